This is an optimization exercise on Yosys and OpenROAD, whose aim is small area, a short achievable clock period and few clock cycles, not a production implementation. RTL that was checked went through simulation tests only; none was proved equivalent to the original. The runs stand in the order in which they began. Some may have run side by side, so a run need not build on the results above it, and the first need not be the original design. Some runs may be left out. An edit can pass the tests and still lose a function that they never use. The RTL of runs 2, 3, 13, 16, 17 and 21 was laid out without a check of its function.

**run.sh**
```bash
#!/bin/bash
# synth_recipe.tcl (not shown) runs the flow's synth.tcl, then flattens the netlist and writes it again
# the make line also repeats each setting of config.mk as NAME=value (left out here)
make -C /OpenROAD-flow-scripts/flow DESIGN_CONFIG=/design/flow/config.mk WORK_HOME=/design/flow/orfs CLKGATE_MAP_FILE= SYNTH_SCRIPT=/design/flow/synth_recipe.tcl finish
```
**config.mk**
```make
export PLATFORM = sky130hd
export DESIGN_NAME = histogram_top
export DESIGN_NICKNAME = histogram_top
export VERILOG_FILES = /design/flow/design.v
export SDC_FILE = /design/flow/constraint.sdc
export NUM_CORES = 4
export LEC_CHECK = 0
export CAP_MARGIN = 20
export CORE_MARGIN = 2
export CORE_UTILIZATION = 40
export SLEW_MARGIN = 20
```
**constraint.sdc**
```tcl
create_clock -name core_clock -period 5.0 [get_ports {port_0_clock}]
set_input_delay 1.0000 -clock core_clock [delete_from_list [all_inputs] [get_ports {port_0_clock}]]
set_output_delay 1.0000 -clock core_clock [all_outputs]
set_load 0.01 [all_outputs]
```
**design.v**
```verilog
package hist_pkg;
  localparam int sample_width = 12;
  localparam int bin_count = 64;
  localparam int bin_width = 6;
  localparam int count_width = 16;
  localparam logic [count_width-1:0] count_max = {count_width{1'b1}};
  typedef enum logic {
    op_clear = 1'b0,
    op_read  = 1'b1
  } hist_op_e;
  typedef enum logic [2:0] {
    st_run     = 3'd0,
    st_drain   = 3'd1,
    st_clear   = 3'd2,
    st_read    = 3'd3,
    st_respond = 3'd4
  } ctrl_state_e;
endpackage
`timescale 1ns/1ps
module histogram_top (
  input  logic                             port_0_clock,
  input  logic                             rst,
  input  logic                             in_valid,
  output logic                             in_ready,
  input  logic [hist_pkg::sample_width-1:0] in_sample,
  input  logic                             cmd_valid,
  output logic                             cmd_ready,
  input  logic                             cmd_op,
  input  logic [hist_pkg::bin_width-1:0]   cmd_bin,
  output logic                             rsp_valid,
  output logic [hist_pkg::count_width-1:0] rsp_count
);
  localparam int BW = hist_pkg::bin_width;
  localparam int CW = hist_pkg::count_width;
  localparam int NB = hist_pkg::bin_count;
  logic [CW-1:0] mem [NB];
  logic          hold_v;
  logic          hold_op;
  logic [BW-1:0] hold_bin;
  logic          s0_v;
  logic          s0_smp;    
  logic          s0_clr;    
  logic [BW-1:0] s0_bin;
  logic          s1_v;
  logic          s1_smp;
  logic          s1_clr;
  logic [BW-1:0] s1_bin;
  logic [CW-1:0] s1_rd;
  logic          s1_fm;
  logic [CW-1:0] s1_fd;
  logic          acc_in;
  logic          acc_cmd;
  logic [CW-1:0] s1_old;
  logic [CW-1:0] s1_new;
  logic          s1_wr;
  logic          s1_wclr;
  assign in_ready  = !hold_v;
  assign cmd_ready = !hold_v;
  assign acc_in  = in_valid && !hold_v;
  assign acc_cmd = cmd_valid && !hold_v;
  always_ff @(posedge port_0_clock) begin
    if (rst) begin
      hold_v <= 1'b0;
      s0_v <= 1'b0;
    end else begin
      hold_v <= acc_in && acc_cmd;
      s0_v <= hold_v || acc_in || acc_cmd;
    end
  end
  always_ff @(posedge port_0_clock) begin
    if (acc_cmd) begin
      hold_op <= cmd_op;
      hold_bin <= cmd_bin;
    end
    if (hold_v) begin
      s0_smp <= 1'b0;
      s0_clr <= !hold_op;
      s0_bin <= hold_bin;
    end else if (acc_in) begin
      s0_smp <= 1'b1;
      s0_clr <= 1'b0;
      s0_bin <= in_sample[hist_pkg::sample_width-1 -: BW];
    end else begin
      s0_smp <= 1'b0;
      s0_clr <= !cmd_op;
      s0_bin <= cmd_bin;
    end
  end
  always_ff @(posedge port_0_clock) begin
    if (rst) begin
      s1_v <= 1'b0;
    end else begin
      s1_v <= s0_v;
    end
  end
  always_ff @(posedge port_0_clock) begin
    s1_smp <= s0_smp;
    s1_clr <= s0_clr;
    s1_bin <= s0_bin;
    s1_rd <= mem[s0_bin];
    s1_fm <= s1_wclr || (s1_wr && (s1_bin == s0_bin));
    s1_fd <= s1_wclr ? '0 : s1_new;
  end
  assign s1_old = s1_fm ? s1_fd : s1_rd;
  assign s1_new = (&s1_old) ? s1_old : s1_old + 1'b1;
  assign s1_wr = s1_v && s1_smp;
  assign s1_wclr = s1_v && !s1_smp && s1_clr;
  for (genvar b = 0; b < NB; b++) begin : g_bin
    always_ff @(posedge port_0_clock) begin
      if (s1_wclr) begin
        mem[b] <= '0;
      end else if (s1_wr && (s1_bin == BW'(b))) begin
        mem[b] <= s1_new;
      end
    end
  end
  always_ff @(posedge port_0_clock) begin
    if (rst) begin
      rsp_valid <= 1'b0;
    end else begin
      rsp_valid <= s1_v && !s1_smp;
    end
  end
  always_ff @(posedge port_0_clock) begin
    rsp_count <= s1_clr ? '0 : s1_old;
  end
endmodule
```
==> results of run 1 <==
critical path: stages (launching register included):
cell      delay, ns
dfxtp_1        0.75
and4bb_2       0.41
and2_0         0.30
buf_4          0.27
a22oi_1        0.33
nand4_1        0.50
nor4_1         0.72
a31oi_1        0.47
final cells by class:
cell class                 instances  area [um2]  area share [%]
antenna                            4        10.0          0.0206
clock buffer                     172        3370            6.93
clock inverter                    32         430           0.886
inverter                           7        26.3          0.0541
multi-input combinational       3537       19200            39.6
sequential                      1100       22100            45.5
tap                             1403        1760            3.61
timing repair buffer             184        1680            3.46
worst max-delay path by stage:
| stage | cells after the start | slack [ns] | startpoint | endpoint |
|---|---|---|---|---|
| finish | 7 | 0.96 | s0_bin[3]$_DFF_P_ | s1_rd[10]$_DFF_P_ |
| global route | 10 | 0.85 | s1_fm$_DFF_P_ | mem[25][7]$_SDFFE_PP0P_ |
| CTS | 10 | 1.10 | s1_fm$_DFF_P_ | mem[20][7]$_SDFFE_PP0P_ |
| floorplan | 14 | 2.24 | s1_fm$_DFF_P_ | mem[36][11]$_SDFFE_PP0P_ |
| global placement | 10 | 1.20 | s1_fm$_DFF_P_ | mem[10][7]$_SDFFE_PP0P_ |
| detailed placement | 10 | 1.12 | s1_fm$_DFF_P_ | mem[42][9]$_SDFFE_PP0P_ |
routing by layer:
metal | up-vias | global-route usage, % | part of all wire, %
li1 | 18000 | - | -
met1 | 19900 | 46.8 | 38
met2 | 3014 | 50.2 | 40
met3 | 731 | 11.0 | 14
met4 | 10 | 22.6 | 7.8
met5 | - | 0 | 0.032
logic make-up after synthesis:
family,after synthesis
flops,1100
simple gates,1777
fa+ha+maj,1
buf+inv,526
xor+xnor,17
mux,27
compound gates,1715
synth_stat cells, types with 2 or more instances:
cell type  count  area (um2)
nand3_1      471        2360
nand2_1      754        2830
and3b_1        2        17.5
a211oi_1     110         826
o21ai_2       28         245
nor3_1        16        80.1
nor4_1        28         175
and2_0         7        43.8
a2111oi_0      9        78.8
dfxtp_1     1093       21900
nor2b_1       11        68.8
and4bb_2       5        62.6
nand4b_1       4        35.0
a22oi_1      478        3590
xor2_1        13         114
nand4_1      119         744
nor2_1       240         901
buf_6         17         191
buf_1          2        7.51
o21ai_0      552        2760
nand3b_1       2        15.0
nand2b_1       7        43.8
o21ai_1       25         125
and2_1        63         394
and4b_1        4        40.0
buf_4          3        22.5
edfxtp_1       7         210
a21oi_1      497        2490
nor4b_1        3        26.3
xnor2_1        4        35.0
buf_2         75         375
clkbuf_1     407        1530
clkbuf_2      14        70.1
mux2_2         4        45.0
mux2i_1       21         210
nor4b_2        2        30.0
a31oi_1       10        62.6
and3_1        29         181
inv_1          7        26.3
sequential cells by signal, summed over array words and instances, names as in the netlist:
register and flops:
hold_bin 6, hold_op 1, hold_v 1, mem 1024
rsp_count 16, rsp_valid 1, s0_bin 6, s0_clr 1
s0_smp 1, s0_v 1, s1_bin 6, s1_clr 1
s1_fd 16, s1_fm 1, s1_rd 16, s1_smp 1
s1_v 1
stage by stage:
step,instance area [um2],setup WS (ns),hold slack (ns),std cells
detailed placement,44700,1.12,0.315,6225
global route,48600,0.849,0.337,6435
finish,48600,0.956,0.327,6439
global placement,44600,1.20,0.312,6221
CTS,48500,1.10,0.331,6429
floorplan,43200,2.24,0.310,5163
==> results.json, run 1 <==
{
  "drt_pass1_iterations": 8,
  "setup_viol": 0,
  "drt_wl_total_mm": 204,
  "ctsResizeCount": 0,
  "core_area_um2": 107000,
  "setup_tns_ns": 0,
  "slew_headroom_pct": 14.3,
  "grt_util_all_layers_pct": 35.6,
  "place_hpwl_mm": 126,
  "die_w_um": 333,
  "synthAdderAreaFrac_pct": 0.0290,
  "num_io_pins": 42,
  "cap_violations": 0,
  "dieHeight_um": 333,
  "die_area_um2": 111000,
  "synth_compound_area_share_pct": 23.7,
  "cts_buffers": 110,
  "fin_nets": 4964,
  "drc": 0,
  "synth-edff-count": 7,
  "slew_viol_final": 0,
  "cts_tree": "built",
  "insertion_delay_ns": 0.72,
  "status": "complete, no violations",
  "cts-root-buf": "clkbuf_16",
  "synth_comb_area_leader": "compound AO/OA/AOI/OAI gates",
  "hold_viol_final": 0,
  "synth-seq-cells": 1100,
  "syn_area_um2": 43200,
  "place.gp.congestion": 1.04,
  "cp-end-kind": "flip-flop",
  "post_cts_buffers": 0,
  "synthMuxAreaShare_pct": 0.675,
  "finClkSkew_ns": 0.0332,
  "r2r_end": "s1_rd[10]$_DFF_P_",
  "final_util_pct": 45.4,
  "fmax_mhz": 247,
  "grt_max_degree": 158,
  "synthCells": 5163,
  "path_clk_slew_ns": 0.06,
  "min_period_ns": 4.04,
  "synth_xor_area_share_pct": 0.345,
  "port_buffers": 35,
  "r2r_start": "s0_bin[3]$_DFF_P_",
  "crit_type": "reg2reg",
  "grt_pass1_wl_mm": 281,
  "htreeDepth": 3,
  "worstRegToRegCells": 7,
  "syn_nets": 5187,
  "yosys.area_share.simple_pct": 18.9,
  "fillers": 10400,
  "via_per_inst": 6.46,
  "hp-class": "reg2reg",
  "yosys_warnings": 2,
  "final_cell_mix": "dfxtp_1, nand2_1, o21ai_0",
  "grt_pass1_vias": 36300,
  "async_reset_ff_share_pct": 0,
  "vias": 41600,
  "syn2layout_area_growth_pct": 12.5,
  "worst_pin_slew_ns": 1.28,
  "final_common_cell": "dfxtp_1",
  "final_layout_size_suffix_gt1_share_pct": 9.82,
  "cp-start-kind": "flip-flop",
  "worstHoldPathCells": 0,
  "worstPathArrival_ns": 4.49,
  "ys.flop_type": "dfxtp_1",
  "num_rows": 120,
  "seq_area_frac_synth_pct": 51.2,
  "hold_buffers": 0,
  "synth_cell_types": 59,
  "syn_area_per_cell_um2": 8.36,
  "min_to": "s1_clr$_DFF_P_",
  "r2r_setup_slack_ns": 0.96,
  "cts_sinks": 1100,
  "antenna_left": 0,
  "rsz0062_at_grt": "no",
  "antenna_found_initial": 9,
  "finalCritPeriodShare_pct": 80.9,
  "ctsLongestPathBuffers": 3,
  "cp.required_ns": 5.45,
  "wire_per_inst_um": 31.7,
  "drt-initial-drc-count": 7178,
  "hp-start": "s0_clr$_DFF_P_",
  "gr-total-overflow": 0,
  "start_util_pct": 40.3,
  "crit_fanout": 18
}
Testbench counts, summed over its fixed seeds: cycles 23,385.
Power of run 1 is not shown: the default activity estimate is doubtful for this run.
==> inputs of run 2 (changes only) <==
--- a/design.v
+++ b/design.v
@@ -35,5 +35,6 @@
   localparam int NB = hist_pkg::bin_count;
   logic [CW-1:0] mem [NB];
-  logic          hold_v;
+  logic          rdy_q;
+  logic          rdy_out_q;
   logic          hold_op;
   logic [BW-1:0] hold_bin;
@@ -42,28 +43,29 @@
   logic          s0_clr;    
   logic [BW-1:0] s0_bin;
-  logic          s1_v;
-  logic          s1_smp;
-  logic          s1_clr;
+  logic          s1_smp;    
+  logic          s1_wclr;   
+  logic          s1_cmd;    
   logic [BW-1:0] s1_bin;
-  logic [CW-1:0] s1_rd;
-  logic          s1_fm;
-  logic [CW-1:0] s1_fd;
+  logic [CW-1:0] s1_old;
+  logic [CW-1:0] s1_new;
+  logic          s2_wr;
+  logic          s2_wclr;
+  logic [BW-1:0] s2_bin;
+  logic [CW-1:0] s2_data;
   logic          acc_in;
   logic          acc_cmd;
-  logic [CW-1:0] s1_old;
-  logic [CW-1:0] s1_new;
-  logic          s1_wr;
-  logic          s1_wclr;
-  assign in_ready  = !hold_v;
-  assign cmd_ready = !hold_v;
-  assign acc_in  = in_valid && !hold_v;
-  assign acc_cmd = cmd_valid && !hold_v;
+  assign in_ready  = rdy_out_q;
+  assign cmd_ready = rdy_out_q;
+  assign acc_in  = in_valid && rdy_q;
+  assign acc_cmd = cmd_valid && rdy_q;
   always_ff @(posedge port_0_clock) begin
     if (rst) begin
-      hold_v <= 1'b0;
+      rdy_q <= 1'b1;
+      rdy_out_q <= 1'b1;
       s0_v <= 1'b0;
     end else begin
-      hold_v <= acc_in && acc_cmd;
-      s0_v <= hold_v || acc_in || acc_cmd;
+      rdy_q <= !(acc_in && acc_cmd);
+      rdy_out_q <= !(acc_in && acc_cmd);
+      s0_v <= !rdy_q || acc_in || acc_cmd;
     end
   end
@@ -73,5 +75,5 @@
       hold_bin <= cmd_bin;
     end
-    if (hold_v) begin
+    if (!rdy_q) begin
       s0_smp <= 1'b0;
       s0_clr <= !hold_op;
@@ -89,39 +91,51 @@
   always_ff @(posedge port_0_clock) begin
     if (rst) begin
-      s1_v <= 1'b0;
+      s1_smp <= 1'b0;
+      s1_wclr <= 1'b0;
+      s1_cmd <= 1'b0;
     end else begin
-      s1_v <= s0_v;
+      s1_smp <= s0_v && s0_smp;
+      s1_wclr <= s0_v && !s0_smp && s0_clr;
+      s1_cmd <= s0_v && !s0_smp;
     end
   end
   always_ff @(posedge port_0_clock) begin
-    s1_smp <= s0_smp;
-    s1_clr <= s0_clr;
     s1_bin <= s0_bin;
-    s1_rd <= mem[s0_bin];
-    s1_fm <= s1_wclr || (s1_wr && (s1_bin == s0_bin));
-    s1_fd <= s1_wclr ? '0 : s1_new;
+    if ((!s0_smp && s0_clr) || s1_wclr) begin
+      s1_old <= '0;
+    end else if (s1_smp && (s1_bin == s0_bin)) begin
+      s1_old <= s1_new;
+    end else if (s2_wclr) begin
+      s1_old <= '0;
+    end else if (s2_wr && (s2_bin == s0_bin)) begin
+      s1_old <= s2_data;
+    end else begin
+      s1_old <= mem[s0_bin];
+    end
   end
-  assign s1_old = s1_fm ? s1_fd : s1_rd;
   assign s1_new = (&s1_old) ? s1_old : s1_old + 1'b1;
-  assign s1_wr = s1_v && s1_smp;
-  assign s1_wclr = s1_v && !s1_smp && s1_clr;
+  always_ff @(posedge port_0_clock) begin
+    if (rst) begin
+      s2_wr <= 1'b0;
+      s2_wclr <= 1'b0;
+    end else begin
+      s2_wr <= s1_smp;
+      s2_wclr <= s1_wclr;
+    end
+  end
+  always_ff @(posedge port_0_clock) begin
+    s2_bin <= s1_bin;
+    s2_data <= s1_wclr ? '0 : s1_new;
+  end
   for (genvar b = 0; b < NB; b++) begin : g_bin
+    logic we;
+    assign we = s2_wclr || (s2_wr && (s2_bin == BW'(b)));
     always_ff @(posedge port_0_clock) begin
-      if (s1_wclr) begin
-        mem[b] <= '0;
-      end else if (s1_wr && (s1_bin == BW'(b))) begin
-        mem[b] <= s1_new;
+      if (we) begin
+        mem[b] <= s2_data;
       end
     end
   end
-  always_ff @(posedge port_0_clock) begin
-    if (rst) begin
-      rsp_valid <= 1'b0;
-    end else begin
-      rsp_valid <= s1_v && !s1_smp;
-    end
-  end
-  always_ff @(posedge port_0_clock) begin
-    rsp_count <= s1_clr ? '0 : s1_old;
-  end
+  assign rsp_valid = s1_cmd;
+  assign rsp_count = s1_old;
 endmodule
--- a/config.mk
+++ b/config.mk
@@ -8,4 +8,6 @@
 export CAP_MARGIN = 20
 export CORE_MARGIN = 2
-export CORE_UTILIZATION = 40
+export CORE_UTILIZATION = 60
+export SETUP_SLACK_MARGIN = 2.7
 export SLEW_MARGIN = 20
+export TNS_END_PERCENT = 0
==> run 2 against run 1 <==
Compared with the run above:
- final area increased by 2.5%
- sequential share of layout area increased by 19 points
- worst hold slack improved by 0.039 ns
- non-clock buffer count increased by 185
- cell count decreased by 42%
- critical path type unchanged
- largest cell class unchanged
==> results.json, run 2 <==
{
  "cp_cell_sequence": "buf_6, buf_12, nor4b_1, buf_4, and3_4, a2111oi_4, nand3_2, nor4_4, a31oi_2, a221o_1",
  "worstPathArrival_ns": 3.67,
  "cp_top_family": "compound AO/OA/AOI/OAI gates",
  "min_period_ns": 3.11,
  "finClkSkew_ns": 0.0435,
  "cts-root-buf": "clkbuf_16",
  "cp.required_ns": 5.57,
  "finalCritPeriodShare_pct": 62.1,
  "largest_reg_flops": 1024,
  "synth_most_common_cell": "edfxtp_1",
  "fin_nets": 2790,
  "num_io_pins": 42,
  "antenna_left": 0,
  "final_cell_mix": "edfxtp_1, a22oi_1, buf_4",
  "path_clk_slew_ns": 0.06,
  "synth-seq-cells": 1090,
  "hp-class": "reg2reg",
  "drt_wl_total_mm": 173,
  "vias": 29000,
  "cp-start-kind": "flip-flop",
  "synth_cell_types": 76,
  "async_reset_ff_share_pct": 0,
  "ctsLongestPathBuffers": 3,
  "final_layout_size_suffix_gt1_share_pct": 25.7,
  "fmax_mhz": 322,
  "crit_fanout": 7,
  "grt_pass1_vias": 26600,
  "cp-end-kind": "flip-flop",
  "r2r_setup_slack_ns": 1.89,
  "grt_max_degree": 67,
  "worst_pin_slew_ns": 1.22,
  "start_util_pct": 60.9,
  "grt_util_all_layers_pct": 49.2,
  "drc": 0,
  "crit_type": "reg2reg",
  "fillers": 4102,
  "insertion_delay_ns": 0.71,
  "rsz0062_at_grt": "yes",
  "antenna_found_initial": 7,
  "cap_violations": 0,
  "yosys_warnings": 2,
  "die_area_um2": 70500,
  "syn_area_um2": 41000,
  "seq_area_frac_synth_pct": 78.3,
  "slew_viol_final": 0,
  "via_per_inst": 7.79,
  "ys.flop_type": "edfxtp_1",
  "synth-edff-count": 1031,
  "critical_path_buf_inv_count": 3,
  "port_buffers": 35,
  "grt_pass1_wl_mm": 227,
  "synthCells": 2426,
  "max_stage_delay_ns": 0.70,
  "multiInputGateArea_um2": 9340,
  "hold_viol_final": 0,
  "wire_per_inst_um": 46.5,
  "dieHeight_um": 265,
  "top_register": "mem",
  "num_rows": 95,
  "syn2layout_area_growth_pct": 21.4,
  "status": "complete, no violations",
  "drt-initial-drc-count": 5993,
  "cts_buffers": 106,
  "synth_area_leaders": "edfxtp_1, a22oi_1, dfxtp_1, mux2i_1, nand4_1",
  "synth_common_cells": "edfxtp_1, a22oi_1, nand2_1",
  "cts_tree": "built",
  "regArea_um2": 32200,
  "syn_area_per_cell_um2": 16.9,
  "final_common_cell": "edfxtp_1",
  "gr-total-overflow": 0,
  "setup_viol": 0,
  "cts_sinks": 1090,
  "place.gp.congestion": 0.966,
  "core_area_um2": 67400,
  "largestRegisters": "mem (1024), s1_old (16), s2_data (16)",
  "yosysTopAreaCellShare_pct": 75.5,
  "setup_tns_ns": 0,
  "htreeDepth": 3,
  "die_w_um": 265,
  "place_hpwl_mm": 101,
  "syn_nets": 2450,
  "cpMaxStageDelayCell": "a2111oi_4",
  "slew_headroom_pct": 18.4,
  "synth_top_area_cell": "edfxtp_1",
  "drt_pass1_iterations": 10
}
-- run 2: cell types whose count changed in the layout (fill, tap and decap cells not counted), moves of 37 or more --
| cell | previous run | this run |
|---|---|---|
| buf_6 | 3 | 47 |
| a22oi_1 | 478 | 356 |
| dfxtp_1 | 1093 | 35 |
| nand2_1 | 746 | 87 |
| buf_4 | 128 | 238 |
| nand4_1 | 119 | 69 |
| nand3_1 | 471 | 28 |
| nor2_2 | 49 | 12 |
| a211oi_1 | 110 | 1 |
| o21ai_0 | 552 | 22 |
| nor2_1 | 188 | 60 |
| and2_2 | 43 | 3 |
| edfxtp_1 | 7 | 1031 |
| a21oi_1 | 496 | 48 |
-- run 2: final timing paths --
kind,end,depth (start not counted),startpoint
worst max-delay path,s1_old[5]$_SDFF_PP0_,10,s0_bin[0]$_DFF_P_
worst min-delay path,s2_bin[1]$_DFF_P_,0,s1_bin[1]$_DFF_P_
worst max register to register,s1_old[5]$_SDFF_PP0_,10,s0_bin[0]$_DFF_P_
worst min register to register,s2_bin[1]$_DFF_P_,0,s1_bin[1]$_DFF_P_
-- run 2: metal layers --
layer / global-route usage (%) / share of wire [%] / wire length [um] / vias up
met5: 0 / 0.14 / 240 / -
met4: 35.0 / 9.2 / 15900 / 10
met3: 23.6 / 18 / 32000 / 841
met2: 67.1 / 41 / 70400 / 3163
met1: 61.8 / 32 / 54800 / 14400
li1: - / - / - / 10700
-- run 2: kinds of logic (layout without fill, tap and decap cells) --
family / after synthesis / after routing / share of synthesized area (%)
DFF: 1090 / 1090 / 78.3
buffers and inverters: 143 / 565 / 1.80
other: 0 / 4 / 0
and+or+nand+nor: 491 / 494 / 6.68
AOI/OAI and AO/OA: 618 / 618 / 11.1
muxes: 64 / 64 / 1.61
xor gates and xnor gates: 19 / 19 / 0.406
adders and majority gates: 1 / 1 / 0.0305
-- run 2: timing repair --
| item | CTS | global route |
|---|---|---|
| hold buffers | 0 | 0 |
| setup endpoints to repair | 422 | 615 |
| resized for setup | 233 | 42 |
| setup buffers | 109 | 42 |
| gates cloned | 10 | 1 |
| pin swaps | 58 | 35 |
-- run 2: metrics by stage --
stage / area [um2] / worst slack [ns] / hold WS (ns) / util, % / std cells
2_1_floorplan: 41000 / 2.75 / 0.326 / - / 2426
3_3_place_gp: 43500 / 0.955 / 0.354 / 64.5 / 3368
3_5_place_dp: 43500 / 0.953 / 0.354 / 64.5 / 3369
4_1_cts: 49200 / 2.19 / 0.362 / 73.0 / 3681
5_1_grt: 49800 / 1.97 / 0.372 / 73.9 / 3724
6_report: 49800 / 1.89 / 0.367 / 73.9 / 3728
-- run 2: final cells by class --
cell class	instances	share of cell area, %
clock inverter	62	1.30
sequential	1090	64.6
clock buffer	131	5.68
tap	873	2.19
multi-input combinational	1196	18.7
antenna	4	0.0201
timing repair buffer	369	7.39
inverter	3	0.0226
Power of run 2 is not shown: the default activity estimate is doubtful for this run.
==> inputs of run 3 (changes only) <==
--- a/design.v
+++ b/design.v
@@ -34,4 +34,7 @@
   localparam int CW = hist_pkg::count_width;
   localparam int NB = hist_pkg::bin_count;
+  function automatic logic [7:0] oct(input logic [2:0] v);
+    oct = 8'b0000_0001 << v;
+  endfunction
   logic [CW-1:0] mem [NB];
   logic          rdy_q;
@@ -42,17 +45,24 @@
   logic          s0_smp;    
   logic          s0_clr;    
-  logic [BW-1:0] s0_bin;
+  logic [7:0]    s0_hi;
+  logic [7:0]    s0_lo;
   logic          s1_smp;    
   logic          s1_wclr;   
   logic          s1_cmd;    
-  logic [BW-1:0] s1_bin;
+  logic [7:0]    s1_hi;
+  logic [7:0]    s1_lo;
   logic [CW-1:0] s1_old;
   logic [CW-1:0] s1_new;
   logic          s2_wr;
   logic          s2_wclr;
-  logic [BW-1:0] s2_bin;
+  logic [7:0]    s2_hi;
+  logic [7:0]    s2_lo;
   logic [CW-1:0] s2_data;
   logic          acc_in;
   logic          acc_cmd;
+  logic [CW-1:0] rd_grp [8];
+  logic [CW-1:0] rd_data;
+  logic          hit1;
+  logic          hit2;
   assign in_ready  = rdy_out_q;
   assign cmd_ready = rdy_out_q;
@@ -78,15 +88,32 @@
       s0_smp <= 1'b0;
       s0_clr <= !hold_op;
-      s0_bin <= hold_bin;
+      s0_hi <= oct(hold_bin[5:3]);
+      s0_lo <= oct(hold_bin[2:0]);
     end else if (acc_in) begin
       s0_smp <= 1'b1;
       s0_clr <= 1'b0;
-      s0_bin <= in_sample[hist_pkg::sample_width-1 -: BW];
+      s0_hi <= oct(in_sample[11:9]);
+      s0_lo <= oct(in_sample[8:6]);
     end else begin
       s0_smp <= 1'b0;
       s0_clr <= !cmd_op;
-      s0_bin <= cmd_bin;
+      s0_hi <= oct(cmd_bin[5:3]);
+      s0_lo <= oct(cmd_bin[2:0]);
     end
   end
+  always_comb begin
+    for (int i = 0; i < 8; i++) begin
+      rd_grp[i] = '0;
+      for (int j = 0; j < 8; j++) begin
+        rd_grp[i] = rd_grp[i] | (mem[8*i+j] & {CW{s0_lo[j]}});
+      end
+    end
+    rd_data = '0;
+    for (int i = 0; i < 8; i++) begin
+      rd_data = rd_data | (rd_grp[i] & {CW{s0_hi[i]}});
+    end
+  end
+  assign hit1 = s1_smp && (|(s1_hi & s0_hi)) && (|(s1_lo & s0_lo));
+  assign hit2 = s2_wr && (|(s2_hi & s0_hi)) && (|(s2_lo & s0_lo));
   always_ff @(posedge port_0_clock) begin
     if (rst) begin
@@ -101,15 +128,16 @@
   end
   always_ff @(posedge port_0_clock) begin
-    s1_bin <= s0_bin;
+    s1_hi <= s0_hi;
+    s1_lo <= s0_lo;
     if ((!s0_smp && s0_clr) || s1_wclr) begin
       s1_old <= '0;
-    end else if (s1_smp && (s1_bin == s0_bin)) begin
+    end else if (hit1) begin
       s1_old <= s1_new;
     end else if (s2_wclr) begin
       s1_old <= '0;
-    end else if (s2_wr && (s2_bin == s0_bin)) begin
+    end else if (hit2) begin
       s1_old <= s2_data;
     end else begin
-      s1_old <= mem[s0_bin];
+      s1_old <= rd_data;
     end
   end
@@ -125,10 +153,11 @@
   end
   always_ff @(posedge port_0_clock) begin
-    s2_bin <= s1_bin;
+    s2_hi <= s1_hi;
+    s2_lo <= s1_lo;
     s2_data <= s1_wclr ? '0 : s1_new;
   end
   for (genvar b = 0; b < NB; b++) begin : g_bin
     logic we;
-    assign we = s2_wclr || (s2_wr && (s2_bin == BW'(b)));
+    assign we = s2_wclr || (s2_wr && s2_hi[b/8] && s2_lo[b%8]);
     always_ff @(posedge port_0_clock) begin
       if (we) begin
--- a/config.mk
+++ b/config.mk
@@ -9,5 +9,7 @@
 export CORE_MARGIN = 2
 export CORE_UTILIZATION = 60
-export SETUP_SLACK_MARGIN = 2.7
+export CTS_CLUSTER_DIAMETER = 100
+export CTS_CLUSTER_SIZE = 30
+export SETUP_SLACK_MARGIN = 2.8
 export SLEW_MARGIN = 20
 export TNS_END_PERCENT = 0
==> run 3 against run 2 <==
Compared with the run above:
- clock-buffer cell count fell by 78
- via count fell by 21%
- sequential share of layout area rose by 9.4 points
- wire length fell by 32%
- register-to-register slack improved by 0.50 ns
- cell count fell by 15%
- global-route usage fell by 15 points
- non-clock buffer count fell by 223
- die area fell by 1.5%
- maximum frequency rose by 19%
==> results.json, run 3 <==
{
  "cap_violations": 0,
  "syn_nets": 2297,
  "synth_most_common_cell": "edfxtp_1",
  "slew_headroom_pct": 32.0,
  "syn_area_um2": 40400,
  "insertion_delay_ns": 0.64,
  "start_util_pct": 60.4,
  "fillers": 4535,
  "dieHeight_um": 263,
  "gr-total-overflow": 0,
  "fmax_mhz": 384,
  "grt_pass1_vias": 21400,
  "antenna_left": 0,
  "syn2layout_area_growth_pct": 9.81,
  "setup_tns_ns": 0,
  "via_per_inst": 7.18,
  "synth_common_cells": "edfxtp_1, a22oi_1, nand4_1",
  "die_w_um": 263,
  "rsz0062_at_grt": "yes",
  "place_hpwl_mm": 60.1,
  "ctsLongestPathBuffers": 3,
  "htreeDepth": 2,
  "num_io_pins": 42,
  "min_period_ns": 2.60,
  "synth-seq-cells": 1120,
  "drt_wl_total_mm": 118,
  "die_area_um2": 69400,
  "hp-start": "s1_lo[4]$_DFF_P_",
  "fin_nets": 2328,
  "min_to": "s2_lo[4]$_DFF_P_",
  "crit_fanout": 7,
  "worstPathArrival_ns": 3.14,
  "yosysTopAreaCellShare_pct": 76.7,
  "worst_pin_slew_ns": 1.02,
  "cts_buffers": 43,
  "grt_pass1_wl_mm": 164,
  "ys.flop_type": "edfxtp_1",
  "final_cell_mix": "edfxtp_1, a22oi_1, nand4_1",
  "wire_per_inst_um": 37.1,
  "synth_cell_types": 51,
  "r2r_start": "s0_lo[1]$_SDFF_PP0_",
  "crit_type": "reg2reg",
  "num_rows": 95,
  "worstHoldPathCells": 0,
  "slew_viol_final": 0,
  "status": "complete, no violations",
  "largestRegisters": "mem (1024), s1_old (16), s2_data (16)",
  "final_layout_size_suffix_gt1_share_pct": 11.4,
  "hold_buffers": 0,
  "cts-root-buf": "clkbuf_16",
  "grt_util_all_layers_pct": 34.0,
  "synthCells": 2273,
  "r2r_end": "s1_old[6]$_SDFF_PP0_",
  "drt_pass1_iterations": 6,
  "synth_top_area_cell": "edfxtp_1",
  "finalCritPeriodShare_pct": 52.1,
  "final_common_cell": "edfxtp_1",
  "drc": 0,
  "core_area_um2": 66900,
  "r2r_setup_slack_ns": 2.40,
  "port_buffers": 35,
  "syn_area_per_cell_um2": 17.8,
  "cts_tree": "built",
  "seq_area_frac_synth_pct": 81.1,
  "synth-edff-count": 1031,
  "async_reset_ff_share_pct": 0,
  "cp.required_ns": 5.53,
  "synth_area_leaders": "edfxtp_1, a22oi_1, dfxtp_1, nand4_1, a21o_1",
  "top_register": "mem",
  "yosys_warnings": 3,
  "vias": 22900,
  "largest_reg_flops": 1024,
  "hp-class": "reg2reg",
  "setup_viol": 0,
  "cts_sinks": 1120,
  "hold_viol_final": 0,
  "cp-start-kind": "flip-flop",
  "finClkSkew_ns": 0.0459,
  "place.gp.congestion": 0.855,
  "worstRegToRegCells": 7,
  "path_clk_slew_ns": 0.12,
  "grt_max_degree": 66,
  "antenna_found_initial": 0,
  "cp-end-kind": "flip-flop",
  "drt-initial-drc-count": 3460
}
==> run 3: changes by cell type in the layout (fill, tap and decap cells not counted), moves of 22 or more <==
cell       previous run  this run
buf_4               238        47
a21oi_1              48        16
nor2_1               60        26
nand3_1              28         3
a22oi_1             356       543
nand2_1              87        16
a22oi_2              23        49
clkinv_1             27         0
buf_6                47        10
a22o_1               22         0
a21o_1               23        70
nand4_1              69       147
mux2i_1              47         9
clkbuf_16           108        45
==> run 3: stage by stage <==
step | hold WS (ns) | std cells | setup WS, ns | cell area, um2 | util [%]
2_1_floorplan | 0.326 | 2273 | 2.85 | 40400 | -
3_3_place_gp | 0.334 | 3066 | 1.94 | 41700 | 62.4
3_5_place_dp | 0.339 | 3068 | 1.90 | 41800 | 62.4
4_1_cts | 0.354 | 3181 | 2.51 | 44200 | 66.0
5_1_grt | 0.360 | 3186 | 2.47 | 44300 | 66.3
6_report | 0.349 | 3187 | 2.40 | 44400 | 66.3
==> run 3: timing repair <==
action                                  in CTS  in global routing
resized for setup                           97                 29
setup buffers                               52                  5
endpoints found under the setup margin      53                186
pin swaps                                   46                 36
gates cloned                                 7                  0
==> run 3: logic make-up after synthesis <==
logic type | share of synthesized area (%)
mux | 0.251
flops | 81.1
simple gates | 3.62
fa+ha+maj | 0.0310
xor+xnor | 0.0217
compound gates | 13.3
buf+inv | 1.66
==> run 3: worst max-delay path by stage <==
| stage | startpoint | end | slack [ns] |
|---|---|---|---|
| after global placement | s0_lo[2]$_SDFF_PP0_ | s1_old[1]$_SDFF_PP0_ | 1.94 |
| after detailed placement | s0_lo[4]$_SDFF_PN0_ | s1_old[1]$_SDFF_PP0_ | 1.90 |
| after global routing | s0_lo[6]$_SDFF_PN0_ | s1_old[0]$_SDFF_PP0_ | 2.47 |
| final | s0_lo[1]$_SDFF_PP0_ | s1_old[6]$_SDFF_PP0_ | 2.40 |
| after floorplan | in_valid | s0_lo[1]$_SDFF_PP0_ | 2.85 |
| after CTS | s0_lo[2]$_SDFF_PP0_ | s1_old[4]$_SDFF_PP0_ | 2.51 |
==> run 3: critical path, stage by stage, from the launching register on <==
cell,delay [ns]
dfxtp_4,0.41
buf_12,0.17
buf_16,0.17
a22oi_1,0.18
nand4_1,0.30
a22oi_2,0.43
nand4_1,0.41
a221o_1,0.40
==> run 3: layer usage <==
layer / global-route usage, % / up-vias / wire (um)
li1: - / 9531 / -
met4: 10.8 / 0 / 4010
met5: 0 / - / 0
met2: 52.5 / 1285 / 54900
met1: 50.1 / 11900 / 46800
met3: 5.99 / 171 / 12400
==> run 3: final cells by class <==
type                    count  area, um2  share of cell area, %
diodes                      1       2.50                0.00564
clock buffers              53       1160                   2.61
clock inverters             1       20.0                 0.0451
inverters                  15       56.3                  0.127
multi-input cells         978       7240                   16.3
flip-flops and latches   1120      32800                   74.0
well taps                 873       1090                   2.46
repair buffers            146       1960                   4.42
Power of run 3 is not shown: the default activity estimate is doubtful for this run.
==> inputs of run 4 (changes only) <==
--- a/design.v
+++ b/design.v
@@ -45,22 +45,24 @@
   logic          s0_smp;    
   logic          s0_clr;    
-  logic [7:0]    s0_hi;
-  logic [7:0]    s0_lo;
+  logic [BW-1:0] s0_bin;
+  logic [NB-1:0] s0_row;    
   logic          s1_smp;    
   logic          s1_wclr;   
   logic          s1_cmd;    
-  logic [7:0]    s1_hi;
-  logic [7:0]    s1_lo;
+  logic [BW-1:0] s1_bin;
+  logic [CW-1:0] s1_rd;     
+  logic          s1_fsel;   
+  logic [CW-1:0] s1_fd;     
   logic [CW-1:0] s1_old;
   logic [CW-1:0] s1_new;
-  logic          s2_wr;
   logic          s2_wclr;
-  logic [7:0]    s2_hi;
-  logic [7:0]    s2_lo;
+  logic [7:0]    s2_hi;     
+  logic [7:0]    s2_lo;     
   logic [CW-1:0] s2_data;
   logic          acc_in;
   logic          acc_cmd;
-  logic [CW-1:0] rd_grp [8];
+  logic [BW-1:0] nxt_bin;
   logic [CW-1:0] rd_data;
+  logic          s0_isclr;
   logic          hit1;
   logic          hit2;
@@ -80,4 +82,13 @@
     end
   end
+  always_comb begin
+    if (!rdy_q) begin
+      nxt_bin = hold_bin;
+    end else if (acc_in) begin
+      nxt_bin = in_sample[hist_pkg::sample_width-1 -: BW];
+    end else begin
+      nxt_bin = cmd_bin;
+    end
+  end
   always_ff @(posedge port_0_clock) begin
     if (acc_cmd) begin
@@ -88,32 +99,23 @@
       s0_smp <= 1'b0;
       s0_clr <= !hold_op;
-      s0_hi <= oct(hold_bin[5:3]);
-      s0_lo <= oct(hold_bin[2:0]);
     end else if (acc_in) begin
       s0_smp <= 1'b1;
       s0_clr <= 1'b0;
-      s0_hi <= oct(in_sample[11:9]);
-      s0_lo <= oct(in_sample[8:6]);
     end else begin
       s0_smp <= 1'b0;
       s0_clr <= !cmd_op;
-      s0_hi <= oct(cmd_bin[5:3]);
-      s0_lo <= oct(cmd_bin[2:0]);
+    end
+    s0_bin <= nxt_bin;
+    s0_row <= NB'(1) << nxt_bin;
+  end
+  always_comb begin
+    rd_data = '0;
+    for (int r = 0; r < NB; r++) begin
+      rd_data = rd_data | (mem[r] & {CW{s0_row[r]}});
     end
   end
-  always_comb begin
-    for (int i = 0; i < 8; i++) begin
-      rd_grp[i] = '0;
-      for (int j = 0; j < 8; j++) begin
-        rd_grp[i] = rd_grp[i] | (mem[8*i+j] & {CW{s0_lo[j]}});
-      end
-    end
-    rd_data = '0;
-    for (int i = 0; i < 8; i++) begin
-      rd_data = rd_data | (rd_grp[i] & {CW{s0_hi[i]}});
-    end
-  end
-  assign hit1 = s1_smp && (|(s1_hi & s0_hi)) && (|(s1_lo & s0_lo));
-  assign hit2 = s2_wr && (|(s2_hi & s0_hi)) && (|(s2_lo & s0_lo));
+  assign s0_isclr = !s0_smp && s0_clr;
+  assign hit1 = s1_smp && (s1_bin == s0_bin);
+  assign hit2 = |(s2_hi & oct(s0_bin[5:3])) && |(s2_lo & oct(s0_bin[2:0]));
   always_ff @(posedge port_0_clock) begin
     if (rst) begin
@@ -123,41 +125,43 @@
     end else begin
       s1_smp <= s0_v && s0_smp;
-      s1_wclr <= s0_v && !s0_smp && s0_clr;
+      s1_wclr <= s0_v && s0_isclr;
       s1_cmd <= s0_v && !s0_smp;
     end
   end
   always_ff @(posedge port_0_clock) begin
-    s1_hi <= s0_hi;
-    s1_lo <= s0_lo;
-    if ((!s0_smp && s0_clr) || s1_wclr) begin
-      s1_old <= '0;
+    s1_bin <= s0_bin;
+    s1_rd <= rd_data;
+    s1_fsel <= s0_isclr || s1_wclr || hit1 || s2_wclr || hit2;
+    if (s0_isclr || s1_wclr) begin
+      s1_fd <= '0;
     end else if (hit1) begin
-      s1_old <= s1_new;
+      s1_fd <= s1_new;
     end else if (s2_wclr) begin
-      s1_old <= '0;
-    end else if (hit2) begin
-      s1_old <= s2_data;
+      s1_fd <= '0;
     end else begin
-      s1_old <= rd_data;
+      s1_fd <= s2_data;
     end
   end
+  assign s1_old = s1_fsel ? s1_fd : s1_rd;
   assign s1_new = (&s1_old) ? s1_old : s1_old + 1'b1;
   always_ff @(posedge port_0_clock) begin
     if (rst) begin
-      s2_wr <= 1'b0;
       s2_wclr <= 1'b0;
+      s2_hi <= '0;
+      rsp_valid <= 1'b0;
     end else begin
-      s2_wr <= s1_smp;
       s2_wclr <= s1_wclr;
+      s2_hi <= s1_smp ? oct(s1_bin[5:3]) : '0;
+      rsp_valid <= s1_cmd;
     end
   end
   always_ff @(posedge port_0_clock) begin
-    s2_hi <= s1_hi;
-    s2_lo <= s1_lo;
+    s2_lo <= oct(s1_bin[2:0]);
     s2_data <= s1_wclr ? '0 : s1_new;
+    rsp_count <= s1_old;
   end
   for (genvar b = 0; b < NB; b++) begin : g_bin
     logic we;
-    assign we = s2_wclr || (s2_wr && s2_hi[b/8] && s2_lo[b%8]);
+    assign we = s2_wclr || (s2_hi[b/8] && s2_lo[b%8]);
     always_ff @(posedge port_0_clock) begin
       if (we) begin
@@ -166,5 +170,3 @@
     end
   end
-  assign rsp_valid = s1_cmd;
-  assign rsp_count = s1_old;
 endmodule
--- a/config.mk
+++ b/config.mk
@@ -8,8 +8,8 @@
 export CAP_MARGIN = 20
 export CORE_MARGIN = 2
-export CORE_UTILIZATION = 60
+export CORE_UTILIZATION = 75
 export CTS_CLUSTER_DIAMETER = 100
-export CTS_CLUSTER_SIZE = 30
-export SETUP_SLACK_MARGIN = 2.8
+export CTS_CLUSTER_SIZE = 25
+export SETUP_SLACK_MARGIN = 2.9
 export SLEW_MARGIN = 20
 export TNS_END_PERCENT = 0
==> run 4 against run 3 <==
Compared with the run above:
- first-iteration DRC count is 71% higher
- clock skew fell by 0.0054 ns
- die area shrank 15%
- sequential share of layout area grew 0.95 points
- setup slack got worse by 0.057 ns
- critical path depth is 2 lower
- cell count down 0.91%
- still clean on timing, DRC and antenna
- synthesized cell count is 3.0% higher
==> results.json, run 4 <==
{
  "fin_nets": 2396,
  "antenna_left": 0,
  "async_reset_ff_share_pct": 0,
  "yosys_warnings": 2,
  "synth_top_area_cell": "edfxtp_1",
  "hold_buffers": 0,
  "syn2layout_area_growth_pct": 7.68,
  "dieHeight_um": 242,
  "largestRegisters": "mem (1024), s0_row (64)",
  "final_layout_size_suffix_gt1_share_pct": 12.3,
  "rsz0062_at_grt": "yes",
  "num_io_pins": 42,
  "synth-edff-count": 1031,
  "die_w_um": 242,
  "worstPathArrival_ns": 3.15,
  "place.gp.congestion": 0.972,
  "core_area_um2": 56300,
  "grt_pass1_vias": 24700,
  "synth_cell_types": 66,
  "setup_viol": 0,
  "drc": 0,
  "cts_buffers": 53,
  "gr-total-overflow": 0,
  "wire_per_inst_um": 46.9,
  "synth_most_common_cell": "edfxtp_1",
  "finClkSkew_ns": 0.0405,
  "htreeDepth": 2,
  "place_hpwl_mm": 81.6,
  "cap_violations": 0,
  "yosysTopAreaCellShare_pct": 72.7,
  "min_period_ns": 2.66,
  "insertion_delay_ns": 0.70,
  "hp-class": "reg2reg",
  "top_register": "mem",
  "synth_area_leaders": "edfxtp_1, dfxtp_1, a22o_1, a221oi_1, clkbuf_1",
  "num_rows": 87,
  "vias": 26800,
  "drt_pass1_iterations": 8,
  "status": "complete, no violations",
  "ys.flop_type": "edfxtp_1",
  "largest_reg_flops": 1024,
  "path_clk_slew_ns": 0.10,
  "cts_tree": "built",
  "slew_viol_final": 0,
  "worst_pin_slew_ns": 1.29,
  "drt_wl_total_mm": 148,
  "antenna_found_initial": 7,
  "grt_util_all_layers_pct": 51.0,
  "ctsLongestPathBuffers": 3,
  "fillers": 2831,
  "hold_viol_final": 0,
  "cp.required_ns": 5.49,
  "fmax_mhz": 376,
  "synth_common_cells": "edfxtp_1, a22o_1, a221oi_1",
  "grt_pass1_wl_mm": 197,
  "final_cell_mix": "edfxtp_1, a22o_1, a221oi_1",
  "drt-initial-drc-count": 5904,
  "setup_tns_ns": 0,
  "cp-end-kind": "flip-flop",
  "seq_area_frac_synth_pct": 80.5,
  "start_util_pct": 75.6,
  "cts-root-buf": "clkbuf_16",
  "syn_area_per_cell_um2": 18.2,
  "synthCells": 2341,
  "synth-seq-cells": 1197,
  "port_buffers": 35,
  "crit_fanout": 15,
  "cts_sinks": 1197,
  "die_area_um2": 58700,
  "crit_type": "reg2reg",
  "syn_area_um2": 42600,
  "syn_nets": 2365,
  "final_common_cell": "edfxtp_1",
  "via_per_inst": 8.50,
  "finalCritPeriodShare_pct": 53.2,
  "slew_headroom_pct": 14.0,
  "cp-start-kind": "flip-flop",
  "grt_max_degree": 67
}
run 4: changes by cell type in the layout (fill, tap and decap cells not counted), moves of 13 or more:
cell / delta
buf_12: -31
a221oi_1: +243
a22o_1: +257
a22oi_2: -48
nand4_1: -80
dfxtp_1: +84
a22oi_1: -541
nor3_1: +50
a221oi_2: +13
buf_4: +63
run 4: path summary, 6_finish.rpt:
check | cells past startpoint | endpoint | startpoint | slack [ns]
worst max register to register | 5 | s1_rd[14]$_DFF_P_ | s0_row[62]$_SDFF_PN0_ | 2.34
worst min register to register | 0 | s1_bin[3]$_DFF_P_ | s0_bin[3]$_DFF_P_ | 0.43
worst max-delay path | 5 | s1_rd[14]$_DFF_P_ | s0_row[62]$_SDFF_PN0_ | 2.34
worst min-delay path | 0 | s1_bin[3]$_DFF_P_ | s0_bin[3]$_DFF_P_ | 0.43
run 4: cell type report:
cell class / instances / area (um2) / share of cell area [%]
inverters: 8 / 30.0 / 0.0655
clock buffers: 72 / 1400 / 3.05
flip-flops and latches: 1197 / 34400 / 75.0
repair buffers: 162 / 1370 / 2.99
well taps: 756 / 946 / 2.06
diodes: 9 / 22.5 / 0.0491
clock inverters: 4 / 46.3 / 0.101
multi-input cells: 950 / 7660 / 16.7
run 4: per-stage QoR:
stage / setup WS, ns / hold WS [ns] / area [um2] / std cells / util [%]
global route: 2.49 / 0.443 / 45800 / 3149 / 81.4
floorplan: 2.85 / 0.375 / 42700 / 2341 / -
CTS: 2.60 / 0.439 / 45700 / 3147 / 81.2
global placement: 1.93 / 0.421 / 44100 / 3066 / 78.3
finish: 2.34 / 0.434 / 45800 / 3158 / 81.5
detailed placement: 1.84 / 0.424 / 44100 / 3066 / 78.3
run 4: worst max-delay path, cell delays in order, from the launching register on:
cell	delay (ns)
dfxtp_1	0.42
buf_6	0.26
a22o_1	0.21
a221oi_1	0.31
nand4_1	0.50
or4_1	0.77
run 4: logic make-up (layout without fill, tap and decap cells):
kind of cell | count (synthesis) | count (layout) | share of synthesized area [%]
AO/OA/AOI/OAI | 631 | 631 | 12.6
XOR/XNOR | 15 | 15 | 0.309
adder cells (fa/ha/maj) | 1 | 1 | 0.0294
buffers and inverters | 194 | 246 | 1.90
flip-flops | 1197 | 1197 | 80.5
multiplexers | 30 | 30 | 0.861
other | 0 | 9 | 0
AND/OR/NAND/NOR | 273 | 273 | 3.72
run 4: timing repair:
item                       in CTS  in global routing
gates resized for setup        70                 19
setup buffers                   5                  2
setup endpoints to repair     442                210
pin swaps                       8                 10
run 4: layer usage:
layer / wire length, um / GRT usage, % / vias up
li1: - / - / 9767
met1: 43000 / 65.7 / 12900
met2: 59200 / 69.0 / 3346
met3: 31100 / 23.1 / 835
met4: 14700 / 37.1 / 6
met5: 41 / 0 / -
Testbench counts for the RTL of run 4, summed over its fixed seeds: cycles 23,385.
Power of run 4 is not shown: the default activity estimate is doubtful for this run.
==> inputs of run 5 (changes only) <==
--- a/config.mk
+++ b/config.mk
@@ -8,8 +8,8 @@
 export CAP_MARGIN = 20
 export CORE_MARGIN = 2
-export CORE_UTILIZATION = 75
+export CORE_UTILIZATION = 60
 export CTS_CLUSTER_DIAMETER = 100
 export CTS_CLUSTER_SIZE = 25
 export SETUP_SLACK_MARGIN = 2.9
 export SLEW_MARGIN = 20
-export TNS_END_PERCENT = 0
+export TNS_END_PERCENT = 15
==> run 5 against run 4 <==
Compared with the run above:
- register-to-register slack improved by 0.29 ns
- area after synthesis stayed put
- global-route usage down 7.4 points
- worst hold slack improved by 0.0063 ns
- synthesized cell count did not move
- sequential cell count stayed put
- highest routed layer unchanged
- final area rose by 6.1%
- maximum frequency up 12%
- via count grew 0.60%
==> results.json, run 5 <==
{
  "status": "complete, no violations",
  "gr-total-overflow": 0,
  "yosys_warnings": 2,
  "r2r_setup_slack_ns": 2.63,
  "r2r_end": "s1_rd[5]$_DFF_P_",
  "crit_type": "reg2reg",
  "r2r_start": "s0_row[20]$_SDFF_PP0_",
  "final_cell_mix": "edfxtp_1, a22o_1, a221oi_1",
  "hp-class": "reg2reg",
  "async_reset_ff_share_pct": 0,
  "synth_compound_area_share_pct": 12.6,
  "antenna_left": 0,
  "synth_xor_area_share_pct": 0.309,
  "synth_area_leaders": "edfxtp_1, dfxtp_1, a22o_1, a221oi_1, clkbuf_1",
  "place_ws_ns": 1.80,
  "core_area_um2": 70100,
  "drt_pass1_iterations": 5,
  "rsz0062_at_grt": "yes",
  "antenna_found_initial": 5,
  "port_buffers": 35,
  "final_common_cell": "edfxtp_1",
  "yosys.area_share.simple_pct": 3.72,
  "yosysTopAreaCellShare_pct": 72.7,
  "cap_violations": 0,
  "finClkSkew_ns": 0.0391,
  "ctsLongestPathBuffers": 3,
  "drc": 0,
  "cts_buffers": 53,
  "syn_nets": 2365,
  "grt_pass1_vias": 24200,
  "place.gp.congestion": 0.891,
  "path_clk_slew_ns": 0.10,
  "crit_fanout": 13,
  "syn_area_per_cell_um2": 18.2,
  "synthMuxAreaShare_pct": 0.861,
  "setup_viol": 0,
  "wire_per_inst_um": 46.3,
  "num_rows": 97,
  "synth_cell_types": 66,
  "synth_most_common_cell": "edfxtp_1",
  "cts_tree": "built",
  "setup_tns_ns": 0,
  "drt_wl_total_mm": 161,
  "slew_viol_final": 0,
  "finalCritPeriodShare_pct": 47.5,
  "worstHoldPathCells": 0,
  "dp.cells": 3232,
  "critPathLaunch": "s0_row[20]$_SDFF_PP0_",
  "grt_pass1_wl_mm": 211,
  "ys.flop_type": "edfxtp_1",
  "grt_max_degree": 67,
  "seq_area_frac_synth_pct": 80.5,
  "fin_hold_ws_ns": 0.440,
  "drt-initial-drc-count": 5519,
  "synthAdderAreaFrac_pct": 0.0294,
  "grt_util_all_layers_pct": 43.6,
  "min_period_ns": 2.37,
  "syn_area_um2": 42600,
  "fin_nets": 2534,
  "cp-end-kind": "flip-flop",
  "num_io_pins": 42,
  "cp-start-kind": "flip-flop",
  "largestRegisters": "mem (1024), s0_row (64)",
  "synth-edff-count": 1031,
  "worstRegToRegCells": 5,
  "synth_common_cells": "edfxtp_1, a22o_1, a221oi_1",
  "final_cells": 3475,
  "syn2layout_area_growth_pct": 14.3,
  "hold_viol_final": 0,
  "vias": 27000,
  "via_per_inst": 7.77,
  "setup_ws_ns": 2.63,
  "fmax_mhz": 421,
  "die_area_um2": 73100,
  "insertion_delay_ns": 0.67,
  "cts_sinks": 1197,
  "htreeDepth": 2,
  "start_util_pct": 60.7,
  "synthCells": 2341,
  "final_layout_size_suffix_gt1_share_pct": 23.1,
  "crit_path_end": "s1_rd[5]$_DFF_P_",
  "largest_reg_flops": 1024,
  "fillers": 4629,
  "top_register": "mem",
  "synth_comb_area_leader": "compound AO/OA/AOI/OAI gates",
  "dieHeight_um": 270,
  "synth_top_area_cell": "edfxtp_1",
  "worstPathArrival_ns": 2.90,
  "slew_headroom_pct": 23.3,
  "cp.required_ns": 5.53,
  "cts-root-buf": "clkbuf_16",
  "synth-seq-cells": 1197,
  "die_w_um": 270,
  "worst_pin_slew_ns": 1.15,
  "place_hpwl_mm": 85.7
}
run 5: logic make-up (layout without fill, tap and decap cells):
group,Yosys count,count (layout)
buffers and inverters,194,385
AND/OR/NAND/NOR,273,273
XOR/XNOR,15,15
other,0,3
AO/OA/AOI/OAI,631,631
flip-flops,1197,1197
multiplexers,30,30
adder cells (fa/ha/maj),1,1
run 5: what timing repair did:
action / 4_1_cts / 5_1_grt
hold buffers: 0 / 0
cloned: 2 / 1
gates resized for setup: 289 / 86
pin swaps: 48 / 35
setup endpoints to repair: 183 / 378
setup buffers: 123 / 37
run 5: cell type report:
cell class,count,area (um2),share of cell area [%]
clock buffer,75,1450,2.98
clock inverter,2,13.8,0.0283
tap,940,1180,2.42
timing repair buffer,300,3220,6.61
sequential,1197,34400,70.8
antenna,3,7.51,0.0154
multi-input combinational,950,8310,17.1
inverter,8,30.0,0.0617
run 5: how the worst min path moves through the flow:
stage / from / end / slack [ns]
floorplan: s0_bin[2]$_DFF_P_ / s1_bin[2]$_DFF_P_ / 0.37
global placement: hold_op$_DFFE_PP_ / s0_clr$_DFF_P_ / 0.42
detailed placement: s0_bin[5]$_DFF_P_ / s1_bin[5]$_DFF_P_ / 0.43
CTS: s0_bin[2]$_DFF_P_ / s1_bin[2]$_DFF_P_ / 0.44
global route: s0_bin[2]$_DFF_P_ / s1_bin[2]$_DFF_P_ / 0.45
finish: s0_bin[2]$_DFF_P_ / s1_bin[2]$_DFF_P_ / 0.44
run 5: layer usage:
metal | wire [um] | up-vias | part of all wire, % | track usage [%]
li1 | - | 10100 | - | -
met1 | 55000 | 13900 | 34 | 59.8
met2 | 67700 | 2484 | 42 | 62.1
met3 | 25100 | 591 | 16 | 13.3
met4 | 12900 | 4 | 8.0 | 25.6
met5 | 28 | - | 0.017 | 0
run 5: critical path, cell delays in order (launching register included):
cell      delay, ns
dfxtp_2        0.34
buf_12         0.15
a22o_4         0.28
a221oi_4       0.25
nand4_1        0.46
or4_4          0.71
run 5: stage by stage:
stage               cell area [um2]  utilization, %
CTS                           47900            68.3
detailed placement            44200            63.1
floorplan                     42700               -
finish                        48700            69.4
global route                  48600            69.3
global placement              44200            63.1
Power of run 5 is not shown: the default activity estimate is doubtful for this run.
==> inputs of run 6 (changes only) <==
--- a/config.mk
+++ b/config.mk
@@ -13,3 +13,3 @@
 export SETUP_SLACK_MARGIN = 2.9
 export SLEW_MARGIN = 20
-export TNS_END_PERCENT = 15
+export TNS_END_PERCENT = 0
==> run 6 against run 5 <==
Compared with the run above:
- still clean
- wire length shrank 3.7%
- maximum frequency fell by 2.6%
- first-iteration DRC count decreased by 1.3%
- final area down 3.9%
- register-to-register slack worse by 0.06 ns
- synthesized cell count unchanged
- sequential cell count did not move
- global-route usage down 1.5 points
- clock-buffer cell count stayed put
- cell count fell by 3.2%
- setup slack worse by 0.064 ns
- critical endpoint is now s1_rd[4]$_DFF_P_
- highest routed layer unchanged
==> results.json, run 6 <==
{
  "status": "complete, no violations",
  "grt_pass1_vias": 23400,
  "syn_nets": 2365,
  "final_cells": 3363,
  "fmax_mhz": 410,
  "crit_type": "reg2reg",
  "place.gp.congestion": 0.901,
  "syn_area_per_cell_um2": 18.2,
  "multiInputGateArea_um2": 7860,
  "largest_reg_flops": 1024,
  "path_clk_slew_ns": 0.10,
  "largestRegisters": "mem (1024), s0_row (64)",
  "hp-class": "reg2reg",
  "num_io_pins": 42,
  "yosysTopAreaCellShare_pct": 72.7,
  "worstHoldPathCells": 0,
  "final_cell_mix": "edfxtp_1, a22o_1, a221oi_1",
  "fillers": 4782,
  "synth_most_common_cell": "edfxtp_1",
  "grt_pass1_wl_mm": 203,
  "synth-seq-cells": 1197,
  "cp_cell_sequence": "buf_8, a22o_4, a221oi_4, nand4_1, or4_4",
  "worstRegToRegCells": 5,
  "synth_area_leaders": "edfxtp_1, dfxtp_1, a22o_1, a221oi_1, clkbuf_1",
  "min_to": "s1_bin[2]$_DFF_P_",
  "worst_pin_slew_ns": 1.13,
  "start_util_pct": 60.7,
  "setup_ws_ns": 2.56,
  "dp.cells": 3233,
  "synthCells": 2341,
  "regArea_um2": 34400,
  "fin_nets": 2422,
  "place_hpwl_mm": 84.6,
  "critical_path_buf_inv_count": 1,
  "cp-start-kind": "flip-flop",
  "seq_area_frac_synth_pct": 80.5,
  "drt_wl_total_mm": 155,
  "ctsLongestPathBuffers": 3,
  "max_stage_delay_ns": 0.74,
  "cap_violations": 0,
  "final_layout_size_suffix_gt1_share_pct": 15.5,
  "drt-initial-drc-count": 5446,
  "fin_hold_ws_ns": 0.424,
  "insertion_delay_ns": 0.68,
  "die_area_um2": 73100,
  "port_buffers": 35,
  "crit_fanout": 16,
  "num_rows": 97,
  "grt_util_all_layers_pct": 42.1,
  "place_ws_ns": 1.84,
  "hold_viol_final": 0,
  "die_w_um": 270,
  "dieHeight_um": 270,
  "worstPathArrival_ns": 2.94,
  "setup_tns_ns": 0,
  "gr-total-overflow": 0,
  "drt_pass1_iterations": 8,
  "synth_common_cells": "edfxtp_1, a22o_1, a221oi_1",
  "r2r_setup_slack_ns": 2.56,
  "cts-root-buf": "clkbuf_16",
  "finalCritPeriodShare_pct": 48.8,
  "synth_top_area_cell": "edfxtp_1",
  "cts_sinks": 1197,
  "grt_max_degree": 67,
  "cp-end-kind": "flip-flop",
  "cts_buffers": 53,
  "r2r_start": "s0_row[36]$_SDFF_PN0_",
  "antenna_found_initial": 9,
  "drc": 0,
  "min_period_ns": 2.44,
  "synth-edff-count": 1031,
  "finClkSkew_ns": 0.0364,
  "ys.flop_type": "edfxtp_1",
  "syn2layout_area_growth_pct": 9.85,
  "core_area_um2": 70100,
  "wire_per_inst_um": 46.0,
  "antenna_left": 0,
  "top_register": "mem",
  "final_common_cell": "edfxtp_1",
  "hp-start": "s0_bin[2]$_DFF_P_",
  "cp.required_ns": 5.50,
  "vias": 26100,
  "cp_top_family": "simple AND/OR/NAND/NOR gates",
  "rsz0062_at_grt": "yes",
  "via_per_inst": 7.76,
  "htreeDepth": 2,
  "cts_tree": "built",
  "synth_cell_types": 66,
  "cpMaxStageDelayCell": "or4_4",
  "yosys_warnings": 2,
  "r2r_end": "s1_rd[4]$_DFF_P_",
  "syn_area_um2": 42600,
  "slew_viol_final": 0,
  "async_reset_ff_share_pct": 0,
  "setup_viol": 0,
  "slew_headroom_pct": 24.5
}
run 6: cell count changes in the layout (fill, tap and decap cells not counted), sizes merged:
cell	delta
buf	-124
bufbuf	-1
clkbuf	-1
clkdlybuf4s15	+2
dlygate4sd2	+12
run 6: cell families (layout without fill, tap and decap cells):
| group | count (synthesis) | after routing | share of synthesized area (%) |
|---|---|---|---|
| compound gates | 631 | 631 | 12.6 |
| xor+xnor | 15 | 15 | 0.309 |
| fa+ha+maj | 1 | 1 | 0.0294 |
| buf+inv | 194 | 273 | 1.90 |
| flops | 1197 | 1197 | 80.5 |
| mux | 30 | 30 | 0.861 |
| other cells | 0 | 3 | 0 |
| simple gates | 273 | 273 | 3.72 |
run 6: layer usage:
layer	track usage, %	vias to the layer above	routed length, um
li1	-	9812	-
met1	57.8	13300	52100
met2	61.2	2496	66100
met3	11.9	495	25200
met4	23.5	4	11300
met5	0	-	26
run 6: how the worst max path moves through the flow:
stage,cells past startpoint,end,slack (ns),startpoint
2_1_floorplan,11,s1_fd[11]$_SDFF_PP0_,2.85,s1_fsel$_DFF_P_
5_1_grt,5,s1_rd[11]$_DFF_P_,2.65,s0_row[11]$_SDFF_PP0_
6_report,5,s1_rd[4]$_DFF_P_,2.56,s0_row[36]$_SDFF_PN0_
3_5_place_dp,5,s0_row[3]$_SDFF_PP0_,1.84,in_valid
3_3_place_gp,6,s0_row[60]$_SDFF_PN0_,1.88,in_valid
4_1_cts,5,s1_rd[10]$_DFF_P_,2.63,s0_row[25]$_SDFF_PP0_
run 6: cell type report:
type / count / share of cell area, %
Inverter: 8 / 0.0642
Sequential cell: 1197 / 73.6
Clock inverter: 2 / 0.0294
Tap cell: 940 / 2.51
Antenna cell: 3 / 0.0161
Clock buffer: 75 / 3.10
Timing Repair Buffer: 188 / 3.88
Multi-Input combinational cell: 950 / 16.8
run 6: metrics by stage:
| step | util, % | instance area, um2 |
|---|---|---|
| floorplan | - | 42700 |
| global placement | 63.0 | 44200 |
| detailed placement | 63.0 | 44200 |
| CTS | 65.4 | 45900 |
| global route | 66.7 | 46800 |
| finish | 66.7 | 46800 |
run 6: repair_timing:
item | 4_1_cts | 5_1_grt
hold buffers | 0 | 0
gates resized for setup | 83 | 79
pin swaps | 12 | 31
setup endpoints to repair | 635 | 205
setup buffers | 1 | 49
Power of run 6 is not shown: the default activity estimate is doubtful for this run.
==> inputs of run 7 (changes only) <==
--- a/design.v
+++ b/design.v
@@ -51,5 +51,6 @@
   logic          s1_cmd;    
   logic [BW-1:0] s1_bin;
-  logic [CW-1:0] s1_rd;     
+  logic [CW-1:0] s1_rd_a;   
+  logic [CW-1:0] s1_rd_b;   
   logic          s1_fsel;   
   logic [CW-1:0] s1_fd;     
@@ -63,5 +64,6 @@
   logic          acc_cmd;
   logic [BW-1:0] nxt_bin;
-  logic [CW-1:0] rd_data;
+  logic [CW-1:0] rd_a;
+  logic [CW-1:0] rd_b;
   logic          s0_isclr;
   logic          hit1;
@@ -110,7 +112,9 @@
   end
   always_comb begin
-    rd_data = '0;
-    for (int r = 0; r < NB; r++) begin
-      rd_data = rd_data | (mem[r] & {CW{s0_row[r]}});
+    rd_a = '0;
+    rd_b = '0;
+    for (int r = 0; r < NB/2; r++) begin
+      rd_a = rd_a | (mem[r] & {CW{s0_row[r]}});
+      rd_b = rd_b | (mem[NB/2+r] & {CW{s0_row[NB/2+r]}});
     end
   end
@@ -131,5 +135,6 @@
   always_ff @(posedge port_0_clock) begin
     s1_bin <= s0_bin;
-    s1_rd <= rd_data;
+    s1_rd_a <= rd_a;
+    s1_rd_b <= rd_b;
     s1_fsel <= s0_isclr || s1_wclr || hit1 || s2_wclr || hit2;
     if (s0_isclr || s1_wclr) begin
@@ -143,5 +148,5 @@
     end
   end
-  assign s1_old = s1_fsel ? s1_fd : s1_rd;
+  assign s1_old = s1_fsel ? s1_fd : (s1_rd_a | s1_rd_b);
   assign s1_new = (&s1_old) ? s1_old : s1_old + 1'b1;
   always_ff @(posedge port_0_clock) begin
==> run 7 against run 6 <==
Compared with the run above:
- critical path depth down 3
- worst hold slack worse by 0.034 ns
- synthesized cell count grew 5.5%
- global-route usage decreased by 6.3 points
- wire length fell by 15%
- maximum frequency rose by 8.9%
- critical path type unchanged
- highest routed layer unchanged
==> results.json, run 7 <==
{
  "status": "complete, no violations",
  "final_layout_size_suffix_gt1_share_pct": 12.9,
  "antenna_left": 0,
  "fmax_mhz": 447,
  "via_per_inst": 7.17,
  "cts_sinks": 1213,
  "worstHoldPathCells": 0,
  "cap_violations": 0,
  "crit_type": "reg2reg",
  "start_util_pct": 60.9,
  "async_reset_ff_share_pct": 0,
  "gr-total-overflow": 0,
  "synth_top_area_cell": "edfxtp_1",
  "synth_area_leaders": "edfxtp_1, dfxtp_1, a22oi_1, clkbuf_1, a221oi_1",
  "final_cell_mix": "edfxtp_1, a22oi_1, dfxtp_1",
  "drt_pass1_iterations": 6,
  "dieHeight_um": 271,
  "synth-seq-cells": 1213,
  "die_area_um2": 73500,
  "synth_common_cells": "edfxtp_1, a22oi_1, dfxtp_1",
  "vias": 25100,
  "slew_headroom_pct": 21.7,
  "syn_area_per_cell_um2": 17.3,
  "rsz0062_at_grt": "yes",
  "r2r_setup_slack_ns": 2.76,
  "drt-initial-drc-count": 4684,
  "syn_area_um2": 42800,
  "cp-end-kind": "flip-flop",
  "setup_viol": 0,
  "syn2layout_area_growth_pct": 8.82,
  "grt_pass1_wl_mm": 181,
  "hp-start": "s0_bin[2]$_DFF_P_",
  "cp.required_ns": 5.33,
  "die_w_um": 271,
  "cts-root-buf": "clkbuf_16",
  "path_clk_slew_ns": 0.10,
  "htreeDepth": 2,
  "synth-edff-count": 1031,
  "grt_util_all_layers_pct": 35.8,
  "wire_per_inst_um": 37.7,
  "r2r_start": "s2_wclr$_SDFF_PP0_",
  "fin_hold_ws_ns": 0.390,
  "hold_viol_final": 0,
  "min_period_ns": 2.24,
  "seq_area_frac_synth_pct": 80.9,
  "num_io_pins": 42,
  "r2r_end": "mem[40][8]$_DFFE_PP_",
  "setup_tns_ns": 0,
  "num_rows": 97,
  "drt_wl_total_mm": 132,
  "crit_fanout": 67,
  "ctsLongestPathBuffers": 3,
  "insertion_delay_ns": 0.67,
  "port_buffers": 35,
  "worstRegToRegCells": 2,
  "synth_cell_types": 67,
  "worstPathArrival_ns": 2.57,
  "drc": 0,
  "synthCells": 2470,
  "hp-class": "reg2reg",
  "final_common_cell": "edfxtp_1",
  "stdcell_area_um2": 46600,
  "place_area_um2": 44500,
  "yosysTopAreaCellShare_pct": 72.3,
  "cts_buffers": 54,
  "finClkSkew_ns": 0.0276,
  "yosys_warnings": 2,
  "place.gp.congestion": 0.864,
  "top_register": "mem",
  "min_to": "s1_bin[2]$_DFF_P_",
  "fin_nets": 2536,
  "slew_viol_final": 0,
  "finalCritPeriodShare_pct": 44.8,
  "cp-start-kind": "flip-flop",
  "core_area_um2": 70300,
  "ys.flop_type": "edfxtp_1",
  "final_util_pct": 66.3,
  "grt_pass1_vias": 23000,
  "antenna_found_initial": 4,
  "largest_reg_flops": 1024,
  "cts_tree": "built",
  "place_hpwl_mm": 75.0,
  "syn_nets": 2494,
  "grt_max_degree": 68,
  "worst_pin_slew_ns": 1.17,
  "synth_most_common_cell": "edfxtp_1",
  "largestRegisters": "mem (1024), s0_row (64)"
}
## run 7: final cells by class
type                    instances  area, um2
inverters                       8       31.3
clock buffers                 101       1600
well taps                     940       1180
diodes                          4       10.0
clock inverters                 1       11.3
multi-input cells            1074       7740
flip-flops and latches       1213      34700
repair buffers                161       1330
fillers                      4798      23700
## run 7: how the worst max path moves through the flow
stage	startpoint	to	slack, ns	depth (start not counted)
after global placement	s1_fsel$_DFF_P_	s1_fd[1]$_SDFF_PP0_	1.83	6
after CTS	s0_row[40]$_SDFF_PN0_	s1_rd_b[0]$_DFF_P_	2.54	5
after detailed placement	in_valid	s0_row[34]$_SDFF_PN0_	1.77	5
final	s2_wclr$_SDFF_PP0_	mem[40][8]$_DFFE_PP_	2.76	2
after floorplan	s1_fsel$_DFF_P_	s1_fd[14]$_SDFF_PP0_	2.87	8
after global routing	s0_row[15]$_SDFF_PP0_	s1_rd_a[4]$_DFF_P_	2.78	5
## run 7: through the flow
step | std cells | worst slack (ns)
2_1_floorplan | 2470 | 2.87
3_3_place_gp | 3369 | 1.83
3_5_place_dp | 3373 | 1.77
4_1_cts | 3480 | 2.54
5_1_grt | 3498 | 2.78
6_report | 3502 | 2.76
## run 7: kinds of logic (layout without fill, tap and decap cells)
| kind of cell | count (synthesis) | in the layout | share of synthesized area [%] |
|---|---|---|---|
| DFF | 1213 | 1213 | 80.9 |
| AOI/OAI and AO/OA | 641 | 641 | 11.5 |
| and+or+nand+nor | 408 | 409 | 5.22 |
| buffers and inverters | 184 | 271 | 1.72 |
| muxes | 16 | 16 | 0.491 |
| xor gates and xnor gates | 7 | 7 | 0.143 |
| adders and majority gates | 1 | 1 | 0.0292 |
| other | 0 | 4 | 0 |
## run 7: per-layer routing
layer  up-vias  routed length [um]  GRT usage, %
met3       192               20700          10.3
met5         -                   8             0
met2      1927               55900          50.4
li1      10100                   -             -
met4         2                3320          8.08
met1     12900               52000          55.9
## run 7: critical path, stage by stage, from the launching register on
cell	delay, ns
dfxtp_4	0.83
a21o_1	0.65
buf_4	0.39
## run 7: what timing repair did
action                                  CTS  global route
cloned                                    0             2
setup buffers                             5            15
pin swaps                                 1            13
endpoints found under the setup margin  744           417
hold buffers                              0             0
resized for setup                        39           100
Testbench counts for the RTL of run 7, summed over its fixed seeds: cycles 23,385.
Power of run 7 is not shown: the default activity estimate is doubtful for this run.
==> inputs of run 8 (changes only) <==
--- a/config.mk
+++ b/config.mk
@@ -11,5 +11,5 @@
 export CTS_CLUSTER_DIAMETER = 100
 export CTS_CLUSTER_SIZE = 25
-export SETUP_SLACK_MARGIN = 2.9
+export SETUP_SLACK_MARGIN = 3.0
 export SLEW_MARGIN = 20
-export TNS_END_PERCENT = 0
+export TNS_END_PERCENT = 30
==> run 8 against run 7 <==
Compared with the run above:
- highest routed layer unchanged
- sequential cell count is the same
- die area unchanged
- largest cell class unchanged
- register-to-register slack better by 0.03 ns
==> results.json, run 8 <==
{
  "status": "complete, no violations",
  "hp-class": "reg2reg",
  "place_hpwl_mm": 74.9,
  "grt_pass1_vias": 23600,
  "final_cell_mix": "edfxtp_1, a22oi_1, buf_4",
  "critPathLaunch": "s1_fsel$_DFF_P_",
  "min_period_ns": 2.20,
  "yosysTopAreaCellShare_pct": 72.3,
  "insertion_delay_ns": 0.67,
  "path_clk_slew_ns": 0.11,
  "r2r_start": "s1_fsel$_DFF_P_",
  "cts_sinks": 1213,
  "synth_area_leaders": "edfxtp_1, dfxtp_1, a22oi_1, clkbuf_1, a221oi_1",
  "final_common_cell": "edfxtp_1",
  "syn_area_per_cell_um2": 17.3,
  "cts_tree": "built",
  "crit_type": "reg2reg",
  "gr-total-overflow": 0,
  "syn2layout_area_growth_pct": 10.8,
  "yosys_warnings": 2,
  "synth_top_area_cell": "edfxtp_1",
  "slew_headroom_pct": 25.8,
  "place.gp.congestion": 0.863,
  "finalCritPeriodShare_pct": 44.1,
  "antenna_found_initial": 8,
  "drt-initial-drc-count": 4448,
  "async_reset_ff_share_pct": 0,
  "die_w_um": 271,
  "crit_fanout": 13,
  "syn_nets": 2494,
  "drc": 0,
  "syn_area_um2": 42800,
  "fmax_mhz": 454,
  "largest_reg_flops": 1024,
  "worst_pin_slew_ns": 1.11,
  "synth_cell_types": 67,
  "cap_violations": 0,
  "num_rows": 97,
  "grt_util_all_layers_pct": 36.2,
  "fin_hold_ws_ns": 0.399,
  "slew_viol_final": 0,
  "fin_nets": 2582,
  "hp-start": "s0_bin[1]$_DFF_P_",
  "hold_viol_final": 0,
  "core_area_um2": 70300,
  "setup_viol": 0,
  "crit_path_end": "s1_fd[14]$_SDFF_PP0_",
  "worstPathArrival_ns": 2.76,
  "antenna_left": 0,
  "synth-edff-count": 1031,
  "final_layout_size_suffix_gt1_share_pct": 16.9,
  "drt_pass1_iterations": 6,
  "hold_buffers": 0,
  "synth_common_cells": "edfxtp_1, a22oi_1, dfxtp_1",
  "dieHeight_um": 271,
  "finClkSkew_ns": 0.0321,
  "synthCells": 2470,
  "grt_pass1_wl_mm": 183,
  "largestRegisters": "mem (1024), s0_row (64)",
  "cts-root-buf": "clkbuf_16",
  "cp-start-kind": "flip-flop",
  "via_per_inst": 7.15,
  "grt_max_degree": 66,
  "wire_per_inst_um": 37.6,
  "num_io_pins": 42,
  "synth_most_common_cell": "edfxtp_1",
  "setup_ws_ns": 2.80,
  "ctsLongestPathBuffers": 3,
  "rsz0062_at_grt": "yes",
  "ys.flop_type": "edfxtp_1",
  "htreeDepth": 2,
  "drt_wl_total_mm": 133,
  "synth-seq-cells": 1213,
  "setup_tns_ns": 0,
  "top_register": "mem",
  "place_ws_ns": 1.79,
  "die_area_um2": 73500,
  "cp.required_ns": 5.56,
  "r2r_end": "s1_fd[14]$_SDFF_PP0_",
  "seq_area_frac_synth_pct": 80.9,
  "worstRegToRegCells": 7,
  "r2r_setup_slack_ns": 2.80,
  "cp-end-kind": "flip-flop",
  "cts_buffers": 54,
  "port_buffers": 35,
  "start_util_pct": 60.9,
  "vias": 25400
}
## run 8: cell counts after synthesis
Identical to the previous run, type by type.
## run 8: critical path, cell delays in order, from the launching register on
cell and delay [ns]:
dfxtp_4 0.38, buf_16 0.16, buf_4 0.17, o21ai_4 0.26, nand3_4 0.19, or4_4 0.59
o211ai_1 0.23, a21oi_1 0.10
## run 8: layer usage
layer / vias up / share of wire [%] / global-route usage (%)
met5: - / 0.0097 / 0
met4: 2 / 2.6 / 8.85
met3: 207 / 16 / 11.2
met2: 1985 / 43 / 51.0
met1: 13000 / 39 / 55.5
li1: 10200 / - / -
## run 8: cell families after synthesis
family                   count (synthesis)  share of synthesized area, %
flip-flops                            1213                          80.9
AO/OA/AOI/OAI                          641                          11.5
AND/OR/NAND/NOR                        408                          5.22
buffers and inverters                  184                          1.72
multiplexers                            16                         0.491
XOR/XNOR                                 7                         0.143
adder cells (fa/ha/maj)                  1                        0.0292
## run 8: worst min-delay path by stage
stage          cells after the start  slack, ns                 to
2_1_floorplan                      0       0.37  s1_bin[3]$_DFF_P_
3_3_place_gp                       0       0.41  s1_bin[3]$_DFF_P_
3_5_place_dp                       0       0.40  s1_bin[3]$_DFF_P_
4_1_cts                            0       0.41  s1_bin[2]$_DFF_P_
5_1_grt                            0       0.42  s1_bin[1]$_DFF_P_
6_report                           0       0.40  s1_bin[1]$_DFF_P_
## run 8: cell type report
type / count / area [um2]
clock inverter: 2 / 25.0
timing repair buffer: 207 / 1780
inverter: 8 / 31.3
sequential: 1213 / 34700
tap: 940 / 1180
antenna: 4 / 10.0
multi-input combinational: 1074 / 8140
fill: 4703 / 22900
clock buffer: 99 / 1540
## run 8: repair_timing
item                                    in CTS  in global routing
setup buffers                               43                 22
cloned                                       2                  0
gates resized for setup                    202                 88
pin swaps                                   35                 41
endpoints found under the setup margin     955                122
## run 8: metrics by stage
stage	utilization (%)	area [um2]	std cells
after CTS	66.7	46800	3521
final	67.5	47400	3547
after detailed placement	63.3	44500	3375
after floorplan	-	42900	2470
after global routing	67.5	47400	3543
after global placement	63.3	44500	3374
Power of run 8 is not shown: the default activity estimate is doubtful for this run.
==> inputs of run 9 (changes only) <==
--- a/config.mk
+++ b/config.mk
@@ -9,6 +9,6 @@
 export CORE_MARGIN = 2
 export CORE_UTILIZATION = 60
-export CTS_CLUSTER_DIAMETER = 100
-export CTS_CLUSTER_SIZE = 25
+export CTS_CLUSTER_DIAMETER = 120
+export CTS_CLUSTER_SIZE = 30
 export SETUP_SLACK_MARGIN = 3.0
 export SLEW_MARGIN = 20
==> run 9 against run 8 <==
Compared with the run above:
- cell count shrank 0.25%
- first-iteration DRC count up 3.4%
- setup slack got worse by 0.0094 ns
- global-route usage barely moved
- non-clock buffer count grew 7
- utilization down 0.12 points
- sequential cell count unchanged
- critical path depth shrank 2
- register-to-register slack about the same
- via count about the same
- die area unchanged
- area after synthesis is the same
- critical endpoint is now s1_rd_a[6]$_DFF_P_
==> results.json, run 9 <==
{
  "status": "complete, no violations",
  "r2r_end": "s1_rd_a[6]$_DFF_P_",
  "largestRegisters": "mem (1024), s0_row (64)",
  "min_to": "s1_bin[1]$_DFF_P_",
  "cts_buffers": 46,
  "worstRegToRegCells": 5,
  "die_w_um": 271,
  "synth_common_cells": "edfxtp_1, a22oi_1, dfxtp_1",
  "wire_per_inst_um": 37.7,
  "core_area_um2": 70300,
  "num_io_pins": 42,
  "r2r_setup_slack_ns": 2.79,
  "setup_viol": 0,
  "r2r_start": "s0_row[13]$_SDFF_PP0_",
  "final_common_cell": "edfxtp_1",
  "hold_buffers": 0,
  "via_per_inst": 7.16,
  "cts_tree": "built",
  "syn_area_per_cell_um2": 17.3,
  "final_cell_mix": "edfxtp_1, a22oi_1, buf_4",
  "syn_nets": 2494,
  "grt_max_degree": 66,
  "cap_violations": 0,
  "drt_wl_total_mm": 133,
  "drc": 0,
  "start_util_pct": 60.9,
  "htreeDepth": 2,
  "async_reset_ff_share_pct": 0,
  "final_util_pct": 67.3,
  "synth-edff-count": 1031,
  "synth_area_leaders": "edfxtp_1, dfxtp_1, a22oi_1, clkbuf_1, a221oi_1",
  "rsz0062_at_grt": "yes",
  "cp_cell_sequence": "buf_4, a22o_1, a221oi_2, nand3_2, or4_1",
  "insertion_delay_ns": 0.65,
  "fin_nets": 2581,
  "yosys_warnings": 2,
  "antenna_found_initial": 8,
  "place_hpwl_mm": 74.9,
  "slew_headroom_pct": 24.8,
  "vias": 25300,
  "final_layout_size_suffix_gt1_share_pct": 17.3,
  "cp-end-kind": "flip-flop",
  "port_buffers": 35,
  "antenna_left": 0,
  "synthCells": 2470,
  "ys.flop_type": "edfxtp_1",
  "dieHeight_um": 271,
  "drt_pass1_iterations": 5,
  "grt_pass1_vias": 23500,
  "path_clk_slew_ns": 0.12,
  "synth-seq-cells": 1213,
  "place.gp.congestion": 0.863,
  "crit_fanout": 16,
  "syn_area_um2": 42800,
  "finClkSkew_ns": 0.0251,
  "cpMaxStageDelayCell": "or4_1",
  "hp-class": "reg2reg",
  "synth_most_common_cell": "edfxtp_1",
  "max_stage_delay_ns": 0.63,
  "grt_pass1_wl_mm": 183,
  "crit_type": "reg2reg",
  "num_rows": 97,
  "setup_tns_ns": 0,
  "synth_top_area_cell": "edfxtp_1",
  "syn2layout_area_growth_pct": 10.6,
  "cts_sinks": 1213,
  "fillers": 4678,
  "min_period_ns": 2.21,
  "slew_viol_final": 0,
  "synth_cell_types": 67,
  "worst_pin_slew_ns": 1.13,
  "gr-total-overflow": 0,
  "worstHoldPathCells": 0,
  "yosysTopAreaCellShare_pct": 72.3,
  "die_area_um2": 73500,
  "seq_area_frac_synth_pct": 80.9,
  "fmax_mhz": 452,
  "top_register": "mem",
  "worstPathArrival_ns": 2.71,
  "finalCritPeriodShare_pct": 44.3,
  "cp-start-kind": "flip-flop",
  "ctsLongestPathBuffers": 3,
  "cp.required_ns": 5.50,
  "hp-start": "s0_bin[1]$_DFF_P_",
  "cts-root-buf": "clkbuf_16",
  "hold_viol_final": 0,
  "drt-initial-drc-count": 4599,
  "largest_reg_flops": 1024,
  "grt_util_all_layers_pct": 36.2
}
## run 9: kinds of logic (layout without fill, tap and decap cells)
kind of cell               after synthesis  after routing  share of synthesized area [%]
AOI/OAI and AO/OA                      641            641                           11.5
DFF                                   1213           1213                           80.9
other                                    0              3                              0
adders and majority gates                1              1                         0.0292
and+or+nand+nor                        408            409                           5.22
xor gates and xnor gates                 7              7                          0.143
muxes                                   16             16                          0.491
buffers and inverters                  184            308                           1.72
## run 9: layer usage
| layer | GRT usage, % | vias up | wire (um) |
|---|---|---|---|
| li1 | - | 10100 | - |
| met1 | 56.1 | 13000 | 52100 |
| met2 | 50.7 | 1964 | 56600 |
| met3 | 10.9 | 220 | 21000 |
| met4 | 8.75 | 4 | 3610 |
| met5 | 0 | - | 17 |
## run 9: final cells by class
| class | instances | area [um2] | area share (%) |
|---|---|---|---|
| clock inverters | 1 | 20.0 | 0.0423 |
| flip-flops and latches | 1213 | 34700 | 73.3 |
| repair buffers | 214 | 1860 | 3.94 |
| clock buffers | 85 | 1360 | 2.88 |
| multi-input cells | 1074 | 8160 | 17.2 |
| inverters | 8 | 31.3 | 0.0661 |
| well taps | 940 | 1180 | 2.49 |
| diodes | 3 | 7.51 | 0.0159 |
## run 9: worst max path at each step
| stage | depth (start not counted) | from | slack, ns | end |
|---|---|---|---|---|
| finish | 5 | s0_row[13]$_SDFF_PP0_ | 2.79 | s1_rd_a[6]$_DFF_P_ |
| global route | 9 | s1_fsel$_DFF_P_ | 2.73 | s1_fd[14]$_SDFF_PP0_ |
| CTS | 4 | s0_row[55]$_SDFF_PN0_ | 2.63 | s1_rd_b[5]$_DFF_P_ |
| detailed placement | 6 | s1_fsel$_DFF_P_ | 1.79 | s1_fd[1]$_SDFF_PP0_ |
| global placement | 6 | s1_fsel$_DFF_P_ | 1.81 | s1_fd[1]$_SDFF_PP0_ |
| floorplan | 7 | in_valid | 2.94 | s0_row[24]$_SDFF_PP0_ |
## run 9: critical path, delay by kind of cell (launching register included)
family / cells / cell delay [ns]
flops: 1 / 0.32
simple gates: 2 / 0.84
compound gates: 2 / 0.65
buf+inv: 1 / 0.24
## run 9: timing repair
action / 4_1_cts / 5_1_grt
cloned: 3 / 0
setup endpoints to repair: 983 / 124
pin swaps: 32 / 39
gates resized for setup: 200 / 101
setup buffers: 51 / 20
## run 9: metrics by stage
step	hold slack (ns)	worst slack, ns	instances	instance area (um2)
global placement	0.406	1.81	3374	44500
CTS	0.411	2.63	3515	46700
floorplan	0.375	2.94	2470	42900
finish	0.408	2.79	3538	47300
detailed placement	0.403	1.79	3375	44500
global route	0.419	2.73	3535	47300
Power of run 9 is not shown: the default activity estimate is doubtful for this run.
==> inputs of run 10 (changes only) <==
==> flow/run.sh (new file) <==
#!/bin/bash
# Standard layout, unchanged
set -e
bash standard.sh finish > standard.log 2>&1
==> standard.sh (new file) <==
#!/bin/bash
# synth_recipe.tcl (not shown) runs the flow's synth.tcl, then flattens the netlist and writes it again
# the make line also repeats each setting of config.mk as NAME=value (left out here)
make -C /OpenROAD-flow-scripts/flow DESIGN_CONFIG=/design/flow/config.mk WORK_HOME=/design/flow/orfs CLKGATE_MAP_FILE= SYNTH_SCRIPT=/design/flow/synth_recipe.tcl "${@:-finish}"
--- a/config.mk
+++ b/config.mk
@@ -9,6 +9,6 @@
 export CORE_MARGIN = 2
 export CORE_UTILIZATION = 60
-export CTS_CLUSTER_DIAMETER = 120
-export CTS_CLUSTER_SIZE = 30
+export CTS_CLUSTER_DIAMETER = 100
+export CTS_CLUSTER_SIZE = 25
 export SETUP_SLACK_MARGIN = 3.0
 export SLEW_MARGIN = 20
removed: run.sh
==> run 10 against run 9 <==
Compared with the run above:
- sequential cell count unchanged
- register-to-register slack about the same
- clock skew grew 0.0070 ns
- worst hold slack got worse by 0.0082 ns
- critical path type unchanged
==> results.json, run 10 <==
{
  "status": "complete, no violations",
  "synth_common_cells": "edfxtp_1, a22oi_1, dfxtp_1",
  "synth_most_common_cell": "edfxtp_1",
  "yosysTopAreaCellShare_pct": 72.3,
  "syn_area_per_cell_um2": 17.3,
  "synth_area_leaders": "edfxtp_1, dfxtp_1, a22oi_1, clkbuf_1, a221oi_1",
  "setup_tns_ns": 0,
  "finClkSkew_ns": 0.0321,
  "path_clk_slew_ns": 0.11,
  "port_buffers": 35,
  "fmax_mhz": 454,
  "r2r_setup_slack_ns": 2.80,
  "largestRegisters": "mem (1024), s0_row (64)",
  "synthCells": 2470,
  "antenna_left": 0,
  "r2r_end": "s1_fd[14]$_SDFF_PP0_",
  "top_register": "mem",
  "gr-total-overflow": 0,
  "cp-end-kind": "flip-flop",
  "crit_type": "reg2reg",
  "wire_per_inst_um": 37.6,
  "largest_reg_flops": 1024,
  "yosys_warnings": 2,
  "setup_viol": 0,
  "drt-initial-drc-count": 4448,
  "die_w_um": 271,
  "slew_viol_final": 0,
  "hold_viol_final": 0,
  "final_layout_size_suffix_gt1_share_pct": 16.9,
  "fin_nets": 2582,
  "syn_nets": 2494,
  "ctsLongestPathBuffers": 3,
  "r2r_start": "s1_fsel$_DFF_P_",
  "cp.required_ns": 5.56,
  "num_io_pins": 42,
  "syn_area_um2": 42800,
  "dp.cells": 3375,
  "cts-root-buf": "clkbuf_16",
  "final_common_cell": "edfxtp_1",
  "htreeDepth": 2,
  "synth-seq-cells": 1213,
  "final_util_pct": 67.5,
  "cp-start-kind": "flip-flop",
  "die_area_um2": 73500,
  "slew_headroom_pct": 25.8,
  "cap_violations": 0,
  "finalCritPeriodShare_pct": 44.1,
  "synth_cell_types": 67,
  "grt_max_degree": 66,
  "antenna_found_initial": 8,
  "setup_ws_ns": 2.80,
  "syn2layout_area_growth_pct": 10.8,
  "core_area_um2": 70300,
  "async_reset_ff_share_pct": 0,
  "cts_sinks": 1213,
  "drt_wl_total_mm": 133,
  "cts_buffers": 54,
  "worst_pin_slew_ns": 1.11,
  "crit_fanout": 13,
  "place.gp.congestion": 0.863,
  "min_period_ns": 2.20,
  "cts_tree": "built",
  "grt_pass1_wl_mm": 183,
  "min_to": "s1_bin[1]$_DFF_P_",
  "multiInputGateArea_um2": 8140,
  "hp-start": "s0_bin[1]$_DFF_P_",
  "place_hpwl_mm": 74.9,
  "final_cell_mix": "edfxtp_1, a22oi_1, buf_4",
  "regArea_um2": 34700,
  "hold_buffers": 0,
  "grt_pass1_vias": 23600,
  "worstHoldPathCells": 0,
  "fillers": 4703,
  "final_cells": 3547,
  "ys.flop_type": "edfxtp_1",
  "hp-class": "reg2reg",
  "dieHeight_um": 271,
  "num_rows": 97,
  "worstRegToRegCells": 7,
  "grt_util_all_layers_pct": 36.2,
  "seq_area_frac_synth_pct": 80.9,
  "drt_pass1_iterations": 6,
  "vias": 25400,
  "start_util_pct": 60.9,
  "rsz0062_at_grt": "yes",
  "synth_top_area_cell": "edfxtp_1",
  "synth-edff-count": 1031,
  "worstPathArrival_ns": 2.76,
  "place_ws_ns": 1.79,
  "insertion_delay_ns": 0.67,
  "via_per_inst": 7.15,
  "drc": 0
}
[run 10: worst max path at each step]
| stage | from | to | slack, ns | depth (start not counted) |
|---|---|---|---|---|
| floorplan | in_valid | s0_row[24]$_SDFF_PP0_ | 2.94 | 7 |
| global placement | s1_fsel$_DFF_P_ | s1_fd[1]$_SDFF_PP0_ | 1.81 | 6 |
| detailed placement | s1_fsel$_DFF_P_ | s1_fd[1]$_SDFF_PP0_ | 1.79 | 6 |
| CTS | s0_row[55]$_SDFF_PN0_ | s1_rd_b[5]$_DFF_P_ | 2.63 | 4 |
| global route | s1_fsel$_DFF_P_ | s2_data[9]$_SDFF_PP0_ | 2.71 | 8 |
| finish | s1_fsel$_DFF_P_ | s1_fd[14]$_SDFF_PP0_ | 2.80 | 7 |
[run 10: cell families (layout without fill, tap and decap cells)]
kind of cell,Yosys count,count (layout),share of synthesized area [%]
adder cells (fa/ha/maj),1,1,0.0292
multiplexers,16,16,0.491
XOR/XNOR,7,7,0.143
other,0,4,0
buffers and inverters,184,316,1.72
AND/OR/NAND/NOR,408,409,5.22
flip-flops,1213,1213,80.9
AO/OA/AOI/OAI,641,641,11.5
[run 10: cell type report]
| cell class | instances | area share, % |
|---|---|---|
| diodes | 4 | 0.0211 |
| clock buffers | 99 | 3.25 |
| clock inverters | 2 | 0.0528 |
| inverters | 8 | 0.0660 |
| multi-input cells | 1074 | 17.2 |
| flip-flops and latches | 1213 | 73.2 |
| well taps | 940 | 2.48 |
| repair buffers | 207 | 3.76 |
[run 10: what timing repair did]
action                                  in CTS  in global routing
endpoints found under the setup margin     955                122
setup buffers                               43                 22
resized for setup                          202                 88
gates cloned                                 2                  0
pin swaps                                   35                 41
[run 10: routing by layer]
layer  vias to the layer above  global-route usage (%)  share of wire (%)
met5                         -                       0             0.0097
met4                         2                    8.85                2.6
met3                       207                    11.2                 16
met2                      1985                    51.0                 43
met1                     13000                    55.5                 39
li1                      10200                       -                  -
[run 10: worst max-delay path: stages (launching register included)]
cell      delay [ns]
dfxtp_4         0.38
buf_16          0.16
buf_4           0.17
o21ai_4         0.26
nand3_4         0.19
or4_4           0.59
o211ai_1        0.23
a21oi_1         0.10
[run 10: stage by stage]
stage	hold slack [ns]	instance area (um2)
after floorplan	0.375	42900
after detailed placement	0.403	44500
after CTS	0.405	46800
final	0.399	47400
after global routing	0.417	47400
after global placement	0.406	44500
Power of run 10 is not shown: the default activity estimate is doubtful for this run.
==> inputs of run 11 (changes only) <==
==> run.sh (new file) <==
#!/bin/bash
# synth_recipe.tcl (not shown) runs the flow's synth.tcl, then flattens the netlist and writes it again
# the make line also repeats each setting of config.mk as NAME=value (left out here)
make -C /OpenROAD-flow-scripts/flow DESIGN_CONFIG=/design/flow/config.mk WORK_HOME=/design/flow/orfs CLKGATE_MAP_FILE= SYNTH_SCRIPT=/design/flow/synth_recipe.tcl finish
--- a/config.mk
+++ b/config.mk
@@ -11,5 +11,5 @@
 export CTS_CLUSTER_DIAMETER = 100
 export CTS_CLUSTER_SIZE = 25
-export SETUP_SLACK_MARGIN = 3.0
+export SETUP_SLACK_MARGIN = 2.9
 export SLEW_MARGIN = 20
-export TNS_END_PERCENT = 30
+export TNS_END_PERCENT = 100
removed: flow/run.sh
removed: standard.sh
==> run 11 against run 10 <==
Compared with the run above:
- wire length shrank 0.75%
- area after synthesis is the same
- die area is the same
- highest routed layer unchanged
- critical path type is now reg2out
- clock skew is essentially flat
==> results.json, run 11 <==
{
  "core_area_um2": 70300,
  "syn2layout_area_growth_pct": 10.4,
  "cts-root-buf": "clkbuf_16",
  "grt_util_all_layers_pct": 35.7,
  "hold_viol_final": 0,
  "async_reset_ff_share_pct": 0,
  "cpMaxStageDelayCell": "dfxtp_4",
  "hp-class": "reg2reg",
  "crit_fanout": 3,
  "top_register": "mem",
  "synthCells": 2470,
  "cp_top_family": "flip-flops",
  "worstPathArrival_ns": 1.27,
  "path_clk_slew_ns": 0.10,
  "crit_type": "reg2out",
  "seq_area_frac_synth_pct": 80.9,
  "finClkSkew_ns": 0.0324,
  "worstRegToRegCells": 9,
  "synth_top_area_cell": "edfxtp_1",
  "min_period_ns": 2.27,
  "max_stage_delay_ns": 0.37,
  "fillers": 4762,
  "cts_tree": "built",
  "synth_most_common_cell": "edfxtp_1",
  "cp_cell_sequence": "buf_6, buf_6",
  "cts_buffers": 54,
  "synth-edff-count": 1031,
  "syn_area_um2": 42800,
  "place.gp.congestion": 0.874,
  "fmax_mhz": 441,
  "insertion_delay_ns": 0.67,
  "synth_area_leaders": "edfxtp_1, dfxtp_1, a22oi_1, clkbuf_1, a221oi_1",
  "place_area_um2": 44500,
  "finalCritPeriodShare_pct": 45.3,
  "regArea_um2": 34700,
  "slew_viol_final": 0,
  "antenna_found_initial": 6,
  "yosysTopAreaCellShare_pct": 72.3,
  "wire_per_inst_um": 37.4,
  "drt_wl_total_mm": 132,
  "worst_pin_slew_ns": 1.04,
  "r2r_setup_slack_ns": 2.78,
  "r2r_start": "s1_fsel$_DFF_P_",
  "cp-start-kind": "flip-flop",
  "cts_sinks": 1213,
  "setup_tns_ns": 0,
  "final_layout_size_suffix_gt1_share_pct": 16.7,
  "critical_path_buf_inv_count": 2,
  "die_area_um2": 73500,
  "rsz0062_at_grt": "yes",
  "cap_violations": 0,
  "setup_viol": 0,
  "grt_pass1_vias": 23200,
  "final_cell_mix": "edfxtp_1, a22oi_1, buf_4",
  "grt_max_degree": 68,
  "ctsLongestPathBuffers": 3,
  "drc": 0,
  "syn_nets": 2494,
  "port_buffers": 35,
  "grt_pass1_wl_mm": 181,
  "num_io_pins": 42,
  "place_hpwl_mm": 74.4,
  "min_to": "s1_bin[2]$_DFF_P_",
  "vias": 25400,
  "cp-end-kind": "primary output",
  "antenna_left": 0,
  "critical_path.most_common_cell": "buf_6",
  "fin_nets": 2577,
  "die_w_um": 271,
  "hp-start": "s0_bin[2]$_DFF_P_",
  "drt_pass1_iterations": 6,
  "worstHoldPathCells": 0,
  "num_rows": 97,
  "drt-initial-drc-count": 4613,
  "status": "complete, no violations",
  "synth_cell_types": 67,
  "dieHeight_um": 271,
  "ys.flop_type": "edfxtp_1",
  "stdcell_area_um2": 47300,
  "largestRegisters": "mem (1024), s0_row (64)",
  "r2r_end": "s1_fd[11]$_SDFF_PP0_",
  "slew_headroom_pct": 31.0,
  "final_common_cell": "edfxtp_1",
  "synth_common_cells": "edfxtp_1, a22oi_1, dfxtp_1",
  "start_util_pct": 60.9,
  "synth-seq-cells": 1213,
  "cp.required_ns": 4.00,
  "htreeDepth": 2,
  "gr-total-overflow": 0,
  "via_per_inst": 7.18,
  "yosys_warnings": 2,
  "syn_area_per_cell_um2": 17.3,
  "largest_reg_flops": 1024,
  "multiInputGateArea_um2": 8100
}
[run 11: cell counts after synthesis]
No cell type changed its count.
[run 11: logic make-up (layout without fill, tap and decap cells)]
logic type / Yosys count / count (layout) / synth area share [%]
buffers and inverters: 184 / 310 / 1.72
adders and majority gates: 1 / 1 / 0.0292
other: 0 / 1 / 0
DFF: 1213 / 1213 / 80.9
muxes: 16 / 16 / 0.491
AOI/OAI and AO/OA: 641 / 641 / 11.5
xor gates and xnor gates: 7 / 7 / 0.143
and+or+nand+nor: 408 / 411 / 5.22
[run 11: stage by stage]
stage / cells / hold WS, ns / worst slack, ns / utilization, %
2_1_floorplan: 2470 / 0.375 / 2.91 / -
3_3_place_gp: 3376 / 0.421 / 1.83 / 63.3
3_5_place_dp: 3377 / 0.422 / 1.72 / 63.3
4_1_cts: 3510 / 0.398 / 2.70 / 66.4
5_1_grt: 3539 / 0.405 / 2.69 / 67.2
6_report: 3540 / 0.400 / 2.73 / 67.2
[run 11: final cells by class]
class,count,share of cell area [%]
inverter,8,0.0688
sequential,1213,73.4
tap,940,2.49
antenna,1,0.00530
multi-input combinational,1076,17.1
timing repair buffer,200,3.48
clock buffer,100,3.36
clock inverter,2,0.0344
[run 11: routing by layer]
layer | track usage (%) | part of all wire [%] | vias to the layer above
met4 | 7.92 | 2.4 | 2
met2 | 51.5 | 44 | 1895
met3 | 8.12 | 14 | 217
met5 | 0 | 0.014 | -
li1 | - | - | 10200
met1 | 56.1 | 40 | 13100
[run 11: timing repair]
item / CTS / global route
hold endpoints to repair: 0 / 0
cloned: 2 / 2
resized for setup: 168 / 95
hold buffers: 0 / 0
setup buffers: 29 / 27
endpoints found under the setup margin: 747 / 214
pin swaps: 29 / 35
[run 11: how the worst max path moves through the flow]
stage / cells past startpoint / end / startpoint
CTS: 2 / cmd_ready / rdy_out_q$_SDFF_PP1_
finish: 2 / cmd_ready / rdy_out_q$_SDFF_PP1_
global placement: 6 / s1_fd[1]$_SDFF_PP0_ / s1_fsel$_DFF_P_
detailed placement: 6 / s1_fd[1]$_SDFF_PP0_ / s1_fsel$_DFF_P_
global route: 9 / s1_fd[11]$_SDFF_PP0_ / s1_fsel$_DFF_P_
floorplan: 8 / s1_fd[14]$_SDFF_PP0_ / s1_fsel$_DFF_P_
Power of run 11 is not shown: the default activity estimate is doubtful for this run.
==> inputs of run 12 (changes only) <==
--- a/config.mk
+++ b/config.mk
@@ -11,5 +11,5 @@
 export CTS_CLUSTER_DIAMETER = 100
 export CTS_CLUSTER_SIZE = 25
-export SETUP_SLACK_MARGIN = 2.9
+export SETUP_SLACK_MARGIN = 2.8
 export SLEW_MARGIN = 20
 export TNS_END_PERCENT = 100
==> run 12 against run 11 <==
Compared with the run above:
- first-iteration DRC count down 2.4%
- via count down 0.59%
- non-clock buffer count down 18
- utilization down 0.82 points
- clock skew down 0.0021 ns
- sequential share of layout area up 0.84 points
==> results.json, run 12 <==
{
  "syn_nets": 2494,
  "cts-root-buf": "clkbuf_16",
  "synth-edff-count": 1031,
  "use_met2_pct": 51.2,
  "worst_pin_slew_ns": 1.35,
  "finalCritPeriodShare_pct": 45.2,
  "wire_per_inst_um": 37.7,
  "worstHoldPathCells": 0,
  "syn2layout_area_growth_pct": 9.07,
  "async_reset_ff_share_pct": 0,
  "final_common_cell": "edfxtp_1",
  "yosysTopAreaCellShare_pct": 72.3,
  "grt_pass1_vias": 23500,
  "syn_area_um2": 42800,
  "stdcell_area_um2": 46700,
  "synth_common_cells": "edfxtp_1, a22oi_1, dfxtp_1",
  "final_layout_size_suffix_gt1_share_pct": 14.0,
  "synth_area_leaders": "edfxtp_1, dfxtp_1, a22oi_1, clkbuf_1, a221oi_1",
  "use_met1_pct": 55.0,
  "grt_max_degree": 68,
  "die_w_um": 271,
  "num_io_pins": 42,
  "hold_viol_final": 0,
  "port_buffers": 35,
  "cap_violations": 0,
  "cts_sinks": 1213,
  "synth_most_common_cell": "edfxtp_1",
  "drt_wl_total_mm": 133,
  "die_area_um2": 73500,
  "hp-start": "s0_bin[4]$_DFF_P_",
  "top_register": "mem",
  "start_util_pct": 60.9,
  "grt_pass1_wl_mm": 182,
  "place.gp.congestion": 0.853,
  "largest_reg_flops": 1024,
  "antenna_found_initial": 3,
  "rsz0062_at_grt": "yes",
  "synth_cell_types": 67,
  "setup_tns_ns": 0,
  "grt_util_all_layers_pct": 36.1,
  "synthCells": 2470,
  "final_cell_mix": "edfxtp_1, a22oi_1, dfxtp_1",
  "worstPathArrival_ns": 2.77,
  "insertion_delay_ns": 0.68,
  "cts_buffers": 54,
  "path_clk_slew_ns": 0.10,
  "seq_area_frac_synth_pct": 80.9,
  "core_area_um2": 70300,
  "setup_viol": 0,
  "drc": 0,
  "place_hpwl_mm": 73.8,
  "r2r_setup_slack_ns": 2.74,
  "status": "complete, no violations",
  "largestRegisters": "mem (1024), s0_row (64)",
  "cp.required_ns": 5.51,
  "finClkSkew_ns": 0.0303,
  "crit_fanout": 16,
  "gr-total-overflow": 0,
  "synth_top_area_cell": "edfxtp_1",
  "min_period_ns": 2.26,
  "busiest_layer": "met1",
  "dieHeight_um": 271,
  "fmax_mhz": 442,
  "cts_tree": "built",
  "place_ws_ns": 1.78,
  "worstRegToRegCells": 3,
  "via_per_inst": 7.18,
  "slew_headroom_pct": 10.1,
  "syn_area_per_cell_um2": 17.3,
  "cp-end-kind": "flip-flop",
  "hp-class": "reg2reg",
  "drt_pass1_iterations": 6,
  "ys.flop_type": "edfxtp_1",
  "num_rows": 97,
  "vias": 25300,
  "slew_viol_final": 0,
  "drt-initial-drc-count": 4500,
  "min_to": "s1_bin[4]$_DFF_P_",
  "htreeDepth": 2,
  "cp-start-kind": "flip-flop",
  "grt_use_met3_pct": 10.7,
  "place_area_um2": 44500,
  "fin_nets": 2557,
  "crit_type": "reg2reg",
  "yosys_warnings": 2,
  "ctsLongestPathBuffers": 3,
  "r2r_end": "s1_rd_b[8]$_DFF_P_",
  "antenna_left": 0,
  "synth-seq-cells": 1213,
  "r2r_start": "s0_row[44]$_SDFF_PN0_",
  "setup_ws_ns": 2.74
}
## run 12: changes by cell type in the layout (fill, tap and decap cells not counted), moves of 8 or more
cell,change
or4_4,-9
dfxtp_4,-8
buf_2,+9
a21o_1,+11
or4_1,+9
buf_6,-17
a21o_2,-11
buf_4,-11
dfxtp_1,+9
## run 12: metrics by stage
step	hold WS, ns	util [%]	cells
global placement	0.420	63.3	3377
global route	0.431	66.4	3518
finish	0.410	66.4	3519
CTS	0.427	65.9	3496
detailed placement	0.420	63.3	3378
floorplan	0.375	-	2470
## run 12: per-layer routing
| layer | wire (um) | share of wire [%] |
|---|---|---|
| met2 | 56600 | 43 |
| met1 | 51500 | 39 |
| met5 | 27 | 0.020 |
| met3 | 20600 | 16 |
| met4 | 3890 | 2.9 |
## run 12: cell families after synthesis
kind of cell	count (synthesis)	share of synthesized area [%]
AOI/OAI and AO/OA	641	11.5
xor gates and xnor gates	7	0.143
adders and majority gates	1	0.0292
buffers and inverters	184	1.72
DFF	1213	80.9
muxes	16	0.491
and+or+nand+nor	408	5.22
## run 12: layout make-up
class                           count  area (um2)
Timing Repair Buffer              182        1430
Inverter                            8        31.3
Clock inverter                      2        25.0
Tap cell                          940        1180
Clock buffer                       99        1540
Fill cell                        4751       23600
Multi-Input combinational cell   1074        7810
Antenna cell                        1        2.50
Sequential cell                  1213       34700
## run 12: worst max-delay path, stage by stage (launching register included)
cell     delay [ns]
dfxtp_1        0.78
a22oi_1        0.43
nand4_1        0.23
or4_1          0.67
## run 12: worst max-delay path by stage
stage                            end  slack (ns)             startpoint  cells after the start
6_report          s1_rd_b[8]$_DFF_P_        2.74  s0_row[44]$_SDFF_PN0_                      3
5_1_grt         s1_fd[14]$_SDFF_PP0_        2.67        s1_fsel$_DFF_P_                      9
4_1_cts          s1_fd[1]$_SDFF_PP0_        2.79        s1_fsel$_DFF_P_                      9
3_5_place_dp     s1_fd[1]$_SDFF_PP0_        1.78        s1_fsel$_DFF_P_                      7
3_3_place_gp     s1_fd[1]$_SDFF_PP0_        1.81        s1_fsel$_DFF_P_                      7
2_1_floorplan  s0_row[24]$_SDFF_PP0_        2.81               in_valid                      7
## run 12: timing repair
item / 4_1_cts / 5_1_grt
endpoints found under the setup margin: 554 / 90
gates resized for setup: 114 / 51
hold endpoints to repair: 0 / 0
pin swaps: 5 / 16
setup buffers: 16 / 18
hold buffers: 0 / 0
gates cloned: 1 / 1
Power of run 12 is not shown: the default activity estimate is doubtful for this run.
==> inputs of run 13 (changes only) <==
--- a/design.v
+++ b/design.v
@@ -51,8 +51,8 @@
   logic          s1_cmd;    
   logic [BW-1:0] s1_bin;
-  logic [CW-1:0] s1_rd_a;   
-  logic [CW-1:0] s1_rd_b;   
+  logic [CW-1:0] s1_rd [4];  
   logic          s1_fsel;   
   logic [CW-1:0] s1_fd;     
+  logic [CW-1:0] s1_rdj;    
   logic [CW-1:0] s1_old;
   logic [CW-1:0] s1_new;
@@ -64,6 +64,5 @@
   logic          acc_cmd;
   logic [BW-1:0] nxt_bin;
-  logic [CW-1:0] rd_a;
-  logic [CW-1:0] rd_b;
+  logic [CW-1:0] rd_q [4];
   logic          s0_isclr;
   logic          hit1;
@@ -112,9 +111,9 @@
   end
   always_comb begin
-    rd_a = '0;
-    rd_b = '0;
-    for (int r = 0; r < NB/2; r++) begin
-      rd_a = rd_a | (mem[r] & {CW{s0_row[r]}});
-      rd_b = rd_b | (mem[NB/2+r] & {CW{s0_row[NB/2+r]}});
+    for (int q = 0; q < 4; q++) begin
+      rd_q[q] = '0;
+      for (int r = 0; r < NB/4; r++) begin
+        rd_q[q] = rd_q[q] | (mem[q*NB/4+r] & {CW{s0_row[q*NB/4+r]}});
+      end
     end
   end
@@ -135,6 +134,7 @@
   always_ff @(posedge port_0_clock) begin
     s1_bin <= s0_bin;
-    s1_rd_a <= rd_a;
-    s1_rd_b <= rd_b;
+    for (int q = 0; q < 4; q++) begin
+      s1_rd[q] <= rd_q[q];
+    end
     s1_fsel <= s0_isclr || s1_wclr || hit1 || s2_wclr || hit2;
     if (s0_isclr || s1_wclr) begin
@@ -148,6 +148,10 @@
     end
   end
-  assign s1_old = s1_fsel ? s1_fd : (s1_rd_a | s1_rd_b);
-  assign s1_new = (&s1_old) ? s1_old : s1_old + 1'b1;
+  function automatic logic [CW-1:0] sat_inc(input logic [CW-1:0] v);
+    sat_inc = (&v) ? v : v + 1'b1;
+  endfunction
+  assign s1_rdj = s1_rd[0] | s1_rd[1] | s1_rd[2] | s1_rd[3];
+  assign s1_old = s1_fsel ? s1_fd : s1_rdj;
+  assign s1_new = s1_fsel ? sat_inc(s1_fd) : sat_inc(s1_rdj);
   always_ff @(posedge port_0_clock) begin
     if (rst) begin
--- a/config.mk
+++ b/config.mk
@@ -11,5 +11,5 @@
 export CTS_CLUSTER_DIAMETER = 100
 export CTS_CLUSTER_SIZE = 25
-export SETUP_SLACK_MARGIN = 2.8
+export SETUP_SLACK_MARGIN = 3.0
 export SLEW_MARGIN = 20
-export TNS_END_PERCENT = 100
+export TNS_END_PERCENT = 30
==> run 13 against run 12 <==
Compared with the run above:
- utilization fell by 1.1 points
- global-route usage fell by 4.4 points
- via count fell by 4.1%
==> results.json, run 13 <==
{
  "cts_buffers": 55,
  "synth-seq-cells": 1245,
  "min_period_ns": 2.26,
  "synth_top_area_cell": "edfxtp_1",
  "grt_pass1_wl_mm": 166,
  "path_clk_slew_ns": 0.10,
  "synth-edff-count": 1031,
  "cp.required_ns": 5.52,
  "top_register": "mem",
  "dieHeight_um": 274,
  "syn_nets": 2506,
  "seq_area_frac_synth_pct": 80.5,
  "r2r_setup_slack_ns": 2.74,
  "cp-start-kind": "flip-flop",
  "syn_area_per_cell_um2": 17.6,
  "final_layout_size_suffix_gt1_share_pct": 13.6,
  "synthCells": 2481,
  "synth_common_cells": "edfxtp_1, a22o_1, a221oi_1",
  "die_area_um2": 75100,
  "num_io_pins": 42,
  "setup_viol": 0,
  "setup_tns_ns": 0,
  "grt_util_all_layers_pct": 31.7,
  "synth_most_common_cell": "edfxtp_1",
  "crit_type": "reg2reg",
  "hold_buffers": 0,
  "dp.cells": 3337,
  "hp-class": "reg2reg",
  "syn_area_um2": 43800,
  "hold_viol_final": 0,
  "place.gp.congestion": 0.901,
  "start_util_pct": 60.3,
  "gr-total-overflow": 0,
  "grt_max_degree": 68,
  "final_cells": 3472,
  "drc": 0,
  "finClkSkew_ns": 0.0294,
  "insertion_delay_ns": 0.67,
  "num_rows": 99,
  "die_w_um": 274,
  "ctsLongestPathBuffers": 3,
  "cp-end-kind": "flip-flop",
  "via_per_inst": 6.97,
  "fin_hold_ws_ns": 0.405,
  "slew_viol_final": 0,
  "cap_violations": 0,
  "cts_tree": "built",
  "rsz0062_at_grt": "yes",
  "ys.flop_type": "edfxtp_1",
  "finalCritPeriodShare_pct": 45.3,
  "drt_pass1_iterations": 5,
  "crit_fanout": 4,
  "htreeDepth": 2,
  "grt_pass1_vias": 22900,
  "synth_area_leaders": "edfxtp_1, dfxtp_1, a22o_1, a221oi_1, clkbuf_1",
  "cts-root-buf": "clkbuf_16",
  "vias": 24200,
  "largestRegisters": "mem (1024), s0_row (64), s1_rd (64)",
  "yosysTopAreaCellShare_pct": 70.7,
  "slew_headroom_pct": 17.4,
  "port_buffers": 35,
  "antenna_left": 0,
  "status": "complete, no violations",
  "antenna_found_initial": 7,
  "cts_sinks": 1245,
  "wire_per_inst_um": 34.4,
  "fmax_mhz": 442,
  "core_area_um2": 72600,
  "largest_reg_flops": 1024,
  "synth_cell_types": 65,
  "async_reset_ff_share_pct": 0,
  "fin_nets": 2490,
  "final_common_cell": "edfxtp_1",
  "drt_wl_total_mm": 119,
  "final_cell_mix": "edfxtp_1, a22o_1, a221oi_1",
  "worst_pin_slew_ns": 1.24,
  "worstPathArrival_ns": 2.79,
  "yosys_warnings": 4,
  "drt-initial-drc-count": 3428,
  "syn2layout_area_growth_pct": 8.39,
  "place_hpwl_mm": 66.5
}
==> run 13: cell types whose count changed after synthesis, moves of 14 or more <==
| cell | delta |
|---|---|
| dfxtp_1 | +32 |
| nand3_1 | -55 |
| nor3_1 | -17 |
| a22oi_1 | -384 |
| nor2_1 | +15 |
| a22o_1 | +194 |
| or4_1 | -22 |
| a221oi_1 | +192 |
| a21oi_1 | +15 |
| nor4_1 | +14 |
==> run 13: cell type report <==
cell class,count,area (um2)
clock inverter,3,31.3
tap,959,1200
timing repair buffer,105,868
inverter,10,41.3
antenna,1,2.50
timing repair inverter,1,5.00
multi-input combinational,1047,8370
fill,4993,25100
clock buffer,101,1570
sequential,1245,35400
==> run 13: worst paths after layout <==
kind | start | endpoint | cells after the start
max | s1_rd[3][0]$_DFF_P_ | s2_data[11]$_SDFF_PP0_ | 8
min | s0_bin[2]$_DFF_P_ | s1_bin[2]$_DFF_P_ | 0
max reg2reg | s1_rd[3][0]$_DFF_P_ | s2_data[11]$_SDFF_PP0_ | 8
min reg2reg | s0_bin[2]$_DFF_P_ | s1_bin[2]$_DFF_P_ | 0
==> run 13: routing by layer <==
metal	wire length (um)	share of wire, %	vias to the layer above	track usage (%)
li1	-	-	10100	-
met1	48400	41	12500	46.0
met2	55000	46	1351	48.9
met3	12400	10	193	7.29
met4	3450	2.9	4	8.45
met5	24	0.020	-	0.128
==> run 13: stage by stage <==
step | utilization (%) | setup WS [ns] | area [um2]
after global routing | 65.4 | 2.69 | 47400
after floorplan | - | 2.76 | 43900
after detailed placement | 62.0 | 1.66 | 45000
final | 65.4 | 2.74 | 47400
after CTS | 64.5 | 2.80 | 46900
after global placement | 62.0 | 1.73 | 45000
==> run 13: cells by family after synthesis <==
logic type	share of synthesized area, %
DFF	80.5
AOI/OAI and AO/OA	12.5
and+or+nand+nor	4.21
buffers and inverters	1.69
muxes	0.637
xor gates and xnor gates	0.380
adders and majority gates	0.0572
==> run 13: timing repair <==
action / 4_1_cts / 5_1_grt
setup buffers: 11 / 17
resized for setup: 158 / 115
pin swaps: 15 / 38
endpoints found under the setup margin: 1142 / 822
gates cloned: 1 / 1
==> run 13: critical path: stages (launching register included) <==
cell	delay, ns
dfxtp_2	0.32
or4_4	0.56
ha_4	0.20
o41ai_4	0.07
nor2_2	0.12
and2_4	0.18
or4_4	0.49
a21oi_2	0.14
nor3_1	0.06
Power of run 13 is not shown: the default activity estimate is doubtful for this run.
==> inputs of run 14 (changes only) <==
--- a/design.v
+++ b/design.v
@@ -51,5 +51,6 @@
   logic          s1_cmd;    
   logic [BW-1:0] s1_bin;
-  logic [CW-1:0] s1_rd [4];  
+  logic [CW-1:0] s1_rd_a;   
+  logic [CW-1:0] s1_rd_b;   
   logic          s1_fsel;   
   logic [CW-1:0] s1_fd;     
@@ -64,5 +65,6 @@
   logic          acc_cmd;
   logic [BW-1:0] nxt_bin;
-  logic [CW-1:0] rd_q [4];
+  logic [CW-1:0] rd_a;
+  logic [CW-1:0] rd_b;
   logic          s0_isclr;
   logic          hit1;
@@ -111,9 +113,9 @@
   end
   always_comb begin
-    for (int q = 0; q < 4; q++) begin
-      rd_q[q] = '0;
-      for (int r = 0; r < NB/4; r++) begin
-        rd_q[q] = rd_q[q] | (mem[q*NB/4+r] & {CW{s0_row[q*NB/4+r]}});
-      end
+    rd_a = '0;
+    rd_b = '0;
+    for (int r = 0; r < NB/2; r++) begin
+      rd_a = rd_a | (mem[r] & {CW{s0_row[r]}});
+      rd_b = rd_b | (mem[NB/2+r] & {CW{s0_row[NB/2+r]}});
     end
   end
@@ -134,7 +136,6 @@
   always_ff @(posedge port_0_clock) begin
     s1_bin <= s0_bin;
-    for (int q = 0; q < 4; q++) begin
-      s1_rd[q] <= rd_q[q];
-    end
+    s1_rd_a <= rd_a;
+    s1_rd_b <= rd_b;
     s1_fsel <= s0_isclr || s1_wclr || hit1 || s2_wclr || hit2;
     if (s0_isclr || s1_wclr) begin
@@ -151,5 +152,5 @@
     sat_inc = (&v) ? v : v + 1'b1;
   endfunction
-  assign s1_rdj = s1_rd[0] | s1_rd[1] | s1_rd[2] | s1_rd[3];
+  assign s1_rdj = s1_rd_a | s1_rd_b;
   assign s1_old = s1_fsel ? s1_fd : s1_rdj;
   assign s1_new = s1_fsel ? sat_inc(s1_fd) : sat_inc(s1_rdj);
==> run 14 against run 13 <==
Compared with the run above:
- largest cell class unchanged
- final area decreased by 1.9%
- clock skew down 0.0041 ns
- critical endpoint is now mem[62][10]$_DFFE_PP_
- area after synthesis down 1.4%
- clock-buffer cell count down 4
- critical path depth shrank 6
- non-clock buffer count increased by 7
==> results.json, run 14 <==
{
  "syn_area_per_cell_um2": 17.0,
  "setup_tns_ns": 0,
  "final_cell_mix": "edfxtp_1, a22oi_1, dfxtp_1",
  "grt_max_degree": 66,
  "largest_reg_flops": 1024,
  "path_clk_slew_ns": 0.09,
  "finClkSkew_ns": 0.0253,
  "drt-initial-drc-count": 3682,
  "wire_per_inst_um": 36.7,
  "grt_util_all_layers_pct": 35.0,
  "cts_buffers": 54,
  "rsz0062_at_grt": "yes",
  "drc": 0,
  "synth-edff-count": 1031,
  "cp.required_ns": 5.27,
  "synth_most_common_cell": "edfxtp_1",
  "cts_tree": "built",
  "slew_headroom_pct": 18.7,
  "place.gp.congestion": 0.826,
  "status": "complete, no violations",
  "crit_type": "reg2reg",
  "synth-seq-cells": 1213,
  "fin_nets": 2542,
  "via_per_inst": 7.12,
  "insertion_delay_ns": 0.66,
  "top_register": "mem",
  "multiInputGateArea_um2": 8190,
  "largestRegisters": "mem (1024), s0_row (64)",
  "slew_viol_final": 0,
  "antenna_found_initial": 6,
  "synthCells": 2537,
  "synthAdderAreaFrac_pct": 0.0580,
  "worst_pin_slew_ns": 1.22,
  "ctsLongestPathBuffers": 3,
  "yosysTopAreaCellShare_pct": 71.7,
  "fillers": 5042,
  "htreeDepth": 2,
  "synth_xor_area_share_pct": 0.264,
  "die_w_um": 272,
  "hold_buffers": 0,
  "cts_sinks": 1213,
  "worstPathArrival_ns": 2.49,
  "crit_fanout": 65,
  "seq_area_frac_synth_pct": 80.2,
  "final_common_cell": "edfxtp_1",
  "num_io_pins": 42,
  "finalCritPeriodShare_pct": 44.4,
  "cp-end-kind": "flip-flop",
  "min_period_ns": 2.22,
  "synth_area_leaders": "edfxtp_1, dfxtp_1, a22oi_1, clkbuf_1, a22o_1",
  "synthMuxAreaShare_pct": 0.730,
  "syn_nets": 2562,
  "regArea_um2": 34700,
  "final_layout_size_suffix_gt1_share_pct": 13.3,
  "gr-total-overflow": 0,
  "synth_comb_area_leader": "compound AO/OA/AOI/OAI gates",
  "syn_area_um2": 43200,
  "ys.flop_type": "edfxtp_1",
  "yosys.area_share.simple_pct": 5.23,
  "grt_pass1_vias": 23600,
  "die_area_um2": 74100,
  "antenna_left": 0,
  "grt_pass1_wl_mm": 178,
  "cp-start-kind": "flip-flop",
  "drt_wl_total_mm": 129,
  "vias": 25000,
  "cap_violations": 0,
  "synth_common_cells": "edfxtp_1, a22oi_1, dfxtp_1",
  "hp-class": "reg2reg",
  "dieHeight_um": 272,
  "async_reset_ff_share_pct": 0,
  "hold_viol_final": 0,
  "core_area_um2": 71400,
  "fmax_mhz": 450,
  "num_rows": 98,
  "yosys_warnings": 2,
  "setup_viol": 0,
  "drt_pass1_iterations": 5,
  "synth_compound_area_share_pct": 11.7,
  "syn2layout_area_growth_pct": 7.83,
  "start_util_pct": 60.5,
  "cts-root-buf": "clkbuf_16",
  "port_buffers": 35,
  "synth_top_area_cell": "edfxtp_1",
  "synth_cell_types": 63,
  "place_hpwl_mm": 73.2
}
run 14: cell types whose count changed in the layout (fill, tap and decap cells not counted), sizes merged, moves of 14 or more:
cell / before / now
a221oi: 256 / 64
a22o: 258 / 67
a22oi: 0 / 385
dfxtp: 214 / 182
nand2: 48 / 34
nand3: 14 / 75
nor2: 114 / 75
nor3: 12 / 66
or4: 14 / 32
run 14: critical path, cell delays in order, from the launching register on:
cell	delay, ns
dfxtp_2	0.32
buf_4	0.54
a21o_1	0.92
run 14: per-layer routing:
layer | share of wire [%] | track usage, %
met3 | 13 | 8.62
met5 | 0.010 | 0
met4 | 2.6 | 7.82
met1 | 39 | 51.7
met2 | 45 | 53.4
run 14: worst paths after layout:
| check | from | to | slack, ns | cells past startpoint |
|---|---|---|---|---|
| hold / removal | s0_bin[3]$_DFF_P_ | s1_bin[3]$_DFF_P_ | 0.42 | 0 |
| setup / recovery | s2_wclr$_SDFF_PP0_ | mem[62][10]$_DFFE_PP_ | 2.78 | 2 |
| setup reg to reg | s2_wclr$_SDFF_PP0_ | mem[62][10]$_DFFE_PP_ | 2.78 | 2 |
| hold reg to reg | s0_bin[3]$_DFF_P_ | s1_bin[3]$_DFF_P_ | 0.42 | 0 |
run 14: cell type report:
cell class / instances / area share, %
inverters: 13 / 0.105
clock buffers: 97 / 3.30
clock inverters: 3 / 0.0538
repair buffers: 112 / 1.85
diodes: 2 / 0.0108
well taps: 950 / 2.55
flip-flops and latches: 1213 / 74.5
multi-input cells: 1123 / 17.6
run 14: per-stage QoR:
stage                     util (%)  std cells  instance area [um2]  setup slack [ns]  hold slack [ns]
after floorplan                  -       2537                43200              2.87            0.375
after global placement        62.4       3404                44500              1.76            0.399
after CTS                     65.2       3511                46500              2.81            0.419
after global routing          65.2       3512                46500              2.78            0.431
after detailed placement      62.5       3406                44600              1.72            0.397
final                         65.2       3513                46500              2.78            0.415
run 14: logic make-up (layout without fill, tap and decap cells):
logic type                 Yosys count  in the layout
DFF                               1213           1213
adders and majority gates            2              2
and+or+nand+nor                    411            411
other                                0              2
buffers and inverters              201            225
xor gates and xnor gates            13             13
muxes                               26             26
AOI/OAI and AO/OA                  671            671
run 14: repair_timing:
item	4_1_cts	5_1_grt
setup endpoints to repair	809	602
pin swaps	31	0
setup buffers	5	0
gates resized for setup	204	15
Testbench counts for the RTL of run 14, summed over its fixed seeds: cycles 23,385.
Power of run 14 is not shown: the default activity estimate is doubtful for this run.
==> inputs of run 15 (changes only) <==
--- a/config.mk
+++ b/config.mk
@@ -6,5 +6,5 @@
 export NUM_CORES = 4
 export LEC_CHECK = 0
-export CAP_MARGIN = 20
+export CAP_MARGIN = 60
 export CORE_MARGIN = 2
 export CORE_UTILIZATION = 60
@@ -12,4 +12,4 @@
 export CTS_CLUSTER_SIZE = 25
 export SETUP_SLACK_MARGIN = 3.0
-export SLEW_MARGIN = 20
+export SLEW_MARGIN = 80
 export TNS_END_PERCENT = 30
==> run 15 against run 14 <==
Compared with the run above:
- setup slack improved by 0.074 ns
- critical path depth rose by 3
- sequential cell count did not move
- largest cell class unchanged
- clock skew fell by 0.0026 ns
==> results.json, run 15 <==
{
  "final_util_pct": 69.7,
  "insertion_delay_ns": 0.66,
  "top_register": "mem",
  "gr-total-overflow": 0,
  "syn_nets": 2562,
  "r2r_end": "s1_rd_b[11]$_DFF_P_",
  "worstRegToRegCells": 5,
  "wl_met2_mm": 59.8,
  "worst_pin_slew_ns": 0.318,
  "core_area_um2": 71400,
  "finalCritPeriodShare_pct": 42.9,
  "wire_per_inst_um": 35.9,
  "setup_tns_ns": 0,
  "die_w_um": 272,
  "synth_area_leaders": "edfxtp_1, dfxtp_1, a22oi_1, clkbuf_1, a22o_1",
  "cp-end-kind": "flip-flop",
  "yosys_warnings": 2,
  "status": "complete, no violations",
  "num_io_pins": 42,
  "fin_nets": 2710,
  "hp-start": "s0_bin[2]$_DFF_P_",
  "ctsLongestPathBuffers": 3,
  "vias": 25800,
  "hold_viol_final": 0,
  "antenna_found_initial": 12,
  "min_period_ns": 2.15,
  "synth-seq-cells": 1213,
  "finClkSkew_ns": 0.0227,
  "crit_type": "reg2reg",
  "hold_buffers": 0,
  "cap_violations": 0,
  "syn_area_um2": 43200,
  "drt_pass1_iterations": 6,
  "r2r_start": "s0_row[46]$_SDFF_PN0_",
  "place_area_um2": 47700,
  "worstHoldPathCells": 0,
  "place_hpwl_mm": 86.8,
  "r2r_setup_slack_ns": 2.85,
  "dr_wl_met3_mm": 18.5,
  "grt_pass1_vias": 24500,
  "final_common_cell": "edfxtp_1",
  "cts_sinks": 1213,
  "crit_fanout": 16,
  "grt_pass1_wl_mm": 183,
  "cts_tree": "built",
  "async_reset_ff_share_pct": 0,
  "grt_util_all_layers_pct": 35.7,
  "ys.flop_type": "edfxtp_1",
  "num_rows": 98,
  "route.top_layer_used": "met5",
  "start_util_pct": 60.5,
  "syn_area_per_cell_um2": 17.0,
  "rsz0062_at_grt": "yes",
  "largestRegisters": "mem (1024), s0_row (64)",
  "worstPathArrival_ns": 2.63,
  "synth_top_area_cell": "edfxtp_1",
  "min_to": "s1_bin[2]$_DFF_P_",
  "fillers": 4633,
  "drc": 0,
  "via_per_inst": 7.03,
  "slew_headroom_pct": 78.8,
  "die_area_um2": 74100,
  "syn2layout_area_growth_pct": 15.2,
  "largest_reg_flops": 1024,
  "cp.required_ns": 5.49,
  "final_cell_mix": "edfxtp_1, a22oi_1, buf_6",
  "setup_viol": 0,
  "yosysTopAreaCellShare_pct": 71.7,
  "stdcell_area_um2": 49700,
  "grt_max_degree": 39,
  "synth-edff-count": 1031,
  "dieHeight_um": 272,
  "drt-initial-drc-count": 3900,
  "fmax_mhz": 466,
  "port_buffers": 35,
  "synthCells": 2537,
  "drt_wl_total_mm": 132,
  "slew_viol_final": 0,
  "path_clk_slew_ns": 0.10,
  "hp-class": "reg2reg",
  "synth_most_common_cell": "edfxtp_1",
  "wl_met1_mm": 50.1,
  "place.gp.congestion": 0.826,
  "cts-root-buf": "clkbuf_16",
  "cts_buffers": 54,
  "final_layout_size_suffix_gt1_share_pct": 21.4,
  "seq_area_frac_synth_pct": 80.2,
  "antenna_left": 0,
  "cp-start-kind": "flip-flop",
  "htreeDepth": 2,
  "synth_common_cells": "edfxtp_1, a22oi_1, dfxtp_1",
  "synth_cell_types": 63
}
[run 15: cell counts after synthesis]
No cell type changed its count.
[run 15: logic make-up (layout without fill, tap and decap cells)]
kind of cell | count (synthesis) | after routing | share of synthesized area, %
AND/OR/NAND/NOR | 411 | 411 | 5.23
flip-flops | 1213 | 1213 | 80.2
XOR/XNOR | 13 | 13 | 0.264
AO/OA/AOI/OAI | 671 | 671 | 11.7
adder cells (fa/ha/maj) | 2 | 2 | 0.0580
multiplexers | 26 | 26 | 0.730
buffers and inverters | 201 | 383 | 1.82
other | 0 | 5 | 0
[run 15: area by class of cell]
class | count | area [um2] | area share, %
multi-input combinational | 1123 | 8800 | 17.7
antenna | 5 | 12.5 | 0.0252
clock buffer | 86 | 1490 | 3.00
inverter | 13 | 53.8 | 0.108
sequential | 1213 | 34800 | 70.1
clock inverter | 4 | 50.0 | 0.101
timing repair buffer | 280 | 3300 | 6.63
tap | 950 | 1190 | 2.39
[run 15: stage by stage]
step	std cells	setup slack, ns	hold slack [ns]
after floorplan	2537	2.87	0.375
after global placement	3404	1.76	0.399
after detailed placement	3553	2.09	0.402
after CTS	3652	2.74	0.415
after global routing	3669	2.84	0.422
final	3674	2.85	0.408
[run 15: layer usage]
layer  vias to the layer above  track usage [%]
met1                     13300             53.0
li1                      10500                -
met3                       196             8.77
met4                         2             8.05
met2                      1776             54.4
met5                         -                0
[run 15: critical path, cell delays in order (launching register included)]
cell,delay (ns)
dfxtp_1,0.33
buf_6,0.19
a22o_1,0.25
a221oi_2,0.26
nand3_1,0.23
or4_1,0.70
[run 15: worst max path at each step]
stage                                     start               endpoint  slack [ns]  depth (start not counted)
final                     s0_row[46]$_SDFF_PN0_    s1_rd_b[11]$_DFF_P_        2.85                          5
after global routing       rdy_out_q$_SDFF_PP1_               in_ready        2.84                          1
after detailed placement           in_sample[7]   s0_row[4]$_SDFF_PP0_        2.09                          7
after floorplan                        in_valid  s0_row[35]$_SDFF_PN0_        2.87                          7
after CTS                  rdy_out_q$_SDFF_PP1_               in_ready        2.74                          1
after global placement                 in_valid  s0_row[16]$_SDFF_PP0_        1.76                          6
[run 15: repair_timing]
item                       CTS  global route
setup endpoints to repair   86            79
gates resized for setup    121            39
setup buffers                9             9
pin swaps                   10            12
Power of run 15 is not shown: the default activity estimate is doubtful for this run.
==> inputs of run 16 (changes only) <==
--- a/design.v
+++ b/design.v
@@ -58,7 +58,6 @@
   logic [CW-1:0] s1_old;
   logic [CW-1:0] s1_new;
-  logic          s2_wclr;
-  logic [7:0]    s2_hi;     
-  logic [7:0]    s2_lo;     
+  logic [7:0]    s2_hi;
+  logic [7:0]    s2_lo;
   logic [CW-1:0] s2_data;
   logic          acc_in;
@@ -138,11 +137,9 @@
     s1_rd_a <= rd_a;
     s1_rd_b <= rd_b;
-    s1_fsel <= s0_isclr || s1_wclr || hit1 || s2_wclr || hit2;
+    s1_fsel <= s0_isclr || s1_wclr || hit1 || hit2;
     if (s0_isclr || s1_wclr) begin
       s1_fd <= '0;
     end else if (hit1) begin
       s1_fd <= s1_new;
-    end else if (s2_wclr) begin
-      s1_fd <= '0;
     end else begin
       s1_fd <= s2_data;
@@ -157,15 +154,13 @@
   always_ff @(posedge port_0_clock) begin
     if (rst) begin
-      s2_wclr <= 1'b0;
       s2_hi <= '0;
       rsp_valid <= 1'b0;
     end else begin
-      s2_wclr <= s1_wclr;
-      s2_hi <= s1_smp ? oct(s1_bin[5:3]) : '0;
+      s2_hi <= s1_wclr ? 8'hff : s1_smp ? oct(s1_bin[5:3]) : '0;
       rsp_valid <= s1_cmd;
     end
   end
   always_ff @(posedge port_0_clock) begin
-    s2_lo <= oct(s1_bin[2:0]);
+    s2_lo <= s1_wclr ? 8'hff : oct(s1_bin[2:0]);
     s2_data <= s1_wclr ? '0 : s1_new;
     rsp_count <= s1_old;
@@ -173,5 +168,5 @@
   for (genvar b = 0; b < NB; b++) begin : g_bin
     logic we;
-    assign we = s2_wclr || (s2_hi[b/8] && s2_lo[b%8]);
+    assign we = s2_hi[b/8] && s2_lo[b%8];
     always_ff @(posedge port_0_clock) begin
       if (we) begin
--- a/config.mk
+++ b/config.mk
@@ -6,5 +6,5 @@
 export NUM_CORES = 4
 export LEC_CHECK = 0
-export CAP_MARGIN = 60
+export CAP_MARGIN = 20
 export CORE_MARGIN = 2
 export CORE_UTILIZATION = 60
@@ -12,4 +12,4 @@
 export CTS_CLUSTER_SIZE = 25
 export SETUP_SLACK_MARGIN = 3.0
-export SLEW_MARGIN = 80
+export SLEW_MARGIN = 60
 export TNS_END_PERCENT = 30
==> run 16 against run 15 <==
Compared with the run above:
- still clean on timing, DRC and antenna
- area after synthesis down 0.20%
- clock skew grew 0.015 ns
- cell count decreased by 1.8%
- die area down 0.20%
- clock-buffer cell count up 13
- sequential share of layout area rose by 2.8 points
- utilization decreased by 2.9 points
- register-to-register slack about the same
- maximum frequency grew 0.40%
- wire length grew 2.3%
- critical path depth unchanged
- global-route usage rose by 0.51 points
- critical path type unchanged
- critical endpoint is now s1_rd_b[4]$_DFF_P_
==> results.json, run 16 <==
{
  "status": "complete, no violations",
  "port_buffers": 35,
  "antenna_found_initial": 7,
  "setup_tns_ns": 0,
  "cts-root-buf": "clkbuf_16",
  "die_area_um2": 74000,
  "final_layout_size_suffix_gt1_share_pct": 16.0,
  "grt_max_degree": 66,
  "path_clk_slew_ns": 0.10,
  "finClkSkew_ns": 0.0380,
  "hold_viol_final": 0,
  "cp-start-kind": "flip-flop",
  "final_cell_mix": "edfxtp_1, a22oi_1, dfxtp_1",
  "cts_sinks": 1212,
  "vias": 25800,
  "gr-total-overflow": 0,
  "synth-edff-count": 1031,
  "worstPathArrival_ns": 2.65,
  "hold_buffers": 0,
  "synth_area_leaders": "edfxtp_1, dfxtp_1, a22oi_1, a221oi_1, a22o_1",
  "grt_pass1_vias": 23800,
  "antenna_left": 0,
  "largest_reg_flops": 1024,
  "cap_violations": 0,
  "cts_tree": "built",
  "syn_nets": 2544,
  "fmax_mhz": 468,
  "finalCritPeriodShare_pct": 42.8,
  "place.gp.congestion": 0.872,
  "synth_common_cells": "edfxtp_1, a22oi_1, dfxtp_1",
  "worst_pin_slew_ns": 0.640,
  "wire_per_inst_um": 37.4,
  "via_per_inst": 7.15,
  "num_rows": 98,
  "fin_nets": 2636,
  "ctsLongestPathBuffers": 3,
  "synth-seq-cells": 1212,
  "seq_area_frac_synth_pct": 80.3,
  "num_io_pins": 42,
  "synth_cell_types": 63,
  "hp-class": "reg2reg",
  "rsz0062_at_grt": "yes",
  "htreeDepth": 2,
  "drt_pass1_iterations": 6,
  "syn2layout_area_growth_pct": 10.5,
  "ys.flop_type": "edfxtp_1",
  "cp.required_ns": 5.51,
  "syn_area_per_cell_um2": 17.1,
  "slew_headroom_pct": 57.4,
  "cts_buffers": 54,
  "slew_viol_final": 0,
  "min_period_ns": 2.14,
  "grt_util_all_layers_pct": 36.2,
  "final_common_cell": "edfxtp_1",
  "synth_top_area_cell": "edfxtp_1",
  "place_hpwl_mm": 77.0,
  "start_util_pct": 60.5,
  "die_w_um": 272,
  "drt-initial-drc-count": 4635,
  "cp-end-kind": "flip-flop",
  "synth_most_common_cell": "edfxtp_1",
  "core_area_um2": 71200,
  "drt_wl_total_mm": 135,
  "syn_area_um2": 43100,
  "yosysTopAreaCellShare_pct": 71.9,
  "setup_viol": 0,
  "top_register": "mem",
  "drc": 0,
  "grt_pass1_wl_mm": 184,
  "async_reset_ff_share_pct": 0,
  "crit_type": "reg2reg",
  "largestRegisters": "mem (1024), s0_row (64)",
  "dieHeight_um": 272,
  "crit_fanout": 16,
  "synthCells": 2519,
  "insertion_delay_ns": 0.67,
  "yosys_warnings": 2
}
## run 16: routing by layer
| layer | vias up | GRT usage, % | wire (um) |
|---|---|---|---|
| li1 | 10400 | - | - |
| met1 | 13200 | 53.6 | 50900 |
| met2 | 1937 | 53.5 | 59600 |
| met3 | 226 | 11.4 | 20400 |
| met4 | 6 | 8.04 | 3840 |
| met5 | - | 0 | 37 |
## run 16: area by class of cell
| type | instances | area (um2) |
|---|---|---|
| Antenna cell | 1 | 2.50 |
| Clock buffer | 99 | 1540 |
| Fill cell | 4914 | 23700 |
| Timing Repair Buffer | 204 | 1840 |
| Tap cell | 950 | 1190 |
| Sequential cell | 1212 | 34700 |
| Clock inverter | 2 | 25.0 |
| Multi-Input combinational cell | 1125 | 8270 |
| Inverter | 14 | 52.6 |
## run 16: cells by family after synthesis
kind of cell | synth area share, %
AO/OA/AOI/OAI | 10.9
XOR/XNOR | 0.264
adder cells (fa/ha/maj) | 0.0581
buffers and inverters | 1.78
flip-flops | 80.3
multiplexers | 0.671
AND/OR/NAND/NOR | 6.04
## run 16: worst paths after layout
| check | depth (start not counted) | end | startpoint | slack [ns] |
|---|---|---|---|---|
| max | 5 | s1_rd_b[4]$_DFF_P_ | s0_row[55]$_SDFF_PN0_ | 2.86 |
| max reg2reg | 5 | s1_rd_b[4]$_DFF_P_ | s0_row[55]$_SDFF_PN0_ | 2.86 |
| min reg2reg | 0 | s1_bin[0]$_DFF_P_ | s0_bin[0]$_DFF_P_ | 0.42 |
| min | 0 | s1_bin[0]$_DFF_P_ | s0_bin[0]$_DFF_P_ | 0.42 |
## run 16: metrics by stage
stage               utilization (%)  hold slack [ns]  cell area (um2)  std cells  worst slack (ns)
global placement               63.2            0.433            45000       3468              1.92
global route                   66.8            0.421            47600       3607              2.83
detailed placement             63.5            0.423            45200       3471              2.00
finish                         66.8            0.417            47600       3607              2.86
CTS                            65.9            0.436            46900       3580              2.84
floorplan                         -            0.376            43300       2519              2.89
## run 16: repair_timing
action | in CTS | in global routing
endpoints found under the setup margin | 137 | 75
gates cloned | 1 | 1
gates resized for setup | 117 | 79
pin swaps | 7 | 25
setup buffers | 7 | 21
## run 16: worst max-delay path, cell delays in order (launching register included)
cell and delay, ns:
dfxtp_1 0.31, buf_4 0.24, a22o_1 0.26, a221oi_1 0.30, nand3_2 0.26, or4_4 0.62
Power of run 16 is not shown: the default activity estimate is doubtful for this run.
==> inputs of run 17 (changes only) <==
--- a/config.mk
+++ b/config.mk
@@ -6,5 +6,5 @@
 export NUM_CORES = 4
 export LEC_CHECK = 0
-export CAP_MARGIN = 20
+export CAP_MARGIN = 40
 export CORE_MARGIN = 2
 export CORE_UTILIZATION = 60
==> run 17 against run 16 <==
Compared with the run above:
- maximum frequency stayed put
- critical endpoint unchanged
- still clean on timing, DRC and antenna
- sequential share of layout area stayed put
- wire length stayed put
- first-iteration DRC count stayed put
- setup slack stayed put
- critical path type unchanged
- critical path depth stayed put
==> results.json, run 17 <==
{
  "status": "complete, no violations",
  "synth_area_leaders": "edfxtp_1, dfxtp_1, a22oi_1, a221oi_1, a22o_1",
  "cts_buffers": 54,
  "max_stage_delay_ns": 0.62,
  "syn_nets": 2544,
  "grt_pass1_vias": 23800,
  "async_reset_ff_share_pct": 0,
  "slew_viol_final": 0,
  "crit_type": "reg2reg",
  "synth_common_cells": "edfxtp_1, a22oi_1, dfxtp_1",
  "cp_cell_sequence": "buf_4, a22o_1, a221oi_1, nand3_2, or4_4",
  "die_w_um": 272,
  "fmax_mhz": 468,
  "setup_viol": 0,
  "synth-seq-cells": 1212,
  "grt_max_degree": 66,
  "cpMaxStageDelayCell": "or4_4",
  "hold_buffers": 0,
  "finalCritPeriodShare_pct": 42.8,
  "via_per_inst": 7.15,
  "wire_per_inst_um": 37.4,
  "setup_ws_ns": 2.86,
  "htreeDepth": 2,
  "drt-initial-drc-count": 4635,
  "cp.required_ns": 5.51,
  "cap_violations": 0,
  "synth_comb_area_leader": "compound AO/OA/AOI/OAI gates",
  "crit_fanout": 16,
  "vias": 25800,
  "worstRegToRegCells": 5,
  "core_area_um2": 71200,
  "synthAdderAreaFrac_pct": 0.0581,
  "place.gp.congestion": 0.872,
  "cts-root-buf": "clkbuf_16",
  "grt_util_all_layers_pct": 36.2,
  "cts_tree": "built",
  "yosys.area_share.simple_pct": 6.04,
  "num_io_pins": 42,
  "finClkSkew_ns": 0.0380,
  "worstPathArrival_ns": 2.65,
  "worstHoldPathCells": 0,
  "synth_cell_types": 63,
  "slew_headroom_pct": 57.4,
  "cp-end-kind": "flip-flop",
  "ys.flop_type": "edfxtp_1",
  "grt_pass1_wl_mm": 184,
  "hold_viol_final": 0,
  "largest_reg_flops": 1024,
  "setup_tns_ns": 0,
  "place_ws_ns": 2.00,
  "insertion_delay_ns": 0.67,
  "num_rows": 98,
  "start_util_pct": 60.5,
  "drt_pass1_iterations": 6,
  "synth_top_area_cell": "edfxtp_1",
  "drt_wl_total_mm": 135,
  "worst_pin_slew_ns": 0.640,
  "rsz0062_at_grt": "yes",
  "dieHeight_um": 272,
  "yosys_warnings": 2,
  "synth_compound_area_share_pct": 10.9,
  "synthMuxAreaShare_pct": 0.671,
  "final_layout_size_suffix_gt1_share_pct": 16.0,
  "antenna_left": 0,
  "die_area_um2": 74000,
  "ctsLongestPathBuffers": 3,
  "final_cell_mix": "edfxtp_1, a22oi_1, dfxtp_1",
  "hp-class": "reg2reg",
  "top_register": "mem",
  "largestRegisters": "mem (1024), s0_row (64)",
  "gr-total-overflow": 0,
  "final_common_cell": "edfxtp_1",
  "syn2layout_area_growth_pct": 10.5,
  "yosysTopAreaCellShare_pct": 71.9,
  "syn_area_um2": 43100,
  "synth-edff-count": 1031,
  "place_hpwl_mm": 77.0,
  "antenna_found_initial": 7,
  "cp-start-kind": "flip-flop",
  "seq_area_frac_synth_pct": 80.3,
  "path_clk_slew_ns": 0.10,
  "fin_nets": 2636,
  "min_period_ns": 2.14,
  "synth_xor_area_share_pct": 0.264,
  "drc": 0,
  "syn_area_per_cell_um2": 17.1,
  "r2r_setup_slack_ns": 2.86,
  "port_buffers": 35,
  "synth_most_common_cell": "edfxtp_1",
  "cts_sinks": 1212,
  "synthCells": 2519
}
[run 17: what timing repair did]
item / CTS / global route
gates resized for setup: 117 / 79
setup endpoints to repair: 137 / 75
pin swaps: 7 / 25
cloned: 1 / 1
setup buffers: 7 / 21
[run 17: layout make-up]
| type | instances | area [um2] |
|---|---|---|
| clock buffers | 99 | 1540 |
| multi-input cells | 1125 | 8270 |
| clock inverters | 2 | 25.0 |
| inverters | 14 | 52.6 |
| well taps | 950 | 1190 |
| repair buffers | 204 | 1840 |
| flip-flops and latches | 1212 | 34700 |
| fillers | 4914 | 23700 |
| diodes | 1 | 2.50 |
[run 17: kinds of logic after synthesis]
family                     Yosys count
and+or+nand+nor                    460
muxes                               23
xor gates and xnor gates            13
buffers and inverters              183
DFF                               1212
AOI/OAI and AO/OA                  626
adders and majority gates            2
[run 17: critical path, delay by kind of cell, from the launching register on]
kind / cells / cell delay (ns)
flip-flops: 1 / 0.31
buffers and inverters: 1 / 0.24
AND/OR/NAND/NOR: 2 / 0.88
AO/OA/AOI/OAI: 2 / 0.56
[run 17: stage by stage]
stage	hold WS (ns)	instances	utilization [%]	cell area, um2
5_1_grt	0.421	3607	66.8	47600
3_5_place_dp	0.423	3471	63.5	45200
2_1_floorplan	0.376	2519	-	43300
6_report	0.417	3607	66.8	47600
4_1_cts	0.436	3580	65.9	46900
3_3_place_gp	0.433	3468	63.2	45000
[run 17: routing by layer]
metal | track usage, % | share of wire [%] | vias up
met3 | 11.4 | 15 | 226
met1 | 53.6 | 38 | 13200
met4 | 8.04 | 2.8 | 6
li1 | - | - | 10400
met5 | 0 | 0.027 | -
met2 | 53.5 | 44 | 1937
[run 17: worst paths after layout]
kind                         start                 end
min reg2reg      s0_bin[0]$_DFF_P_   s1_bin[0]$_DFF_P_
min              s0_bin[0]$_DFF_P_   s1_bin[0]$_DFF_P_
max          s0_row[55]$_SDFF_PN0_  s1_rd_b[4]$_DFF_P_
max reg2reg  s0_row[55]$_SDFF_PN0_  s1_rd_b[4]$_DFF_P_
Power of run 17 is not shown: the default activity estimate is doubtful for this run.
==> inputs of run 18 (changes only) <==
--- a/design.v
+++ b/design.v
@@ -58,6 +58,7 @@
   logic [CW-1:0] s1_old;
   logic [CW-1:0] s1_new;
-  logic [7:0]    s2_hi;
-  logic [7:0]    s2_lo;
+  logic          s2_wclr;
+  logic [7:0]    s2_hi;     
+  logic [7:0]    s2_lo;     
   logic [CW-1:0] s2_data;
   logic          acc_in;
@@ -137,9 +138,11 @@
     s1_rd_a <= rd_a;
     s1_rd_b <= rd_b;
-    s1_fsel <= s0_isclr || s1_wclr || hit1 || hit2;
+    s1_fsel <= s0_isclr || s1_wclr || hit1 || s2_wclr || hit2;
     if (s0_isclr || s1_wclr) begin
       s1_fd <= '0;
     end else if (hit1) begin
       s1_fd <= s1_new;
+    end else if (s2_wclr) begin
+      s1_fd <= '0;
     end else begin
       s1_fd <= s2_data;
@@ -154,13 +157,15 @@
   always_ff @(posedge port_0_clock) begin
     if (rst) begin
+      s2_wclr <= 1'b0;
       s2_hi <= '0;
       rsp_valid <= 1'b0;
     end else begin
-      s2_hi <= s1_wclr ? 8'hff : s1_smp ? oct(s1_bin[5:3]) : '0;
+      s2_wclr <= s1_wclr;
+      s2_hi <= s1_smp ? oct(s1_bin[5:3]) : '0;
       rsp_valid <= s1_cmd;
     end
   end
   always_ff @(posedge port_0_clock) begin
-    s2_lo <= s1_wclr ? 8'hff : oct(s1_bin[2:0]);
+    s2_lo <= oct(s1_bin[2:0]);
     s2_data <= s1_wclr ? '0 : s1_new;
     rsp_count <= s1_old;
@@ -168,5 +173,5 @@
   for (genvar b = 0; b < NB; b++) begin : g_bin
     logic we;
-    assign we = s2_hi[b/8] && s2_lo[b%8];
+    assign we = s2_wclr || (s2_hi[b/8] && s2_lo[b%8]);
     always_ff @(posedge port_0_clock) begin
       if (we) begin
==> run 18 against run 17 <==
Compared with the run above:
- synthesized cell count increased by 0.71%
- utilization decreased by 0.71 points
- clock skew is 0.012 ns lower
- final area is 0.89% lower
- setup slack better by 0.019 ns
- critical path type is now reg2out
- die area up 0.20%
- non-clock buffer count down 80
- worst hold slack better by 0.0052 ns
- still clean on timing, DRC and antenna
- cell count fell by 2.5%
- maximum frequency increased by 0.88%
- via count shrank 2.6%
- highest routed layer unchanged
- largest cell class unchanged
==> results.json, run 18 <==
{
  "critPathLaunch": "rdy_out_q$_SDFF_PP1_",
  "wire_per_inst_um": 36.7,
  "setup_viol": 0,
  "antenna_found_initial": 7,
  "die_area_um2": 74100,
  "top_register": "mem",
  "grt_pass1_vias": 23700,
  "synth-edff-count": 1031,
  "largest_reg_flops": 1024,
  "final_layout_size_suffix_gt1_share_pct": 15.2,
  "via_per_inst": 7.14,
  "cp-end-kind": "primary output",
  "setup_ws_ns": 2.88,
  "critical_path_buf_inv_count": 1,
  "synthCells": 2537,
  "largestRegisters": "mem (1024), s0_row (64)",
  "crit_fanout": 3,
  "grt_pass1_wl_mm": 178,
  "worstPathArrival_ns": 1.12,
  "worst_pin_slew_ns": 0.631,
  "cp-start-kind": "flip-flop",
  "num_rows": 98,
  "cp_cell_sequence": "buf_6",
  "ys.flop_type": "edfxtp_1",
  "core_area_um2": 71400,
  "synth-seq-cells": 1213,
  "syn_area_per_cell_um2": 17.0,
  "place_hpwl_mm": 73.6,
  "fin_nets": 2554,
  "final_cells": 3518,
  "synth_top_area_cell": "edfxtp_1",
  "cp_top_family": "flip-flops",
  "final_common_cell": "edfxtp_1",
  "ctsLongestPathBuffers": 3,
  "status": "complete, no violations",
  "syn_area_um2": 43200,
  "r2r_start": "s0_row[46]$_SDFF_PN0_",
  "synth_common_cells": "edfxtp_1, a22oi_1, dfxtp_1",
  "yosys_warnings": 2,
  "max_stage_delay_ns": 0.36,
  "cpMaxStageDelayCell": "dfxtp_4",
  "dieHeight_um": 272,
  "async_reset_ff_share_pct": 0,
  "r2r_end": "s1_rd_b[10]$_DFF_P_",
  "vias": 25100,
  "drt_wl_total_mm": 129,
  "worstHoldPathCells": 0,
  "gr-total-overflow": 0,
  "grt_util_all_layers_pct": 35.0,
  "hp-class": "reg2reg",
  "final_cell_mix": "edfxtp_1, a22oi_1, dfxtp_1",
  "htreeDepth": 2,
  "crit_type": "reg2out",
  "synth_area_leaders": "edfxtp_1, dfxtp_1, a22oi_1, clkbuf_1, a22o_1",
  "cts_sinks": 1213,
  "antenna_left": 0,
  "rsz0062_at_grt": "yes",
  "yosysTopAreaCellShare_pct": 71.7,
  "setup_tns_ns": 0,
  "port_buffers": 35,
  "grt_max_degree": 66,
  "hold_buffers": 0,
  "fmax_mhz": 472,
  "slew_headroom_pct": 57.9,
  "cp.required_ns": 4.00,
  "min_to": "s1_bin[3]$_DFF_P_",
  "cap_violations": 0,
  "die_w_um": 272,
  "syn2layout_area_growth_pct": 9.24,
  "drt-initial-drc-count": 3775,
  "slew_viol_final": 0,
  "dp.cells": 3408,
  "path_clk_slew_ns": 0.09,
  "num_io_pins": 42,
  "synth_cell_types": 63,
  "drc": 0,
  "r2r_setup_slack_ns": 2.89,
  "place.gp.congestion": 0.826,
  "place_ws_ns": 1.73,
  "synth_most_common_cell": "edfxtp_1",
  "fillers": 4973,
  "insertion_delay_ns": 0.66,
  "seq_area_frac_synth_pct": 80.2,
  "syn_nets": 2562,
  "finalCritPeriodShare_pct": 42.4,
  "finClkSkew_ns": 0.0256,
  "cts_buffers": 54,
  "cts_tree": "built",
  "min_period_ns": 2.12,
  "start_util_pct": 60.5,
  "hp-start": "s0_bin[3]$_DFF_P_",
  "hold_viol_final": 0,
  "cts-root-buf": "clkbuf_16",
  "worstRegToRegCells": 5,
  "drt_pass1_iterations": 6
}
run 18: cell count changes after synthesis, sizes merged, moves of 14 or more:
cell,before,now
a21o,0,65
a21oi,53,39
and2,71,4
nor2,54,75
nor3,80,66
run 18: cell families (layout without fill, tap and decap cells):
kind of cell,Yosys count,after routing,synth area share (%)
buffers and inverters,201,227,1.82
xor gates and xnor gates,13,13,0.264
AOI/OAI and AO/OA,671,671,11.7
other,0,5,0
muxes,26,26,0.730
adders and majority gates,2,2,0.0580
DFF,1213,1213,80.2
and+or+nand+nor,411,411,5.23
run 18: how the worst max path moves through the flow:
stage | to | slack (ns) | cells past startpoint
floorplan | s0_row[35]$_SDFF_PN0_ | 2.87 | 7
global placement | s0_row[16]$_SDFF_PP0_ | 1.76 | 6
detailed placement | s0_row[51]$_SDFF_PN0_ | 1.73 | 6
CTS | cmd_ready | 2.86 | 1
global route | in_ready | 2.85 | 1
finish | cmd_ready | 2.88 | 1
run 18: timing repair:
action,CTS,global route
pin swaps,7,27
resized for setup,123,53
endpoints found under the setup margin,138,97
setup buffers,6,7
hold endpoints to repair,0,0
run 18: cell type report:
cell class                      count  area (um2)  share of cell area, %
Inverter                           13        52.6                  0.111
Clock inverter                      2        25.0                 0.0531
Antenna cell                        5        12.5                 0.0265
Tap cell                          950        1190                   2.52
Sequential cell                  1213       34800                   73.7
Clock buffer                       88        1500                   3.18
Timing Repair Buffer              124        1120                   2.38
Multi-Input combinational cell   1123        8490                   18.0
run 18: layer usage:
layer / vias to the layer above / GRT usage [%] / share of wire (%)
met5: - / 0 / 0.026
met4: 6 / 7.46 / 2.3
met3: 185 / 9.18 / 14
met2: 1694 / 52.9 / 45
met1: 13000 / 51.9 / 38
li1: 10200 / - / -
run 18: worst reg2reg max path, delay by kind of cell, from the launching register on:
kind            cells  cell delay [ns]
simple gates        2             0.87
compound gates      2             0.53
flops               1             0.32
buf+inv             1             0.23
run 18: metrics by stage:
stage	util [%]	area, um2	hold WS, ns
after floorplan	-	43200	0.375
after global placement	62.4	44500	0.399
after detailed placement	63.2	45100	0.408
after CTS	65.5	46800	0.424
after global routing	66.1	47100	0.429
final	66.1	47200	0.422
Testbench counts for the RTL of run 18, summed over its fixed seeds: cycles 23,385.
Power of run 18 is not shown: the default activity estimate is doubtful for this run.
==> inputs of run 19 (changes only) <==
--- a/config.mk
+++ b/config.mk
@@ -12,4 +12,4 @@
 export CTS_CLUSTER_SIZE = 25
 export SETUP_SLACK_MARGIN = 3.0
-export SLEW_MARGIN = 60
+export SLEW_MARGIN = 35
 export TNS_END_PERCENT = 30
==> run 19 against run 18 <==
Compared with the run above:
- still clean
- worst hold slack worse by 0.0071 ns
- clock-buffer cell count is 2 higher
- utilization is 0.62 points lower
- via count is 0.43% higher
- sequential cell count stayed put
- setup slack worse by 0.044 ns
- die area stayed put
- non-clock buffer count is 2 higher
==> results.json, run 19 <==
{
  "die_area_um2": 74100,
  "dieHeight_um": 272,
  "die_w_um": 272,
  "synth-edff-count": 1031,
  "synth_xor_area_share_pct": 0.264,
  "synthAdderAreaFrac_pct": 0.0580,
  "cts_sinks": 1213,
  "rsz0062_at_grt": "yes",
  "cp.required_ns": 5.51,
  "start_util_pct": 60.5,
  "setup_viol": 0,
  "hold_viol_final": 0,
  "syn_area_um2": 43200,
  "crit_type": "reg2reg",
  "synth_common_cells": "edfxtp_1, a22oi_1, dfxtp_1",
  "final_cell_mix": "edfxtp_1, a22oi_1, dfxtp_1",
  "drt-initial-drc-count": 4061,
  "setup_ws_ns": 2.84,
  "hp-class": "reg2reg",
  "insertion_delay_ns": 0.66,
  "cp-end-kind": "flip-flop",
  "stdcell_area_um2": 46700,
  "synth_most_common_cell": "edfxtp_1",
  "grt_pass1_vias": 23800,
  "finalCritPeriodShare_pct": 43.3,
  "grt_pass1_wl_mm": 179,
  "status": "complete, no violations",
  "vias": 25200,
  "yosysTopAreaCellShare_pct": 71.7,
  "ys.flop_type": "edfxtp_1",
  "num_io_pins": 42,
  "num_rows": 98,
  "cp-start-kind": "flip-flop",
  "synth_area_leaders": "edfxtp_1, dfxtp_1, a22oi_1, clkbuf_1, a22o_1",
  "fin_hold_ws_ns": 0.415,
  "path_clk_slew_ns": 0.10,
  "min_period_ns": 2.16,
  "drt_wl_total_mm": 129,
  "cap_violations": 0,
  "syn_area_per_cell_um2": 17.0,
  "synth_cell_types": 63,
  "synth-seq-cells": 1213,
  "gr-total-overflow": 0,
  "wire_per_inst_um": 36.7,
  "final_layout_size_suffix_gt1_share_pct": 14.4,
  "fmax_mhz": 462,
  "slew_headroom_pct": 42.8,
  "top_register": "mem",
  "place_area_um2": 44700,
  "async_reset_ff_share_pct": 0,
  "place_hpwl_mm": 73.8,
  "place.gp.congestion": 0.826,
  "synth_top_area_cell": "edfxtp_1",
  "largest_reg_flops": 1024,
  "synth_comb_area_leader": "compound AO/OA/AOI/OAI gates",
  "crit_fanout": 9,
  "antenna_found_initial": 8,
  "finClkSkew_ns": 0.0176,
  "worst_pin_slew_ns": 0.858,
  "drt_pass1_iterations": 6,
  "synthMuxAreaShare_pct": 0.730,
  "synth_compound_area_share_pct": 11.7,
  "largestRegisters": "mem (1024), s0_row (64)",
  "htreeDepth": 2,
  "slew_viol_final": 0,
  "final_common_cell": "edfxtp_1",
  "synthCells": 2537,
  "ctsLongestPathBuffers": 3,
  "cts_buffers": 54,
  "cts-root-buf": "clkbuf_16",
  "worstPathArrival_ns": 2.67,
  "yosys_warnings": 2,
  "place_ws_ns": 1.71,
  "setup_tns_ns": 0,
  "cts_tree": "built",
  "syn_nets": 2562,
  "fin_nets": 2556,
  "yosys.area_share.simple_pct": 5.23,
  "syn2layout_area_growth_pct": 8.22,
  "grt_util_all_layers_pct": 35.1,
  "grt_max_degree": 66,
  "hold_buffers": 0,
  "seq_area_frac_synth_pct": 80.2,
  "antenna_left": 0,
  "via_per_inst": 7.17,
  "port_buffers": 35,
  "core_area_um2": 71400,
  "drc": 0
}
[run 19: changes by cell type in the layout (fill, tap and decap cells not counted), sizes merged]
cell	before	now
buf	103	110
clkbuf	93	90
diode	5	3
inv	13	12
[run 19: worst paths after layout]
kind                                             from                  end  slack (ns)  cells after the start
worst max-delay path            s0_row[55]$_SDFF_PN0_  s1_rd_b[12]$_DFF_P_        2.84                      5
worst min-delay path                s0_bin[2]$_DFF_P_    s1_bin[2]$_DFF_P_        0.42                      0
worst max register to register  s0_row[55]$_SDFF_PN0_  s1_rd_b[12]$_DFF_P_        2.84                      5
worst min register to register      s0_bin[2]$_DFF_P_    s1_bin[2]$_DFF_P_        0.42                      0
[run 19: cell families (layout without fill, tap and decap cells)]
logic type | Yosys count | count (layout)
DFF | 1213 | 1213
AOI/OAI and AO/OA | 671 | 671
and+or+nand+nor | 411 | 411
buffers and inverters | 201 | 230
muxes | 26 | 26
xor gates and xnor gates | 13 | 13
adders and majority gates | 2 | 2
other | 0 | 3
[run 19: cell type report]
type | count | area [um2]
flip-flops and latches | 1213 | 34700
fillers | 5005 | 24700
multi-input cells | 1123 | 8180
clock buffers | 90 | 1550
well taps | 950 | 1190
repair buffers | 126 | 1020
inverters | 13 | 52.6
clock inverters | 1 | 16.3
diodes | 3 | 7.51
[run 19: critical path, cell delays in order (launching register included)]
cell and delay [ns]:
dfxtp_4 0.42, buf_6 0.16, a22o_1 0.19, a221oi_1 0.24, nand3_1 0.36, or4_1 0.62
[run 19: stage by stage]
stage | cells | utilization [%]
after global placement | 3404 | 62.4
final | 3519 | 65.5
after CTS | 3510 | 65.1
after detailed placement | 3411 | 62.7
after global routing | 3516 | 65.4
after floorplan | 2537 | -
[run 19: layer usage]
metal  track usage (%)  vias up  wire, um
met5                 0        -        18
met4              7.59        2      2940
met3              6.48      177     17000
met2              53.4     1767     58700
met1              53.7    13000     50500
li1                  -    10200         -
[run 19: timing repair]
item,4_1_cts,5_1_grt
pin swaps,10,17
gates resized for setup,136,42
setup endpoints to repair,181,135
setup buffers,8,6
Power of run 19 is not shown: the default activity estimate is doubtful for this run.
==> inputs of run 20 (changes only) <==
--- a/config.mk
+++ b/config.mk
@@ -12,4 +12,4 @@
 export CTS_CLUSTER_SIZE = 25
 export SETUP_SLACK_MARGIN = 3.0
-export SLEW_MARGIN = 35
+export SLEW_MARGIN = 45
 export TNS_END_PERCENT = 30
==> run 20 against run 19 <==
Compared with the run above:
- global-route usage down 0.097 points
- final area up 0.20%
- first-iteration DRC count down 13%
- synthesized cell count unchanged
- critical path type is now reg2out
- largest cell class unchanged
==> results.json, run 20 <==
{
  "status": "complete, no violations",
  "die_w_um": 272,
  "grt_pass1_wl_mm": 177,
  "cp_top_family": "flip-flops",
  "largest_reg_flops": 1024,
  "synth_top_area_cell": "edfxtp_1",
  "synth_common_cells": "edfxtp_1, a22oi_1, dfxtp_1",
  "ys.flop_type": "edfxtp_1",
  "wire_per_inst_um": 36.8,
  "crit_fanout": 3,
  "drt-initial-drc-count": 3545,
  "cts_tree": "built",
  "drt_pass1_iterations": 7,
  "hold_viol_final": 0,
  "rsz0062_at_grt": "yes",
  "worstPathArrival_ns": 1.13,
  "crit_type": "reg2out",
  "max_stage_delay_ns": 0.36,
  "syn_area_um2": 43200,
  "use_met2_pct": 52.3,
  "seq_area_frac_synth_pct": 80.2,
  "worstRegToRegCells": 5,
  "critical_path_buf_inv_count": 1,
  "yosysTopAreaCellShare_pct": 71.7,
  "start_util_pct": 60.5,
  "cp.required_ns": 4.00,
  "syn_area_per_cell_um2": 17.0,
  "path_clk_slew_ns": 0.09,
  "fmax_mhz": 470,
  "synth_most_common_cell": "edfxtp_1",
  "cts_sinks": 1213,
  "drt_wl_total_mm": 129,
  "grt_use_met3_pct": 12.5,
  "finClkSkew_ns": 0.0321,
  "min_period_ns": 2.13,
  "worst-path-stages": 1,
  "cts-root-buf": "clkbuf_16",
  "synth_area_leaders": "edfxtp_1, dfxtp_1, a22oi_1, clkbuf_1, a22o_1",
  "hp-class": "reg2reg",
  "drc": 0,
  "busiest_layer": "met2",
  "yosys_warnings": 2,
  "ctsLongestPathBuffers": 3,
  "setup_viol": 0,
  "top_register": "mem",
  "htreeDepth": 2,
  "final_common_cell": "edfxtp_1",
  "async_reset_ff_share_pct": 0,
  "final_cell_mix": "edfxtp_1, a22oi_1, dfxtp_1",
  "cp-start-kind": "flip-flop",
  "final_layout_size_suffix_gt1_share_pct": 15.2,
  "synthCells": 2537,
  "worstHoldPathCells": 0,
  "hold_buffers": 0,
  "worst_pin_slew_ns": 0.793,
  "gr-total-overflow": 0,
  "num_io_pins": 42,
  "largestRegisters": "mem (1024), s0_row (64)",
  "grt_util_all_layers_pct": 35.0,
  "grt_max_degree": 66,
  "dieHeight_um": 272,
  "slew_viol_final": 0,
  "synth_cell_types": 63,
  "insertion_delay_ns": 0.67,
  "setup_tns_ns": 0,
  "cp-end-kind": "primary output",
  "port_buffers": 35,
  "antenna_left": 0,
  "cap_violations": 0,
  "cts_buffers": 54,
  "synth-edff-count": 1031,
  "via_per_inst": 7.12,
  "fin_nets": 2551,
  "synth-seq-cells": 1213,
  "vias": 25000,
  "antenna_found_initial": 5,
  "cpMaxStageDelayCell": "dfxtp_4",
  "finalCritPeriodShare_pct": 42.5,
  "place_hpwl_mm": 73.0,
  "cp_cell_sequence": "buf_6",
  "slew_headroom_pct": 47.1,
  "syn_nets": 2562,
  "use_met1_pct": 49.1,
  "place.gp.congestion": 0.826,
  "grt_pass1_vias": 23900,
  "core_area_um2": 71400,
  "syn2layout_area_growth_pct": 8.44,
  "die_area_um2": 74100,
  "num_rows": 98
}
## run 20: layout make-up
| class | count | area (um2) |
|---|---|---|
| flip-flops and latches | 1213 | 34700 |
| fillers | 4992 | 24600 |
| multi-input cells | 1123 | 8320 |
| clock buffers | 87 | 1500 |
| well taps | 950 | 1190 |
| repair buffers | 121 | 995 |
| inverters | 13 | 52.6 |
| clock inverters | 2 | 25.0 |
| diodes | 4 | 10.0 |
## run 20: cells by family after synthesis
kind of cell,Yosys count,synth area share [%]
flops,1213,80.2
xor+xnor,13,0.264
compound gates,671,11.7
mux,26,0.730
fa+ha+maj,2,0.0580
simple gates,411,5.23
buf+inv,201,1.82
## run 20: layer usage
| layer | vias to the layer above | wire length [um] |
|---|---|---|
| met5 | - | 100 |
| met4 | 4 | 3720 |
| met3 | 226 | 18200 |
| met2 | 1656 | 58000 |
| met1 | 12900 | 49200 |
| li1 | 10200 | - |
## run 20: per-stage QoR
stage               utilization (%)  worst slack (ns)  cell area (um2)  std cells  hold slack [ns]
finish                         65.6              2.87            46800       3513            0.414
global route                   65.6              2.84            46800       3509            0.427
CTS                            64.9              2.85            46300       3500            0.414
detailed placement             62.6              1.72            44600       3404            0.401
global placement               62.4              1.76            44500       3404            0.399
floorplan                         -              2.87            43200       2537            0.375
## run 20: path summary, 6_finish.rpt
check                        startpoint                  end  slack [ns]
setup / recovery   rdy_out_q$_SDFF_PP1_            cmd_ready        2.87
hold / removal        s0_bin[3]$_DFF_P_    s1_bin[3]$_DFF_P_        0.41
setup reg to reg  s0_row[50]$_SDFF_PN0_  s1_rd_b[15]$_DFF_P_        2.92
hold reg to reg       s0_bin[3]$_DFF_P_    s1_bin[3]$_DFF_P_        0.41
## run 20: what timing repair did
item | CTS | global route
gates cloned | 0 | 0
pin swaps | 12 | 35
gates resized for setup | 133 | 78
setup endpoints to repair | 188 | 161
setup buffers | 7 | 8
Power of run 20 is not shown: the default activity estimate is doubtful for this run.
==> inputs of run 21 (changes only) <==
--- a/design.v
+++ b/design.v
@@ -58,7 +58,6 @@
   logic [CW-1:0] s1_old;
   logic [CW-1:0] s1_new;
-  logic          s2_wclr;
-  logic [7:0]    s2_hi;     
-  logic [7:0]    s2_lo;     
+  logic [7:0]    s2_hi;
+  logic [7:0]    s2_lo;
   logic [CW-1:0] s2_data;
   logic          acc_in;
@@ -138,11 +137,9 @@
     s1_rd_a <= rd_a;
     s1_rd_b <= rd_b;
-    s1_fsel <= s0_isclr || s1_wclr || hit1 || s2_wclr || hit2;
+    s1_fsel <= s0_isclr || s1_wclr || hit1 || hit2;
     if (s0_isclr || s1_wclr) begin
       s1_fd <= '0;
     end else if (hit1) begin
       s1_fd <= s1_new;
-    end else if (s2_wclr) begin
-      s1_fd <= '0;
     end else begin
       s1_fd <= s2_data;
@@ -157,15 +154,13 @@
   always_ff @(posedge port_0_clock) begin
     if (rst) begin
-      s2_wclr <= 1'b0;
       s2_hi <= '0;
       rsp_valid <= 1'b0;
     end else begin
-      s2_wclr <= s1_wclr;
-      s2_hi <= s1_smp ? oct(s1_bin[5:3]) : '0;
+      s2_hi <= s1_wclr ? 8'hff : s1_smp ? oct(s1_bin[5:3]) : '0;
       rsp_valid <= s1_cmd;
     end
   end
   always_ff @(posedge port_0_clock) begin
-    s2_lo <= oct(s1_bin[2:0]);
+    s2_lo <= s1_wclr ? 8'hff : oct(s1_bin[2:0]);
     s2_data <= s1_wclr ? '0 : s1_new;
     rsp_count <= s1_old;
@@ -173,5 +168,5 @@
   for (genvar b = 0; b < NB; b++) begin : g_bin
     logic we;
-    assign we = s2_wclr || (s2_hi[b/8] && s2_lo[b%8]);
+    assign we = s2_hi[b/8] && s2_lo[b%8];
     always_ff @(posedge port_0_clock) begin
       if (we) begin
==> run 21 against run 20 <==
Compared with the run above:
- still clean on timing, DRC and antenna
- maximum frequency shrank 1.1%
- register-to-register slack worse by 0.07 ns
- final area grew 1.4%
- utilization increased by 1.1 points
- cell count grew 2.6%
- first-iteration DRC count is 32% higher
- die area fell by 0.20%
- critical path depth rose by 3
- global-route usage grew 1.2 points
- setup slack worse by 0.023 ns
- sequential share of layout area decreased by 1.2 points
==> results.json, run 21 <==
{
  "r2r_end": "s1_rd_b[3]$_DFF_P_",
  "hold_buffers": 0,
  "cts-root-buf": "clkbuf_16",
  "final_layout_size_suffix_gt1_share_pct": 15.7,
  "port_buffers": 35,
  "synth_common_cells": "edfxtp_1, a22oi_1, dfxtp_1",
  "min_period_ns": 2.15,
  "synth-seq-cells": 1212,
  "rsz0062_at_grt": "yes",
  "slew_viol_final": 0,
  "final_cells": 3605,
  "cp-end-kind": "flip-flop",
  "num_io_pins": 42,
  "final_common_cell": "edfxtp_1",
  "setup_ws_ns": 2.85,
  "hp-class": "reg2reg",
  "yosys_warnings": 2,
  "ys.flop_type": "edfxtp_1",
  "worst_pin_slew_ns": 0.833,
  "setup_viol": 0,
  "synth_most_common_cell": "edfxtp_1",
  "synth_top_area_cell": "edfxtp_1",
  "place_hpwl_mm": 76.7,
  "syn_nets": 2544,
  "place_ws_ns": 1.78,
  "synth_area_leaders": "edfxtp_1, dfxtp_1, a22oi_1, a221oi_1, a22o_1",
  "cp.required_ns": 5.53,
  "drt_pass1_iterations": 5,
  "core_area_um2": 71200,
  "crit_fanout": 12,
  "final_cell_mix": "edfxtp_1, a22oi_1, buf_4",
  "seq_area_frac_synth_pct": 80.3,
  "largest_reg_flops": 1024,
  "die_area_um2": 74000,
  "antenna_left": 0,
  "die_w_um": 272,
  "grt_pass1_vias": 23700,
  "via_per_inst": 7.19,
  "syn_area_per_cell_um2": 17.1,
  "slew_headroom_pct": 44.5,
  "worstPathArrival_ns": 2.68,
  "async_reset_ff_share_pct": 0,
  "gr-total-overflow": 0,
  "fillers": 4883,
  "cts_buffers": 54,
  "cap_violations": 0,
  "drc": 0,
  "cp-start-kind": "flip-flop",
  "dieHeight_um": 272,
  "grt_max_degree": 66,
  "drt_wl_total_mm": 135,
  "vias": 25900,
  "drt-initial-drc-count": 4690,
  "largestRegisters": "mem (1024), s0_row (64)",
  "num_rows": 98,
  "syn_area_um2": 43100,
  "finalCritPeriodShare_pct": 43.0,
  "r2r_start": "s0_row[40]$_SDFF_PN0_",
  "dp.cells": 3468,
  "antenna_found_initial": 6,
  "synth-edff-count": 1031,
  "syn2layout_area_growth_pct": 10.2,
  "min_to": "s1_bin[0]$_DFF_P_",
  "place.gp.congestion": 0.872,
  "cts_sinks": 1212,
  "r2r_setup_slack_ns": 2.85,
  "finClkSkew_ns": 0.0192,
  "wire_per_inst_um": 37.4,
  "synthCells": 2519,
  "status": "complete, no violations",
  "cts_tree": "built",
  "top_register": "mem",
  "htreeDepth": 2,
  "fmax_mhz": 465,
  "final_util_pct": 66.6,
  "hold_viol_final": 0,
  "insertion_delay_ns": 0.66,
  "yosysTopAreaCellShare_pct": 71.9,
  "fin_nets": 2633,
  "start_util_pct": 60.5,
  "worstRegToRegCells": 4,
  "synth_cell_types": 63,
  "hp-start": "s0_bin[0]$_DFF_P_",
  "path_clk_slew_ns": 0.11,
  "setup_tns_ns": 0,
  "worstHoldPathCells": 0,
  "grt_pass1_wl_mm": 184,
  "crit_type": "reg2reg",
  "grt_util_all_layers_pct": 36.2,
  "ctsLongestPathBuffers": 3
}
[run 21: changes by cell type after synthesis, sizes merged, moves of 14 or more]
cell / change
nor2: -21
a21o: -65
a21oi: +14
nor3: +14
and2: +67
[run 21: worst max-delay path by stage]
| stage | from | cells past startpoint | endpoint |
|---|---|---|---|
| global route | rdy_out_q$_SDFF_PP1_ | 1 | in_ready |
| CTS | rdy_out_q$_SDFF_PP1_ | 1 | in_ready |
| finish | s0_row[40]$_SDFF_PN0_ | 4 | s1_rd_b[3]$_DFF_P_ |
| global placement | in_valid | 5 | s0_row[37]$_SDFF_PN0_ |
| floorplan | in_valid | 7 | s0_row[48]$_SDFF_PN0_ |
| detailed placement | in_valid | 5 | s0_row[53]$_SDFF_PN0_ |
[run 21: area by class of cell]
cell class | instances | area, um2 | area share, %
inverters | 14 | 52.6 | 0.111
clock buffers | 101 | 1590 | 3.35
well taps | 950 | 1190 | 2.50
clock inverters | 1 | 16.3 | 0.0343
flip-flops and latches | 1212 | 34700 | 73.0
repair buffers | 201 | 1750 | 3.68
multi-input cells | 1125 | 8220 | 17.3
diodes | 1 | 2.50 | 0.00527
[run 21: kinds of logic after synthesis]
logic type / share of synthesized area [%]
flops: 80.3
xor+xnor: 0.264
compound gates: 10.9
mux: 0.671
fa+ha+maj: 0.0581
buf+inv: 1.78
simple gates: 6.04
[run 21: worst max-delay path, cell delays in order (launching register included)]
cell and delay, ns:
dfxtp_2 0.43, buf_4 0.27, a22oi_1 0.20, nand4_1 0.46, or4_4 0.65
[run 21: repair_timing]
item | in CTS | in global routing
endpoints found under the setup margin | 138 | 78
setup buffers | 6 | 25
gates cloned | 1 | 2
resized for setup | 124 | 93
pin swaps | 9 | 29
[run 21: layer usage]
| layer | global-route usage, % | routed length, um |
|---|---|---|
| met1 | 55.4 | 51700 |
| met2 | 53.2 | 59200 |
| met3 | 9.12 | 20100 |
| met4 | 7.88 | 3770 |
| met5 | 0 | 27 |
[run 21: metrics by stage]
| stage | hold slack, ns | area, um2 |
|---|---|---|
| global placement | 0.433 | 45000 |
| floorplan | 0.376 | 43300 |
| CTS | 0.448 | 46800 |
| global route | 0.406 | 47500 |
| finish | 0.408 | 47500 |
| detailed placement | 0.434 | 45100 |
Power of run 21 is not shown: the default activity estimate is doubtful for this run.
==> inputs of run 22 (changes only) <==
--- a/design.v
+++ b/design.v
@@ -58,6 +58,7 @@
   logic [CW-1:0] s1_old;
   logic [CW-1:0] s1_new;
-  logic [7:0]    s2_hi;
-  logic [7:0]    s2_lo;
+  logic          s2_wclr;
+  logic [7:0]    s2_hi;     
+  logic [7:0]    s2_lo;     
   logic [CW-1:0] s2_data;
   logic          acc_in;
@@ -137,9 +138,11 @@
     s1_rd_a <= rd_a;
     s1_rd_b <= rd_b;
-    s1_fsel <= s0_isclr || s1_wclr || hit1 || hit2;
+    s1_fsel <= s0_isclr || s1_wclr || hit1 || s2_wclr || hit2;
     if (s0_isclr || s1_wclr) begin
       s1_fd <= '0;
     end else if (hit1) begin
       s1_fd <= s1_new;
+    end else if (s2_wclr) begin
+      s1_fd <= '0;
     end else begin
       s1_fd <= s2_data;
@@ -154,13 +157,15 @@
   always_ff @(posedge port_0_clock) begin
     if (rst) begin
+      s2_wclr <= 1'b0;
       s2_hi <= '0;
       rsp_valid <= 1'b0;
     end else begin
-      s2_hi <= s1_wclr ? 8'hff : s1_smp ? oct(s1_bin[5:3]) : '0;
+      s2_wclr <= s1_wclr;
+      s2_hi <= s1_smp ? oct(s1_bin[5:3]) : '0;
       rsp_valid <= s1_cmd;
     end
   end
   always_ff @(posedge port_0_clock) begin
-    s2_lo <= s1_wclr ? 8'hff : oct(s1_bin[2:0]);
+    s2_lo <= oct(s1_bin[2:0]);
     s2_data <= s1_wclr ? '0 : s1_new;
     rsp_count <= s1_old;
@@ -168,5 +173,5 @@
   for (genvar b = 0; b < NB; b++) begin : g_bin
     logic we;
-    assign we = s2_hi[b/8] && s2_lo[b%8];
+    assign we = s2_wclr || (s2_hi[b/8] && s2_lo[b%8]);
     always_ff @(posedge port_0_clock) begin
       if (we) begin
--- a/config.mk
+++ b/config.mk
@@ -12,4 +12,4 @@
 export CTS_CLUSTER_SIZE = 25
 export SETUP_SLACK_MARGIN = 3.0
-export SLEW_MARGIN = 45
+export SLEW_MARGIN = 50
 export TNS_END_PERCENT = 30
==> run 22 against run 21 <==
Compared with the run above:
- clock skew up 0.0083 ns
- global-route usage down 1.3 points
- utilization down 0.96 points
- setup slack better by 0.018 ns
- die area up 0.20%
- non-clock buffer count down 71
- synthesized cell count up 0.71%
- sequential cell count up 1
- area after synthesis up 0.20%
- highest routed layer unchanged
==> results.json, run 22 <==
{
  "async_reset_ff_share_pct": 0,
  "via_per_inst": 7.06,
  "cp-end-kind": "flip-flop",
  "start_util_pct": 60.5,
  "setup_tns_ns": 0,
  "largestRegisters": "mem (1024), s0_row (64)",
  "finalCritPeriodShare_pct": 42.6,
  "die_w_um": 272,
  "cp-start-kind": "flip-flop",
  "fin_nets": 2560,
  "synthCells": 2537,
  "grt_pass1_vias": 23700,
  "rsz0062_at_grt": "yes",
  "cap_violations": 0,
  "yosys_warnings": 2,
  "largest_reg_flops": 1024,
  "slew_viol_final": 0,
  "dieHeight_um": 272,
  "syn_nets": 2562,
  "worst_pin_slew_ns": 0.750,
  "grt_pass1_wl_mm": 178,
  "hp-class": "reg2reg",
  "cpMaxStageDelayCell": "or4_1",
  "drt_pass1_iterations": 5,
  "finClkSkew_ns": 0.0275,
  "slew_headroom_pct": 50.0,
  "place_hpwl_mm": 73.0,
  "cp.required_ns": 5.47,
  "cts_sinks": 1213,
  "synth-seq-cells": 1213,
  "status": "complete, no violations",
  "hold_buffers": 0,
  "crit_type": "reg2reg",
  "path_clk_slew_ns": 0.10,
  "yosysTopAreaCellShare_pct": 71.7,
  "synth_area_leaders": "edfxtp_1, dfxtp_1, a22oi_1, clkbuf_1, a22o_1",
  "die_area_um2": 74100,
  "synth_most_common_cell": "edfxtp_1",
  "drt-initial-drc-count": 3713,
  "place.gp.congestion": 0.826,
  "drt_wl_total_mm": 129,
  "cp_top_family": "simple AND/OR/NAND/NOR gates",
  "critical_path_buf_inv_count": 0,
  "max_stage_delay_ns": 0.65,
  "synth-edff-count": 1031,
  "antenna_left": 0,
  "antenna_found_initial": 6,
  "final_layout_size_suffix_gt1_share_pct": 15.2,
  "fmax_mhz": 469,
  "drc": 0,
  "gr-total-overflow": 0,
  "setup_viol": 0,
  "setup_ws_ns": 2.87,
  "cp_cell_sequence": "a22o_1, a221oi_1, nand3_1, or4_1",
  "worstPathArrival_ns": 2.60,
  "syn2layout_area_growth_pct": 8.61,
  "final_common_cell": "edfxtp_1",
  "cts-root-buf": "clkbuf_16",
  "synth_cell_types": 63,
  "cts_tree": "built",
  "insertion_delay_ns": 0.66,
  "place_ws_ns": 1.74,
  "top_register": "mem",
  "hold_viol_final": 0,
  "ys.flop_type": "edfxtp_1",
  "wire_per_inst_um": 36.6,
  "core_area_um2": 71400,
  "synth_top_area_cell": "edfxtp_1",
  "syn_area_um2": 43200,
  "cts_buffers": 54,
  "seq_area_frac_synth_pct": 80.2,
  "num_rows": 98,
  "port_buffers": 35,
  "min_period_ns": 2.13,
  "num_io_pins": 42,
  "syn_area_per_cell_um2": 17.0,
  "grt_util_all_layers_pct": 34.9,
  "synth_common_cells": "edfxtp_1, a22oi_1, dfxtp_1",
  "htreeDepth": 2,
  "final_cell_mix": "edfxtp_1, a22oi_1, dfxtp_1",
  "vias": 24900,
  "crit_fanout": 16,
  "grt_max_degree": 66,
  "ctsLongestPathBuffers": 3
}
[run 22: changes by cell type after synthesis, moves of 12 or more]
cell      previous run  this run
nor2_1              54        75
clkbuf_1           146       158
and2_1              70         3
a21oi_1             53        36
nand2_1             21        33
a21o_1               0        65
[run 22: what timing repair did]
item,4_1_cts,5_1_grt
hold endpoints to repair,0,0
pin swaps,10,35
resized for setup,133,73
setup buffers,7,17
endpoints found under the setup margin,190,168
[run 22: path summary, 6_finish.rpt]
path                    startpoint                  to  slack [ns]  cells after the start
max reg2reg  s0_row[48]$_SDFF_PN0_  s1_rd_b[0]$_DFF_P_        2.87                      4
min              s0_bin[3]$_DFF_P_   s1_bin[3]$_DFF_P_        0.42                      0
max          s0_row[48]$_SDFF_PN0_  s1_rd_b[0]$_DFF_P_        2.87                      4
min reg2reg      s0_bin[3]$_DFF_P_   s1_bin[3]$_DFF_P_        0.42                      0
[run 22: stage by stage]
stage	std cells	util [%]	hold WS, ns	cell area (um2)
2_1_floorplan	2537	-	0.375	43200
3_3_place_gp	3404	62.4	0.399	44500
3_5_place_dp	3404	62.6	0.398	44700
4_1_cts	3511	65.0	0.420	46400
5_1_grt	3529	65.7	0.428	46900
6_report	3530	65.7	0.417	46900
[run 22: logic make-up after synthesis]
logic type,count (synthesis),share of synthesized area (%)
and+or+nand+nor,411,5.23
DFF,1213,80.2
xor gates and xnor gates,13,0.264
adders and majority gates,2,0.0580
muxes,26,0.730
AOI/OAI and AO/OA,671,11.7
buffers and inverters,201,1.82
[run 22: area by class of cell]
cell class | count | area (um2)
sequential | 1213 | 34700
timing repair buffer | 130 | 1090
antenna | 1 | 2.50
clock inverter | 2 | 17.5
fill | 5012 | 24500
tap | 950 | 1190
clock buffer | 98 | 1560
multi-input combinational | 1123 | 8270
inverter | 13 | 52.6
[run 22: per-layer routing]
layer  vias to the layer above  global-route usage (%)  part of all wire (%)
met5                         -                       0                 0.021
met4                         4                    7.69                   2.5
met3                       193                    8.94                    14
met2                      1642                    52.6                    45
met1                     12800                    52.1                    39
li1                      10200                       -                     -
[run 22: worst register-to-register path, stage by stage, from the launching register on]
cell and delay, ns:
dfxtp_2 0.55, a22o_1 0.33, a221oi_1 0.25, nand3_1 0.16, or4_1 0.65
Testbench counts for the RTL of run 22, summed over its fixed seeds: cycles 23,385.
Power of run 22 is not shown: the default activity estimate is doubtful for this run.
==> inputs of run 23 (changes only) <==
--- a/config.mk
+++ b/config.mk
@@ -6,5 +6,5 @@
 export NUM_CORES = 4
 export LEC_CHECK = 0
-export CAP_MARGIN = 40
+export CAP_MARGIN = 30
 export CORE_MARGIN = 2
 export CORE_UTILIZATION = 60
@@ -12,4 +12,4 @@
 export CTS_CLUSTER_SIZE = 25
 export SETUP_SLACK_MARGIN = 3.0
-export SLEW_MARGIN = 50
+export SLEW_MARGIN = 45
 export TNS_END_PERCENT = 30
==> run 23 against run 22 <==
Compared with the run above:
- critical path type is now reg2out
- still clean on timing, DRC and antenna
- critical endpoint is now cmd_ready
- setup slack better by 0.0043 ns
- global-route usage is 0.086 points higher
- via count is 0.39% higher
- largest cell class unchanged
==> results.json, run 23 <==
{
  "seq_area_frac_synth_pct": 80.2,
  "slew_headroom_pct": 47.1,
  "syn_nets": 2562,
  "worst-path-stages": 1,
  "cap_violations": 0,
  "synthCells": 2537,
  "cts_buffers": 54,
  "antenna_found_initial": 5,
  "num_io_pins": 42,
  "fin_nets": 2551,
  "synth_cell_types": 63,
  "synth_area_leaders": "edfxtp_1, dfxtp_1, a22oi_1, clkbuf_1, a22o_1",
  "largest_reg_flops": 1024,
  "yosys_warnings": 2,
  "cts-root-buf": "clkbuf_16",
  "grt_util_all_layers_pct": 35.0,
  "drc": 0,
  "finalCritPeriodShare_pct": 42.5,
  "cts_tree": "built",
  "die_area_um2": 74100,
  "cp_cell_sequence": "buf_6",
  "via_per_inst": 7.12,
  "final_layout_size_suffix_gt1_share_pct": 15.2,
  "setup_ws_ns": 2.87,
  "final_cell_mix": "edfxtp_1, a22oi_1, dfxtp_1",
  "grt_max_degree": 66,
  "port_buffers": 35,
  "async_reset_ff_share_pct": 0,
  "drt-initial-drc-count": 3545,
  "final_common_cell": "edfxtp_1",
  "grt_pass1_wl_mm": 177,
  "cp_top_family": "flip-flops",
  "num_rows": 98,
  "place.gp.congestion": 0.826,
  "synth-edff-count": 1031,
  "worstPathArrival_ns": 1.13,
  "hold_viol_final": 0,
  "htreeDepth": 2,
  "dieHeight_um": 272,
  "setup_tns_ns": 0,
  "crit_type": "reg2out",
  "antenna_left": 0,
  "place_ws_ns": 1.72,
  "crit_fanout": 3,
  "worst_pin_slew_ns": 0.793,
  "fmax_mhz": 470,
  "wire_per_inst_um": 36.8,
  "grt_pass1_vias": 23900,
  "ys.flop_type": "edfxtp_1",
  "cp-end-kind": "primary output",
  "drt_wl_total_mm": 129,
  "cp-start-kind": "flip-flop",
  "path_clk_slew_ns": 0.09,
  "syn2layout_area_growth_pct": 8.44,
  "insertion_delay_ns": 0.67,
  "max_stage_delay_ns": 0.36,
  "min_period_ns": 2.13,
  "ctsLongestPathBuffers": 3,
  "slew_viol_final": 0,
  "synth_top_area_cell": "edfxtp_1",
  "finClkSkew_ns": 0.0321,
  "cts_sinks": 1213,
  "status": "complete, no violations",
  "cpMaxStageDelayCell": "dfxtp_4",
  "cp.required_ns": 4.00,
  "drt_pass1_iterations": 7,
  "start_util_pct": 60.5,
  "critical_path_buf_inv_count": 1,
  "core_area_um2": 71400,
  "syn_area_um2": 43200,
  "setup_viol": 0,
  "vias": 25000,
  "synth-seq-cells": 1213,
  "rsz0062_at_grt": "yes",
  "hp-class": "reg2reg",
  "gr-total-overflow": 0,
  "worstHoldPathCells": 0,
  "largestRegisters": "mem (1024), s0_row (64)",
  "syn_area_per_cell_um2": 17.0,
  "yosysTopAreaCellShare_pct": 71.7,
  "synth_most_common_cell": "edfxtp_1",
  "top_register": "mem",
  "synth_common_cells": "edfxtp_1, a22oi_1, dfxtp_1",
  "place_hpwl_mm": 73.0,
  "worstRegToRegCells": 5,
  "die_w_um": 272
}
==> run 23: cell counts after synthesis <==
No cell type changed its count.
==> run 23: final timing paths <==
kind	from	endpoint	slack (ns)
worst min-delay path	s0_bin[3]$_DFF_P_	s1_bin[3]$_DFF_P_	0.41
worst min register to register	s0_bin[3]$_DFF_P_	s1_bin[3]$_DFF_P_	0.41
worst max-delay path	rdy_out_q$_SDFF_PP1_	cmd_ready	2.87
worst max register to register	s0_row[50]$_SDFF_PN0_	s1_rd_b[15]$_DFF_P_	2.92
==> run 23: cells by family (layout without fill, tap and decap cells) <==
| family | count (synthesis) | after routing | share of synthesized area, % |
|---|---|---|---|
| XOR/XNOR | 13 | 13 | 0.264 |
| other | 0 | 4 | 0 |
| multiplexers | 26 | 26 | 0.730 |
| buffers and inverters | 201 | 223 | 1.82 |
| flip-flops | 1213 | 1213 | 80.2 |
| AND/OR/NAND/NOR | 411 | 411 | 5.23 |
| AO/OA/AOI/OAI | 671 | 671 | 11.7 |
| adder cells (fa/ha/maj) | 2 | 2 | 0.0580 |
==> run 23: final cells by class <==
type | instances | area, um2
Tap cell | 950 | 1190
Timing Repair Buffer | 121 | 995
Clock buffer | 87 | 1500
Clock inverter | 2 | 25.0
Sequential cell | 1213 | 34700
Antenna cell | 4 | 10.0
Fill cell | 4992 | 24600
Multi-Input combinational cell | 1123 | 8320
Inverter | 13 | 52.6
==> run 23: through the flow <==
step	util (%)	hold slack (ns)	area (um2)	std cells
2_1_floorplan	-	0.375	43200	2537
3_3_place_gp	62.4	0.399	44500	3404
3_5_place_dp	62.6	0.401	44600	3404
4_1_cts	64.9	0.414	46300	3500
5_1_grt	65.6	0.427	46800	3509
6_report	65.6	0.414	46800	3513
==> run 23: metal layers <==
metal	share of wire (%)	GRT usage [%]	vias to the layer above	routed length, um
met5	0.077	0.899	-	100
li1	-	-	10200	-
met1	38	49.1	12900	49200
met2	45	52.3	1656	58000
met4	2.9	9.90	4	3720
met3	14	12.5	226	18200
==> run 23: timing repair <==
action / CTS / global route
setup endpoints to repair: 188 / 161
hold buffers: 0 / 0
setup buffers: 7 / 8
resized for setup: 133 / 78
pin swaps: 12 / 35
Power of run 23 is not shown: the default activity estimate is doubtful for this run.
==> inputs of run 24 (changes only) <==
--- a/config.mk
+++ b/config.mk
@@ -6,7 +6,7 @@
 export NUM_CORES = 4
 export LEC_CHECK = 0
-export CAP_MARGIN = 30
+export CAP_MARGIN = 40
 export CORE_MARGIN = 2
-export CORE_UTILIZATION = 60
+export CORE_UTILIZATION = 65
 export CTS_CLUSTER_DIAMETER = 100
 export CTS_CLUSTER_SIZE = 25
==> run 24 against run 23 <==
Compared with the run above:
- still clean
- utilization up 5.7 points
- maximum frequency down 0.61%
- cell count down 1.9%
- wire length down 1.3%
- via count up 1.0%
- first-iteration DRC count up 32%
- sequential share of layout area down 0.067 points
- area after synthesis unchanged
- critical path depth unchanged
- clock-buffer cell count up 12
- clock skew down 0.0074 ns
- worst hold slack better by 0.0031 ns
==> results.json, run 24 <==
{
  "largest_reg_flops": 1024,
  "fmax_mhz": 468,
  "cts_sinks": 1213,
  "syn_area_um2": 43200,
  "ctsLongestPathBuffers": 3,
  "fin_hold_ws_ns": 0.417,
  "drc": 0,
  "hp-class": "reg2reg",
  "start_util_pct": 65.7,
  "die_w_um": 262,
  "yosysTopAreaCellShare_pct": 71.7,
  "synth-seq-cells": 1213,
  "top_register": "mem",
  "vias": 25300,
  "async_reset_ff_share_pct": 0,
  "finClkSkew_ns": 0.0247,
  "syn_area_per_cell_um2": 17.0,
  "drt_pass1_iterations": 5,
  "yosys_warnings": 2,
  "synth_top_area_cell": "edfxtp_1",
  "fin_nets": 2561,
  "cap_violations": 0,
  "seq_area_frac_synth_pct": 80.2,
  "core_area_um2": 65700,
  "synth_most_common_cell": "edfxtp_1",
  "grt_max_degree": 66,
  "synth-edff-count": 1031,
  "synthCells": 2537,
  "final_layout_size_suffix_gt1_share_pct": 15.8,
  "multiInputGateArea_um2": 8270,
  "setup_viol": 0,
  "status": "complete, no violations",
  "num_rows": 94,
  "hold_viol_final": 0,
  "cpMaxStageDelayCell": "dfxtp_4",
  "antenna_cells": 0,
  "synth_common_cells": "edfxtp_1, a22oi_1, dfxtp_1",
  "antenna_left": 0,
  "gr-total-overflow": 0,
  "syn2layout_area_growth_pct": 8.58,
  "cp-start-kind": "flip-flop",
  "regArea_um2": 34700,
  "crit_type": "reg2out",
  "grt_pass1_wl_mm": 175,
  "grt_util_all_layers_pct": 37.4,
  "cts_tree": "built",
  "synth_area_leaders": "edfxtp_1, dfxtp_1, a22oi_1, clkbuf_1, a22o_1",
  "final_common_cell": "edfxtp_1",
  "synth_cell_types": 63,
  "place_hpwl_mm": 71.3,
  "cts-root-buf": "clkbuf_16",
  "wire_per_inst_um": 37.0,
  "critical_path_buf_inv_count": 1,
  "crit_fanout": 4,
  "slew_viol_final": 0,
  "hold_buffers": 0,
  "cp_top_family": "flip-flops",
  "worst_pin_slew_ns": 0.809,
  "dieHeight_um": 262,
  "slew_headroom_pct": 46.0,
  "fillers": 4132,
  "worstPathArrival_ns": 1.14,
  "min_period_ns": 2.14,
  "port_buffers": 35,
  "cp-end-kind": "primary output",
  "antenna_found_initial": 6,
  "via_per_inst": 7.34,
  "drt_wl_total_mm": 128,
  "setup_tns_ns": 0,
  "insertion_delay_ns": 0.67,
  "grt_pass1_vias": 23500,
  "place.gp.congestion": 0.839,
  "cp.required_ns": 4.00,
  "ys.flop_type": "edfxtp_1",
  "finalCritPeriodShare_pct": 42.8,
  "cp_cell_sequence": "buf_6",
  "die_area_um2": 68500,
  "htreeDepth": 2,
  "path_clk_slew_ns": 0.09,
  "max_stage_delay_ns": 0.37,
  "largestRegisters": "mem (1024), s0_row (64)",
  "syn_nets": 2562,
  "cts_buffers": 54,
  "rsz0062_at_grt": "yes",
  "drt-initial-drc-count": 4683,
  "final_cell_mix": "edfxtp_1, a22oi_1, dfxtp_1",
  "num_io_pins": 42
}
run 24: cell counts after synthesis:
Identical to the previous run, type by type.
run 24: path summary, 6_finish.rpt:
kind / from / endpoint / slack (ns) / cells past startpoint
max: rdy_out_q$_SDFF_PP1_ / cmd_ready / 2.86 / 1
min: s0_bin[2]$_DFF_P_ / s1_bin[2]$_DFF_P_ / 0.42 / 0
max reg2reg: s2_wclr$_SDFF_PP0_ / mem[38][2]$_DFFE_PP_ / 2.90 / 3
min reg2reg: s0_bin[2]$_DFF_P_ / s1_bin[2]$_DFF_P_ / 0.42 / 0
run 24: metal layers:
layer | GRT usage, % | vias to the layer above | routed length [um]
li1 | - | 10200 | -
met1 | 55.1 | 12800 | 45800
met2 | 55.8 | 1971 | 56900
met3 | 11.0 | 236 | 20800
met4 | 9.71 | 4 | 4030
met5 | 0 | - | 26
run 24: kinds of logic after synthesis:
group                    after synthesis  synth area share, %
buffers and inverters                201                 1.82
XOR/XNOR                              13                0.264
AND/OR/NAND/NOR                      411                 5.23
adder cells (fa/ha/maj)                2               0.0580
AO/OA/AOI/OAI                        671                 11.7
flip-flops                          1213                 80.2
multiplexers                          26                0.730
run 24: what timing repair did:
item,4_1_cts,5_1_grt
endpoints found under the hold margin,0,0
resized for setup,116,112
cloned,0,1
pin swaps,6,38
setup buffers,6,18
endpoints found under the setup margin,149,173
run 24: layout make-up:
cell class,instances,share of cell area [%]
sequential,1213,74.1
multi-input combinational,1123,17.6
clock buffer,99,3.29
timing repair buffer,131,2.50
tap,864,2.31
inverter,13,0.112
clock inverter,2,0.0534
run 24: stage by stage:
stage	cell area (um2)	worst slack [ns]	instances	util (%)
after floorplan	43200	2.87	2537	-
after global placement	44400	1.79	3317	67.6
after detailed placement	44500	1.76	3317	67.7
after CTS	46200	2.83	3424	70.2
after global routing	46900	2.84	3445	71.3
final	46900	2.86	3445	71.3
Power of run 24 is not shown: the default activity estimate is doubtful for this run.
==> inputs of run 25 (changes only) <==
--- a/design.v
+++ b/design.v
@@ -55,5 +55,4 @@
   logic          s1_fsel;   
   logic [CW-1:0] s1_fd;     
-  logic [CW-1:0] s1_rdj;    
   logic [CW-1:0] s1_old;
   logic [CW-1:0] s1_new;
@@ -149,10 +148,6 @@
     end
   end
-  function automatic logic [CW-1:0] sat_inc(input logic [CW-1:0] v);
-    sat_inc = (&v) ? v : v + 1'b1;
-  endfunction
-  assign s1_rdj = s1_rd_a | s1_rd_b;
-  assign s1_old = s1_fsel ? s1_fd : s1_rdj;
-  assign s1_new = s1_fsel ? sat_inc(s1_fd) : sat_inc(s1_rdj);
+  assign s1_old = s1_fsel ? s1_fd : (s1_rd_a | s1_rd_b);
+  assign s1_new = (&s1_old) ? s1_old : s1_old + 1'b1;
   always_ff @(posedge port_0_clock) begin
     if (rst) begin
--- a/config.mk
+++ b/config.mk
@@ -8,5 +8,5 @@
 export CAP_MARGIN = 40
 export CORE_MARGIN = 2
-export CORE_UTILIZATION = 65
+export CORE_UTILIZATION = 60
 export CTS_CLUSTER_DIAMETER = 100
 export CTS_CLUSTER_SIZE = 25
==> run 25 against run 24 <==
Compared with the run above:
- cell count increased by 2.7%
- highest routed layer unchanged
- final area increased by 1.6%
- clock skew decreased by 0.0027 ns
- sequential share of layout area decreased by 1.2 points
- setup slack got worse by 0.12 ns
- area after synthesis decreased by 0.85%
- critical path depth increased by 8
- maximum frequency decreased by 5.5%
- largest cell class unchanged
- register-to-register slack got worse by 0.16 ns
- non-clock buffer count increased by 69
- global-route usage decreased by 1.4 points
- still clean
==> results.json, run 25 <==
{
  "status": "complete, no violations",
  "synth-edff-count": 1031,
  "grt_util_all_layers_pct": 36.0,
  "synth_area_leaders": "edfxtp_1, dfxtp_1, a22oi_1, clkbuf_1, a221oi_1",
  "syn_nets": 2494,
  "cts_tree": "built",
  "async_reset_ff_share_pct": 0,
  "drt_pass1_iterations": 5,
  "antenna_left": 0,
  "fmax_mhz": 442,
  "cap_violations": 0,
  "antenna_found_initial": 6,
  "grt_max_degree": 68,
  "num_io_pins": 42,
  "slew_headroom_pct": 46.5,
  "synth_most_common_cell": "edfxtp_1",
  "setup_tns_ns": 0,
  "drt_wl_total_mm": 133,
  "drc": 0,
  "synth_top_area_cell": "edfxtp_1",
  "drt-initial-drc-count": 4588,
  "cts_sinks": 1213,
  "port_buffers": 35,
  "crit_fanout": 6,
  "yosysTopAreaCellShare_pct": 72.3,
  "worst_pin_slew_ns": 0.802,
  "finalCritPeriodShare_pct": 45.3,
  "final_layout_size_suffix_gt1_share_pct": 17.8,
  "antenna_cells": 0,
  "synth_cell_types": 67,
  "synth_common_cells": "edfxtp_1, a22oi_1, dfxtp_1",
  "grt_pass1_wl_mm": 182,
  "hold_viol_final": 0,
  "die_w_um": 271,
  "start_util_pct": 60.9,
  "final_cell_mix": "edfxtp_1, a22oi_1, dfxtp_1",
  "worstPathArrival_ns": 2.86,
  "cts_buffers": 54,
  "ctsLongestPathBuffers": 3,
  "insertion_delay_ns": 0.66,
  "place_area_um2": 44500,
  "dieHeight_um": 271,
  "largestRegisters": "mem (1024), s0_row (64)",
  "vias": 25400,
  "syn_area_um2": 42800,
  "num_rows": 97,
  "final_common_cell": "edfxtp_1",
  "stdcell_area_um2": 47600,
  "gr-total-overflow": 0,
  "htreeDepth": 2,
  "place_hpwl_mm": 74.7,
  "min_period_ns": 2.26,
  "fin_nets": 2575,
  "die_area_um2": 73500,
  "slew_viol_final": 0,
  "synth-seq-cells": 1213,
  "place.gp.congestion": 0.863,
  "wire_per_inst_um": 37.6,
  "setup_viol": 0,
  "top_register": "mem",
  "cp.required_ns": 5.59,
  "cp-end-kind": "flip-flop",
  "rsz0062_at_grt": "yes",
  "ys.flop_type": "edfxtp_1",
  "syn_area_per_cell_um2": 17.3,
  "core_area_um2": 70300,
  "hp-class": "reg2reg",
  "syn2layout_area_growth_pct": 11.3,
  "seq_area_frac_synth_pct": 80.9,
  "yosys_warnings": 2,
  "crit_type": "reg2reg",
  "grt_pass1_vias": 23400,
  "synthCells": 2470,
  "via_per_inst": 7.18,
  "cts-root-buf": "clkbuf_16",
  "largest_reg_flops": 1024,
  "finClkSkew_ns": 0.0220,
  "cp-start-kind": "flip-flop",
  "path_clk_slew_ns": 0.10
}
-- run 25: kinds of logic after synthesis --
logic type | after synthesis | share of synthesized area [%]
AO/OA/AOI/OAI | 641 | 11.5
XOR/XNOR | 7 | 0.143
adder cells (fa/ha/maj) | 1 | 0.0292
buffers and inverters | 184 | 1.72
flip-flops | 1213 | 80.9
multiplexers | 16 | 0.491
AND/OR/NAND/NOR | 408 | 5.22
-- run 25: area by class of cell --
class | count | area [um2]
clock buffer | 101 | 1590
clock inverter | 1 | 16.3
fill | 4620 | 22600
inverter | 8 | 31.3
multi-input combinational | 1074 | 8260
sequential | 1213 | 34700
tap | 940 | 1180
timing repair buffer | 200 | 1850
-- run 25: worst paths after layout --
check | slack (ns) | from | cells after the start | end
max | 2.74 | s1_fsel$_DFF_P_ | 9 | s1_fd[14]$_SDFF_PP0_
min | 0.41 | s0_bin[1]$_DFF_P_ | 0 | s1_bin[1]$_DFF_P_
max reg2reg | 2.74 | s1_fsel$_DFF_P_ | 9 | s1_fd[14]$_SDFF_PP0_
min reg2reg | 0.41 | s0_bin[1]$_DFF_P_ | 0 | s1_bin[1]$_DFF_P_
-- run 25: routing by layer --
| metal | routed length (um) | global-route usage [%] | vias to the layer above |
|---|---|---|---|
| met5 | 13 | 0 | - |
| met4 | 3840 | 9.51 | 2 |
| met3 | 20400 | 10.5 | 247 |
| met2 | 56600 | 50.2 | 2002 |
| met1 | 52000 | 55.8 | 13000 |
| li1 | - | - | 10100 |
-- run 25: metrics by stage --
stage          setup slack [ns]  hold WS, ns  cells  utilization, %
2_1_floorplan              2.94        0.375   2470               -
3_3_place_gp               1.81        0.406   3374            63.3
3_5_place_dp               1.85        0.404   3374            63.4
4_1_cts                    2.69        0.412   3508            66.5
5_1_grt                    2.65        0.421   3537            67.8
6_report                   2.74        0.409   3537            67.8
-- run 25: worst max-delay path, stage by stage (launching register included) --
cell and delay [ns]:
dfxtp_4 0.42, buf_16 0.16, nor2b_4 0.13, nor4_4 0.28
buf_4 0.18, nand4_4 0.14, buf_4 0.20, o41ai_2 0.33
o211ai_1 0.18, a21oi_1 0.18
-- run 25: what timing repair did --
action | in CTS | in global routing
resized for setup | 159 | 144
gates cloned | 2 | 1
setup buffers | 30 | 26
hold buffers | 0 | 0
pin swaps | 33 | 45
setup endpoints to repair | 171 | 179
Testbench counts for the RTL of run 25, summed over its fixed seeds: cycles 23,385.
Power of run 25 is not shown: the default activity estimate is doubtful for this run.
==> inputs of run 26 (changes only) <==
--- a/design.v
+++ b/design.v
@@ -55,4 +55,5 @@
   logic          s1_fsel;   
   logic [CW-1:0] s1_fd;     
+  logic [CW-1:0] s1_rdj;    
   logic [CW-1:0] s1_old;
   logic [CW-1:0] s1_new;
@@ -148,6 +149,10 @@
     end
   end
-  assign s1_old = s1_fsel ? s1_fd : (s1_rd_a | s1_rd_b);
-  assign s1_new = (&s1_old) ? s1_old : s1_old + 1'b1;
+  function automatic logic [CW-1:0] sat_inc(input logic [CW-1:0] v);
+    sat_inc = (&v) ? v : v + 1'b1;
+  endfunction
+  assign s1_rdj = s1_rd_a | s1_rd_b;
+  assign s1_old = s1_fsel ? s1_fd : s1_rdj;
+  assign s1_new = s1_fsel ? sat_inc(s1_fd) : sat_inc(s1_rdj);
   always_ff @(posedge port_0_clock) begin
     if (rst) begin
--- a/config.mk
+++ b/config.mk
@@ -13,3 +13,3 @@
 export SETUP_SLACK_MARGIN = 3.0
 export SLEW_MARGIN = 45
-export TNS_END_PERCENT = 30
+export TNS_END_PERCENT = 60
==> run 26 against run 25 <==
Compared with the run above:
- still clean
- clock skew is 0.016 ns higher
- wire length is 2.4% lower
- via count is 0.86% lower
- utilization is 2.2 points lower
- register-to-register slack better by 0.20 ns
- first-iteration DRC count is 17% lower
- cell count is 0.59% lower
==> results.json, run 26 <==
{
  "largest_reg_flops": 1024,
  "grt_max_degree": 66,
  "slew_headroom_pct": 46.8,
  "die_w_um": 272,
  "syn2layout_area_growth_pct": 8.49,
  "cp_top_family": "flip-flops",
  "grt_util_all_layers_pct": 35.0,
  "syn_area_um2": 43200,
  "antenna_left": 0,
  "synth_compound_area_share_pct": 11.7,
  "place.gp.congestion": 0.829,
  "yosys_warnings": 2,
  "synth_area_leaders": "edfxtp_1, dfxtp_1, a22oi_1, clkbuf_1, a22o_1",
  "fin_nets": 2559,
  "insertion_delay_ns": 0.67,
  "antenna_found_initial": 10,
  "cp-start-kind": "flip-flop",
  "cts_buffers": 54,
  "final_cell_mix": "edfxtp_1, a22oi_1, dfxtp_1",
  "synth-edff-count": 1031,
  "syn_nets": 2562,
  "min_period_ns": 2.10,
  "crit_fanout": 3,
  "hp-start": "s0_bin[3]$_DFF_P_",
  "core_area_um2": 71400,
  "place_hpwl_mm": 73.2,
  "synth_most_common_cell": "edfxtp_1",
  "drc": 0,
  "hold_buffers": 0,
  "yosys.area_share.simple_pct": 5.23,
  "setup_viol": 0,
  "via_per_inst": 7.16,
  "critical_path_buf_inv_count": 1,
  "async_reset_ff_share_pct": 0,
  "num_rows": 98,
  "fmax_mhz": 475,
  "grt_pass1_wl_mm": 179,
  "syn_area_per_cell_um2": 17.0,
  "cap_violations": 0,
  "finClkSkew_ns": 0.0381,
  "seq_area_frac_synth_pct": 80.2,
  "worstPathArrival_ns": 1.10,
  "synth_top_area_cell": "edfxtp_1",
  "vias": 25200,
  "synth_comb_area_leader": "compound AO/OA/AOI/OAI gates",
  "max_stage_delay_ns": 0.36,
  "drt_wl_total_mm": 130,
  "ys.flop_type": "edfxtp_1",
  "ctsLongestPathBuffers": 3,
  "drt_pass1_iterations": 5,
  "cts_tree": "built",
  "port_buffers": 35,
  "critPathLaunch": "rdy_out_q$_SDFF_PP1_",
  "worst_pin_slew_ns": 0.797,
  "start_util_pct": 60.5,
  "synth_xor_area_share_pct": 0.264,
  "synthMuxAreaShare_pct": 0.730,
  "status": "complete, no violations",
  "grt_pass1_vias": 24000,
  "cts-root-buf": "clkbuf_16",
  "cp.required_ns": 4.00,
  "antenna_cells": 0,
  "synth_cell_types": 63,
  "cp-end-kind": "primary output",
  "largestRegisters": "mem (1024), s0_row (64)",
  "synthCells": 2537,
  "hp-class": "reg2reg",
  "rsz0062_at_grt": "yes",
  "synth-seq-cells": 1213,
  "num_io_pins": 42,
  "cts_sinks": 1213,
  "die_area_um2": 74100,
  "setup_tns_ns": 0,
  "synthAdderAreaFrac_pct": 0.0580,
  "yosysTopAreaCellShare_pct": 71.7,
  "hold_viol_final": 0,
  "top_register": "mem",
  "dieHeight_um": 272,
  "final_common_cell": "edfxtp_1",
  "synth_common_cells": "edfxtp_1, a22oi_1, dfxtp_1",
  "drt-initial-drc-count": 3827,
  "wire_per_inst_um": 36.9,
  "slew_viol_final": 0,
  "cp_cell_sequence": "buf_6",
  "r2r_start": "s0_row[25]$_SDFF_PP0_",
  "r2r_setup_slack_ns": 2.94,
  "path_clk_slew_ns": 0.09,
  "gr-total-overflow": 0,
  "cpMaxStageDelayCell": "dfxtp_4",
  "htreeDepth": 2,
  "finalCritPeriodShare_pct": 42.1,
  "crit_type": "reg2out",
  "final_layout_size_suffix_gt1_share_pct": 15.5
}
run 26: cell types whose count changed in the layout (fill, tap and decap cells not counted), sizes merged, moves of 16 or more:
cell    delta
a21oi     +26
nor2      -25
nand2     -20
buf       -70
nor3      +35
clkbuf    -16
run 26: cells by family (layout without fill, tap and decap cells):
| group | Yosys count | count (layout) |
|---|---|---|
| compound gates | 671 | 671 |
| xor+xnor | 13 | 13 |
| fa+ha+maj | 2 | 2 |
| buf+inv | 201 | 230 |
| flops | 1213 | 1213 |
| mux | 26 | 26 |
| simple gates | 411 | 411 |
run 26: path summary, 6_finish.rpt:
kind	endpoint	cells after the start
setup / recovery	cmd_ready	1
hold reg to reg	s1_bin[3]$_DFF_P_	0
hold / removal	s1_bin[3]$_DFF_P_	0
setup reg to reg	s1_rd_a[1]$_DFF_P_	5
run 26: final cells by class:
type | instances | area, um2
inverters | 13 | 52.6
well taps | 950 | 1190
clock inverters | 2 | 25.0
clock buffers | 86 | 1490
fillers | 4997 | 24500
multi-input cells | 1123 | 8300
repair buffers | 129 | 1060
flip-flops and latches | 1213 | 34700
run 26: routing by layer:
| layer | wire length [um] | GRT usage (%) | share of wire, % |
|---|---|---|---|
| met3 | 17900 | 9.57 | 14 |
| met2 | 58200 | 52.5 | 45 |
| met5 | 61 | 0 | 0.047 |
| met4 | 3590 | 9.07 | 2.8 |
| met1 | 49900 | 51.4 | 38 |
run 26: through the flow:
stage / hold slack (ns) / instance area [um2] / setup slack [ns] / instances / utilization [%]
after CTS: 0.418 / 46500 / 2.84 / 3505 / 65.1
after global routing: 0.431 / 46800 / 2.85 / 3516 / 65.6
final: 0.423 / 46800 / 2.90 / 3516 / 65.6
after detailed placement: 0.402 / 44700 / 1.70 / 3410 / 62.6
after global placement: 0.399 / 44600 / 1.75 / 3410 / 62.5
after floorplan: 0.375 / 43300 / 2.87 / 2537 / -
run 26: what timing repair did:
action	4_1_cts	5_1_grt
hold endpoints to repair	0	0
endpoints found under the setup margin	644	102
cloned	0	0
setup buffers	7	10
gates resized for setup	158	59
pin swaps	18	11
Testbench counts for the RTL of run 26, summed over its fixed seeds: cycles 23,385.
Power of run 26 is not shown: the default activity estimate is doubtful for this run.
==> inputs of run 27 (changes only) <==
--- a/config.mk
+++ b/config.mk
@@ -13,3 +13,3 @@
 export SETUP_SLACK_MARGIN = 3.0
 export SLEW_MARGIN = 45
-export TNS_END_PERCENT = 60
+export TNS_END_PERCENT = 100
==> run 27 against run 26 <==
Compared with the run above:
- final area increased by 0.30%
- setup slack lost 0.029 ns
- area after synthesis unchanged
- via count rose by 0.84%
- utilization up 0.19 points
- sequential share of layout area decreased by 0.22 points
- first-iteration DRC count is 19% higher
- highest routed layer unchanged
==> results.json, run 27 <==
{
  "synth-edff-count": 1031,
  "grt_util_all_layers_pct": 35.0,
  "worst_pin_slew_ns": 0.802,
  "fmax_mhz": 469,
  "start_util_pct": 60.5,
  "rsz0062_at_grt": "yes",
  "synth-seq-cells": 1213,
  "wl_met2_mm": 59.0,
  "dieHeight_um": 272,
  "via_per_inst": 7.23,
  "ys.flop_type": "edfxtp_1",
  "num_io_pins": 42,
  "cts_sinks": 1213,
  "syn2layout_area_growth_pct": 8.82,
  "synth_cell_types": 63,
  "largest_reg_flops": 1024,
  "finalCritPeriodShare_pct": 42.6,
  "synth_most_common_cell": "edfxtp_1",
  "cts_tree": "built",
  "route.top_layer_used": "met5",
  "final_layout_size_suffix_gt1_share_pct": 16.3,
  "largestRegisters": "mem (1024), s0_row (64)",
  "final_cell_mix": "edfxtp_1, a22oi_1, dfxtp_1",
  "setup_tns_ns": 0,
  "synthCells": 2537,
  "port_buffers": 35,
  "syn_area_um2": 43200,
  "crit_fanout": 3,
  "path_clk_slew_ns": 0.10,
  "hp-class": "reg2reg",
  "max_stage_delay_ns": 0.36,
  "place_hpwl_mm": 73.3,
  "core_area_um2": 71400,
  "synth_top_area_cell": "edfxtp_1",
  "critical_path_buf_inv_count": 1,
  "fin_nets": 2547,
  "cp-end-kind": "primary output",
  "cts_buffers": 54,
  "min_period_ns": 2.13,
  "die_area_um2": 74100,
  "cts-root-buf": "clkbuf_16",
  "worstPathArrival_ns": 1.13,
  "gr-total-overflow": 0,
  "antenna_left": 0,
  "cp_top_family": "flip-flops",
  "drt-initial-drc-count": 4539,
  "hp-start": "s0_bin[1]$_DFF_P_",
  "grt_pass1_vias": 23600,
  "min_to": "s1_bin[1]$_DFF_P_",
  "htreeDepth": 2,
  "place.gp.congestion": 0.826,
  "cp_cell_sequence": "buf_6",
  "antenna_found_initial": 6,
  "drt_pass1_iterations": 8,
  "wire_per_inst_um": 37.0,
  "r2r_setup_slack_ns": 2.96,
  "worstHoldPathCells": 0,
  "final_common_cell": "edfxtp_1",
  "r2r_end": "s1_rd_a[2]$_DFF_P_",
  "slew_headroom_pct": 46.5,
  "cp.required_ns": 4.00,
  "hold_viol_final": 0,
  "yosysTopAreaCellShare_pct": 71.7,
  "r2r_start": "s0_row[19]$_SDFF_PP0_",
  "ctsLongestPathBuffers": 3,
  "cap_violations": 0,
  "cp-start-kind": "flip-flop",
  "grt_pass1_wl_mm": 179,
  "die_w_um": 272,
  "vias": 25400,
  "crit_type": "reg2out",
  "worstRegToRegCells": 5,
  "status": "complete, no violations",
  "setup_viol": 0,
  "synth_area_leaders": "edfxtp_1, dfxtp_1, a22oi_1, clkbuf_1, a22o_1",
  "cpMaxStageDelayCell": "dfxtp_4",
  "synth_common_cells": "edfxtp_1, a22oi_1, dfxtp_1",
  "slew_viol_final": 0,
  "finClkSkew_ns": 0.0270,
  "top_register": "mem",
  "grt_max_degree": 66,
  "yosys_warnings": 2,
  "dr_wl_met3_mm": 16.7,
  "syn_nets": 2562,
  "fillers": 4993,
  "seq_area_frac_synth_pct": 80.2,
  "wl_met1_mm": 50.1,
  "async_reset_ff_share_pct": 0,
  "drc": 0,
  "drt_wl_total_mm": 130,
  "syn_area_per_cell_um2": 17.0,
  "insertion_delay_ns": 0.67,
  "num_rows": 98
}
[run 27: changes by cell type in the layout (fill, tap and decap cells not counted), sizes merged]
cell / previous run / this run
buf: 113 / 101
clkbuf: 86 / 90
clkinv: 1 / 2
clkinvlp: 1 / 0
diode: 0 / 1
inv: 13 / 12
[run 27: how the worst max path moves through the flow]
stage / to / from / slack, ns / depth (start not counted)
2_1_floorplan: s0_row[35]$_SDFF_PN0_ / in_valid / 2.87 / 7
3_3_place_gp: s0_row[19]$_SDFF_PP0_ / in_valid / 1.77 / 6
3_5_place_dp: s0_row[2]$_SDFF_PP0_ / in_valid / 1.73 / 6
5_1_grt: in_ready / rdy_out_q$_SDFF_PP1_ / 2.84 / 1
4_1_cts: in_ready / rdy_out_q$_SDFF_PP1_ / 2.85 / 1
6_report: in_ready / rdy_out_q$_SDFF_PP1_ / 2.87 / 1
[run 27: kinds of logic after synthesis]
| family | share of synthesized area, % |
|---|---|
| buffers and inverters | 1.82 |
| adders and majority gates | 0.0580 |
| and+or+nand+nor | 5.23 |
| xor gates and xnor gates | 0.264 |
| AOI/OAI and AO/OA | 11.7 |
| DFF | 80.2 |
| muxes | 0.730 |
[run 27: layout make-up]
type                       instances  area, um2  area share [%]
antenna                            1       2.50         0.00533
clock buffer                      90       1550            3.30
clock inverter                     1       16.3          0.0346
inverter                          13       50.0           0.107
multi-input combinational       1123       8430            17.9
sequential                      1213      34700            73.9
tap                              950       1190            2.53
timing repair buffer             117       1020            2.18
[run 27: stage by stage]
step	setup WS, ns	instances	hold slack (ns)	utilization, %	instance area [um2]
CTS	2.85	3497	0.418	65.2	46500
global route	2.84	3507	0.430	65.8	47000
floorplan	2.87	2537	0.375	-	43300
global placement	1.77	3401	0.401	62.4	44500
detailed placement	1.73	3401	0.399	62.5	44600
finish	2.87	3508	0.423	65.8	47000
[run 27: what timing repair did]
item | in CTS | in global routing
pin swaps | 15 | 31
setup buffers | 5 | 10
setup endpoints to repair | 147 | 95
hold buffers | 0 | 0
gates resized for setup | 173 | 70
[run 27: layer usage]
metal	vias to the layer above	track usage, %
li1	10200	-
met1	13200	52.4
met2	1765	53.4
met3	209	7.21
met4	2	8.91
met5	-	0
Power of run 27 is not shown: the default activity estimate is doubtful for this run.
==> inputs of run 28 (changes only) <==
--- a/config.mk
+++ b/config.mk
@@ -10,6 +10,6 @@
 export CORE_UTILIZATION = 60
 export CTS_CLUSTER_DIAMETER = 100
-export CTS_CLUSTER_SIZE = 25
+export CTS_CLUSTER_SIZE = 20
 export SETUP_SLACK_MARGIN = 3.0
 export SLEW_MARGIN = 45
-export TNS_END_PERCENT = 100
+export TNS_END_PERCENT = 60
==> run 28 against run 27 <==
Compared with the run above:
- via count decreased by 0.27%
- sequential cell count unchanged
- setup slack improved by 0.029 ns
- critical path type unchanged
- non-clock buffer count increased by 16
- still clean on timing, DRC and antenna
- worst hold slack got worse by 0.010 ns
- synthesized cell count unchanged
- global-route usage increased by 0.25 points
- clock skew decreased by 0.011 ns
- critical path depth unchanged
- final area increased by 0.85%
- die area unchanged
==> results.json, run 28 <==
{
  "stdcell_area_um2": 47400,
  "path_clk_slew_ns": 0.07,
  "cts_sinks": 1213,
  "syn_area_per_cell_um2": 17.0,
  "via_per_inst": 7.13,
  "ctsLongestPathBuffers": 3,
  "insertion_delay_ns": 0.63,
  "finalCritPeriodShare_pct": 42.1,
  "htreeDepth": 3,
  "cp_top_family": "flip-flops",
  "synth-seq-cells": 1213,
  "synth_area_leaders": "edfxtp_1, dfxtp_1, a22oi_1, clkbuf_1, a22o_1",
  "final_cell_mix": "edfxtp_1, a22oi_1, dfxtp_1",
  "place_hpwl_mm": 73.2,
  "final_cells": 3548,
  "seq_area_frac_synth_pct": 80.2,
  "synth_top_area_cell": "edfxtp_1",
  "r2r_setup_slack_ns": 2.97,
  "fin_nets": 2579,
  "vias": 25300,
  "drt-initial-drc-count": 3925,
  "yosys_warnings": 2,
  "syn_nets": 2562,
  "cp-start-kind": "flip-flop",
  "syn2layout_area_growth_pct": 9.74,
  "port_buffers": 35,
  "setup_viol": 0,
  "cp_cell_sequence": "buf_6",
  "yosys.area_share.simple_pct": 5.23,
  "gr-total-overflow": 0,
  "ys.flop_type": "edfxtp_1",
  "synth_cell_types": 63,
  "core_area_um2": 71400,
  "cpMaxStageDelayCell": "dfxtp_4",
  "cp-end-kind": "primary output",
  "worstPathArrival_ns": 1.10,
  "slew_viol_final": 0,
  "hold_buffers": 0,
  "synthCells": 2537,
  "dp.cells": 3410,
  "drt_wl_total_mm": 130,
  "hp-class": "reg2reg",
  "finClkSkew_ns": 0.0164,
  "grt_pass1_wl_mm": 179,
  "cp.required_ns": 4.00,
  "drc": 0,
  "die_w_um": 272,
  "fmax_mhz": 476,
  "grt_max_degree": 66,
  "cts-root-buf": "clkbuf_16",
  "worstRegToRegCells": 4,
  "num_rows": 98,
  "grt_util_all_layers_pct": 35.2,
  "slew_headroom_pct": 45.3,
  "place_ws_ns": 1.70,
  "crit_type": "reg2out",
  "yosysTopAreaCellShare_pct": 71.7,
  "antenna_left": 0,
  "status": "complete, no violations",
  "hp-start": "s0_bin[2]$_DFF_P_",
  "cts_buffers": 70,
  "largest_reg_flops": 1024,
  "synth-edff-count": 1031,
  "wire_per_inst_um": 36.7,
  "synth_most_common_cell": "edfxtp_1",
  "setup_tns_ns": 0,
  "start_util_pct": 60.5,
  "synthMuxAreaShare_pct": 0.730,
  "top_register": "mem",
  "worst_pin_slew_ns": 0.821,
  "fillers": 4951,
  "synth_compound_area_share_pct": 11.7,
  "grt_pass1_vias": 24200,
  "dieHeight_um": 272,
  "syn_area_um2": 43200,
  "r2r_start": "s0_row[35]$_SDFF_PN0_",
  "num_io_pins": 42,
  "largestRegisters": "mem (1024), s0_row (64)",
  "hold_viol_final": 0,
  "drt_pass1_iterations": 5,
  "r2r_end": "s1_rd_b[7]$_DFF_P_",
  "worst-path-stages": 1,
  "worstHoldPathCells": 0,
  "antenna_found_initial": 5,
  "crit_fanout": 3,
  "min_period_ns": 2.10,
  "async_reset_ff_share_pct": 0,
  "final_layout_size_suffix_gt1_share_pct": 16.2,
  "rsz0062_at_grt": "yes",
  "place_area_um2": 44700,
  "final_common_cell": "edfxtp_1",
  "synth_common_cells": "edfxtp_1, a22oi_1, dfxtp_1",
  "cap_violations": 0,
  "synth_xor_area_share_pct": 0.264,
  "synth_comb_area_leader": "compound AO/OA/AOI/OAI gates",
  "cts_tree": "built",
  "place.gp.congestion": 0.829,
  "synthAdderAreaFrac_pct": 0.0580,
  "max_stage_delay_ns": 0.36,
  "critical_path_buf_inv_count": 1,
  "setup_ws_ns": 2.90,
  "die_area_um2": 74100,
  "min_to": "s1_bin[2]$_DFF_P_"
}
## run 28: cell count changes in the layout (fill, tap and decap cells not counted), moves of 8 or more
cell       change
a221oi_2      -14
dfxtp_2        -8
buf_4         +17
a221oi_1      +14
clkbuf_16     +16
## run 28: how the worst max path moves through the flow
stage                                    start               endpoint
after floorplan                       in_valid  s0_row[35]$_SDFF_PN0_
after global placement                in_valid  s0_row[50]$_SDFF_PN0_
after detailed placement              in_valid  s0_row[20]$_SDFF_PP0_
after CTS                 rdy_out_q$_SDFF_PP1_               in_ready
after global routing      rdy_out_q$_SDFF_PP1_               in_ready
final                     rdy_out_q$_SDFF_PP1_              cmd_ready
## run 28: metrics by stage
step	hold slack, ns	utilization [%]
after floorplan	0.375	-
after global placement	0.399	62.5
after detailed placement	0.402	62.6
after CTS	0.415	65.7
after global routing	0.428	66.4
final	0.413	66.4
## run 28: layout make-up
cell class / instances / area [um2] / area share (%)
Clock inverter: 1 / 8.76 / 0.0185
Sequential cell: 1213 / 34700 / 73.3
Timing Repair Buffer: 133 / 1110 / 2.33
Antenna cell: 4 / 10.0 / 0.0211
Clock buffer: 111 / 1970 / 4.16
Inverter: 13 / 52.6 / 0.111
Multi-Input combinational cell: 1123 / 8310 / 17.5
Tap cell: 950 / 1190 / 2.51
## run 28: per-layer routing
metal | vias to the layer above | GRT usage (%) | wire length [um]
met5 | - | 0 | 0
met1 | 13000 | 49.8 | 48200
met3 | 246 | 12.5 | 20000
li1 | 10300 | - | -
met2 | 1810 | 51.8 | 57600
met4 | 0 | 11.5 | 4350
## run 28: cells by family (layout without fill, tap and decap cells)
family,count (synthesis),in the layout
xor gates and xnor gates,13,13
and+or+nand+nor,411,411
adders and majority gates,2,2
buffers and inverters,201,258
AOI/OAI and AO/OA,671,671
muxes,26,26
other,0,4
DFF,1213,1213
## run 28: what timing repair did
action / 4_1_cts / 5_1_grt
endpoints found under the setup margin: 645 / 118
setup buffers: 7 / 15
gates resized for setup: 155 / 75
pin swaps: 19 / 22
Power of run 28 is not shown: the default activity estimate is doubtful for this run.
==> inputs of run 29 (changes only) <==
--- a/config.mk
+++ b/config.mk
@@ -10,6 +10,6 @@
 export CORE_UTILIZATION = 60
 export CTS_CLUSTER_DIAMETER = 100
-export CTS_CLUSTER_SIZE = 20
-export SETUP_SLACK_MARGIN = 3.0
+export CTS_CLUSTER_SIZE = 25
+export SETUP_SLACK_MARGIN = 3.1
 export SLEW_MARGIN = 45
 export TNS_END_PERCENT = 60
==> run 29 against run 28 <==
Compared with the run above:
- still clean
- die area unchanged
- cell count up 0.62%
- sequential cell count unchanged
- utilization up 0.72 points
- register-to-register slack worse by 0.02 ns
- sequential share of layout area down 0.75 points
- critical endpoint is now in_ready
==> results.json, run 29 <==
{
  "place_hpwl_mm": 73.4,
  "min_period_ns": 2.13,
  "grt_use_met3_pct": 8.00,
  "final_common_cell": "edfxtp_1",
  "top_register": "mem",
  "antenna_found_initial": 7,
  "r2r_start": "s0_row[27]$_SDFF_PP0_",
  "drt-initial-drc-count": 4197,
  "async_reset_ff_share_pct": 0,
  "vias": 25500,
  "num_io_pins": 42,
  "critical_path_buf_inv_count": 1,
  "max_stage_delay_ns": 0.37,
  "critPathLaunch": "rdy_out_q$_SDFF_PP1_",
  "hp-class": "reg2reg",
  "start_util_pct": 60.5,
  "yosys_warnings": 2,
  "drt_wl_total_mm": 132,
  "cp-start-kind": "flip-flop",
  "core_area_um2": 71400,
  "worst_pin_slew_ns": 0.801,
  "slew_viol_final": 0,
  "worst-path-stages": 1,
  "insertion_delay_ns": 0.67,
  "rsz0062_at_grt": "yes",
  "cts-root-buf": "clkbuf_16",
  "cp-end-kind": "primary output",
  "synth_cell_types": 63,
  "place.gp.congestion": 0.852,
  "setup_tns_ns": 0,
  "synthCells": 2537,
  "cts_tree": "built",
  "setup_viol": 0,
  "largestRegisters": "mem (1024), s0_row (64)",
  "synth_top_area_cell": "edfxtp_1",
  "dieHeight_um": 272,
  "hold_viol_final": 0,
  "crit_fanout": 3,
  "use_met2_pct": 53.5,
  "grt_max_degree": 66,
  "grt_util_all_layers_pct": 35.3,
  "place_area_um2": 44700,
  "finClkSkew_ns": 0.0379,
  "cp_cell_sequence": "buf_6",
  "cts_buffers": 54,
  "cpMaxStageDelayCell": "dfxtp_4",
  "stdcell_area_um2": 47900,
  "fmax_mhz": 468,
  "r2r_end": "s1_rd_a[3]$_DFF_P_",
  "cp_top_family": "flip-flops",
  "die_w_um": 272,
  "htreeDepth": 2,
  "yosysTopAreaCellShare_pct": 71.7,
  "cts_sinks": 1213,
  "largest_reg_flops": 1024,
  "syn2layout_area_growth_pct": 10.9,
  "via_per_inst": 7.14,
  "synth_most_common_cell": "edfxtp_1",
  "seq_area_frac_synth_pct": 80.2,
  "place_ws_ns": 1.72,
  "synth_common_cells": "edfxtp_1, a22oi_1, dfxtp_1",
  "setup_ws_ns": 2.87,
  "grt_pass1_wl_mm": 180,
  "die_area_um2": 74100,
  "busiest_layer": "met2",
  "synth_area_leaders": "edfxtp_1, dfxtp_1, a22oi_1, clkbuf_1, a22o_1",
  "worstPathArrival_ns": 1.13,
  "fin_nets": 2609,
  "slew_headroom_pct": 46.6,
  "antenna_left": 0,
  "crit_path_end": "in_ready",
  "wire_per_inst_um": 37.0,
  "worstRegToRegCells": 6,
  "ys.flop_type": "edfxtp_1",
  "final_layout_size_suffix_gt1_share_pct": 20.1,
  "r2r_setup_slack_ns": 2.95,
  "status": "complete, no violations",
  "ctsLongestPathBuffers": 3,
  "use_met1_pct": 52.2,
  "grt_pass1_vias": 23800,
  "cap_violations": 0,
  "syn_nets": 2562,
  "crit_type": "reg2out",
  "drc": 0,
  "fin_hold_ws_ns": 0.422,
  "finalCritPeriodShare_pct": 42.7,
  "num_rows": 98,
  "gr-total-overflow": 0,
  "cp.required_ns": 4.00,
  "port_buffers": 35,
  "syn_area_per_cell_um2": 17.0,
  "synth-seq-cells": 1213,
  "final_cell_mix": "edfxtp_1, a22oi_1, dfxtp_1",
  "syn_area_um2": 43200,
  "path_clk_slew_ns": 0.09,
  "synth-edff-count": 1031,
  "drt_pass1_iterations": 6
}
==> run 29: changes by cell type in the layout (fill, tap and decap cells not counted), sizes merged <==
cell,delta
clkdlybuf4s50,-3
clkinv,+1
clkbuf,-22
or2,+1
dlymetal6s2s,+3
diode,-2
clkdlybuf4s18,-1
buf,+45
==> run 29: worst min path at each step <==
stage                      startpoint           endpoint  slack [ns]  cells past startpoint
floorplan           s0_bin[2]$_DFF_P_  s1_bin[2]$_DFF_P_        0.37                      0
CTS                 s0_bin[5]$_DFF_P_  s1_bin[5]$_DFF_P_        0.42                      0
detailed placement  s0_bin[5]$_DFF_P_  s1_bin[5]$_DFF_P_        0.40                      0
global route        s0_bin[5]$_DFF_P_  s1_bin[5]$_DFF_P_        0.44                      0
finish              s0_bin[5]$_DFF_P_  s1_bin[5]$_DFF_P_        0.42                      0
global placement    s0_bin[2]$_DFF_P_  s1_bin[2]$_DFF_P_        0.40                      0
==> run 29: cell families after synthesis <==
| family | share of synthesized area, % |
|---|---|
| flops | 80.2 |
| compound gates | 11.7 |
| simple gates | 5.23 |
| buf+inv | 1.82 |
| mux | 0.730 |
| xor+xnor | 0.264 |
| fa+ha+maj | 0.0580 |
==> run 29: layout make-up <==
type	count	area, um2
Sequential cell	1213	34700
Fill cell	4819	23500
Multi-Input combinational cell	1124	8760
Timing Repair Buffer	178	1610
Clock buffer	88	1500
Tap cell	950	1190
Inverter	13	52.6
Clock inverter	2	25.0
Antenna cell	2	5.00
==> run 29: per-stage QoR <==
stage / std cells / util (%)
3_5_place_dp: 3407 / 62.6
6_report: 3570 / 67.1
2_1_floorplan: 2537 / -
4_1_cts: 3521 / 65.5
3_3_place_gp: 3407 / 62.5
5_1_grt: 3568 / 67.1
==> run 29: timing repair <==
action                                  4_1_cts  5_1_grt
resized for setup                           188      163
setup buffers                                24       45
gates cloned                                  0        1
pin swaps                                    26       71
endpoints found under the hold margin         0        0
endpoints found under the setup margin      156      268
hold buffers                                  0        0
==> run 29: routing by layer <==
metal | up-vias | wire [um]
li1 | 10300 | -
met1 | 13100 | 50100
met2 | 1750 | 59800
met3 | 267 | 17600
met4 | 6 | 4490
met5 | - | 75
Power of run 29 is not shown: the default activity estimate is doubtful for this run.

what the ideal ports hide:
How much do the figures lean on ideal ports? The routed layouts below were timed once more, with nothing changed but the port constraints.
Step 1: set_driving_cell puts a clkbuf_16 on port_0_clock and a buf_2 on each other input, an assumption about the parent block.
Step 2, shift: input delay + t, output delay - t, t = (earliest + latest rising clock arrival at the registers) / 2. This alone moves slack from input paths to output paths.
a / b / c = ideal / step 1 / step 2; a / b = the first two.
run | shift t [ns] | setup slack, ns | hold WS [ns] | worst register clock-pin slew, ns
run 1 | 0.780 | 0.956 / 0.956 / 0.956 | 0.327 / 0.327 / 0.327 | 0.07 / 0.07
run 2 | 0.770 | 1.894 / 1.894 / 1.894 | 0.367 / 0.367 / 0.367 | 0.07 / 0.07
run 3 | 0.690 | 2.395 / 2.395 / 2.160 | 0.349 / 0.349 / 0.349 | 0.12 / 0.12
run 4 | 0.738 | 2.338 / 2.338 / 2.128 | 0.434 / 0.434 / 0.434 | 0.10 / 0.10
run 5 | 0.726 | 2.626 / 2.626 / 2.287 | 0.440 / 0.440 / 0.440 | 0.11 / 0.11
run 6 | 0.724 | 2.562 / 2.562 / 2.179 | 0.424 / 0.424 / 0.424 | 0.11 / 0.11
run 7 | 0.718 | 2.762 / 2.762 / 2.315 | 0.390 / 0.390 / 0.390 | 0.10 / 0.10
run 8 | 0.724 | 2.797 / 2.787 / 2.308 | 0.399 / 0.399 / 0.399 | 0.11 / 0.11
run 9 | 0.710 | 2.787 / 2.787 / 2.315 | 0.408 / 0.408 / 0.408 | 0.12 / 0.12
run 10 | 0.724 | 2.797 / 2.787 / 2.308 | 0.399 / 0.399 / 0.399 | 0.11 / 0.11
run 11 | 0.724 | 2.735 / 2.667 / 2.428 | 0.400 / 0.400 / 0.400 | 0.11 / 0.11
run 12 | 0.729 | 2.740 / 2.740 / 2.265 | 0.410 / 0.410 / 0.410 | 0.10 / 0.10
run 13 | 0.728 | 2.736 / 2.736 / 2.272 | 0.405 / 0.405 / 0.405 | 0.10 / 0.10
run 14 | 0.717 | 2.779 / 2.779 / 2.360 | 0.415 / 0.415 / 0.415 | 0.10 / 0.10
run 15 | 0.722 | 2.853 / 2.799 / 2.261 | 0.408 / 0.408 / 0.408 | 0.10 / 0.10
run 16 | 0.727 | 2.862 / 2.800 / 2.361 | 0.417 / 0.417 / 0.417 | 0.11 / 0.11
run 17 | 0.727 | 2.862 / 2.800 / 2.361 | 0.417 / 0.417 / 0.417 | 0.11 / 0.11
run 18 | 0.722 | 2.880 / 2.808 / 2.313 | 0.422 / 0.422 / 0.422 | 0.10 / 0.10
run 19 | 0.718 | 2.836 / 2.817 / 2.337 | 0.415 / 0.415 / 0.415 | 0.10 / 0.10
run 20 | 0.722 | 2.874 / 2.805 / 2.313 | 0.414 / 0.414 / 0.414 | 0.10 / 0.10
run 21 | 0.723 | 2.851 / 2.780 / 2.428 | 0.408 / 0.408 / 0.408 | 0.11 / 0.11
run 22 | 0.712 | 2.870 / 2.810 / 2.329 | 0.417 / 0.417 / 0.417 | 0.10 / 0.10
run 23 | 0.722 | 2.874 / 2.805 / 2.313 | 0.414 / 0.414 / 0.414 | 0.10 / 0.10
run 24 | 0.726 | 2.861 / 2.790 / 2.291 | 0.417 / 0.417 / 0.417 | 0.10 / 0.10
run 25 | 0.719 | 2.736 / 2.736 / 2.393 | 0.409 / 0.409 / 0.409 | 0.10 / 0.10
run 26 | 0.718 | 2.896 / 2.825 / 2.348 | 0.423 / 0.423 / 0.423 | 0.10 / 0.10
run 27 | 0.722 | 2.868 / 2.802 / 2.357 | 0.423 / 0.423 / 0.423 | 0.10 / 0.10
run 28 | 0.695 | 2.897 / 2.827 / 2.365 | 0.413 / 0.413 / 0.413 | 0.09 / 0.09
run 29 | 0.716 | 2.865 / 2.798 / 2.452 | 0.422 / 0.422 / 0.422 | 0.11 / 0.11
After both steps setup and hold are still met in every run listed. For run 15, which loses most, drivers alone change the setup slack by -0.054 ns; drivers and shift together by -0.592 ns.
